Background: an optimization exercise with open tools, aiming at small area and a short achievable clock period. Do not read the settings as production practice. At most, simulation tests tie the RTL to the original design; equivalence was not proved. Order is by start time. A run may have started before the one above it ended, and the first run may already hold edits. Not every run is shown, and edits may drop behaviour that the tests do not exercise. The RTL of runs 2 and 3 was laid out without a check of its function. Power is estimated from default activity; no workload was simulated.

### flow/design.v
package hwpf_pkg;
    typedef enum logic [2:0] {
        INITIAL,
        STRIDE_DETECTION,
        HIT1,
        HIT2,
        HIT3
    } train_state_e;
    typedef logic [39-1:0] region_tag_t;
    typedef logic [6-1:0] line_idx_t;
    typedef logic signed [6-1:0] stride_t;
    typedef logic [45-1:0] line_addr_t;
endpackage
`timescale 1ns/1ps
module snoop_capture (
    input  logic                    clk_i,
    input  logic                    rst_ni,
    input  logic                    snoop_valid_i,
    input  logic [49-1:0] snoop_addr_i,
    output logic                    cap_valid_o,
    output hwpf_pkg::region_tag_t             cap_tag_o,
    output hwpf_pkg::line_idx_t               cap_idx_o,
    output hwpf_pkg::line_addr_t              cap_line_o
);
    hwpf_pkg::region_tag_t snoop_tag;
    logic        accept;
    assign snoop_tag = snoop_addr_i[49-1 -: 39];
    assign accept    = snoop_valid_i && (snoop_tag != '0);
    always_ff @(posedge clk_i) begin
        if (!rst_ni) begin
            cap_valid_o <= 1'b0;
        end else begin
            cap_valid_o <= accept;
        end
    end
    always_ff @(posedge clk_i) begin
        if (accept) begin
            cap_tag_o  <= snoop_tag;
            cap_idx_o  <= snoop_addr_i[4 +: 6];
            cap_line_o <= snoop_addr_i[49-1:4];
        end
    end
endmodule
`timescale 1ns/1ps
module stride_table (
    input  logic        clk_i,
    input  logic        rst_ni,
    input  logic        cap_valid_i,
    input  hwpf_pkg::region_tag_t cap_tag_i,
    input  hwpf_pkg::line_idx_t   cap_idx_i,
    input  hwpf_pkg::line_addr_t  cap_line_i,
    output logic        emit_valid_o,
    output hwpf_pkg::line_addr_t  emit_base_o,
    output hwpf_pkg::stride_t     emit_stride_o
);
    localparam int AGE_W = $clog2(8);
    typedef logic [AGE_W-1:0] ent_t;
    logic [8-1:0] valid_q;
    ent_t                        age_q      [8];
    hwpf_pkg::region_tag_t                 tag_q      [8];
    hwpf_pkg::line_idx_t                   last_idx_q [8];
    hwpf_pkg::stride_t                     stride_q   [8];
    hwpf_pkg::train_state_e                state_q    [8];
    logic         hit;
    ent_t         hit_idx;
    logic         any_inv;
    ent_t         inv_idx;
    ent_t         lru_idx;
    ent_t         sel;
    hwpf_pkg::line_idx_t    cur_idx;
    hwpf_pkg::stride_t      cur_stride;
    hwpf_pkg::train_state_e cur_state;
    hwpf_pkg::line_idx_t    idx_pred;
    hwpf_pkg::stride_t      new_stride;
    logic         stride_ok;
    logic         do_alloc;
    logic         do_train;
    logic         do_emit;
    hwpf_pkg::train_state_e nxt_state;
    hwpf_pkg::stride_t      nxt_stride;
    always_comb begin
        hit     = 1'b0;
        hit_idx = '0;
        any_inv = 1'b0;
        inv_idx = '0;
        lru_idx = '0;
        for (int i = 0; i < 8; i++) begin
            if (!hit && valid_q[i] && (tag_q[i] == cap_tag_i)) begin
                hit     = 1'b1;
                hit_idx = ent_t'(i);
            end
            if (!any_inv && !valid_q[i]) begin
                any_inv = 1'b1;
                inv_idx = ent_t'(i);
            end
            if (age_q[i] == ent_t'(8 - 1)) begin
                lru_idx = ent_t'(i);
            end
        end
        if (hit) begin
            sel = hit_idx;
        end else if (any_inv) begin
            sel = inv_idx;
        end else begin
            sel = lru_idx;
        end
    end
    assign cur_idx    = last_idx_q[sel];
    assign cur_stride = stride_q[sel];
    assign cur_state  = state_q[sel];
    assign idx_pred   = cur_idx + hwpf_pkg::line_idx_t'(cur_stride);
    assign new_stride = hwpf_pkg::stride_t'(cap_idx_i - cur_idx);
    assign stride_ok  = (idx_pred == cap_idx_i);
    assign do_alloc = cap_valid_i && !hit;
    assign do_train = cap_valid_i && hit && (cap_idx_i != cur_idx);
    always_comb begin
        nxt_state  = cur_state;
        nxt_stride = cur_stride;
        do_emit    = 1'b0;
        if (do_alloc) begin
            nxt_state  = hwpf_pkg::INITIAL;
            nxt_stride = '0;
        end else if (do_train) begin
            if (cur_state == hwpf_pkg::INITIAL || !stride_ok) begin
                nxt_stride = new_stride;
                nxt_state  = (cur_state == hwpf_pkg::INITIAL) ? hwpf_pkg::STRIDE_DETECTION : hwpf_pkg::INITIAL;
            end else begin
                case (cur_state)
                    hwpf_pkg::STRIDE_DETECTION: nxt_state = hwpf_pkg::HIT1;
                    hwpf_pkg::HIT1:             nxt_state = hwpf_pkg::HIT2;
                    hwpf_pkg::HIT2:             nxt_state = hwpf_pkg::HIT3;
                    hwpf_pkg::HIT3: begin
                        nxt_state = hwpf_pkg::INITIAL;
                        do_emit   = 1'b1;
                    end
                    default:          nxt_state = hwpf_pkg::INITIAL;
                endcase
            end
        end
    end
    always_ff @(posedge clk_i) begin
        if (!rst_ni) begin
            valid_q      <= '0;
            emit_valid_o <= 1'b0;
            for (int i = 0; i < 8; i++) begin
                age_q[i] <= ent_t'(i);
            end
        end else begin
            emit_valid_o <= do_emit;
            if (cap_valid_i) begin
                for (int k = 0; k < 8; k++) begin
                    if (age_q[k] < age_q[sel]) begin
                        age_q[k] <= age_q[k] + 1'b1;
                    end
                end
                age_q[sel] <= '0;
            end
            if (do_alloc) begin
                valid_q[sel] <= 1'b1;
            end
            if (do_emit) begin
                valid_q[sel] <= 1'b0;
            end
        end
    end
    always_ff @(posedge clk_i) begin
        if (do_alloc || do_train) begin
            tag_q[sel]      <= cap_tag_i;
            last_idx_q[sel] <= cap_idx_i;
            stride_q[sel]   <= nxt_stride;
            state_q[sel]    <= nxt_state;
        end
        if (do_emit) begin
            emit_base_o   <= cap_line_i +
                             {{(45 - 6){cur_stride[6-1]}},
                              cur_stride};
            emit_stride_o <= cur_stride;
        end
    end
endmodule
`timescale 1ns/1ps
module stream_queue (
    input  logic       clk_i,
    input  logic       rst_ni,
    input  logic       emit_valid_i,
    input  hwpf_pkg::line_addr_t emit_base_i,
    input  hwpf_pkg::stride_t    emit_stride_i,
    output logic       pf_valid_o,
    input  logic       pf_ready_i,
    output hwpf_pkg::line_addr_t pf_base_line_o,
    output hwpf_pkg::stride_t    pf_stride_o,
    output logic       pf_drop_o
);
    localparam int PTR_W = $clog2(16);
    typedef logic [PTR_W-1:0] ptr_t;
    hwpf_pkg::line_addr_t     base_mem   [16];
    hwpf_pkg::stride_t        stride_mem [16];
    ptr_t           head_q;
    ptr_t           tail_q;
    logic [PTR_W:0] count_q;
    logic           full;
    logic           push;
    logic           pop;
    assign full = (count_q == (PTR_W+1)'(16));
    assign pop  = pf_valid_o && pf_ready_i;
    assign push = emit_valid_i && (!full || pop);
    assign pf_valid_o     = (count_q != '0);
    assign pf_base_line_o = base_mem[head_q];
    assign pf_stride_o    = stride_mem[head_q];
    always_ff @(posedge clk_i) begin
        if (!rst_ni) begin
            head_q    <= '0;
            tail_q    <= '0;
            count_q   <= '0;
            pf_drop_o <= 1'b0;
        end else begin
            pf_drop_o <= emit_valid_i && !push;
            if (push) begin
                tail_q <= tail_q + 1'b1;
            end
            if (pop) begin
                head_q <= head_q + 1'b1;
            end
            case ({push, pop})
                2'b10:   count_q <= count_q + 1'b1;
                2'b01:   count_q <= count_q - 1'b1;
                default: count_q <= count_q;
            endcase
        end
    end
    always_ff @(posedge clk_i) begin
        if (push) begin
            base_mem[tail_q]   <= emit_base_i;
            stride_mem[tail_q] <= emit_stride_i;
        end
    end
endmodule
`timescale 1ns/1ps
module stride_prefetcher_top (
    input  logic                    clk_i,
    input  logic                    rst_ni,
    input  logic                    snoop_valid_i,
    input  logic [49-1:0] snoop_addr_i,
    output logic                    pf_valid_o,
    input  logic                    pf_ready_i,
    output hwpf_pkg::line_addr_t              pf_base_line_o,
    output hwpf_pkg::stride_t                 pf_stride_o,
    output logic                    pf_drop_o
);
    logic        cap_valid;
    hwpf_pkg::region_tag_t cap_tag;
    hwpf_pkg::line_idx_t   cap_idx;
    hwpf_pkg::line_addr_t  cap_line;
    logic        emit_valid;
    hwpf_pkg::line_addr_t  emit_base;
    hwpf_pkg::stride_t     emit_stride;
    snoop_capture u_capture (
        .clk_i         (clk_i),
        .rst_ni        (rst_ni),
        .snoop_valid_i (snoop_valid_i),
        .snoop_addr_i  (snoop_addr_i),
        .cap_valid_o   (cap_valid),
        .cap_tag_o     (cap_tag),
        .cap_idx_o     (cap_idx),
        .cap_line_o    (cap_line)
    );
    stride_table u_table (
        .clk_i         (clk_i),
        .rst_ni        (rst_ni),
        .cap_valid_i   (cap_valid),
        .cap_tag_i     (cap_tag),
        .cap_idx_i     (cap_idx),
        .cap_line_i    (cap_line),
        .emit_valid_o  (emit_valid),
        .emit_base_o   (emit_base),
        .emit_stride_o (emit_stride)
    );
    stream_queue u_queue (
        .clk_i          (clk_i),
        .rst_ni         (rst_ni),
        .emit_valid_i   (emit_valid),
        .emit_base_i    (emit_base),
        .emit_stride_i  (emit_stride),
        .pf_valid_o     (pf_valid_o),
        .pf_ready_i     (pf_ready_i),
        .pf_base_line_o (pf_base_line_o),
        .pf_stride_o    (pf_stride_o),
        .pf_drop_o      (pf_drop_o)
    );
endmodule
### flow/run.sh
#!/bin/bash
# synth_recipe.tcl (not shown) runs the flow's synth.tcl, then flattens the netlist and writes it again
# the make line also repeats each setting of config.mk as NAME=value (left out here)
make -C /OpenROAD-flow-scripts/flow DESIGN_CONFIG=/design/flow/config.mk WORK_HOME=/design/flow/orfs CLKGATE_MAP_FILE= SYNTH_SCRIPT=/design/flow/synth_recipe.tcl finish
### flow/config.mk
export PLATFORM = sky130hd
export DESIGN_NAME = stride_prefetcher_top
export DESIGN_NICKNAME = stride_prefetcher_top
export VERILOG_FILES = /design/flow/design.v
export SDC_FILE = /design/flow/constraint.sdc
export NUM_CORES = 4
export LEC_CHECK = 0
export CAP_MARGIN = 20
export CORE_MARGIN = 2
export CORE_UTILIZATION = 40
export SLEW_MARGIN = 20
### flow/constraint.sdc
create_clock -name core_clock -period 7.2 [get_ports {clk_i}]
set_input_delay 1.4400 -clock core_clock [delete_from_list [all_inputs] [get_ports {clk_i}]]
set_output_delay 1.4400 -clock core_clock [all_outputs]
set_load 0.01 [all_outputs]
==> reports/metrics.csv, run 1 <==
metric,value,unit
end_kind,register,
synth_warnings,3,
pwr_density_cell,259,nW/um2
io_pins,106,
max_clock_freq,144,MHz
cts-buffers-inserted,148,
clk_pin_slew,0.06,ns
finalCritPeriodShare,96.6,%
hold_buffers,0,
worst-path-max-fanout,9,
core,144000,um2
num_rows,139,
path_common_cell,buf_4,
ys_ff_latch,1396,
worstSkewPairLatency,0.78,ns
place_ws,-0.0348,ns
syn_inst,3257,
critPathSlowestCell,or4b_1,
ff2ff_setup_slack,0.24,ns
netlist_area,58100,um2
yosysMostFrequentCell,edfxtp_1,
ir_worst_vdd,0.000197,V
cts_sinks,1396,
start_kind,register,
synthTopCellsByCount,"edfxtp_1 (1,344), xnor2_1 (267), mux4_2 (255), nand2_1 (118), nand4_1 (118)",
grt_pass1_wl,210000,um
initial_core_util,40.4,%
holdCritPathClass,register to register,
antenna_found_initial,2,
r2r_cells,30,
synth_nets,3411,
n_antenna_cell,0,
drt_first_pass_iters,7,
required,7.71,ns
final_util,47.6,%
drc,0,
via_count,31322,
root_buffer,clkbuf_16,
fin_nets,3798,
cts-htree-levels,4,
synth_top_area_share,69.5,%
grt_max_degree,79,
hold-path-cell-count,2,
synth-edff-count,1344,
yosysTopAreaCell,edfxtp_1,
gp_congestion,0.882,
syn_area_per_cell,17.8,um2
r2r_end,u_table.emit_base_o[44],
worst-setup-path-type,register to register,
ys_seq_area_share,71.2,%
yosys-top-cells-area,"edfxtp_1 (69%), mux4_2 (9.9%), xnor2_1 (4.0%)",
ant_nets,0,
clock_skew,0.0430,ns
cp.arrival,7.47,ns
vias_per_cell,5.53,
design_area,68400,um2
cts_tree,done,
wl_per_cell,25.1,um
ys.flop_type,edfxtp_1,
clockBufferDepth,3,
reg2reg_from,u_capture.cap_line_o[32],
max_slew_margin,24.9,%
grt_use_total,19.3,%
wl,142000,um
setup_tns,0,ns
fillers,12012,
slowest_delay,0.64,ns
overflow,0,
status,timing/DRC/antenna clean,
worstMarginPinSlew,1.13,ns
die_y,385,um
drt_iter0_drc,2906,
hold_viol_final,0,
die_w,385,um
period_minus_slack,6.96,ns
yosysUniqueCellTypes,84,
placed_cell_area,63600,um2
die_area,148000,um2
area_growth,17.8,%
hold_start,u_queue.head_q[3],
synthArstFlopShare,0,%
grt_pass1_vias,31706,
setup_ws,0.242,ns
p_leak,0.0219,uW
drv_cap,0,
port_buffers,101,
drv_slew,0,
drive_gt1_share,20.9,%
setup_viol,0,
holdWs,0.492,ns
hpwlAfterDp,86900,um
[worst max-delay path by stage]
stage | from | to | slack (ns) | cells past startpoint
after floorplan | u_capture.cap_line_o[22] | u_table.valid_q[0] | 0.03 | 22
after CTS | u_capture.cap_line_o[6] | u_table.emit_base_o[41] | 0.10 | 31
final | u_capture.cap_line_o[32] | u_table.emit_base_o[44] | 0.24 | 30
after global routing | u_capture.cap_line_o[32] | u_table.emit_base_o[44] | -0.01 | 29
after detailed placement | u_capture.cap_line_o[30] | u_table.emit_base_o[38] | -0.03 | 32
after global placement | u_capture.cap_line_o[30] | u_table.emit_base_o[38] | -0.008 | 32
[layout by cell type, fill, tap and decap left out, types with 26 or more instances in the layout]
cell             instances
o21ai_0                 56
mux4_2                 255
nand2_1                118
nand4_1                118
a21oi_1                 60
clkbuf_1                26
a21o_1                  41
mux2i_1                 27
buf_4                  217
clkinv_1                41
inv_1                   60
xor2_1                  83
dfxtp_1                 48
nand3_1                 34
edfxtp_1              1344
o22ai_1                 36
clkdlybuf4s50_1        101
nand2b_1                66
buf_12                  38
xnor2_1                264
ha_1                    97
nor2_1                  93
nor4_1                  59
clkbuf_16              149
[what timing repair did]
item | in CTS | in global routing
endpoints found under the setup margin | 5 | 14
gates cloned | 0 | 0
setup buffers | 0 | 0
resized for setup | 3 | 15
[layer usage]
layer	part of all wire, %	routed length, um	GRT usage, %
met3	5.5	7760	2.84
met2	48	67900	31.1
met1	44	63200	27.3
met4	2.4	3400	5.66
met5	0.014	20	0
[area by class of cell]
type | instances | area (um2) | share of cell area [%]
repair buffers | 357 | 3410 | 4.99
well taps | 1903 | 2380 | 3.48
multi-input cells | 1678 | 16200 | 23.7
inverters | 63 | 236 | 0.345
clock inverters | 90 | 936 | 1.37
flip-flops and latches | 1396 | 41400 | 60.5
clock buffers | 175 | 3830 | 5.59
[stage by stage]
| step | power, uW | std cells |
|---|---|---|
| after CTS | 17800 | 5662 |
| final | 17700 | 5662 |
| after global routing | 18300 | 5662 |
| after floorplan | 9820 | 3257 |
| after global placement | 10400 | 5397 |
| after detailed placement | 10400 | 5397 |
[registers in the layout, summed over array words and instances (netlist names), named ones only]
register / cells
u_table.valid_q: 8
u_table.state_q: 24
u_queue.base_mem: 720
u_table.age_q: 24
u_table.emit_base_o: 45
u_table.emit_stride_o: 6
u_table.stride_q: 48
u_queue.stride_mem: 96
u_queue.count_q: 5
u_queue.pf_drop_o: 1
u_queue.tail_q: 4
u_capture.cap_line_o: 45
u_table.emit_valid_o: 1
u_queue.head_q: 4
u_table.last_idx_q: 48
u_table.tag_q: 312
u_capture.cap_valid_o: 1
[cell families after synthesis]
logic type / Yosys count / share of synthesized area [%]
buffers and inverters: 183 / 1.30
DFF: 1396 / 71.2
AOI/OAI and AO/OA: 315 / 3.66
xor gates and xnor gates: 352 / 5.33
adders and majority gates: 101 / 2.23
and+or+nand+nor: 626 / 5.85
muxes: 284 / 10.4
[power by group]
group	switching (uW)	internal (uW)	total, uW
clock network	3170	4300	7470
registers	58.4	8920	8980
logic	723	529	1250
total	3950	13700	17700
[worst max-delay path: cells and delay by family (launching register included)]
family                   cells  cell delay [ns]
adder cells (fa/ha/maj)      1             0.31
AO/OA/AOI/OAI               14             2.71
AND/OR/NAND/NOR              8             1.79
flip-flops                   1             0.54
XOR/XNOR                     2             0.48
buffers and inverters        5             0.90
==> run 2: changes to the inputs <==
==> flow/design.v (replaced) <==
package hwpf_pkg;
    typedef enum logic [2:0] {
        INITIAL,
        STRIDE_DETECTION,
        HIT1,
        HIT2,
        HIT3
    } train_state_e;
    typedef logic [39-1:0] region_tag_t;
    typedef logic [6-1:0] line_idx_t;
    typedef logic signed [6-1:0] stride_t;
    typedef logic [45-1:0] line_addr_t;
endpackage
`timescale 1ns/1ps
module snoop_capture (
    input  logic                    clk_i,
    input  logic                    rst_ni,
    input  logic                    snoop_valid_i,
    input  logic [49-1:0] snoop_addr_i,
    output logic                    cap_valid_o,
    output hwpf_pkg::line_addr_t    cap_line_o
);
    logic accept;
    assign accept = snoop_valid_i && (snoop_addr_i[49-1 -: 39] != '0);
    always_ff @(posedge clk_i) begin
        if (!rst_ni) begin
            cap_valid_o <= 1'b0;
        end else begin
            cap_valid_o <= accept;
        end
    end
    always_ff @(posedge clk_i) begin
        cap_line_o <= snoop_addr_i[49-1:4];
    end
endmodule
`timescale 1ns/1ps
module stride_table (
    input  logic                  clk_i,
    input  logic                  rst_ni,
    input  hwpf_pkg::region_tag_t snoop_tag_i,
    input  logic                  cap_valid_i,
    input  hwpf_pkg::line_addr_t  cap_line_i,
    output logic                  emit_valid_o,
    output hwpf_pkg::line_addr_t  emit_line_o,
    output hwpf_pkg::stride_t     emit_stride_o
);
    localparam int N = 8;
    logic [N-1:0]           valid_q;
    hwpf_pkg::region_tag_t  tag_q      [N];
    hwpf_pkg::line_idx_t    last_idx_q [N];
    hwpf_pkg::stride_t      stride_q   [N];
    hwpf_pkg::train_state_e state_q    [N];
    logic [N-1:0] raw_q;     
    logic [N-1:0] wr_q;      
    logic         same_q;    
    hwpf_pkg::region_tag_t cap_tag;
    hwpf_pkg::line_idx_t   cap_idx;
    assign cap_tag = cap_line_i[45-1 -: 39];
    assign cap_idx = cap_line_i[6-1:0];
    logic [N-1:0] older [N];
    logic [N-1:0] lru;
    logic [N-1:0] inv_first;
    logic [N-1:0] victim;
    logic [N-1:0] match;
    logic [N-1:0] sel;
    logic         hit;
    logic         alloc;
    always_comb begin
        for (int i = 0; i < N; i++) begin
            lru[i] = &older[i];
            inv_first[i] = !valid_q[i];
            for (int k = 0; k < i; k++) begin
                if (!valid_q[k]) inv_first[i] = 1'b0;
            end
            match[i] = valid_q[i] && (wr_q[i] ? same_q : raw_q[i]);
        end
        victim = (&valid_q) ? lru : inv_first;
        hit    = |match;
        sel    = hit ? match : victim;
        alloc  = cap_valid_i && !hit;
    end
    genvar gi, gj;
    generate
        for (gi = 0; gi < N; gi++) begin : g_row
            assign older[gi][gi] = 1'b1;
            for (gj = gi + 1; gj < N; gj++) begin : g_col
                logic older_q;
                always_ff @(posedge clk_i) begin
                    if (!rst_ni) begin
                        older_q <= 1'b0;
                    end else if (cap_valid_i && (sel[gi] || sel[gj])) begin
                        older_q <= sel[gj];
                    end
                end
                assign older[gi][gj] = older_q;
                assign older[gj][gi] = !older_q;
            end
        end
    endgenerate
    hwpf_pkg::line_idx_t    cur_idx;
    hwpf_pkg::stride_t      cur_stride;
    logic [2:0]             cur_state;
    always_comb begin
        cur_idx    = '0;
        cur_stride = '0;
        cur_state  = '0;
        for (int i = 0; i < N; i++) begin
            cur_idx    = cur_idx    | ({6{match[i]}} & last_idx_q[i]);
            cur_stride = cur_stride | ({6{match[i]}} & stride_q[i]);
            cur_state  = cur_state  | ({3{match[i]}} & 3'(state_q[i]));
        end
    end
    hwpf_pkg::stride_t      new_stride;
    logic                   stride_ok;
    logic                   same_idx;
    logic                   do_emit;
    hwpf_pkg::train_state_e nxt_state;
    hwpf_pkg::stride_t      nxt_stride;
    assign new_stride = hwpf_pkg::stride_t'(cap_idx - cur_idx);
    assign stride_ok  = (new_stride == cur_stride);
    assign same_idx   = (cap_idx == cur_idx);
    always_comb begin
        nxt_state  = hwpf_pkg::train_state_e'(cur_state);
        nxt_stride = cur_stride;
        do_emit    = 1'b0;
        if (!hit) begin
            nxt_state  = hwpf_pkg::INITIAL;
            nxt_stride = '0;
        end else if (!same_idx) begin
            if (cur_state == 3'(hwpf_pkg::INITIAL) || !stride_ok) begin
                nxt_stride = new_stride;
                nxt_state  = (cur_state == 3'(hwpf_pkg::INITIAL)) ? hwpf_pkg::STRIDE_DETECTION
                                                                  : hwpf_pkg::INITIAL;
            end else begin
                case (cur_state)
                    3'(hwpf_pkg::STRIDE_DETECTION): nxt_state = hwpf_pkg::HIT1;
                    3'(hwpf_pkg::HIT1):             nxt_state = hwpf_pkg::HIT2;
                    3'(hwpf_pkg::HIT2):             nxt_state = hwpf_pkg::HIT3;
                    3'(hwpf_pkg::HIT3): begin
                        nxt_state = hwpf_pkg::INITIAL;
                        do_emit   = cap_valid_i;
                    end
                    default:                        nxt_state = hwpf_pkg::INITIAL;
                endcase
            end
        end
    end
    always_ff @(posedge clk_i) begin
        for (int i = 0; i < N; i++) begin
            raw_q[i] <= (snoop_tag_i == tag_q[i]);
            wr_q[i]  <= alloc && victim[i];
        end
        same_q <= (snoop_tag_i == cap_tag);
    end
    always_ff @(posedge clk_i) begin
        if (!rst_ni) begin
            valid_q      <= '0;
            emit_valid_o <= 1'b0;
        end else begin
            emit_valid_o <= do_emit;
            for (int i = 0; i < N; i++) begin
                if (cap_valid_i && sel[i]) valid_q[i] <= !do_emit;
            end
        end
    end
    always_ff @(posedge clk_i) begin
        for (int i = 0; i < N; i++) begin
            if (cap_valid_i && sel[i]) begin
                tag_q[i]      <= cap_tag;
                last_idx_q[i] <= cap_idx;
                stride_q[i]   <= nxt_stride;
                state_q[i]    <= nxt_state;
            end
        end
    end
    always_ff @(posedge clk_i) begin
        emit_line_o   <= cap_line_i;
        emit_stride_o <= cur_stride;
    end
endmodule
`timescale 1ns/1ps
module stream_queue (
    input  logic                 clk_i,
    input  logic                 rst_ni,
    input  logic                 emit_valid_i,
    input  hwpf_pkg::line_addr_t emit_line_i,
    input  hwpf_pkg::stride_t    emit_stride_i,
    output logic                 pf_valid_o,
    input  logic                 pf_ready_i,
    output hwpf_pkg::line_addr_t pf_base_line_o,
    output hwpf_pkg::stride_t    pf_stride_o,
    output logic                 pf_drop_o
);
    localparam int BUF_N = 16 - 1;
    typedef logic [3:0] ptr_t;
    hwpf_pkg::line_addr_t base_mem   [BUF_N];
    hwpf_pkg::stride_t    stride_mem [BUF_N];
    ptr_t       rd_q;
    ptr_t       wr_q;
    logic [4:0] count_q;     
    logic       full;
    logic       multi;       
    logic       push;
    logic       pop;
    logic       head_from_buf;
    logic       head_from_in;
    logic       buf_write;
    hwpf_pkg::line_addr_t in_base;
    assign in_base = emit_line_i + {{(45 - 6){emit_stride_i[6-1]}},
                                    emit_stride_i};
    assign full  = count_q[4];
    assign multi = (count_q > 5'd1);
    assign pop   = pf_valid_o && pf_ready_i;
    assign push  = emit_valid_i && (!full || pf_ready_i);
    assign head_from_buf = pop && multi;
    assign head_from_in  = push && (!pf_valid_o || (pop && !multi));
    assign buf_write     = push && !head_from_in;
    function automatic ptr_t ptr_inc(input ptr_t p);
        if (p == ptr_t'(BUF_N - 1)) ptr_inc = '0;
        else                        ptr_inc = p + 1'b1;
    endfunction
    always_ff @(posedge clk_i) begin
        if (!rst_ni) begin
            rd_q       <= '0;
            wr_q       <= '0;
            count_q    <= '0;
            pf_valid_o <= 1'b0;
            pf_drop_o  <= 1'b0;
        end else begin
            pf_drop_o <= emit_valid_i && !push;
            if (buf_write) begin
                wr_q <= ptr_inc(wr_q);
            end
            if (head_from_buf) begin
                rd_q <= ptr_inc(rd_q);
            end
            case ({push, pop})
                2'b10: begin
                    count_q    <= count_q + 1'b1;
                    pf_valid_o <= 1'b1;
                end
                2'b01: begin
                    count_q    <= count_q - 1'b1;
                    pf_valid_o <= multi;
                end
                default: ;
            endcase
        end
    end
    always_ff @(posedge clk_i) begin
        if (head_from_buf) begin
            pf_base_line_o <= base_mem[rd_q];
            pf_stride_o    <= stride_mem[rd_q];
        end else if (head_from_in) begin
            pf_base_line_o <= in_base;
            pf_stride_o    <= emit_stride_i;
        end
    end
    always_ff @(posedge clk_i) begin
        for (int i = 0; i < BUF_N; i++) begin
            if (buf_write && wr_q == ptr_t'(i)) begin
                base_mem[i]   <= in_base;
                stride_mem[i] <= emit_stride_i;
            end
        end
    end
endmodule
`timescale 1ns/1ps
module stride_prefetcher_top (
    input  logic                    clk_i,
    input  logic                    rst_ni,
    input  logic                    snoop_valid_i,
    input  logic [49-1:0] snoop_addr_i,
    output logic                    pf_valid_o,
    input  logic                    pf_ready_i,
    output hwpf_pkg::line_addr_t              pf_base_line_o,
    output hwpf_pkg::stride_t                 pf_stride_o,
    output logic                    pf_drop_o
);
    logic                  cap_valid;
    hwpf_pkg::line_addr_t  cap_line;
    logic                  emit_valid;
    hwpf_pkg::line_addr_t  emit_line;
    hwpf_pkg::stride_t     emit_stride;
    snoop_capture u_capture (
        .clk_i         (clk_i),
        .rst_ni        (rst_ni),
        .snoop_valid_i (snoop_valid_i),
        .snoop_addr_i  (snoop_addr_i),
        .cap_valid_o   (cap_valid),
        .cap_line_o    (cap_line)
    );
    stride_table u_table (
        .clk_i         (clk_i),
        .rst_ni        (rst_ni),
        .snoop_tag_i   (snoop_addr_i[49-1 -: 39]),
        .cap_valid_i   (cap_valid),
        .cap_line_i    (cap_line),
        .emit_valid_o  (emit_valid),
        .emit_line_o   (emit_line),
        .emit_stride_o (emit_stride)
    );
    stream_queue u_queue (
        .clk_i          (clk_i),
        .rst_ni         (rst_ni),
        .emit_valid_i   (emit_valid),
        .emit_line_i    (emit_line),
        .emit_stride_i  (emit_stride),
        .pf_valid_o     (pf_valid_o),
        .pf_ready_i     (pf_ready_i),
        .pf_base_line_o (pf_base_line_o),
        .pf_stride_o    (pf_stride_o),
        .pf_drop_o      (pf_drop_o)
    );
endmodule
==> reports/metrics.csv, run 2 <==
metric,value,unit
pwr_density_cell,266,nW/um2
syn_area_per_cell,15.6,um2
synthArstFlopShare,0,%
end_kind,register,
status,timing/DRC/antenna clean,
ys_seq_area_share,74.1,%
hold_viol_final,0,
grt_pass1_wl,225000,um
grt_max_degree,64,
final_common_cell,edfxtp_1,
cts_tree,done,
hold_buffers,0,
max_slew_margin,23.7,%
clockBufferDepth,3,
io_pins,106,
vias_per_cell,5.89,
period_minus_slack,5.00,ns
drv_cap,0,
synth_nets,3632,
ys.flop_type,edfxtp_1,
max_clock_freq,200,MHz
drt_iter0_drc,4034,
holdWs,0.426,ns
final_util,46.3,%
multi_input_area,13700,um2
yosysUniqueCellTypes,87,
p_leak,0.0206,uW
via_count,32968,
cts_setup_buffers,0,
required,7.69,ns
fillers,11683,
die_w,375,um
die_area,141000,um2
yosysMostFrequentCell,edfxtp_1,
syn_inst,3524,
cts_sinks,1414,
initial_core_util,40.2,%
setup_viol,0,
clk_pin_slew,0.06,ns
drv_slew,0,
yosys-top-cells-area,"edfxtp_1 (68%), dfxtp_1 (6.0%), xor2_1 (4.8%)",
hpwlAfterDp,88000,um
layout_common_cells,"edfxtp_1 (1,248), xor2_1 (295), a22oi_1 (284), dfxtp_1 (165), clkbuf_16 (148)",
ys_ff_latch,1414,
setup_tns,0,ns
rsz0062_at_grt,no,
synth_top_area_share,68.1,%
core,137000,um2
grt_use_total,22.0,%
overflow,0,
gp_congestion,0.841,
synthTopCellsByCount,"edfxtp_1 (1,248), xor2_1 (299), a22oi_1 (284), dfxtp_1 (166), clkbuf_1 (160)",
holdCritPathClass,register to register,
netlist_area,55100,um2
num_rows,136,
cp.arrival,5.49,ns
final-seq-area,40800,um2
area_growth,15.2,%
drive_gt1_share,10.8,%
cts_resized,0,
fin_nets,3796,
regMostFlops,u_queue.base_mem,
grt_pass1_vias,31926,
ant_nets,0,
worst-path-max-fanout,12,
antenna_found_initial,4,
port_buffers,101,
drc,0,
cts-htree-levels,4,
synth_warnings,10,
worst-setup-path-type,register to register,
wl,157000,um
reg.largest.list,"u_queue.base_mem (675), u_table.tag_q (312), u_queue.stride_mem (90)",
start_kind,register,
ir_worst_vdd,0.000241,V
drt_first_pass_iters,8,
finalCritPeriodShare,69.5,%
root_buffer,clkbuf_16,
largest_reg_flops,675,
clock_skew,0.0291,ns
synth-edff-count,1248,
die_y,375,um
cts-buffers-inserted,143,
wl_per_cell,28.1,um
yosysTopAreaCell,edfxtp_1,
worstSkewPairLatency,0.80,ns
worstMarginPinSlew,1.14,ns
## run 2: cell count changes after synthesis, sizes merged, moves of 44 or more
cell	change
a21oi	+61
a222oi	+48
a22oi	+283
clkbuf	+96
dfxtp	+114
edfxtp	-96
ha	-44
mux4	-255
nand2b	-56
nand3	+75
xnor2	-172
xor2	+216
## run 2: final cells by class
| class | count | area share (%) |
|---|---|---|
| Timing Repair Buffer | 210 | 3.01 |
| Clock buffer | 196 | 6.28 |
| Inverter | 34 | 0.201 |
| Multi-Input combinational cell | 1885 | 21.6 |
| Clock inverter | 63 | 1.05 |
| Sequential cell | 1414 | 64.3 |
| Tap cell | 1794 | 3.54 |
| Antenna cell | 3 | 0.0118 |
## run 2: critical path, stage by stage, from the launching register on
cell       delay [ns]
dfxtp_1          0.48
mux2_2           0.35
and2_1           0.54
a22oi_1          0.18
nand4_1          0.16
ha_1             0.19
inv_1            0.06
fa_1             0.42
a21o_1           0.17
a21oi_1          0.18
xnor2_1          0.22
a21oi_1          0.09
nor4b_2          0.27
nand4_2          0.37
or3b_1           0.51
o2bb2ai_1        0.52
## run 2: cell families after synthesis
logic type | share of synthesized area [%]
buf+inv | 1.61
compound gates | 9.97
simple gates | 6.49
fa+ha+maj | 1.28
flops | 74.1
mux | 0.239
xor+xnor | 6.34
## run 2: through the flow
stage               power, uW  std cells  setup WS (ns)  instance area (um2)
floorplan                9400       3524          0.593                55100
global placement         9630       5335           2.20                58700
CTS                     17000       5596           2.08                63400
detailed placement       9630       5337           2.11                58700
finish                  16900       5599           2.20                63400
global route            17300       5596           1.87                63400
## run 2: worst paths after layout
| check | startpoint | to | slack (ns) | depth (start not counted) |
|---|---|---|---|---|
| setup / recovery | u_table.same_q | u_table.state_q[6][1] | 2.20 | 15 |
| hold / removal | u_table.emit_valid_o | u_queue.pf_drop_o | 0.43 | 2 |
| setup reg to reg | u_table.same_q | u_table.state_q[6][1] | 2.20 | 15 |
| hold reg to reg | u_table.emit_valid_o | u_queue.pf_drop_o | 0.43 | 2 |
## run 2: power breakdown
group	total (uW)	internal (uW)	switching [uW]	leakage, uW
logic	466	148	318	0.00583
registers	9000	8940	56.6	0.0125
clock network	7390	4260	3130	0.00227
## run 2: metal layers
layer  wire, um  track usage, %  part of all wire (%)
met5          0               0                     0
met4       3370            6.07                   2.1
met3      12700            3.51                   8.1
met2      74800            35.6                    48
met1      66500            31.0                    42
==> run 3: changes to the inputs <==
--- a/flow/config.mk
+++ b/flow/config.mk
@@ -9,3 +9,4 @@
 export CORE_MARGIN = 2
 export CORE_UTILIZATION = 40
+export SETUP_SLACK_MARGIN = 4.0
 export SLEW_MARGIN = 20
==> reports/metrics.csv, run 3 <==
metric,value,unit
die_area,141000,um2
regMostFlops,u_queue.base_mem,
port_buffers,101,
ant_nets,0,
grt_pass1_vias,32625,
die_y,375,um
required,7.83,ns
grt_pass1_wl,231000,um
gp_congestion,0.832,
p_leak,0.0216,uW
yosysUniqueCellTypes,87,
status,timing/DRC/antenna clean,
synth_warnings,10,
worst-path-max-fanout,8,
cts_tree,done,
rsz0062_at_grt,yes,
hold_viol_final,0,
area_growth,19.8,%
clockBufferDepth,3,
max_slew_margin,25.8,%
end_kind,register,
setup_viol,0,
drt_first_pass_iters,6,
seq_power_share,54.2,%
yosysMostFrequentCell,edfxtp_1,
hold_buffers,0,
holdCritPathClass,register to register,
grt_use_total,22.9,%
worstSkewPairLatency,0.80,ns
synth_nets,3632,
syn_area_per_cell,15.6,um2
setup_ws,3.46,ns
worstMarginPinSlew,1.11,ns
p_int,13000,uW
via_count,33856,
synthTopCellsByCount,"edfxtp_1 (1,248), xor2_1 (299), a22oi_1 (284), dfxtp_1 (166), clkbuf_1 (160)",
die_w,375,um
worstPathCellList,mux2_4 > and2_4 > a22oi_2 > and4_4 > ha_4 > nor2b_4 > o31a_1 > a21oi_2 > o21ai_1 > a32oi_2 > nand4_4 > buf_4 > buf_6 > buf_4 > a311oi_4 > buf_6,
fillers,11505,
cts_sinks,1414,
synthArstFlopShare,0,%
io_pins,106,
clk_pin_slew,0.06,ns
drc,0,
layout_common_cells,"edfxtp_1 (1,248), xor2_1 (292), a22oi_1 (272), buf_4 (194), dfxtp_1 (146)",
switching_share,21.5,%
clock_skew,0.0403,ns
combPwrFrac,3.1,%
critical_path_buf_inv_count,4,
synth-edff-count,1248,
worst-setup-path-type,register to register,
core,137000,um2
critPathSlowestCell,dfxtp_2,
ir_worst_vdd,0.000206,V
cts-buffers-inserted,143,
overflow,0,
netlist_area,55100,um2
num_rows,136,
drv_slew,0,
finalNonFillerCells,5754,
period_minus_slack,3.74,ns
p_sw,3570,uW
antenna_found_initial,10,
placed_cells,5347,
p_clk_share,42.7,%
place_ws,2.21,ns
drv_cap,0,
total_power,16600,uW
start_kind,register,
root_buffer,clkbuf_16,
setup_tns,0,ns
drt_iter0_drc,4342,
wl,165000,um
pwr_density_cell,252,nW/um2
crit_family,compound AO/OA/AOI/OAI gates,
cp.arrival,4.37,ns
ys_ff_latch,1414,
ys.flop_type,edfxtp_1,
reg.largest.list,"u_queue.base_mem (675), u_table.tag_q (312), u_queue.stride_mem (90)",
vias_per_cell,5.88,
max_clock_freq,268,MHz
initial_core_util,40.2,%
yosys-top-cells-area,"edfxtp_1 (68%), dfxtp_1 (6.0%), xor2_1 (4.8%)",
syn_inst,3524,
largest_reg_flops,675,
ys_seq_area_share,74.1,%
yosysTopAreaCell,edfxtp_1,
slowest_delay,0.34,ns
synth_top_area_share,68.1,%
drive_gt1_share,17.6,%
cts-htree-levels,4,
grt_max_degree,62,
wl_per_cell,28.8,um
final_common_cell,edfxtp_1,
fin_nets,3949,
hpwlAfterDp,88300,um
finalCritPeriodShare,51.9,%
## run 3: tightest hold or removal path, stage by stage (launching register included)
cell,delay (ns)
dfxtp_1,0.31
nand2_1,0.05
nor2_1,0.04
## run 3: stage by stage
| step | instance area, um2 | hold WS, ns | utilization (%) |
|---|---|---|---|
| finish | 66000 | 0.449 | 48.2 |
| global route | 66000 | 0.480 | 48.1 |
| detailed placement | 58800 | 0.451 | 42.9 |
| global placement | 58800 | 0.450 | 42.9 |
| floorplan | 55300 | 0.410 | - |
| CTS | 65100 | 0.455 | 47.5 |
## run 3: power by group through the flow
| stage | Clock [uW] | Combinational [uW] | Sequential, uW |
|---|---|---|---|
| finish | 7090 | 514 | 9000 |
| global route | 7510 | 543 | 9000 |
| CTS | 7180 | 492 | 9000 |
| detailed placement | 0 | 464 | 9170 |
| global placement | 0 | 459 | 9170 |
| floorplan | 0 | 248 | 9150 |
## run 3: final timing paths
kind / startpoint / endpoint / slack [ns] / cells past startpoint
worst min register to register: u_table.emit_valid_o / u_queue.pf_drop_o / 0.45 / 2
worst max-delay path: u_table.wr_q[6] / u_table.stride_q[4][0] / 3.46 / 16
worst min-delay path: u_table.emit_valid_o / u_queue.pf_drop_o / 0.45 / 2
worst max register to register: u_table.wr_q[6] / u_table.stride_q[4][0] / 3.46 / 16
## run 3: logic make-up after synthesis
group,count (synthesis),share of synthesized area (%)
adders and majority gates,55,1.28
buffers and inverters,225,1.61
DFF,1414,74.1
AOI/OAI and AO/OA,768,9.97
xor gates and xnor gates,397,6.34
muxes,11,0.239
and+or+nand+nor,654,6.49
## run 3: area by class of cell
| class | instances | area (um2) | area share, % |
|---|---|---|---|
| flip-flops and latches | 1414 | 40800 | 61.9 |
| multi-input cells | 1892 | 14700 | 22.3 |
| clock buffers | 183 | 3760 | 5.70 |
| repair buffers | 356 | 3520 | 5.34 |
| well taps | 1794 | 2240 | 3.40 |
| clock inverters | 80 | 693 | 1.05 |
| inverters | 34 | 144 | 0.218 |
| diodes | 1 | 2.50 | 0.00379 |
## run 3: layer usage
| layer | part of all wire (%) | global-route usage (%) | up-vias |
|---|---|---|---|
| met5 | 0.0079 | 0 | - |
| met4 | 2.9 | 7.39 | 2 |
| met3 | 9.5 | 4.30 | 291 |
| met2 | 48 | 37.3 | 1733 |
| met1 | 40 | 31.0 | 17265 |
| li1 | - | - | 14565 |
## run 3: repair_timing
action	4_1_cts	5_1_grt
pin swaps	50	33
setup buffers	84	46
resized for setup	247	93
gates cloned	7	5
endpoints found under the setup margin	1730	1046
==> run 4: changes to the inputs <==
--- a/flow/design.v
+++ b/flow/design.v
@@ -98,51 +98,37 @@
         end
     endgenerate
-    hwpf_pkg::line_idx_t    cur_idx;
+    logic [N-1:0]           same_idx;    
+    logic [N-1:0]           emit;        
+    logic [N-1:0]           wen;         
+    hwpf_pkg::stride_t      delta      [N];
+    hwpf_pkg::train_state_e nxt_state  [N];
     hwpf_pkg::stride_t      cur_stride;
-    logic [2:0]             cur_state;
+    logic                   do_emit;
     always_comb begin
-        cur_idx    = '0;
         cur_stride = '0;
-        cur_state  = '0;
         for (int i = 0; i < N; i++) begin
-            cur_idx    = cur_idx    | ({6{match[i]}} & last_idx_q[i]);
-            cur_stride = cur_stride | ({6{match[i]}} & stride_q[i]);
-            cur_state  = cur_state  | ({3{match[i]}} & 3'(state_q[i]));
-        end
-    end
-    hwpf_pkg::stride_t      new_stride;
-    logic                   stride_ok;
-    logic                   same_idx;
-    logic                   do_emit;
-    hwpf_pkg::train_state_e nxt_state;
-    hwpf_pkg::stride_t      nxt_stride;
-    assign new_stride = hwpf_pkg::stride_t'(cap_idx - cur_idx);
-    assign stride_ok  = (new_stride == cur_stride);
-    assign same_idx   = (cap_idx == cur_idx);
-    always_comb begin
-        nxt_state  = hwpf_pkg::train_state_e'(cur_state);
-        nxt_stride = cur_stride;
-        do_emit    = 1'b0;
-        if (!hit) begin
-            nxt_state  = hwpf_pkg::INITIAL;
-            nxt_stride = '0;
-        end else if (!same_idx) begin
-            if (cur_state == 3'(hwpf_pkg::INITIAL) || !stride_ok) begin
-                nxt_stride = new_stride;
-                nxt_state  = (cur_state == 3'(hwpf_pkg::INITIAL)) ? hwpf_pkg::STRIDE_DETECTION
-                                                                  : hwpf_pkg::INITIAL;
+            delta[i]    = hwpf_pkg::stride_t'(cap_idx - last_idx_q[i]);
+            same_idx[i] = (cap_idx == last_idx_q[i]);
+            emit[i]     = 1'b0;
+            if (delta[i] != stride_q[i]) begin
+                nxt_state[i] = (state_q[i] == hwpf_pkg::INITIAL) ? hwpf_pkg::STRIDE_DETECTION
+                                                                 : hwpf_pkg::INITIAL;
             end else begin
-                case (cur_state)
-                    3'(hwpf_pkg::STRIDE_DETECTION): nxt_state = hwpf_pkg::HIT1;
-                    3'(hwpf_pkg::HIT1):             nxt_state = hwpf_pkg::HIT2;
-                    3'(hwpf_pkg::HIT2):             nxt_state = hwpf_pkg::HIT3;
-                    3'(hwpf_pkg::HIT3): begin
-                        nxt_state = hwpf_pkg::INITIAL;
-                        do_emit   = cap_valid_i;
+                case (state_q[i])
+                    hwpf_pkg::INITIAL:          nxt_state[i] = hwpf_pkg::STRIDE_DETECTION;
+                    hwpf_pkg::STRIDE_DETECTION: nxt_state[i] = hwpf_pkg::HIT1;
+                    hwpf_pkg::HIT1:             nxt_state[i] = hwpf_pkg::HIT2;
+                    hwpf_pkg::HIT2:             nxt_state[i] = hwpf_pkg::HIT3;
+                    hwpf_pkg::HIT3: begin
+                        nxt_state[i] = hwpf_pkg::INITIAL;
+                        emit[i]      = 1'b1;
                     end
-                    default:                        nxt_state = hwpf_pkg::INITIAL;
+                    default:                    nxt_state[i] = hwpf_pkg::INITIAL;
                 endcase
             end
+            wen[i] = cap_valid_i && (match[i] ? !same_idx[i] : (!hit && victim[i]));
+            cur_stride = cur_stride | ({6{match[i]}} & stride_q[i]);
         end
+        do_emit = cap_valid_i && |(match & ~same_idx & emit);
     end
     always_ff @(posedge clk_i) begin
@@ -160,5 +146,5 @@
             emit_valid_o <= do_emit;
             for (int i = 0; i < N; i++) begin
-                if (cap_valid_i && sel[i]) valid_q[i] <= !do_emit;
+                if (wen[i]) valid_q[i] <= !(match[i] && emit[i]);
             end
         end
@@ -166,9 +152,9 @@
     always_ff @(posedge clk_i) begin
         for (int i = 0; i < N; i++) begin
-            if (cap_valid_i && sel[i]) begin
+            if (wen[i]) begin
                 tag_q[i]      <= cap_tag;
                 last_idx_q[i] <= cap_idx;
-                stride_q[i]   <= nxt_stride;
-                state_q[i]    <= nxt_state;
+                stride_q[i]   <= match[i] ? delta[i] : '0;
+                state_q[i]    <= match[i] ? nxt_state[i] : hwpf_pkg::INITIAL;
             end
         end
==> reports/metrics.csv, run 4 <==
metric,value,unit
required,7.91,ns
r2r_cells,16,
ys_ff_latch,1414,
start_kind,register,
wl_per_cell,27.3,um
setup_ws,3.86,ns
port_buffers,101,
period_minus_slack,3.34,ns
synthArstFlopShare,0,%
ys_seq_area_share,71.8,%
cts-htree-levels,4,
place_ws,2.34,ns
synthTopCellsByCount,"edfxtp_1 (1,248), xor2_1 (329), a22oi_1 (237), nand2_1 (177), dfxtp_1 (166)",
drt_first_pass_iters,6,
p_leak,0.0229,uW
rsz0062_at_grt,yes,
num_rows,138,
reg.largest.list,"u_queue.base_mem (675), u_table.tag_q (312), u_queue.stride_mem (90)",
cts_tree,done,
synth-edff-count,1248,
critPathLaunch,u_capture.cap_line_o[0],
wl,166000,um
holdWs,0.472,ns
die_w,381,um
grt_pass1_wl,237000,um
final-seq-area,40800,um2
worst-setup-path-type,register to register,
netlist_area,56800,um2
drc,0,
finalNonFillerCells,6092,
yosysMostFrequentCell,edfxtp_1,
clock_skew,0.0241,ns
clockBufferDepth,3,
max_clock_freq,299,MHz
end_kind,register,
via_count,35112,
grt_pass1_vias,34190,
status,timing/DRC/antenna clean,
cp.arrival,4.05,ns
gp_congestion,0.836,
syn_area_per_cell,15.1,um2
whs_endpoint,u_table.g_row[0].g_col[5].older_q,
syn_inst,3770,
drv_cap,0,
core,141000,um2
ys.flop_type,edfxtp_1,
finalCritPeriodShare,46.4,%
grt_use_total,22.4,%
root_buffer,clkbuf_16,
synth_top_area_share,66.0,%
yosysUniqueCellTypes,78,
final_util,48.1,%
setup_tns,0,ns
hold_start,u_table.g_row[0].g_col[5].older_q,
largest_reg_flops,675,
setup_viol,0,
final_common_cell,edfxtp_1,
synth_warnings,12,
worst-path-max-fanout,5,
hold-path-cell-count,2,
overflow,0,
drive_gt1_share,16.0,%
multi_input_area,16700,um2
yosys-top-cells-area,"edfxtp_1 (66%), dfxtp_1 (5.9%), xor2_1 (5.1%)",
area_growth,19.7,%
antenna_found_initial,6,
ir_worst_vdd,0.000252,V
drt_iter0_drc,4170,
ant_nets,0,
max_slew_margin,27.2,%
hold_viol_final,0,
vias_per_cell,5.76,
ff2ff_setup_slack,3.86,ns
die_area,145000,um2
hold_buffers,0,
grt_max_degree,56,
regMostFlops,u_queue.base_mem,
holdCritPathClass,register to register,
reg2reg_from,u_capture.cap_line_o[0],
fin_nets,4233,
cts_sinks,1414,
die_y,381,um
pwr_density_cell,250,nW/um2
drv_slew,0,
layout_common_cells,"edfxtp_1 (1,248), xor2_1 (316), a22oi_1 (237), nand2_1 (170)",
synth_nets,3920,
r2r_end,u_table.emit_valid_o,
worstMarginPinSlew,1.09,ns
clk_pin_slew,0.06,ns
io_pins,106,
yosysTopAreaCell,edfxtp_1,
fillers,12107,
placed_cells,5734,
hpwlAfterDp,92200,um
cts-buffers-inserted,145,
initial_core_util,40.2,%
worstSkewPairLatency,0.79,ns
-- run 4: cell count changes after synthesis, moves of 38 or more --
cell,previous run,this run
a221oi_1,2,45
a22o_1,6,46
o22ai_1,47,6
nand4_1,122,84
nor2_1,82,129
nand2_1,105,177
inv_1,32,73
a22oi_1,284,237
xnor2_1,97,150
-- run 4: cells by family after synthesis --
| logic type | share of synthesized area, % |
|---|---|
| fa+ha+maj | 2.26 |
| simple gates | 6.73 |
| mux | 0.211 |
| xor+xnor | 7.65 |
| buf+inv | 1.56 |
| flops | 71.8 |
| compound gates | 9.76 |
-- run 4: power breakdown --
| part | internal (uW) | switching, uW | leakage, uW | total [uW] |
|---|---|---|---|---|
| Clock | 4110 | 3210 | 0.00227 | 7320 |
| Sequential | 8940 | 51.9 | 0.0128 | 8990 |
| Combinational | 258 | 439 | 0.00784 | 697 |
-- run 4: worst max path at each step --
stage,end,depth (start not counted)
3_5_place_dp,u_queue.base_mem[11][41],9
6_report,u_table.emit_valid_o,16
2_1_floorplan,u_queue.base_mem[2][0],6
3_3_place_gp,u_queue.base_mem[11][41],9
4_1_cts,u_table.emit_valid_o,14
5_1_grt,u_table.emit_valid_o,16
-- run 4: final cells by class --
type	count	share of cell area [%]
sequential	1414	60.1
clock buffer	190	5.84
multi-input combinational	2126	24.6
antenna	2	0.00736
timing repair buffer	322	4.63
tap	1890	3.48
clock inverter	74	0.981
inverter	74	0.421
-- run 4: per-stage QoR --
stage,total power (uW),cell area [um2]
floorplan,9500,57000
global placement,9760,61000
detailed placement,9770,61000
CTS,17100,67100
global route,17500,68000
finish,17000,68000
-- run 4: layer usage --
layer,track usage (%),vias up,share of wire (%)
met5,0,-,0.034
met4,6.73,8,2.7
met3,3.73,286,8.2
met2,36.9,1600,48
met1,30.4,17874,41
li1,-,15344,-
-- run 4: repair_timing --
item | in CTS | in global routing
setup buffers | 65 | 20
gates cloned | 6 | 1
pin swaps | 49 | 48
endpoints found under the setup margin | 1611 | 552
gates resized for setup | 203 | 149
-- run 4: critical path, cell delays in order (launching register included) --
cell and delay [ns]:
dfxtp_2 0.32, buf_8 0.13, clkinvlp_4 0.13, buf_6 0.16
buf_8 0.14, ha_2 0.18, inv_1 0.05, fa_2 0.37
a21o_1 0.19, a21oi_2 0.16, xnor3_1 0.24, nor3_2 0.24
o2111ai_2 0.16, or3_4 0.39, o211ai_1 0.13, a211o_1 0.13
o311a_1 0.16
==> run 5: changes to the inputs <==
--- a/flow/config.mk
+++ b/flow/config.mk
@@ -9,4 +9,4 @@
 export CORE_MARGIN = 2
 export CORE_UTILIZATION = 40
-export SETUP_SLACK_MARGIN = 4.0
+export SETUP_SLACK_MARGIN = 4.5
 export SLEW_MARGIN = 20
==> reports/metrics.csv, run 5 <==
metric,value,unit
final-seq-area,40800,um2
clockBufferDepth,3,
hpwlAfterDp,92500,um
rsz0062_at_grt,yes,
multi_input_area,18300,um2
ant_nets,0,
grt_max_degree,56,
clk_pin_slew,0.06,ns
fillers,11259,
required,7.94,ns
root_buffer,clkbuf_16,
max_clock_freq,297,MHz
vias_per_cell,5.92,
area_growth,32.3,%
antenna_found_initial,10,
synthTopCellsByCount,"edfxtp_1 (1,248), xor2_1 (329), a22oi_1 (237), nand2_1 (177), dfxtp_1 (166)",
die_w,381,um
drv_slew,0,
holdCritPathClass,register to register,
yosysTopAreaCell,edfxtp_1,
hold_viol_final,0,
layout_common_cells,"edfxtp_1 (1,248), xor2_1 (311), a22oi_1 (237), buf_4 (213), buf_6 (204)",
cts_tree,done,
synth_nets,3920,
worst-setup-path-type,register to register,
core,141000,um2
design_area,75100,um2
fin_nets,4606,
drt_first_pass_iters,6,
yosysUniqueCellTypes,78,
cts_sinks,1414,
synth-edff-count,1248,
drv_cap,0,
ys_seq_area_share,71.8,%
grt_pass1_vias,36322,
regMostFlops,u_queue.base_mem,
p_leak,0.0259,uW
worstSkewPairLatency,0.81,ns
setup_viol,0,
synth_warnings,12,
final_common_cell,edfxtp_1,
max_slew_margin,30.7,%
pwr_density_cell,231,nW/um2
cts-buffers-inserted,144,
worstMarginPinSlew,1.04,ns
via_count,38277,
end_kind,register,
finalCritPeriodShare,46.8,%
placed_cell_area,61100,um2
ff2ff_setup_slack,3.83,ns
synth_top_area_share,66.0,%
start_kind,register,
wl,190000,um
num_rows,138,
ys.flop_type,edfxtp_1,
yosysMostFrequentCell,edfxtp_1,
syn_inst,3770,
grt_pass1_wl,258000,um
initial_core_util,40.2,%
cp.arrival,4.11,ns
ir_worst_vdd,0.000232,V
yosys-top-cells-area,"edfxtp_1 (66%), dfxtp_1 (5.9%), xor2_1 (5.1%)",
overflow,0,
gp_congestion,0.827,
io_pins,106,
reg.largest.list,"u_queue.base_mem (675), u_table.tag_q (312), u_queue.stride_mem (90)",
synthArstFlopShare,0,%
grt_use_total,24.5,%
die_y,381,um
clock_skew,0.0441,ns
period_minus_slack,3.37,ns
die_area,145000,um2
wl_per_cell,29.4,um
netlist_area,56800,um2
syn_area_per_cell,15.1,um2
drc,0,
largest_reg_flops,675,
drive_gt1_share,28.3,%
ys_ff_latch,1414,
worst-path-max-fanout,2,
final_util,53.2,%
setup_tns,0,ns
port_buffers,101,
drt_iter0_drc,5302,
status,timing/DRC/antenna clean,
cts-htree-levels,4,
run 5: cell count changes in the layout (fill, tap and decap cells not counted), sizes merged:
cell / previous run / this run
buf: 219 / 615
clkdlybuf4s50: 75 / 25
clkbuf: 190 / 224
dlygate4sd2: 17 / 0
clkdlybuf4s15: 3 / 18
dlymetal6s2s: 6 / 0
bufbuf: 2 / 7
bufinv: 5 / 7
clkinv: 58 / 60
clkinvlp: 5 / 3
nor2: 133 / 131
diode: 2 / 1
nand4: 86 / 85
xnor2: 152 / 153
run 5: where the power goes:
| part | total, uW | leakage (uW) | internal (uW) | switching (uW) |
|---|---|---|---|---|
| Combinational | 915 | 0.0108 | 395 | 520 |
| Sequential | 8990 | 0.0128 | 8940 | 50.9 |
| Clock | 7430 | 0.00229 | 4150 | 3280 |
| Total | 17300 | 0.0259 | 13500 | 3850 |
run 5: layout make-up:
class                           instances  area share, %
Sequential cell                      1414           54.4
Inverter                               74          0.381
Tap cell                             1890           3.15
Timing Repair Buffer                  698           11.5
Antenna cell                            1        0.00333
Multi-Input combinational cell       2124           24.4
Clock inverter                         76          0.963
Clock buffer                          191           5.25
run 5: path summary, 6_finish.rpt:
check | start | end | cells after the start
max reg2reg | u_capture.cap_line_o[0] | u_table.emit_valid_o | 17
min | u_capture.cap_line_o[29] | u_table.tag_q[2][23] | 0
max | u_capture.cap_line_o[0] | u_table.emit_valid_o | 17
min reg2reg | u_capture.cap_line_o[29] | u_table.tag_q[2][23] | 0
run 5: logic make-up (layout without fill, tap and decap cells):
| family | count (synthesis) | count (layout) | synth area share, % |
|---|---|---|---|
| XOR/XNOR | 486 | 487 | 7.65 |
| AND/OR/NAND/NOR | 752 | 754 | 6.73 |
| adder cells (fa/ha/maj) | 97 | 97 | 2.26 |
| AO/OA/AOI/OAI | 775 | 775 | 9.76 |
| multiplexers | 11 | 11 | 0.211 |
| flip-flops | 1414 | 1414 | 71.8 |
| buffers and inverters | 235 | 1039 | 1.56 |
| other | 0 | 1 | 0 |
run 5: layer usage:
layer	track usage [%]	up-vias	wire, um	share of wire, %
li1	-	16114	-	-
met1	32.4	19549	72900	38
met2	40.5	2136	91400	48
met3	4.36	466	17700	9.3
met4	8.99	12	8250	4.3
met5	0	-	82	0.043
run 5: through the flow:
step	total power, uW	setup slack, ns	std cells	hold slack, ns
after global placement	9770	2.61	5734	0.415
after floorplan	9500	2.94	3770	0.410
after detailed placement	9770	2.57	5735	0.420
after global routing	17700	3.74	6467	0.452
after CTS	17300	3.89	6305	0.434
final	17300	3.83	6468	0.432
run 5: repair_timing:
item                                    in CTS  in global routing
endpoints found under the setup margin    1961               1644
hold buffers                                 0                  0
gates resized for setup                    913                301
gates cloned                                48                 41
pin swaps                                  159                116
setup buffers                              255                121
run 5: worst max-delay path, cell delays in order (launching register included):
cell and delay (ns):
dfxtp_2 0.31, buf_6 0.12, clkinvlp_4 0.11, buf_6 0.13, buf_6 0.12, ha_4 0.14, inv_2 0.04, fa_2 0.36
a21o_1 0.17, a21oi_2 0.16, xor2_2 0.23, xnor2_2 0.12, a2111oi_2 0.34, nand3_1 0.20, nor4b_4 0.24, buf_4 0.18
a211o_1 0.15, o311a_4 0.19
==> run 6: changes to the inputs <==
--- a/flow/config.mk
+++ b/flow/config.mk
@@ -9,4 +9,6 @@
 export CORE_MARGIN = 2
 export CORE_UTILIZATION = 40
-export SETUP_SLACK_MARGIN = 4.5
+export CTS_CLUSTER_DIAMETER = 100
+export CTS_CLUSTER_SIZE = 30
+export SETUP_SLACK_MARGIN = 4.0
 export SLEW_MARGIN = 20
==> reports/metrics.csv, run 6 <==
metric,value,unit
area_growth,14.5,%
wl_per_cell,27.9,um
setup_tns,0,ns
holdWs,0.482,ns
synth_warnings,12,
synth-edff-count,1248,
syn_inst,3770,
hpwlAfterDp,92200,um
drt_iter0_drc,4473,
overflow,0,
yosysUniqueCellTypes,78,
drive_gt1_share,13.1,%
final_common_cell,edfxtp_1,
grt_use_total,22.0,%
die_w,381,um
layout_common_cells,"edfxtp_1 (1,248), xor2_1 (316), a22oi_1 (237), nand2_1 (171), buf_4 (171)",
clockBufferDepth,3,
cts_tree,done,
ys.flop_type,edfxtp_1,
regMostFlops,u_queue.base_mem,
start_kind,register,
switching_share,22.1,%
via_count,34522,
synth_top_area_share,66.0,%
ant_nets,0,
crit_family,compound AO/OA/AOI/OAI gates,
ys_seq_area_share,71.8,%
cts-buffers-inserted,55,
p_sw,3040,uW
antenna_found_initial,7,
grt_max_degree,56,
reg.largest.list,"u_queue.base_mem (675), u_table.tag_q (312), u_queue.stride_mem (90)",
critPathSlowestCell,or3_4,
yosysMostFrequentCell,edfxtp_1,
yosysTopAreaCell,edfxtp_1,
port_buffers,101,
die_area,145000,um2
rsz0062_at_grt,yes,
max_slew_margin,27.5,%
worstSkewPairLatency,0.74,ns
clk_pin_slew,0.11,ns
holdCritPathClass,register to register,
largest_reg_flops,675,
period_minus_slack,3.38,ns
yosys-top-cells-area,"edfxtp_1 (66%), dfxtp_1 (5.9%), xor2_1 (5.1%)",
initial_core_util,40.2,%
p_clk_share,29.7,%
critical_path_buf_inv_count,5,
vias_per_cell,5.81,
pwr_density_cell,211,nW/um2
gp_congestion,0.836,
die_y,381,um
combPwrFrac,5.0,%
drc,0,
worst-path-max-fanout,5,
cts-htree-levels,2,
wl,165000,um
root_buffer,clkbuf_16,
drv_slew,0,
drt_first_pass_iters,8,
path_common_cell,buf_8,
core,141000,um2
cp.arrival,4.02,ns
drv_cap,0,
ir_worst_vdd,0.000215,V
worstPathCellList,buf_8 > clkinvlp_4 > buf_6 > buf_8 > ha_1 > inv_1 > fa_2 > a21o_1 > a21oi_2 > xnor3_1 > nor3_2 > o2111ai_2 > or3_4 > o211ai_1 > a211o_1 > o311a_1,
required,7.84,ns
worstMarginPinSlew,1.09,ns
worst-setup-path-type,register to register,
synthTopCellsByCount,"edfxtp_1 (1,248), xor2_1 (329), a22oi_1 (237), nand2_1 (177), dfxtp_1 (166)",
seq_power_share,65.3,%
p_leak,0.0214,uW
setup_viol,0,
netlist_area,56800,um2
max_clock_freq,296,MHz
num_rows,138,
ys_ff_latch,1414,
clock_skew,0.0471,ns
cts_sinks,1414,
p_int,10700,uW
status,timing/DRC/antenna clean,
finalCritPeriodShare,46.9,%
fin_nets,4149,
grt_pass1_wl,234000,um
hold_viol_final,0,
end_kind,register,
synth_nets,3920,
syn_area_per_cell,15.1,um2
grt_pass1_vias,33181,
synthArstFlopShare,0,%
slowest_delay,0.39,ns
io_pins,106,
-- run 6: layout make-up --
cell class / instances / area, um2
Multi-Input combinational cell: 2125 / 16700
Antenna cell: 1 / 2.50
Tap cell: 1890 / 2360
Timing Repair Buffer: 329 / 3200
Clock inverter: 10 / 155
Inverter: 74 / 282
Clock buffer: 94 / 1540
Sequential cell: 1414 / 40800
Fill cell: 12405 / 76200
-- run 6: cells by family after synthesis --
kind of cell             after synthesis  synth area share (%)
buffers and inverters                235                  1.56
multiplexers                          11                 0.211
flip-flops                          1414                  71.8
AND/OR/NAND/NOR                      752                  6.73
XOR/XNOR                             486                  7.65
AO/OA/AOI/OAI                        775                  9.76
adder cells (fa/ha/maj)               97                  2.26
-- run 6: per-stage QoR --
stage,instances,util [%],total power [uW],area [um2],worst slack [ns]
after global placement,5734,43.2,9760,61000,2.35
after floorplan,3770,-,9500,57000,2.94
final,5937,46.0,13800,65000,3.82
after CTS,5905,45.4,13800,64100,3.82
after global routing,5936,46.0,14100,65000,3.72
after detailed placement,5734,43.2,9770,61000,2.34
-- run 6: tightest hold or removal path, stage by stage, from the launching register on --
cell and delay [ns]:
dfxtp_1 0.34, nand2_1 0.05, a21oi_1 0.05
-- run 6: timing repair --
item	CTS	global route
gates resized for setup	200	129
hold buffers	0	0
pin swaps	48	50
cloned	6	3
endpoints found under the setup margin	1645	534
hold endpoints to repair	0	0
setup buffers	61	28
-- run 6: worst paths after layout --
| path | cells past startpoint | end | start | slack, ns |
|---|---|---|---|---|
| worst max-delay path | 16 | u_table.emit_valid_o | u_capture.cap_line_o[0] | 3.82 |
| worst min-delay path | 2 | u_table.g_row[4].g_col[6].older_q | u_table.g_row[4].g_col[6].older_q | 0.48 |
| worst max register to register | 16 | u_table.emit_valid_o | u_capture.cap_line_o[0] | 3.82 |
| worst min register to register | 2 | u_table.g_row[4].g_col[6].older_q | u_table.g_row[4].g_col[6].older_q | 0.48 |
-- run 6: power by group through the flow --
stage               Combinational (uW)  Clock, uW  Sequential [uW]
finish                             690       4080             8980
global route                       735       4410             8990
CTS                                649       4150             8980
detailed placement                 602          0             9170
global placement                   594          0             9170
floorplan                          342          0             9160
-- run 6: metal layers --
layer | part of all wire (%) | track usage [%] | wire length [um] | vias to the layer above
li1 | - | - | - | 15058
met1 | 41 | 30.6 | 68600 | 17763
met2 | 49 | 36.7 | 80500 | 1483
met3 | 7.6 | 2.67 | 12600 | 208
met4 | 2.2 | 5.12 | 3640 | 10
met5 | 0.043 | 0 | 71 | -
==> run 7: changes to the inputs <==
--- a/flow/design.v
+++ b/flow/design.v
@@ -43,4 +43,6 @@
     output logic                  emit_valid_o,
     output hwpf_pkg::line_addr_t  emit_line_o,
+    output logic                  emit_inc_o,      
+    output logic                  emit_dec_o,      
     output hwpf_pkg::stride_t     emit_stride_o
 );
@@ -102,4 +104,6 @@
     logic [N-1:0]           wen;         
     hwpf_pkg::stride_t      delta      [N];
+    hwpf_pkg::line_idx_t    psum       [N];
+    hwpf_pkg::line_idx_t    pcar       [N];
     hwpf_pkg::train_state_e nxt_state  [N];
     hwpf_pkg::stride_t      cur_stride;
@@ -111,5 +115,7 @@
             same_idx[i] = (cap_idx == last_idx_q[i]);
             emit[i]     = 1'b0;
-            if (delta[i] != stride_q[i]) begin
+            psum[i] = last_idx_q[i] ^ stride_q[i] ^ ~cap_idx;
+            pcar[i] = (last_idx_q[i] & stride_q[i]) | ((last_idx_q[i] | stride_q[i]) & ~cap_idx);
+            if ((psum[i] ^ {pcar[i][6-2:0], 1'b0}) != '1) begin
                 nxt_state[i] = (state_q[i] == hwpf_pkg::INITIAL) ? hwpf_pkg::STRIDE_DETECTION
                                                                  : hwpf_pkg::INITIAL;
@@ -132,4 +138,15 @@
         do_emit = cap_valid_i && |(match & ~same_idx & emit);
     end
+    logic [6-1:0] lo_g;
+    logic [6-1:0] lo_p;
+    logic                   lo_carry;
+    assign lo_g = cap_idx & cur_stride;
+    assign lo_p = cap_idx | cur_stride;
+    always_comb begin
+        lo_carry = 1'b0;
+        for (int j = 0; j < 6; j++) begin
+            lo_carry = lo_carry | (lo_g[j] & (&(lo_p | ~({6{1'b1}} << (j + 1)))));
+        end
+    end
     always_ff @(posedge clk_i) begin
         for (int i = 0; i < N; i++) begin
@@ -163,4 +180,6 @@
         emit_line_o   <= cap_line_i;
         emit_stride_o <= cur_stride;
+        emit_inc_o    <= lo_carry && !cur_stride[6-1];
+        emit_dec_o    <= !lo_carry && cur_stride[6-1];
     end
 endmodule
@@ -172,4 +191,6 @@
     input  hwpf_pkg::line_addr_t emit_line_i,
     input  hwpf_pkg::stride_t    emit_stride_i,
+    input  logic                 emit_inc_i,
+    input  logic                 emit_dec_i,
     output logic                 pf_valid_o,
     input  logic                 pf_ready_i,
@@ -193,6 +214,19 @@
     logic       buf_write;
     hwpf_pkg::line_addr_t in_base;
-    assign in_base = emit_line_i + {{(45 - 6){emit_stride_i[6-1]}},
-                                    emit_stride_i};
+    logic [6-1:0] base_lo;
+    hwpf_pkg::region_tag_t  base_tag;
+    assign base_lo = emit_line_i[6-1:0] + emit_stride_i;
+    always_comb begin
+        logic ones;
+        logic zeros;
+        ones  = 1'b1;
+        zeros = 1'b1;
+        for (int k = 0; k < 39; k++) begin
+            base_tag[k] = emit_line_i[6+k] ^ ((emit_inc_i && ones) || (emit_dec_i && zeros));
+            ones  = ones  && emit_line_i[6+k];
+            zeros = zeros && !emit_line_i[6+k];
+        end
+    end
+    assign in_base = {base_tag, base_lo};
     assign full  = count_q[4];
     assign multi = (count_q > 5'd1);
@@ -269,4 +303,6 @@
     hwpf_pkg::line_addr_t  emit_line;
     hwpf_pkg::stride_t     emit_stride;
+    logic                  emit_inc;
+    logic                  emit_dec;
     snoop_capture u_capture (
         .clk_i         (clk_i),
@@ -285,5 +321,7 @@
         .emit_valid_o  (emit_valid),
         .emit_line_o   (emit_line),
-        .emit_stride_o (emit_stride)
+        .emit_stride_o (emit_stride),
+        .emit_inc_o    (emit_inc),
+        .emit_dec_o    (emit_dec)
     );
     stream_queue u_queue (
@@ -293,4 +331,6 @@
         .emit_line_i    (emit_line),
         .emit_stride_i  (emit_stride),
+        .emit_inc_i     (emit_inc),
+        .emit_dec_i     (emit_dec),
         .pf_valid_o     (pf_valid_o),
         .pf_ready_i     (pf_ready_i),
==> reports/metrics.csv, run 7 <==
metric,value,unit
status,timing/DRC/antenna clean,
io_pins,106,
antenna_found_initial,4,
period_minus_slack,3.24,ns
synthTopCellsByCount,"edfxtp_1 (1,248), xor2_1 (343), a22oi_1 (202), dfxtp_1 (168), nand2_1 (164)",
max_clock_freq,309,MHz
drt_first_pass_iters,8,
die_w,380,um
setup_tns,0,ns
fin_nets,4013,
worst-path-max-fanout,11,
overflow,0,
synth_compound_area_share,8.37,%
place_ws,2.43,ns
largest_reg_flops,675,
setup_viol,0,
synthSimpleGateAreaFrac,6.89,%
grt_max_degree,56,
yosysUniqueCellTypes,88,
grt_pass1_wl,228000,um
via_count,33207,
cts_tree,done,
clockBufferDepth,3,
synthMuxAreaShare,0.298,%
drive_gt1_share,10.6,%
drc,0,
cts_sinks,1416,
worstSkewPairLatency,0.71,ns
clk_pin_slew,0.12,ns
syn_area_per_cell,15.5,um2
synth_xor_area_share,7.72,%
ys_ff_latch,1416,
clock_skew,0.0290,ns
synth_comb_area_leader,compound AO/OA/AOI/OAI gates,
num_rows,138,
core,141000,um2
port_buffers,101,
hold_buffers,0,
rsz0062_at_grt,yes,
ff2ff_setup_slack,4.03,ns
root_buffer,clkbuf_16,
area_growth,12.8,%
whs_endpoint,u_table.g_row[5].g_col[7].older_q,
pwr_density_cell,213,nW/um2
synth_nets,3806,
synth-edff-count,1248,
max_slew_margin,29.2,%
ys_seq_area_share,72.2,%
yosys-top-cells-area,"edfxtp_1 (66%), dfxtp_1 (5.9%), xor2_1 (5.3%)",
worstMarginPinSlew,1.06,ns
drt_iter0_drc,4094,
wl_per_cell,27.9,um
yosysTopAreaCell,edfxtp_1,
ys.flop_type,edfxtp_1,
p_leak,0.0210,uW
syn_inst,3655,
regMostFlops,u_queue.base_mem,
synthArstFlopShare,0,%
die_y,380,um
cts-buffers-inserted,54,
r2r_cells,7,
drv_slew,0,
hold_viol_final,0,
netlist_area,56600,um2
holdWs,0.484,ns
layout_common_cells,"edfxtp_1 (1,248), xor2_1 (340), a22oi_1 (199), buf_4 (171), nand2_1 (160)",
initial_core_util,40.1,%
drv_cap,0,
die_area,145000,um2
finalCritPeriodShare,45.0,%
grt_use_total,21.5,%
ir_worst_vdd,0.000191,V
wl,162000,um
reg.largest.list,"u_queue.base_mem (675), u_table.tag_q (312), u_queue.stride_mem (90)",
synth-adder-area-share,2.83,%
hold_start,u_table.g_row[5].g_col[7].older_q,
synth_top_area_share,66.2,%
cp.arrival,3.84,ns
grt_pass1_vias,32016,
ant_nets,0,
setup_ws,3.96,ns
gp_congestion,0.841,
hold-path-cell-count,2,
cts-htree-levels,2,
required,7.80,ns
design_area,63900,um2
yosysMostFrequentCell,edfxtp_1,
synth_warnings,14,
final_common_cell,edfxtp_1,
r2r_end,u_table.emit_inc_o,
end_kind,register,
vias_per_cell,5.74,
placed_cell_area,60900,um2
start_kind,input pin,
worst-setup-path-type,input pin to register,
holdCritPathClass,register to register,
hpwlAfterDp,90500,um
reg2reg_from,u_table.same_q,
[run 7: where the power goes]
part | switching, uW | internal (uW) | total [uW]
sequential | 62.7 | 8940 | 9010
combinational | 396 | 222 | 618
clock | 2480 | 1500 | 3980
[run 7: stage by stage]
step	cells	total power (uW)	util (%)
after floorplan	3655	9490	-
after global placement	5619	9760	43.1
after detailed placement	5621	9770	43.2
after CTS	5747	13600	44.8
after global routing	5786	14000	45.3
final	5787	13600	45.3
[run 7: kinds of logic (layout without fill, tap and decap cells)]
family,Yosys count,count (layout)
fa+ha+maj,99,99
buf+inv,254,490
compound gates,625,627
simple gates,751,754
xor+xnor,494,494
mux,16,16
flops,1416,1416
other cells,0,1
[run 7: worst max-delay path by stage]
stage                     start                        to  slack, ns  depth (start not counted)
2_1_floorplan        pf_ready_i    u_queue.base_mem[2][0]       2.96                          5
3_3_place_gp         pf_ready_i  u_queue.stride_mem[5][5]       2.48                          8
3_5_place_dp         pf_ready_i  u_queue.stride_mem[5][5]       2.43                          8
4_1_cts          u_table.same_q      u_table.tag_q[7][24]       4.00                          7
5_1_grt          u_table.same_q        u_table.emit_inc_o       3.91                          7
6_report       snoop_addr_i[44]          u_table.raw_q[0]       3.96                          5
[run 7: cell type report]
type,instances,area (um2)
fill,12339,77200
sequential,1416,40900
multi-input combinational,1990,15600
timing repair buffer,318,3160
tap,1890,2360
clock buffer,82,1480
inverter,82,323
clock inverter,8,123
antenna,1,2.50
[run 7: metal layers]
layer	GRT usage [%]	wire [um]
met5	0	57
met4	4.73	4010
met3	2.12	11600
met1	30.4	67500
met2	36.1	78500
[run 7: critical path, stage by stage]
cell	delay (ns)
clkdlybuf4s50_1	0.88
xor2_1	0.35
nor4_1	0.51
nand4_1	0.37
nor4_1	0.27
[run 7: repair_timing]
item / CTS / global route
gates cloned: 6 / 6
gates resized for setup: 112 / 55
pin swaps: 10 / 3
setup buffers: 30 / 33
setup endpoints to repair: 1125 / 625
==> run 8: changes to the inputs <==
--- a/flow/design.v
+++ b/flow/design.v
@@ -103,5 +103,6 @@
     logic [N-1:0]           emit;        
     logic [N-1:0]           wen;         
-    hwpf_pkg::stride_t      delta      [N];
+    hwpf_pkg::line_idx_t    cur_idx;
+    hwpf_pkg::stride_t      delta;       
     hwpf_pkg::line_idx_t    psum       [N];
     hwpf_pkg::line_idx_t    pcar       [N];
@@ -111,6 +112,6 @@
     always_comb begin
         cur_stride = '0;
+        cur_idx    = '0;
         for (int i = 0; i < N; i++) begin
-            delta[i]    = hwpf_pkg::stride_t'(cap_idx - last_idx_q[i]);
             same_idx[i] = (cap_idx == last_idx_q[i]);
             emit[i]     = 1'b0;
@@ -135,7 +136,9 @@
             wen[i] = cap_valid_i && (match[i] ? !same_idx[i] : (!hit && victim[i]));
             cur_stride = cur_stride | ({6{match[i]}} & stride_q[i]);
+            cur_idx    = cur_idx    | ({6{match[i]}} & last_idx_q[i]);
         end
         do_emit = cap_valid_i && |(match & ~same_idx & emit);
     end
+    assign delta = hwpf_pkg::stride_t'(cap_idx - cur_idx);
     logic [6-1:0] lo_g;
     logic [6-1:0] lo_p;
@@ -172,5 +175,5 @@
                 tag_q[i]      <= cap_tag;
                 last_idx_q[i] <= cap_idx;
-                stride_q[i]   <= match[i] ? delta[i] : '0;
+                stride_q[i]   <= match[i] ? delta : '0;
                 state_q[i]    <= match[i] ? nxt_state[i] : hwpf_pkg::INITIAL;
             end
--- a/flow/config.mk
+++ b/flow/config.mk
@@ -9,6 +9,6 @@
 export CORE_MARGIN = 2
 export CORE_UTILIZATION = 40
-export CTS_CLUSTER_DIAMETER = 100
-export CTS_CLUSTER_SIZE = 30
+export CTS_CLUSTER_DIAMETER = 80
+export CTS_CLUSTER_SIZE = 24
 export SETUP_SLACK_MARGIN = 4.0
 export SLEW_MARGIN = 20
==> reports/metrics.csv, run 8 <==
metric,value,unit
hold-path-cell-count,0,
netlist_area,55800,um2
start_kind,input pin,
ys.flop_type,edfxtp_1,
r2r_cells,7,
cp.arrival,3.79,ns
via_count,33076,
gp_congestion,0.893,
synth_top_area_share,67.1,%
clock_skew,0.0378,ns
yosys-top-cells-area,"edfxtp_1 (67%), dfxtp_1 (6.0%), xor2_1 (5.4%)",
period_minus_slack,3.26,ns
syn_inst,3568,
drv_slew,0,
worstMarginPinSlew,1.10,ns
finalCritPeriodShare,45.2,%
drc,0,
worstPathCellList,clkdlybuf4s50_1 > xor2_1 > nor3_1 > nand4_1 > nor4_1,
required,7.74,ns
setup_tns,0,ns
r2r_end,u_table.tag_q[4][27],
total_power,14100,uW
clk_pin_slew,0.10,ns
slowest_delay,0.89,ns
die_y,378,um
worst-path-max-fanout,11,
num_rows,137,
p_leak,0.0205,uW
ir_worst_vdd,0.000152,V
cts_tree,done,
critical_path_buf_inv_count,1,
grt_pass1_wl,228000,um
cts-htree-levels,3,
reg.largest.list,"u_queue.base_mem (675), u_table.tag_q (312), u_queue.stride_mem (90)",
synth_nets,3677,
grt_max_degree,58,
end_kind,register,
cts_sinks,1416,
synthArstFlopShare,0,%
initial_core_util,40.2,%
wl_per_cell,28.6,um
placed_cell_area,59900,um2
largest_reg_flops,675,
clockBufferDepth,3,
max_slew_margin,26.4,%
worst-setup-path-type,input pin to register,
reg2reg_from,u_table.valid_q[2],
drive_gt1_share,11.9,%
rsz0062_at_grt,yes,
core,139000,um2
multi_input_area,15100,um2
syn_area_per_cell,15.6,um2
area_growth,13.6,%
layout_common_cells,"edfxtp_1 (1,248), xor2_1 (343), a22oi_1 (252), nand2_1 (170), buf_4 (161)",
hpwlAfterDp,90900,um
place_ws,2.61,ns
root_buffer,clkbuf_16,
status,timing/DRC/antenna clean,
antenna_found_initial,6,
critPathSlowestCell,clkdlybuf4s50_1,
ys_seq_area_share,73.1,%
yosysUniqueCellTypes,71,
hold_viol_final,0,
die_area,143000,um2
drt_iter0_drc,4173,
final-seq-area,40900,um2
max_clock_freq,307,MHz
regMostFlops,u_queue.base_mem,
yosysMostFrequentCell,edfxtp_1,
grt_pass1_vias,31959,
fillers,12084,
synthTopCellsByCount,"edfxtp_1 (1,248), xor2_1 (346), a22oi_1 (255), nand2_1 (177), dfxtp_1 (168)",
design_area,63400,um2
crit_family,simple AND/OR/NAND/NOR gates,
wl,162000,um
setup_ws,3.94,ns
ff2ff_setup_slack,4.06,ns
die_w,378,um
ant_nets,0,
cts-buffers-inserted,71,
ys_ff_latch,1416,
synth_warnings,13,
drv_cap,0,
yosysTopAreaCell,edfxtp_1,
drt_first_pass_iters,5,
hold_start,u_capture.cap_line_o[6],
final_common_cell,edfxtp_1,
port_buffers,101,
io_pins,106,
fin_nets,3878,
whs_endpoint,u_table.tag_q[1][0],
hold_buffers,0,
worstSkewPairLatency,0.70,ns
overflow,0,
grt_use_total,22.3,%
vias_per_cell,5.82,
synth-edff-count,1248,
pwr_density_cell,222,nW/um2
holdCritPathClass,register to register,
setup_viol,0,
run 8: cell type report:
class / count / area share, %
clock inverter: 11 / 0.221
inverter: 48 / 0.308
tap: 1876 / 3.70
clock buffer: 97 / 3.02
antenna: 2 / 0.00789
sequential: 1416 / 64.4
timing repair buffer: 302 / 4.48
multi-input combinational: 1930 / 23.9
run 8: what timing repair did:
item / CTS / global route
pin swaps: 17 / 7
setup endpoints to repair: 1124 / 620
gates cloned: 4 / 3
setup buffers: 45 / 20
gates resized for setup: 131 / 66
run 8: how the worst max path moves through the flow:
stage / slack [ns] / cells after the start / start / end
CTS: 3.99 / 8 / u_queue.rd_q[0] / u_queue.pf_base_line_o[5]
floorplan: 2.96 / 5 / pf_ready_i / u_queue.base_mem[2][0]
finish: 3.94 / 5 / snoop_addr_i[38] / u_table.raw_q[3]
global placement: 2.47 / 7 / pf_ready_i / u_queue.base_mem[10][5]
detailed placement: 2.61 / 8 / pf_ready_i / u_queue.base_mem[5][0]
global route: 3.97 / 9 / pf_ready_i / u_queue.stride_mem[1][4]
run 8: kinds of logic (layout without fill, tap and decap cells):
logic type | Yosys count | after routing | share of synthesized area [%]
xor+xnor | 507 | 507 | 8.07
buf+inv | 225 | 458 | 1.57
simple gates | 729 | 731 | 6.88
compound gates | 619 | 620 | 8.22
mux | 15 | 15 | 0.276
fa+ha+maj | 57 | 57 | 1.84
flops | 1416 | 1416 | 73.1
other cells | 0 | 2 | 0
run 8: through the flow:
step | util [%] | std cells | hold slack, ns
after detailed placement | 43.1 | 5500 | 0.454
after global routing | 45.6 | 5680 | 0.486
final | 45.6 | 5682 | 0.466
after CTS | 45.2 | 5657 | 0.474
after floorplan | - | 3568 | 0.423
after global placement | 43.1 | 5498 | 0.441
run 8: where the power goes:
| part | leakage, uW | switching, uW | internal [uW] |
|---|---|---|---|
| sequential | 0.0128 | 68.4 | 8940 |
| combinational | 0.00668 | 367 | 193 |
| clock | 0.000992 | 2570 | 1930 |
run 8: layer usage:
metal / vias to the layer above / routed length, um / GRT usage (%)
li1: 14203 / - / -
met2: 1645 / 76100 / 35.7
met1: 16984 / 67500 / 31.5
met5: - / 29 / 0
met3: 240 / 14000 / 3.76
met4: 4 / 4670 / 6.09
run 8: worst register-to-register path, delay by kind of cell, from the launching register on:
kind | cells | cell delay, ns
flip-flops | 1 | 0.49
buffers and inverters | 1 | 0.28
AND/OR/NAND/NOR | 3 | 1.14
AO/OA/AOI/OAI | 3 | 0.82
==> run 9: changes to the inputs <==
--- a/flow/config.mk
+++ b/flow/config.mk
@@ -11,4 +11,4 @@
 export CTS_CLUSTER_DIAMETER = 80
 export CTS_CLUSTER_SIZE = 24
-export SETUP_SLACK_MARGIN = 4.0
+export SETUP_SLACK_MARGIN = 4.3
 export SLEW_MARGIN = 20
==> reports/metrics.csv, run 9 <==
metric,value,unit
status,timing/DRC/antenna clean,
synthTopCellsByCount,"edfxtp_1 (1,248), xor2_1 (346), a22oi_1 (255), nand2_1 (177), dfxtp_1 (168)",
cts_tree,done,
synth_nets,3677,
worstMarginPinSlew,1.06,ns
slowest_delay,0.41,ns
vias_per_cell,5.85,
n_antenna_cell,0,
worst-path-max-fanout,6,
die_w,378,um
synth_top_area_share,67.1,%
holdWs,0.473,ns
yosysTopAreaCell,edfxtp_1,
grt_pass1_vias,32484,
yosysMostFrequentCell,edfxtp_1,
antenna_found_initial,4,
fin_nets,3982,
ys_seq_area_share,73.1,%
setup_tns,0,ns
netlist_area,55800,um2
io_pins,106,
clk_pin_slew,0.10,ns
cp.arrival,3.49,ns
max_slew_margin,28.6,%
holdCritPathClass,register to register,
grt_use_total,23.1,%
start_kind,register,
wl_per_cell,29.1,um
clockBufferDepth,3,
finalCritPeriodShare,41.7,%
fillers,11805,
ant_nets,0,
grt_pass1_wl,236000,um
total_power,14300,uW
synthArstFlopShare,0,%
worst-setup-path-type,register to register,
largest_reg_flops,675,
end_kind,register,
via_count,33829,
period_minus_slack,3.00,ns
hpwlAfterDp,91700,um
root_buffer,clkbuf_16,
final_common_cell,edfxtp_1,
drv_slew,0,
syn_area_per_cell,15.6,um2
worstPathCellList,mux2i_2 > nor2_4 > a22oi_2 > and4_1 > ha_1 > a21o_1 > a21o_1 > a21o_1 > a21oi_4 > xnor2_4 > buf_6 > nor2_1,
core,139000,um2
ys.flop_type,edfxtp_1,
p_leak,0.0215,uW
rsz0062_at_grt,yes,
grt_max_degree,58,
ys_ff_latch,1416,
synth_warnings,13,
drt_iter0_drc,4736,
hold_viol_final,0,
drive_gt1_share,17.2,%
drt_first_pass_iters,6,
num_rows,137,
critPathSlowestCell,mux2i_2,
synth-edff-count,1248,
pwr_density_cell,217,nW/um2
drc,0,
yosysUniqueCellTypes,71,
cts-htree-levels,3,
max_clock_freq,333,MHz
cts_sinks,1416,
drv_cap,0,
path_common_cell,a21o_1,
regMostFlops,u_queue.base_mem,
die_y,378,um
setup_viol,0,
cts-buffers-inserted,72,
worstSkewPairLatency,0.73,ns
overflow,0,
reg.largest.list,"u_queue.base_mem (675), u_table.tag_q (312), u_queue.stride_mem (90)",
initial_core_util,40.2,%
wl,168000,um
gp_congestion,0.878,
required,7.68,ns
layout_common_cells,"edfxtp_1 (1,248), xor2_1 (341), a22oi_1 (247), buf_4 (179), nand2_1 (154)",
yosys-top-cells-area,"edfxtp_1 (67%), dfxtp_1 (6.0%), xor2_1 (5.4%)",
area_growth,17.9,%
port_buffers,101,
die_area,143000,um2
syn_inst,3568,
clock_skew,0.0309,ns
hold_buffers,0,
ir_worst_vdd,0.000210,V
run 9: cell counts after synthesis:
No cell type changed its count.
run 9: kinds of logic (layout without fill, tap and decap cells):
logic type,count (synthesis),after routing,synth area share [%]
AND/OR/NAND/NOR,729,734,6.88
XOR/XNOR,507,507,8.07
flip-flops,1416,1416,73.1
buffers and inverters,225,562,1.57
multiplexers,15,15,0.276
adder cells (fa/ha/maj),57,57,1.84
AO/OA/AOI/OAI,619,619,8.22
run 9: path summary, 6_finish.rpt:
kind	startpoint	depth (start not counted)	slack, ns	end
max	u_table.wr_q[5]	12	4.20	u_table.stride_q[0][5]
max reg2reg	u_table.wr_q[5]	12	4.20	u_table.stride_q[0][5]
min	u_table.g_row[0].g_col[1].older_q	2	0.47	u_table.g_row[0].g_col[1].older_q
min reg2reg	u_table.g_row[0].g_col[1].older_q	2	0.47	u_table.g_row[0].g_col[1].older_q
run 9: repair_timing:
item	CTS	global route
setup buffers	106	52
pin swaps	39	40
gates cloned	16	6
setup endpoints to repair	1750	735
resized for setup	418	108
run 9: layer usage:
metal | global-route usage (%) | share of wire, %
met1 | 32.4 | 41
met2 | 37.7 | 47
met3 | 3.33 | 8.6
met4 | 6.31 | 2.8
met5 | 0 | 0.0083
run 9: power by group:
part           internal, uW  switching [uW]  leakage (uW)  total [uW]
clock network          1960            2660       0.00103        4620
registers              8940            78.5        0.0128        9020
logic                   237             384       0.00766         621
total                 11100            3120        0.0215       14300
run 9: cell type report:
type	instances	area [um2]	share of cell area (%)
clock buffer	96	1940	2.95
sequential	1416	40900	62.1
inverter	48	195	0.297
timing repair buffer	403	4480	6.81
multi-input combinational	1932	15800	24.0
clock inverter	15	185	0.281
tap	1876	2350	3.57
run 9: critical path: cells and delay by family, from the launching register on:
family / cells / cell delay, ns
flops: 1 / 0.38
fa+ha+maj: 1 / 0.23
xor+xnor: 1 / 0.16
simple gates: 3 / 0.41
compound gates: 5 / 1.01
buf+inv: 1 / 0.16
mux: 1 / 0.41
run 9: through the flow:
step	setup slack, ns	area, um2	util, %	cells
floorplan	2.96	56100	-	3568
global placement	2.55	59900	43.1	5490
detailed placement	2.50	60000	43.1	5494
CTS	4.20	64800	46.6	5727
global route	4.13	65800	47.3	5786
finish	4.20	65800	47.3	5786
==> run 10: changes to the inputs <==
--- a/flow/config.mk
+++ b/flow/config.mk
@@ -11,4 +11,4 @@
 export CTS_CLUSTER_DIAMETER = 80
 export CTS_CLUSTER_SIZE = 24
-export SETUP_SLACK_MARGIN = 4.3
+export SETUP_SLACK_MARGIN = 4.45
 export SLEW_MARGIN = 20
==> reports/metrics.csv, run 10 <==
metric,value,unit
status,timing/DRC/antenna clean,
layout_common_cells,"edfxtp_1 (1,248), xor2_1 (340), a22oi_1 (244), buf_4 (200), nand2_1 (141)",
setup_viol,0,
ant_nets,0,
synthSimpleGateAreaFrac,6.88,%
wl,180000,um
die_y,378,um
grt_pass1_vias,32920,
start_kind,register,
hold_buffers,0,
critPathSlowestCell,dfxtp_4,
cts_sinks,1416,
cts-htree-levels,3,
syn_inst,3568,
overflow,0,
ys_seq_area_share,73.1,%
yosysTopAreaCell,edfxtp_1,
drc,0,
gp_congestion,0.878,
grt_pass1_wl,242000,um
yosysUniqueCellTypes,71,
worst-path-max-fanout,5,
clock_skew,0.0319,ns
period_minus_slack,3.05,ns
ir_worst_vdd,0.000211,V
syn_area_per_cell,15.6,um2
clk_pin_slew,0.10,ns
fin_nets,4126,
finalNonFillerCells,5931,
hold-path-cell-count,2,
pwr_density_cell,209,nW/um2
wl_per_cell,30.4,um
drv_slew,0,
holdWs,0.473,ns
max_clock_freq,327,MHz
vias_per_cell,5.95,
place_ws,2.50,ns
worstMarginPinSlew,1.10,ns
grt_max_degree,58,
final_common_cell,edfxtp_1,
die_w,378,um
synth_warnings,13,
end_kind,register,
p_leak,0.0227,uW
drt_first_pass_iters,8,
hold_viol_final,0,
setup_tns,0,ns
num_rows,137,
grt_use_total,23.7,%
max_slew_margin,25.9,%
hpwlAfterDp,91700,um
cts-buffers-inserted,72,
placed_cells,5494,
synth_top_area_share,67.1,%
synth-edff-count,1248,
largest_reg_flops,675,
setup_ws,4.15,ns
rsz0062_at_grt,yes,
synth_xor_area_share,8.07,%
ys.flop_type,edfxtp_1,
synth_nets,3677,
area_growth,22.8,%
cts_tree,done,
synth-adder-area-share,1.84,%
yosys-top-cells-area,"edfxtp_1 (67%), dfxtp_1 (6.0%), xor2_1 (5.4%)",
design_area,68500,um2
synthMuxAreaShare,0.276,%
synth_compound_area_share,8.22,%
slowest_delay,0.39,ns
root_buffer,clkbuf_16,
worstSkewPairLatency,0.73,ns
netlist_area,55800,um2
r2r_cells,13,
synthArstFlopShare,0,%
port_buffers,101,
io_pins,106,
reg.largest.list,"u_queue.base_mem (675), u_table.tag_q (312), u_queue.stride_mem (90)",
regMostFlops,u_queue.base_mem,
ys_ff_latch,1416,
synth_comb_area_leader,compound AO/OA/AOI/OAI gates,
placed_cell_area,60000,um2
cp.arrival,3.53,ns
finalCritPeriodShare,42.4,%
holdCritPathClass,register to register,
drive_gt1_share,23.3,%
fillers,11471,
core,139000,um2
worst-setup-path-type,register to register,
worstPathCellList,buf_8 > mux2i_4 > nor2_4 > a22oi_2 > and4_1 > ha_1 > a21o_1 > a21o_4 > a21o_1 > a21oi_4 > xnor2_4 > buf_6 > nor2_2,
antenna_found_initial,3,
synthTopCellsByCount,"edfxtp_1 (1,248), xor2_1 (346), a22oi_1 (255), nand2_1 (177), dfxtp_1 (168)",
via_count,35276,
yosysMostFrequentCell,edfxtp_1,
required,7.67,ns
initial_core_util,40.2,%
drt_iter0_drc,5375,
die_area,143000,um2
drv_cap,0,
path_common_cell,a21o_1,
clockBufferDepth,3,
==> run 10: cell counts after synthesis <==
No cell type changed its count.
==> run 10: layout make-up <==
class / instances / area [um2] / area share (%)
multi-input combinational: 1934 / 16400 / 23.9
clock buffer: 96 / 1940 / 2.84
clock inverter: 15 / 185 / 0.270
timing repair buffer: 545 / 6550 / 9.56
inverter: 48 / 195 / 0.285
sequential: 1416 / 40900 / 59.7
antenna: 1 / 2.50 / 0.00365
tap: 1876 / 2350 / 3.42
==> run 10: critical path: cells and delay by family (launching register included) <==
family / cells / cell delay [ns]
buffers and inverters: 2 / 0.30
XOR/XNOR: 1 / 0.16
AND/OR/NAND/NOR: 3 / 0.41
adder cells (fa/ha/maj): 1 / 0.24
flip-flops: 1 / 0.39
multiplexers: 1 / 0.27
AO/OA/AOI/OAI: 5 / 1.04
==> run 10: cell families after synthesis <==
family | after synthesis
and+or+nand+nor | 729
AOI/OAI and AO/OA | 619
adders and majority gates | 57
muxes | 15
DFF | 1416
buffers and inverters | 225
xor gates and xnor gates | 507
==> run 10: metal layers <==
metal / vias up / global-route usage [%] / share of wire (%)
li1: 14754 / - / -
met5: - / 0 / 0.0089
met4: 2 / 6.94 / 3.9
met2: 2047 / 38.6 / 47
met3: 337 / 3.53 / 9.8
met1: 18136 / 33.1 / 39
==> run 10: path summary, 6_finish.rpt <==
check                                       to                               from  slack, ns
max                     u_table.stride_q[7][5]                     u_table.same_q       4.15
min          u_table.g_row[0].g_col[1].older_q  u_table.g_row[0].g_col[1].older_q       0.47
max reg2reg             u_table.stride_q[7][5]                     u_table.same_q       4.15
min reg2reg  u_table.g_row[0].g_col[1].older_q  u_table.g_row[0].g_col[1].older_q       0.47
==> run 10: power by group <==
group          leakage [uW]  internal (uW)  switching, uW  total [uW]
sequential           0.0128           8940           79.1        9020
combinational       0.00880            285            418         703
clock               0.00103           1960           2670        4630
total                0.0227          11200           3170       14400
==> run 10: stage by stage <==
step | util, % | total power [uW]
final | 49.3 | 14400
after global routing | 49.3 | 14700
after CTS | 47.3 | 14300
after floorplan | - | 9450
after detailed placement | 43.1 | 9710
after global placement | 43.1 | 9700
==> run 10: repair_timing <==
action,in CTS,in global routing
endpoints found under the hold margin,0,0
resized for setup,699,230
gates cloned,29,36
setup buffers,146,114
pin swaps,79,96
endpoints found under the setup margin,1869,1327
==> run 11: changes to the inputs <==
--- a/flow/design.v
+++ b/flow/design.v
@@ -43,4 +43,6 @@
     output logic                  emit_valid_o,
     output hwpf_pkg::line_addr_t  emit_line_o,
+    output logic [9:0]            emit_blk_ones_o,
+    output logic [9:0]            emit_blk_zeros_o,
     output logic                  emit_inc_o,      
     output logic                  emit_dec_o,      
@@ -103,6 +105,5 @@
     logic [N-1:0]           emit;        
     logic [N-1:0]           wen;         
-    hwpf_pkg::line_idx_t    cur_idx;
-    hwpf_pkg::stride_t      delta;       
+    hwpf_pkg::stride_t      delta      [N];
     hwpf_pkg::line_idx_t    psum       [N];
     hwpf_pkg::line_idx_t    pcar       [N];
@@ -112,6 +113,6 @@
     always_comb begin
         cur_stride = '0;
-        cur_idx    = '0;
         for (int i = 0; i < N; i++) begin
+            delta[i]    = hwpf_pkg::stride_t'(cap_idx - last_idx_q[i]);
             same_idx[i] = (cap_idx == last_idx_q[i]);
             emit[i]     = 1'b0;
@@ -136,9 +137,7 @@
             wen[i] = cap_valid_i && (match[i] ? !same_idx[i] : (!hit && victim[i]));
             cur_stride = cur_stride | ({6{match[i]}} & stride_q[i]);
-            cur_idx    = cur_idx    | ({6{match[i]}} & last_idx_q[i]);
         end
         do_emit = cap_valid_i && |(match & ~same_idx & emit);
     end
-    assign delta = hwpf_pkg::stride_t'(cap_idx - cur_idx);
     logic [6-1:0] lo_g;
     logic [6-1:0] lo_p;
@@ -175,5 +174,5 @@
                 tag_q[i]      <= cap_tag;
                 last_idx_q[i] <= cap_idx;
-                stride_q[i]   <= match[i] ? delta : '0;
+                stride_q[i]   <= match[i] ? delta[i] : '0;
                 state_q[i]    <= match[i] ? nxt_state[i] : hwpf_pkg::INITIAL;
             end
@@ -182,4 +181,8 @@
     always_ff @(posedge clk_i) begin
         emit_line_o   <= cap_line_i;
+        for (int b = 0; b < 10; b++) begin
+            emit_blk_ones_o[b]  <= &(cap_tag[4*b +: 4] | ((b == 9) ? 4'b1000 : 4'b0000));
+            emit_blk_zeros_o[b] <= ~|(cap_tag[4*b +: 4] & ((b == 9) ? 4'b0111 : 4'b1111));
+        end
         emit_stride_o <= cur_stride;
         emit_inc_o    <= lo_carry && !cur_stride[6-1];
@@ -194,4 +197,6 @@
     input  hwpf_pkg::line_addr_t emit_line_i,
     input  hwpf_pkg::stride_t    emit_stride_i,
+    input  logic [9:0]           emit_blk_ones_i,    
+    input  logic [9:0]           emit_blk_zeros_i,   
     input  logic                 emit_inc_i,
     input  logic                 emit_dec_i,
@@ -223,10 +228,22 @@
         logic ones;
         logic zeros;
-        ones  = 1'b1;
-        zeros = 1'b1;
+        logic blk_ones;
+        logic blk_zeros;
+        ones      = 1'b1;
+        zeros     = 1'b1;
+        blk_ones  = 1'b1;
+        blk_zeros = 1'b1;
         for (int k = 0; k < 39; k++) begin
-            base_tag[k] = emit_line_i[6+k] ^ ((emit_inc_i && ones) || (emit_dec_i && zeros));
-            ones  = ones  && emit_line_i[6+k];
-            zeros = zeros && !emit_line_i[6+k];
+            base_tag[k] = emit_line_i[6+k] ^ ((emit_inc_i && blk_ones && ones) ||
+                                                         (emit_dec_i && blk_zeros && zeros));
+            if (k % 4 == 3) begin
+                blk_ones  = blk_ones  && emit_blk_ones_i[k/4];
+                blk_zeros = blk_zeros && emit_blk_zeros_i[k/4];
+                ones      = 1'b1;
+                zeros     = 1'b1;
+            end else begin
+                ones  = ones  && emit_line_i[6+k];
+                zeros = zeros && !emit_line_i[6+k];
+            end
         end
     end
@@ -306,4 +323,6 @@
     hwpf_pkg::line_addr_t  emit_line;
     hwpf_pkg::stride_t     emit_stride;
+    logic [9:0]            emit_blk_ones;
+    logic [9:0]            emit_blk_zeros;
     logic                  emit_inc;
     logic                  emit_dec;
@@ -325,4 +344,6 @@
         .emit_line_o   (emit_line),
         .emit_stride_o (emit_stride),
+        .emit_blk_ones_o  (emit_blk_ones),
+        .emit_blk_zeros_o (emit_blk_zeros),
         .emit_inc_o    (emit_inc),
         .emit_dec_o    (emit_dec)
@@ -334,4 +355,6 @@
         .emit_line_i    (emit_line),
         .emit_stride_i  (emit_stride),
+        .emit_blk_ones_i  (emit_blk_ones),
+        .emit_blk_zeros_i (emit_blk_zeros),
         .emit_inc_i     (emit_inc),
         .emit_dec_i     (emit_dec),
--- a/flow/config.mk
+++ b/flow/config.mk
@@ -11,4 +11,4 @@
 export CTS_CLUSTER_DIAMETER = 80
 export CTS_CLUSTER_SIZE = 24
-export SETUP_SLACK_MARGIN = 4.45
+export SETUP_SLACK_MARGIN = 4.3
 export SLEW_MARGIN = 20
==> reports/metrics.csv, run 11 <==
metric,value,unit
combPwrFrac,4.3,%
max_slew_margin,29.3,%
setup_ws,4.19,ns
yosysUniqueCellTypes,75,
status,timing/DRC/antenna clean,
p_leak,0.0214,uW
die_area,145000,um2
clockBufferDepth,3,
syn_inst,3635,
cts_sinks,1434,
io_pins,106,
hold_buffers,0,
root_buffer,clkbuf_16,
clock_skew,0.0291,ns
wl,163000,um
worst-setup-path-type,register to register,
grt_pass1_wl,231000,um
synthArstFlopShare,0,%
num_rows,138,
synth_warnings,16,
drt_first_pass_iters,6,
end_kind,register,
drive_gt1_share,13.1,%
pwr_density_cell,224,nW/um2
yosysTopAreaCell,edfxtp_1,
ys.flop_type,edfxtp_1,
grt_use_total,22.0,%
final_util,45.9,%
yosys-top-cells-area,"edfxtp_1 (66%), dfxtp_1 (6.6%), xor2_1 (5.3%)",
worstSkewPairLatency,0.74,ns
start_kind,register,
n_antenna_cell,0,
drv_slew,0,
overflow,0,
final_common_cell,edfxtp_1,
cp.arrival,3.62,ns
synth-edff-count,1248,
cts-htree-levels,3,
antenna_found_initial,7,
holdWs,0.480,ns
cts_tree,done,
wl_per_cell,28.1,um
period_minus_slack,3.01,ns
port_buffers,101,
ys_seq_area_share,72.6,%
setup_viol,0,
ys_ff_latch,1434,
regMostFlops,u_queue.base_mem,
worst-path-max-fanout,6,
fin_nets,4016,
setup_tns,0,ns
place_ws,2.60,ns
synth_nets,3786,
ant_nets,0,
drt_iter0_drc,4084,
area_growth,14.2,%
die_w,381,um
drc,0,
via_count,33335,
total_power,14500,uW
syn_area_per_cell,15.6,um2
p_int,11300,uW
synth_top_area_share,66.1,%
ir_worst_vdd,0.000172,V
max_clock_freq,332,MHz
grt_pass1_vias,32227,
rsz0062_at_grt,yes,
largest_reg_flops,675,
hpwlAfterDp,91600,um
hold_viol_final,0,
yosysMostFrequentCell,edfxtp_1,
fillers,12300,
switching_share,22.1,%
seq_power_share,62.7,%
initial_core_util,40.2,%
drv_cap,0,
holdCritPathClass,register to register,
worstMarginPinSlew,1.06,ns
reg.largest.list,"u_queue.base_mem (675), u_table.tag_q (312), u_queue.stride_mem (90)",
gp_congestion,0.845,
netlist_area,56700,um2
clk_pin_slew,0.10,ns
finalCritPeriodShare,41.8,%
core,141000,um2
synthTopCellsByCount,"edfxtp_1 (1,248), xor2_1 (343), a22oi_1 (219), dfxtp_1 (186), nand2_1 (176)",
grt_max_degree,56,
required,7.81,ns
layout_common_cells,"edfxtp_1 (1,248), xor2_1 (333), a22oi_1 (217), nand2_1 (171), dfxtp_1 (169)",
p_sw,3210,uW
cts-buffers-inserted,75,
p_clk_share,33.0,%
die_y,381,um
vias_per_cell,5.74,
## run 11: changes by cell type after synthesis, moves of 9 or more
| cell | change |
|---|---|
| nor2b_1 | +9 |
| a22oi_1 | -36 |
| a21o_1 | +13 |
| inv_1 | +38 |
| nor3_1 | -10 |
| dfxtp_1 | +18 |
| and2_1 | -13 |
| a22o_1 | +9 |
| nand3_1 | +10 |
| clkbuf_1 | -18 |
| ha_1 | +35 |
## run 11: area by class of cell
cell class                      instances  area (um2)  area share, %
Inverter                               86         342          0.527
Clock buffer                           99        2000           3.08
Timing Repair Buffer                  311        3140           4.84
Clock inverter                         26         305          0.471
Tap cell                             1890        2360           3.65
Multi-Input combinational cell       1957       15400           23.8
Sequential cell                      1434       41200           63.6
## run 11: worst paths after layout
check,start,end,slack [ns],cells after the start
worst min-delay path,u_table.g_row[0].g_col[5].older_q,u_table.g_row[0].g_col[5].older_q,0.48,2
worst max-delay path,u_capture.cap_line_o[1],u_table.emit_valid_o,4.19,11
worst max register to register,u_capture.cap_line_o[1],u_table.emit_valid_o,4.19,11
worst min register to register,u_table.g_row[0].g_col[5].older_q,u_table.g_row[0].g_col[5].older_q,0.48,2
## run 11: metrics by stage
| step | instance area, um2 | cells |
|---|---|---|
| after global placement | 61000 | 5605 |
| after global routing | 64800 | 5803 |
| after CTS | 64300 | 5772 |
| final | 64800 | 5803 |
| after detailed placement | 61000 | 5606 |
| after floorplan | 56900 | 3635 |
## run 11: timing repair
| item | 4_1_cts | 5_1_grt |
|---|---|---|
| gates resized for setup | 267 | 61 |
| cloned | 8 | 3 |
| endpoints found under the setup margin | 1474 | 641 |
| pin swaps | 15 | 22 |
| setup buffers | 33 | 28 |
## run 11: cell families (layout without fill, tap and decap cells)
family,count (synthesis),count (layout),synth area share (%)
DFF,1434,1434,72.6
and+or+nand+nor,726,726,6.62
AOI/OAI and AO/OA,617,619,8.13
xor gates and xnor gates,494,494,7.68
buffers and inverters,246,522,1.69
adders and majority gates,101,101,2.87
muxes,17,17,0.379
## run 11: power groups by stage
stage	registers (uW)	logic [uW]	clock network, uW
after global placement	9290	572	0
after CTS	9100	601	4870
after detailed placement	9290	580	0
final	9100	621	4790
after floorplan	9280	311	0
after global routing	9110	663	5140
## run 11: per-layer routing
metal | wire [um] | GRT usage, % | part of all wire (%)
met4 | 3450 | 4.96 | 2.1
met1 | 68100 | 30.9 | 42
met5 | 13 | 0 | 0.0080
met3 | 12800 | 2.91 | 7.9
met2 | 78600 | 36.3 | 48
## run 11: worst max-delay path, stage by stage (launching register included)
cell	delay [ns]
dfxtp_2	0.34
buf_12	0.11
clkinvlp_4	0.12
buf_12	0.17
fa_1	0.52
xnor2_1	0.12
nand3_1	0.11
or4_4	0.54
or3_4	0.37
nand2_2	0.09
nor2_4	0.05
a311oi_4	0.36
==> run 12: changes to the inputs <==
--- a/flow/design.v
+++ b/flow/design.v
@@ -43,6 +43,4 @@
     output logic                  emit_valid_o,
     output hwpf_pkg::line_addr_t  emit_line_o,
-    output logic [9:0]            emit_blk_ones_o,
-    output logic [9:0]            emit_blk_zeros_o,
     output logic                  emit_inc_o,      
     output logic                  emit_dec_o,      
@@ -105,5 +103,6 @@
     logic [N-1:0]           emit;        
     logic [N-1:0]           wen;         
-    hwpf_pkg::stride_t      delta      [N];
+    hwpf_pkg::line_idx_t    cur_idx;
+    hwpf_pkg::stride_t      delta;       
     hwpf_pkg::line_idx_t    psum       [N];
     hwpf_pkg::line_idx_t    pcar       [N];
@@ -113,6 +112,6 @@
     always_comb begin
         cur_stride = '0;
+        cur_idx    = '0;
         for (int i = 0; i < N; i++) begin
-            delta[i]    = hwpf_pkg::stride_t'(cap_idx - last_idx_q[i]);
             same_idx[i] = (cap_idx == last_idx_q[i]);
             emit[i]     = 1'b0;
@@ -137,7 +136,9 @@
             wen[i] = cap_valid_i && (match[i] ? !same_idx[i] : (!hit && victim[i]));
             cur_stride = cur_stride | ({6{match[i]}} & stride_q[i]);
+            cur_idx    = cur_idx    | ({6{match[i]}} & last_idx_q[i]);
         end
         do_emit = cap_valid_i && |(match & ~same_idx & emit);
     end
+    assign delta = hwpf_pkg::stride_t'(cap_idx - cur_idx);
     logic [6-1:0] lo_g;
     logic [6-1:0] lo_p;
@@ -174,5 +175,5 @@
                 tag_q[i]      <= cap_tag;
                 last_idx_q[i] <= cap_idx;
-                stride_q[i]   <= match[i] ? delta[i] : '0;
+                stride_q[i]   <= match[i] ? delta : '0;
                 state_q[i]    <= match[i] ? nxt_state[i] : hwpf_pkg::INITIAL;
             end
@@ -181,8 +182,4 @@
     always_ff @(posedge clk_i) begin
         emit_line_o   <= cap_line_i;
-        for (int b = 0; b < 10; b++) begin
-            emit_blk_ones_o[b]  <= &(cap_tag[4*b +: 4] | ((b == 9) ? 4'b1000 : 4'b0000));
-            emit_blk_zeros_o[b] <= ~|(cap_tag[4*b +: 4] & ((b == 9) ? 4'b0111 : 4'b1111));
-        end
         emit_stride_o <= cur_stride;
         emit_inc_o    <= lo_carry && !cur_stride[6-1];
@@ -197,6 +194,4 @@
     input  hwpf_pkg::line_addr_t emit_line_i,
     input  hwpf_pkg::stride_t    emit_stride_i,
-    input  logic [9:0]           emit_blk_ones_i,    
-    input  logic [9:0]           emit_blk_zeros_i,   
     input  logic                 emit_inc_i,
     input  logic                 emit_dec_i,
@@ -228,22 +223,10 @@
         logic ones;
         logic zeros;
-        logic blk_ones;
-        logic blk_zeros;
-        ones      = 1'b1;
-        zeros     = 1'b1;
-        blk_ones  = 1'b1;
-        blk_zeros = 1'b1;
+        ones  = 1'b1;
+        zeros = 1'b1;
         for (int k = 0; k < 39; k++) begin
-            base_tag[k] = emit_line_i[6+k] ^ ((emit_inc_i && blk_ones && ones) ||
-                                                         (emit_dec_i && blk_zeros && zeros));
-            if (k % 4 == 3) begin
-                blk_ones  = blk_ones  && emit_blk_ones_i[k/4];
-                blk_zeros = blk_zeros && emit_blk_zeros_i[k/4];
-                ones      = 1'b1;
-                zeros     = 1'b1;
-            end else begin
-                ones  = ones  && emit_line_i[6+k];
-                zeros = zeros && !emit_line_i[6+k];
-            end
+            base_tag[k] = emit_line_i[6+k] ^ ((emit_inc_i && ones) || (emit_dec_i && zeros));
+            ones  = ones  && emit_line_i[6+k];
+            zeros = zeros && !emit_line_i[6+k];
         end
     end
@@ -253,7 +236,9 @@
     assign pop   = pf_valid_o && pf_ready_i;
     assign push  = emit_valid_i && (!full || pf_ready_i);
-    assign head_from_buf = pop && multi;
-    assign head_from_in  = push && (!pf_valid_o || (pop && !multi));
-    assign buf_write     = push && !head_from_in;
+    assign head_from_buf = pf_ready_i && pf_valid_o && multi;
+    assign head_from_in  = pf_ready_i ? (emit_valid_i && !multi)
+                                      : (emit_valid_i && !pf_valid_o);
+    assign buf_write     = pf_ready_i ? (emit_valid_i && multi)
+                                      : (emit_valid_i && pf_valid_o && !full);
     function automatic ptr_t ptr_inc(input ptr_t p);
         if (p == ptr_t'(BUF_N - 1)) ptr_inc = '0;
@@ -299,5 +284,6 @@
     always_ff @(posedge clk_i) begin
         for (int i = 0; i < BUF_N; i++) begin
-            if (buf_write && wr_q == ptr_t'(i)) begin
+            if (pf_ready_i ? (emit_valid_i && multi && wr_q == ptr_t'(i))
+                           : (emit_valid_i && pf_valid_o && !full && wr_q == ptr_t'(i))) begin
                 base_mem[i]   <= in_base;
                 stride_mem[i] <= emit_stride_i;
@@ -323,6 +309,4 @@
     hwpf_pkg::line_addr_t  emit_line;
     hwpf_pkg::stride_t     emit_stride;
-    logic [9:0]            emit_blk_ones;
-    logic [9:0]            emit_blk_zeros;
     logic                  emit_inc;
     logic                  emit_dec;
@@ -344,6 +328,4 @@
         .emit_line_o   (emit_line),
         .emit_stride_o (emit_stride),
-        .emit_blk_ones_o  (emit_blk_ones),
-        .emit_blk_zeros_o (emit_blk_zeros),
         .emit_inc_o    (emit_inc),
         .emit_dec_o    (emit_dec)
@@ -355,6 +337,4 @@
         .emit_line_i    (emit_line),
         .emit_stride_i  (emit_stride),
-        .emit_blk_ones_i  (emit_blk_ones),
-        .emit_blk_zeros_i (emit_blk_zeros),
         .emit_inc_i     (emit_inc),
         .emit_dec_i     (emit_dec),
==> reports/metrics.csv, run 12 <==
metric,value,unit
synth-edff-count,1248,
ir_worst_vdd,0.000190,V
max_slew_margin,13.8,%
cts-htree-levels,3,
p_leak,0.0211,uW
synthMuxAreaShare,0.282,%
fillers,12030,
synth_nets,3692,
synth_warnings,13,
synth_xor_area_share,7.99,%
synth-adder-area-share,1.84,%
drt_first_pass_iters,5,
hold_buffers,0,
ff2ff_setup_slack,4.10,ns
worstSkewPairLatency,0.72,ns
wl,168000,um
yosysUniqueCellTypes,76,
start_kind,register,
drive_gt1_share,15.8,%
ant_nets,0,
clock_skew,0.0431,ns
core,139000,um2
reg2reg_from,u_capture.cap_line_o[3],
synth_top_area_share,67.0,%
worstMarginPinSlew,1.29,ns
via_count,33852,
rsz0062_at_grt,yes,
worstPathCellList,buf_12 > clkinvlp_4 > buf_4 > fa_1 > xor2_1 > nand3_1 > or4_4 > or3_4 > o211ai_1 > a211oi_2 > a41oi_2,
max_clock_freq,323,MHz
yosys-top-cells-area,"edfxtp_1 (67%), dfxtp_1 (6.0%), xor2_1 (5.5%)",
drt_iter0_drc,4776,
initial_core_util,40.2,%
drc,0,
synthSimpleGateAreaFrac,6.96,%
io_pins,106,
ys_seq_area_share,73.0,%
place_ws,2.53,ns
die_area,143000,um2
cp.depth,11,
ys_ff_latch,1416,
finalCritPeriodShare,43.0,%
grt_pass1_wl,235000,um
cts_tree,done,
ys.flop_type,edfxtp_1,
synthTopCellsByCount,"edfxtp_1 (1,248), xor2_1 (349), a22oi_1 (263), nand2_1 (176), dfxtp_1 (168)",
die_y,378,um
root_buffer,clkbuf_16,
fin_nets,3979,
worst-setup-path-type,register to register,
syn_area_per_cell,15.6,um2
antenna_found_initial,8,
cts_sinks,1416,
yosysTopAreaCell,edfxtp_1,
required,7.80,ns
pwr_density_cell,219,nW/um2
end_kind,register,
grt_use_total,23.0,%
area_growth,16.4,%
port_buffers,101,
r2r_end,u_table.emit_valid_o,
grt_pass1_vias,32161,
clockBufferDepth,3,
hpwlAfterDp,91200,um
r2r_cells,11,
total_power,14300,uW
final_common_cell,edfxtp_1,
wl_per_cell,29.1,um
holdCritPathClass,register to register,
setup_tns,0,ns
status,timing/DRC/antenna clean,
syn_inst,3583,
clk_pin_slew,0.10,ns
grt_max_degree,57,
critical_path_buf_inv_count,3,
gp_congestion,0.843,
cp.arrival,3.69,ns
synth_compound_area_share,8.24,%
reg.largest.list,"u_queue.base_mem (675), u_table.tag_q (312), u_queue.stride_mem (90)",
critPathLaunch,u_capture.cap_line_o[3],
worst-path-max-fanout,4,
largest_reg_flops,675,
layout_common_cells,"edfxtp_1 (1,248), xor2_1 (346), a22oi_1 (259), buf_4 (212), nand2_1 (171)",
overflow,0,
synthArstFlopShare,0,%
setup_ws,4.10,ns
crit_end,u_table.emit_valid_o,
drv_slew,0,
crit_family,simple AND/OR/NAND/NOR gates,
synth_comb_area_leader,compound AO/OA/AOI/OAI gates,
die_w,378,um
regMostFlops,u_queue.base_mem,
setup_viol,0,
num_rows,137,
slowest_delay,0.55,ns
yosysMostFrequentCell,edfxtp_1,
drv_cap,0,
vias_per_cell,5.85,
period_minus_slack,3.10,ns
netlist_area,55900,um2
critPathSlowestCell,fa_1,
cts-buffers-inserted,72,
hold_viol_final,0,
run 12: cell types whose count changed in the layout (fill, tap and decap cells not counted), sizes merged, moves of 16 or more:
cell / before / now
a22oi: 221 / 263
dfxtp: 186 / 168
inv: 92 / 54
a21o: 26 / 10
buf: 206 / 280
ha: 49 / 14
run 12: how the worst min path moves through the flow:
| stage | slack [ns] | startpoint | cells past startpoint | end |
|---|---|---|---|---|
| 2_1_floorplan | 0.41 | u_capture.cap_line_o[4] | 0 | u_table.emit_line_o[4] |
| 3_3_place_gp | 0.45 | u_capture.cap_line_o[14] | 0 | u_table.tag_q[7][8] |
| 3_5_place_dp | 0.45 | u_capture.cap_line_o[24] | 0 | u_table.tag_q[7][18] |
| 4_1_cts | 0.47 | u_table.g_row[2].g_col[7].older_q | 2 | u_table.g_row[2].g_col[7].older_q |
| 5_1_grt | 0.49 | u_capture.cap_line_o[14] | 0 | u_table.tag_q[7][8] |
| 6_report | 0.48 | u_table.g_row[3].g_col[4].older_q | 2 | u_table.g_row[3].g_col[4].older_q |
run 12: cell type report:
| type | count | area [um2] | area share [%] |
|---|---|---|---|
| Timing Repair Buffer | 392 | 3880 | 5.97 |
| Clock inverter | 18 | 236 | 0.363 |
| Clock buffer | 93 | 1920 | 2.96 |
| Antenna cell | 3 | 7.51 | 0.0115 |
| Tap cell | 1876 | 2350 | 3.61 |
| Multi-Input combinational cell | 1939 | 15600 | 24.0 |
| Sequential cell | 1416 | 40900 | 62.8 |
| Inverter | 49 | 199 | 0.306 |
run 12: timing repair:
item,in CTS,in global routing
setup buffers,69,71
endpoints found under the hold margin,0,0
gates cloned,11,10
setup endpoints to repair,1484,853
resized for setup,313,113
pin swaps,25,21
run 12: through the flow:
| stage | hold WS (ns) | instance area (um2) | std cells | util [%] |
|---|---|---|---|---|
| finish | 0.478 | 65100 | 5786 | 46.8 |
| global route | 0.491 | 65100 | 5784 | 46.7 |
| CTS | 0.474 | 63800 | 5702 | 45.9 |
| detailed placement | 0.455 | 60100 | 5511 | 43.2 |
| global placement | 0.448 | 60000 | 5510 | 43.1 |
| floorplan | 0.413 | 56200 | 3583 | - |
run 12: cell families (layout without fill, tap and decap cells):
kind of cell / after synthesis / in the layout
buffers and inverters: 235 / 552
AO/OA/AOI/OAI: 620 / 622
AND/OR/NAND/NOR: 733 / 738
XOR/XNOR: 507 / 507
flip-flops: 1416 / 1416
multiplexers: 15 / 15
adder cells (fa/ha/maj): 57 / 57
other: 0 / 3
run 12: tightest hold or removal path, stage by stage (launching register included):
cell	delay, ns
dfxtp_1	0.33
nand2_1	0.05
a21oi_1	0.05
run 12: layer usage:
metal	GRT usage [%]	wire (um)
met4	5.09	4560
met5	0	50
met3	3.25	14200
met1	32.6	69600
met2	37.5	80000
run 12: power by group:
group	internal [uW]	switching [uW]	total [uW]
clock	2000	2650	4650
sequential	8940	72.5	9010
combinational	219	389	608
total	11200	3120	14300
==> run 13: changes to the inputs <==
==> flow/design.v: back to that of run 11 <==
--- a/flow/config.mk
+++ b/flow/config.mk
@@ -9,6 +9,6 @@
 export CORE_MARGIN = 2
 export CORE_UTILIZATION = 40
-export CTS_CLUSTER_DIAMETER = 80
-export CTS_CLUSTER_SIZE = 24
+export CTS_CLUSTER_DIAMETER = 100
+export CTS_CLUSTER_SIZE = 30
 export SETUP_SLACK_MARGIN = 4.3
 export SLEW_MARGIN = 20
==> reports/metrics.csv, run 13 <==
metric,value,unit
end_kind,register,
clock_skew,0.0359,ns
die_w,381,um
grt_max_degree,56,
synth_top_area_share,66.1,%
seq_power_share,65.4,%
vias_per_cell,5.76,
core,141000,um2
status,timing/DRC/antenna clean,
die_area,145000,um2
io_pins,106,
hold_viol_final,0,
worstSkewPairLatency,0.75,ns
gp_congestion,0.845,
synth_warnings,16,
fin_nets,4013,
syn_inst,3635,
yosysTopAreaCell,edfxtp_1,
layout_common_cells,"edfxtp_1 (1,248), xor2_1 (333), a22oi_1 (217), buf_4 (171), nand2_1 (170)",
regMostFlops,u_queue.base_mem,
grt_use_met2,36.4,%
p_leak,0.0212,uW
ir_worst_vdd,0.000199,V
combPwrFrac,4.5,%
num_rows,138,
ys_seq_area_share,72.6,%
setup_tns,0,ns
cts-htree-levels,2,
critPathSlowestCell,or4_4,
required,7.81,ns
period_minus_slack,3.10,ns
cts-buffers-inserted,57,
via_count,33436,
area_growth,13.7,%
grt_pass1_vias,31934,
critPathLaunch,u_capture.cap_line_o[1],
synthArstFlopShare,0,%
finalNonFillerCells,5800,
fillers,12344,
switching_share,22.1,%
wl,164000,um
final_common_cell,edfxtp_1,
met3_usage,2.30,%
grt_use_total,21.9,%
worst-setup-path-type,register to register,
gr-usage-met1,31.1,%
syn_area_per_cell,15.6,um2
r2r_cells,11,
design_area,64500,um2
cp.arrival,3.71,ns
reg2reg_from,u_capture.cap_line_o[1],
n_antenna_cell,0,
cts_tree,done,
initial_core_util,40.2,%
rsz0062_at_grt,yes,
slowest_delay,0.55,ns
p_int,10800,uW
grt_pass1_wl,231000,um
ys_ff_latch,1434,
max_slew_margin,27.8,%
p_clk_share,30.1,%
yosys-top-cells-area,"edfxtp_1 (66%), dfxtp_1 (6.6%), xor2_1 (5.3%)",
start_kind,register,
drc,0,
yosysUniqueCellTypes,75,
wl_per_cell,28.3,um
port_buffers,101,
clockBufferDepth,3,
grt_busiest_layer,met2,
drt_first_pass_iters,6,
holdCritPathClass,register to register,
setup_viol,0,
drv_slew,0,
overflow,0,
worstPathCellList,buf_12 > clkinvlp_4 > buf_12 > fa_1 > xnor2_1 > nand3_1 > or4_4 > or3_4 > nand2_2 > nor2_4 > a311oi_4,
worst-path-max-fanout,6,
r2r_end,u_table.emit_valid_o,
pwr_density_cell,216,nW/um2
clk_pin_slew,0.12,ns
drt_iter0_drc,4485,
cts_sinks,1434,
hpwlAfterDp,91600,um
drv_cap,0,
reg.largest.list,"u_queue.base_mem (675), u_table.tag_q (312), u_queue.stride_mem (90)",
yosysMostFrequentCell,edfxtp_1,
ys.flop_type,edfxtp_1,
root_buffer,clkbuf_16,
p_sw,3080,uW
final-seq-area,41200,um2
antenna_found_initial,8,
max_clock_freq,323,MHz
netlist_area,56700,um2
finalCritPeriodShare,43.0,%
die_y,381,um
synth_nets,3786,
path_common_cell,buf_12,
synthTopCellsByCount,"edfxtp_1 (1,248), xor2_1 (343), a22oi_1 (219), dfxtp_1 (186), nand2_1 (176)",
multi_input_area,15500,um2
crit_end,u_table.emit_valid_o,
drive_gt1_share,12.8,%
ant_nets,0,
ff2ff_setup_slack,4.10,ns
synth-edff-count,1248,
placed_cell_area,61000,um2
largest_reg_flops,675,
placed_cells,5606,
worstMarginPinSlew,1.08,ns
==> run 13: per-stage QoR <==
stage               total power (uW)  hold WS (ns)  setup WS [ns]  utilization, %
floorplan                       9590         0.423           2.96               -
global placement                9860         0.459           2.47            43.2
detailed placement              9870         0.467           2.60            43.2
CTS                            14000         0.481           4.06            45.2
global route                   14300         0.505           4.05            45.7
finish                         13900         0.483           4.10            45.7
==> run 13: final cells by class <==
| cell class | count | share of cell area [%] |
|---|---|---|
| flip-flops and latches | 1434 | 64.0 |
| well taps | 1890 | 3.67 |
| clock buffers | 94 | 2.44 |
| repair buffers | 324 | 5.07 |
| inverters | 86 | 0.530 |
| clock inverters | 13 | 0.344 |
| multi-input cells | 1959 | 24.0 |
==> run 13: critical path, delay by kind of cell, from the launching register on <==
family | cells | cell delay (ns)
AO/OA/AOI/OAI | 1 | 0.39
XOR/XNOR | 1 | 0.18
adder cells (fa/ha/maj) | 1 | 0.47
buffers and inverters | 3 | 0.40
flip-flops | 1 | 0.35
AND/OR/NAND/NOR | 5 | 1.17
==> run 13: logic make-up (layout without fill, tap and decap cells) <==
group | Yosys count | in the layout | share of synthesized area [%]
AOI/OAI and AO/OA | 617 | 621 | 8.13
xor gates and xnor gates | 494 | 494 | 7.68
buffers and inverters | 246 | 517 | 1.69
and+or+nand+nor | 726 | 726 | 6.62
muxes | 17 | 17 | 0.379
adders and majority gates | 101 | 101 | 2.87
DFF | 1434 | 1434 | 72.6
==> run 13: power by group through the flow <==
stage	clock network, uW	registers [uW]	logic, uW
floorplan	0	9280	311
global placement	0	9290	572
detailed placement	0	9290	580
CTS	4260	9100	596
global route	4530	9110	661
finish	4200	9100	619
==> run 13: worst min-delay path by stage <==
stage                                            startpoint                           endpoint  slack [ns]  cells past startpoint
final                     u_table.g_row[4].g_col[6].older_q  u_table.g_row[4].g_col[6].older_q        0.48                      2
after floorplan                    u_capture.cap_line_o[43]            u_table.emit_line_o[43]        0.42                      0
after detailed placement  u_table.g_row[5].g_col[6].older_q  u_table.g_row[5].g_col[6].older_q        0.47                      2
after global routing      u_table.g_row[0].g_col[5].older_q  u_table.g_row[0].g_col[5].older_q        0.50                      2
after global placement    u_table.g_row[0].g_col[2].older_q  u_table.g_row[0].g_col[2].older_q        0.46                      2
after CTS                 u_table.g_row[5].g_col[6].older_q  u_table.g_row[5].g_col[6].older_q        0.48                      2
==> run 13: what timing repair did <==
| action | CTS | global route |
|---|---|---|
| cloned | 9 | 5 |
| hold buffers | 0 | 0 |
| pin swaps | 16 | 24 |
| endpoints found under the setup margin | 1477 | 553 |
| resized for setup | 273 | 73 |
| setup buffers | 34 | 39 |
==> run 13: metal layers <==
metal	up-vias	part of all wire, %	wire, um
met4	2	2.3	3760
met2	1465	48	79200
met3	178	7.9	13000
li1	14415	-	-
met5	-	0.0079	13
met1	17376	42	68200
==> run 14: changes to the inputs <==
--- a/flow/config.mk
+++ b/flow/config.mk
@@ -9,6 +9,6 @@
 export CORE_MARGIN = 2
 export CORE_UTILIZATION = 40
-export CTS_CLUSTER_DIAMETER = 100
-export CTS_CLUSTER_SIZE = 30
-export SETUP_SLACK_MARGIN = 4.3
+export CTS_CLUSTER_DIAMETER = 80
+export CTS_CLUSTER_SIZE = 24
+export SETUP_SLACK_MARGIN = 4.4
 export SLEW_MARGIN = 20
==> reports/metrics.csv, run 14 <==
metric,value,unit
largest_reg_flops,675,
wl,165000,um
grt_max_degree,56,
ys_ff_latch,1434,
clockBufferDepth,3,
grt_pass1_vias,32458,
vias_per_cell,5.76,
die_y,381,um
ys.flop_type,edfxtp_1,
critPathLaunch,u_capture.cap_line_o[3],
period_minus_slack,3.01,ns
overflow,0,
via_count,33610,
drt_iter0_drc,4137,
synth_warnings,16,
synthArstFlopShare,0,%
max_slew_margin,24.4,%
crit_end,u_table.emit_valid_o,
worstSkewPairLatency,0.73,ns
reg2reg_from,u_capture.cap_line_o[3],
r2r_cells,10,
port_buffers,101,
initial_core_util,40.2,%
hold_viol_final,0,
reg.largest.list,"u_queue.base_mem (675), u_table.tag_q (312), u_queue.stride_mem (90)",
setup_tns,0,ns
antenna_found_initial,5,
max_clock_freq,332,MHz
synth-edff-count,1248,
n_antenna_cell,0,
pwr_density_cell,222,nW/um2
ff2ff_setup_slack,4.19,ns
ir_worst_vdd,0.000171,V
fin_nets,4046,
drt_first_pass_iters,6,
grt_pass1_wl,233000,um
grt_use_total,22.2,%
yosysTopAreaCell,edfxtp_1,
status,timing/DRC/antenna clean,
ys_seq_area_share,72.6,%
num_rows,138,
hpwlAfterDp,91600,um
layout_common_cells,"edfxtp_1 (1,248), xor2_1 (333), a22oi_1 (217), nand2_1 (170), dfxtp_1 (167)",
worst-path-max-fanout,7,
cp.arrival,3.62,ns
r2r_end,u_table.emit_valid_o,
setup_viol,0,
p_leak,0.0216,uW
regMostFlops,u_queue.base_mem,
cts_sinks,1434,
root_buffer,clkbuf_16,
drc,0,
drive_gt1_share,15.4,%
syn_inst,3635,
cts-buffers-inserted,75,
final_common_cell,edfxtp_1,
rsz0062_at_grt,yes,
ant_nets,0,
synth_top_area_share,66.1,%
clock_skew,0.0317,ns
finalNonFillerCells,5833,
required,7.81,ns
drv_cap,0,
die_area,145000,um2
holdCritPathClass,register to register,
worstMarginPinSlew,1.13,ns
finalCritPeriodShare,41.8,%
clk_pin_slew,0.10,ns
worst-setup-path-type,register to register,
start_kind,register,
area_growth,15.1,%
wl_per_cell,28.3,um
synth_nets,3786,
core,141000,um2
syn_area_per_cell,15.6,um2
cts_tree,done,
cts-htree-levels,3,
placed_cells,5606,
synthTopCellsByCount,"edfxtp_1 (1,248), xor2_1 (343), a22oi_1 (219), dfxtp_1 (186), nand2_1 (176)",
die_w,381,um
io_pins,106,
end_kind,register,
yosysMostFrequentCell,edfxtp_1,
gp_congestion,0.845,
yosys-top-cells-area,"edfxtp_1 (66%), dfxtp_1 (6.6%), xor2_1 (5.3%)",
yosysUniqueCellTypes,75,
drv_slew,0,
netlist_area,56700,um2
==> run 14: cell count changes in the layout (fill, tap and decap cells not counted), moves of 8 or more <==
cell	previous run	this run
dlygate4sd2_1	27	2
clkbuf_16	60	78
nor4_2	7	15
nor4_1	103	95
buf_12	23	36
clkbuf_1	36	22
buf_6	10	22
clkdlybuf4s15_1	20	0
buf_2	6	54
buf_4	171	162
==> run 14: cell families after synthesis <==
family                   count (synthesis)  synth area share, %
AO/OA/AOI/OAI                          617                 8.13
XOR/XNOR                               494                 7.68
adder cells (fa/ha/maj)                101                 2.87
buffers and inverters                  246                 1.69
flip-flops                            1434                 72.6
multiplexers                            17                0.379
AND/OR/NAND/NOR                        726                 6.62
==> run 14: metal layers <==
metal	vias to the layer above	GRT usage, %	wire, um
li1	14482	-	-
met1	17474	31.0	68900
met2	1441	36.5	79700
met3	211	3.24	12700
met4	2	5.22	4010
met5	-	0	13
==> run 14: how the worst min path moves through the flow <==
stage	start	to	cells past startpoint	slack, ns
after detailed placement	u_table.g_row[5].g_col[6].older_q	u_table.g_row[5].g_col[6].older_q	2	0.47
final	u_table.g_row[4].g_col[6].older_q	u_table.g_row[4].g_col[6].older_q	2	0.48
after floorplan	u_capture.cap_line_o[43]	u_table.emit_line_o[43]	0	0.42
after global routing	u_table.g_row[0].g_col[5].older_q	u_table.g_row[0].g_col[5].older_q	2	0.50
after global placement	u_table.g_row[0].g_col[2].older_q	u_table.g_row[0].g_col[2].older_q	2	0.46
after CTS	u_table.g_row[5].g_col[6].older_q	u_table.g_row[5].g_col[6].older_q	2	0.48
==> run 14: layout make-up <==
| class | count | area (um2) |
|---|---|---|
| Fill cell | 12218 | 75800 |
| Inverter | 86 | 342 |
| Sequential cell | 1434 | 41200 |
| Multi-Input combinational cell | 1958 | 15600 |
| Clock buffer | 99 | 2000 |
| Clock inverter | 26 | 305 |
| Tap cell | 1890 | 2360 |
| Timing Repair Buffer | 340 | 3430 |
==> run 14: what timing repair did <==
action | in CTS | in global routing
setup buffers | 53 | 34
resized for setup | 442 | 95
hold buffers | 0 | 0
gates cloned | 11 | 4
endpoints found under the setup margin | 1506 | 763
pin swaps | 24 | 23
==> run 14: metrics by stage <==
stage                     hold WS, ns  total power (uW)  instance area, um2  utilization, %  setup slack [ns]
final                           0.480             14500               65300            46.3              4.19
after global routing            0.503             14900               65300            46.3              4.08
after CTS                       0.478             14600               64500            45.7              4.14
after detailed placement        0.467              9870               61000            43.2              2.60
after global placement          0.459              9860               61000            43.2              2.47
after floorplan                 0.423              9590               56900               -              2.96
==> run 14: power breakdown <==
| part | total (uW) | switching [uW] | internal, uW |
|---|---|---|---|
| logic | 632 | 411 | 221 |
| registers | 9100 | 55.9 | 9040 |
| clock network | 4780 | 2740 | 2040 |
==> run 14: worst max-delay path, cell delays in order (launching register included) <==
cell and delay, ns:
dfxtp_1 0.38, clkinvlp_4 0.12, buf_4 0.21, fa_1 0.56, xor2_1 0.14, nand3_1 0.10
or4_4 0.54, or3_4 0.38, nand2_4 0.08, nor2_4 0.04, a311oi_4 0.36
==> run 15: changes to the inputs <==
--- a/flow/config.mk
+++ b/flow/config.mk
@@ -8,7 +8,7 @@
 export CAP_MARGIN = 20
 export CORE_MARGIN = 2
-export CORE_UTILIZATION = 40
+export CORE_UTILIZATION = 30
 export CTS_CLUSTER_DIAMETER = 80
 export CTS_CLUSTER_SIZE = 24
-export SETUP_SLACK_MARGIN = 4.4
+export SETUP_SLACK_MARGIN = 4.3
 export SLEW_MARGIN = 20
==> reports/metrics.csv, run 15 <==
metric,value,unit
setup_tns,0,ns
reg.largest.list,"u_queue.base_mem (675), u_table.tag_q (312), u_queue.stride_mem (90)",
critPathSlowestCell,or4_1,
worst-setup-path-type,register to register,
hpwlAfterDp,95000,um
cts-buffers-inserted,75,
clk_pin_slew,0.10,ns
wl_met1,70000,um
ys_ff_latch,1434,
wl_per_cell,26.3,um
drt_first_pass_iters,19,
start_kind,register,
root_buffer,clkbuf_16,
netlist_area,56700,um2
cts-htree-levels,3,
drv_cap,0,
total_power,14500,uW
antenna_found_initial,13,
wl_met2,80800,um
layout_common_cells,"edfxtp_1 (1,248), xor2_1 (333), a22oi_1 (217), nand2_1 (171), dfxtp_1 (167)",
drive_gt1_share,13.7,%
initial_core_util,30.2,%
period_minus_slack,2.99,ns
synthTopCellsByCount,"edfxtp_1 (1,248), xor2_1 (343), a22oi_1 (219), dfxtp_1 (186), nand2_1 (176)",
fin_nets,4044,
max_slew_margin,27.6,%
die_y,439,um
synthArstFlopShare,0,%
required,7.81,ns
worst-path-max-fanout,5,
cts_tree,done,
regMostFlops,u_queue.base_mem,
hold_buffers,0,
status,timing/DRC/antenna clean,
ys_seq_area_share,72.6,%
holdCritPathClass,register to register,
area_growth,16.4,%
wl,169000,um
slowest_delay,0.63,ns
ir_worst_vdd,0.000174,V
synth_warnings,16,
cp.arrival,3.60,ns
grt_max_degree,64,
p_leak,0.0215,uW
yosys-top-cells-area,"edfxtp_1 (66%), dfxtp_1 (6.6%), xor2_1 (5.3%)",
max_clock_freq,335,MHz
worstMarginPinSlew,1.08,ns
met3_length,13700,um
final_util,35.2,%
critical_path_buf_inv_count,3,
topRoutingLayerUsed,met4,
synth_nets,3786,
synth-edff-count,1248,
grt_pass1_wl,238000,um
num_rows,159,
path_common_cell,buf_12,
yosysTopAreaCell,edfxtp_1,
pwr_density_cell,220,nW/um2
synth_top_area_share,66.1,%
ant_nets,0,
port_buffers,101,
ys.flop_type,edfxtp_1,
via_count,33656,
clock_skew,0.0344,ns
die_w,439,um
syn_inst,3635,
design_area,66000,um2
vias_per_cell,5.23,
io_pins,106,
clockBufferDepth,3,
drt_iter0_drc,4193,
die_area,193000,um2
cts_sinks,1434,
worstSkewPairLatency,0.73,ns
overflow,0,
yosysUniqueCellTypes,75,
setup_viol,0,
largest_reg_flops,675,
hold_viol_final,0,
yosysMostFrequentCell,edfxtp_1,
gp_congestion,0.848,
final_common_cell,edfxtp_1,
drv_slew,0,
grt_pass1_vias,32359,
rsz0062_at_grt,yes,
crit_family,simple AND/OR/NAND/NOR gates,
finalCritPeriodShare,41.5,%
worstPathCellList,buf_12 > clkinvlp_4 > buf_12 > fa_1 > xor2_1 > nand3_1 > or4_1 > nor3_4 > nor2_2 > a311oi_4,
syn_area_per_cell,15.6,um2
end_kind,register,
holdWs,0.442,ns
drc,0,
placed_cell_area,61700,um2
core,188000,um2
grt_use_total,17.0,%
run 15: cell types whose count changed in the layout (fill, tap and decap cells not counted), moves of 4 or more:
cell,before,now
buf_2,54,12
dlygate4sd2_1,2,37
diode_2,0,8
buf_6,22,17
a2111oi_0,2,6
clkdlybuf4s50_1,21,25
nor4_2,15,11
or4_1,3,7
or4_4,10,6
run 15: kinds of logic (layout without fill, tap and decap cells):
| family | Yosys count | count (layout) | share of synthesized area (%) |
|---|---|---|---|
| other | 0 | 8 | 0 |
| buffers and inverters | 246 | 539 | 1.69 |
| xor gates and xnor gates | 494 | 494 | 7.68 |
| DFF | 1434 | 1434 | 72.6 |
| and+or+nand+nor | 726 | 729 | 6.62 |
| AOI/OAI and AO/OA | 617 | 618 | 8.13 |
| adders and majority gates | 101 | 101 | 2.87 |
| muxes | 17 | 17 | 0.379 |
run 15: final timing paths:
check	cells after the start	to	slack, ns	startpoint
worst max-delay path	10	u_table.emit_valid_o	4.21	u_capture.cap_line_o[4]
worst min register to register	0	u_table.tag_q[6][36]	0.44	u_capture.cap_line_o[42]
worst min-delay path	0	u_table.tag_q[6][36]	0.44	u_capture.cap_line_o[42]
worst max register to register	10	u_table.emit_valid_o	4.21	u_capture.cap_line_o[4]
run 15: worst register-to-register path: cells and delay by family (launching register included):
| family | cells | cell delay, ns |
|---|---|---|
| AO/OA/AOI/OAI | 1 | 0.38 |
| XOR/XNOR | 1 | 0.19 |
| adder cells (fa/ha/maj) | 1 | 0.55 |
| buffers and inverters | 3 | 0.35 |
| flip-flops | 1 | 0.36 |
| AND/OR/NAND/NOR | 4 | 1.07 |
run 15: power by group:
group	internal, uW	total (uW)	switching (uW)
clock network	2000	4770	2770
logic	218	617	400
registers	9040	9110	63.7
run 15: layer usage:
layer  track usage (%)  up-vias
met5                 0        -
met4              4.95        0
met3              2.88      210
met2              27.7     1519
met1              23.3    17440
li1                  -    14487
run 15: layout make-up:
type	instances	area, um2
antenna	8	20.0
clock buffer	94	1950
clock inverter	22	294
fill	17754	122000
inverter	86	342
multi-input combinational	1959	15500
sequential	1434	41200
tap	2495	3120
timing repair buffer	337	3570
run 15: repair_timing:
item                                     CTS  global route
pin swaps                                 21            23
gates resized for setup                  314            51
setup buffers                             64            23
cloned                                    13             3
endpoints found under the setup margin  1482           698
run 15: per-stage QoR:
step	instances	setup WS, ns
2_1_floorplan	3635	2.96
3_3_place_gp	6207	2.44
3_5_place_dp	6208	2.60
4_1_cts	6401	4.06
5_1_grt	6433	4.12
6_report	6435	4.21
==> run 16: changes to the inputs <==
--- a/flow/config.mk
+++ b/flow/config.mk
@@ -8,5 +8,5 @@
 export CAP_MARGIN = 20
 export CORE_MARGIN = 2
-export CORE_UTILIZATION = 30
+export CORE_UTILIZATION = 35
 export CTS_CLUSTER_DIAMETER = 80
 export CTS_CLUSTER_SIZE = 24
==> reports/metrics.csv, run 16 <==
metric,value,unit
worstSkewPairLatency,0.74,ns
port_buffers,101,
critical_path_buf_inv_count,1,
worstPathCellList,buf_2,
clockBufferDepth,3,
max_clock_freq,342,MHz
worst-path-max-fanout,1,
synth_top_area_share,66.1,%
wl_per_cell,27.0,um
cts_tree,done,
synthMuxAreaShare,0.379,%
drive_gt1_share,12.9,%
setup_viol,0,
die_area,165000,um2
ys_ff_latch,1434,
regMostFlops,u_queue.base_mem,
grt_pass1_wl,232000,um
syn_inst,3635,
placed_cell_area,61400,um2
cts_sinks,1434,
synthTopCellsByCount,"edfxtp_1 (1,248), xor2_1 (343), a22oi_1 (219), dfxtp_1 (186), nand2_1 (176)",
yosys-top-cells-area,"edfxtp_1 (66%), dfxtp_1 (6.6%), xor2_1 (5.3%)",
wl,164000,um
final_common_cell,edfxtp_1,
ir_worst_vdd,0.000172,V
synth_nets,3786,
pwr_density_cell,222,nW/um2
yosysUniqueCellTypes,75,
drv_slew,0,
crit_family,flip-flops,
fin_nets,4021,
max_slew_margin,26.7,%
critPathSlowestCell,edfxtp_1,
gp_congestion,0.825,
p_leak,0.0214,uW
end_kind,output port,
hpwlAfterDp,91600,um
drc,0,
synth_xor_area_share,7.68,%
yosysMostFrequentCell,edfxtp_1,
finalCritPeriodShare,40.7,%
synth_comb_area_leader,compound AO/OA/AOI/OAI gates,
area_growth,14.9,%
clk_pin_slew,0.09,ns
initial_core_util,35.3,%
required,5.76,ns
setup_tns,0,ns
layout_common_cells,"edfxtp_1 (1,248), xor2_1 (337), a22oi_1 (216), nand2_1 (172), dfxtp_1 (170)",
overflow,0,
design_area,65200,um2
synth-edff-count,1248,
ant_nets,0,
ys.flop_type,edfxtp_1,
fillers,14665,
cp.arrival,1.49,ns
ys_seq_area_share,72.6,%
grt_use_total,19.5,%
status,timing/DRC/antenna clean,
cts-buffers-inserted,73,
grt_pass1_vias,32255,
start_kind,register,
drt_iter0_drc,4261,
cts-htree-levels,3,
vias_per_cell,5.50,
reg.largest.list,"u_queue.base_mem (675), u_table.tag_q (312), u_queue.stride_mem (90)",
synthSimpleGateAreaFrac,6.62,%
root_buffer,clkbuf_16,
period_minus_slack,2.93,ns
drt_first_pass_iters,6,
clock_skew,0.0447,ns
slowest_delay,0.56,ns
die_w,407,um
grt_max_degree,55,
num_rows,147,
holdCritPathClass,register to register,
synth_warnings,16,
largest_reg_flops,675,
antenna_found_initial,12,
syn_area_per_cell,15.6,um2
hold_viol_final,0,
synthArstFlopShare,0,%
synth_compound_area_share,8.13,%
worst-setup-path-type,register to output port,
core,161000,um2
rsz0062_at_grt,yes,
io_pins,106,
drv_cap,0,
die_y,407,um
worstMarginPinSlew,1.09,ns
netlist_area,56700,um2
synth-adder-area-share,2.87,%
yosysTopAreaCell,edfxtp_1,
via_count,33431,
==> run 16: cell counts after synthesis <==
No cell type changed its count.
==> run 16: power by group <==
part           total, uW  switching [uW]  internal [uW]  leakage, uW
sequential          9090            50.5           9040       0.0130
clock               4720            2740           1980      0.00107
combinational        645             422            223      0.00730
==> run 16: path summary, 6_finish.rpt <==
check / from / to / slack [ns] / depth (start not counted)
worst max-delay path: u_queue.pf_stride_o[1] / pf_stride_o[1] / 4.27 / 1
worst min-delay path: u_table.g_row[1].g_col[2].older_q / u_table.g_row[1].g_col[2].older_q / 0.47 / 2
worst max register to register: u_capture.cap_line_o[3] / u_table.state_q[2][0] / 4.29 / 9
worst min register to register: u_table.g_row[1].g_col[2].older_q / u_table.g_row[1].g_col[2].older_q / 0.47 / 2
==> run 16: routing by layer <==
metal / vias up / GRT usage (%) / wire, um / share of wire, %
met3: 199 / 3.10 / 13200 / 8.0
met4: 0 / 4.04 / 3380 / 2.1
met2: 1381 / 31.7 / 78300 / 48
met1: 17394 / 27.5 / 69500 / 42
li1: 14457 / - / - / -
met5: - / 0 / 0 / 0
==> run 16: repair_timing <==
action,4_1_cts,5_1_grt
resized for setup,262,58
cloned,5,3
setup buffers,53,13
hold buffers,0,0
pin swaps,20,19
setup endpoints to repair,1405,462
==> run 16: layout make-up <==
| class | count | area, um2 | area share, % |
|---|---|---|---|
| sequential | 1434 | 41200 | 63.3 |
| antenna | 4 | 10.0 | 0.0154 |
| timing repair buffer | 318 | 3240 | 4.97 |
| clock buffer | 102 | 1960 | 3.00 |
| clock inverter | 19 | 249 | 0.382 |
| tap | 2160 | 2700 | 4.15 |
| inverter | 86 | 338 | 0.518 |
| multi-input combinational | 1957 | 15400 | 23.7 |
==> run 16: cells by family after synthesis <==
kind of cell | count (synthesis)
flops | 1434
xor+xnor | 494
mux | 17
compound gates | 617
simple gates | 726
buf+inv | 246
fa+ha+maj | 101
==> run 16: through the flow <==
stage | setup WS [ns] | hold WS [ns] | cells | util [%] | power (uW)
global route | 4.19 | 0.502 | 6076 | 40.5 | 14800
CTS | 4.22 | 0.477 | 6060 | 40.3 | 14500
global placement | 2.69 | 0.458 | 5881 | 38.2 | 9870
floorplan | 2.96 | 0.423 | 3635 | - | 9590
detailed placement | 2.68 | 0.464 | 5881 | 38.2 | 9880
finish | 4.27 | 0.475 | 6080 | 40.5 | 14500

[afterwards: timing with drivers on the ports]
No port has a modelled driver above. Below, the same layouts with a new extraction and two added sets of constraints. Step 1, drivers: a clkbuf_16 drives clk_i and a buf_2 each remaining input, both assumed. Step 2 moves the port delays by t, midway between the first and last clock arrival at a register: inputs arrive t later, outputs are due t later. That takes back most of the time a late clock gives input paths. a / b / c = no drivers / after step 1 / after step 2; a / b = the first two.
| run | t (ns) | setup slack, ns | clock arrival spread, ns | slew at the worst register clock pin (ns) | worst slew at a driven data input, ns |
|---|---|---|---|---|---|
| run 1 | 0.833 | 0.242 / 0.242 / 0.242 | 0.043 / 0.043 | 0.07 / 0.07 | 0.04 |
| run 2 | 0.853 | 2.196 / 2.196 / 2.196 | 0.030 / 0.031 | 0.07 / 0.07 | 0.07 |
| run 3 | 0.849 | 3.463 / 3.463 / 3.155 | 0.040 / 0.040 | 0.07 / 0.07 | 0.06 |
| run 4 | 0.853 | 3.860 / 3.860 / 3.222 | 0.024 / 0.024 | 0.07 / 0.07 | 0.08 |
| run 5 | 0.869 | 3.830 / 3.830 / 3.653 | 0.047 / 0.047 | 0.07 / 0.07 | 0.08 |
| run 6 | 0.798 | 3.822 / 3.822 / 3.291 | 0.048 / 0.048 | 0.12 / 0.12 | 0.08 |
| run 7 | 0.770 | 3.961 / 4.009 / 3.239 | 0.033 / 0.033 | 0.12 / 0.12 | 0.05 |
| run 8 | 0.757 | 3.943 / 3.993 / 3.236 | 0.038 / 0.038 | 0.11 / 0.11 | 0.10 |
| run 9 | 0.782 | 4.196 / 4.196 / 3.492 | 0.033 / 0.033 | 0.10 / 0.10 | 0.09 |
| run 10 | 0.786 | 4.146 / 4.146 / 3.602 | 0.035 / 0.035 | 0.10 / 0.10 | 0.09 |
| run 11 | 0.792 | 4.187 / 4.187 / 3.509 | 0.041 / 0.041 | 0.10 / 0.10 | 0.07 |
| run 12 | 0.772 | 4.101 / 4.101 / 3.525 | 0.043 / 0.044 | 0.10 / 0.10 | 0.13 |
| run 13 | 0.806 | 4.103 / 4.103 / 3.517 | 0.042 / 0.042 | 0.12 / 0.12 | 0.07 |
| run 14 | 0.790 | 4.187 / 4.187 / 3.641 | 0.041 / 0.041 | 0.11 / 0.11 | 0.07 |
| run 15 | 0.798 | 4.211 / 4.211 / 3.478 | 0.041 / 0.041 | 0.10 / 0.10 | 0.18 |
| run 16 | 0.788 | 4.272 / 4.198 / 3.503 | 0.050 / 0.050 | 0.11 / 0.11 | 0.08 |
After both steps every run listed still meets setup and hold. For run 16, which loses most, drivers alone change the setup slack by -0.074 ns; drivers and shift together by -0.769 ns.
